From an optimization exercise on the open Yosys and OpenROAD flow, aimed at small area, a short achievable clock period and few clock cycles per item; shortcuts taken in it are not production practice.
RTL that was checked went through simulation tests only; none was proved equivalent to the original.
The runs stand in the order in which they began. Some may have run side by side, so a run need not build on the results above it, and the first need not be the original design.
The series may have gaps, and a smaller design here may also do less where the tests do not look.
Function not checked in runs 1 and 2: the RTL went through the layout flow alone.

--- run.sh ---
#!/bin/bash
# synth_recipe.tcl (not shown) runs the flow's synth.tcl, then flattens the netlist and writes it again
# the make line also repeats each setting of config.mk as NAME=value (left out here)
make -C /OpenROAD-flow-scripts/flow DESIGN_CONFIG=/design/flow/config.mk WORK_HOME=/design/flow/orfs CLKGATE_MAP_FILE= SYNTH_SCRIPT=/design/flow/synth_recipe.tcl finish
--- config.mk ---
export PLATFORM = sky130hd
export DESIGN_NAME = four_corner_bilinear_gradient_unit
export DESIGN_NICKNAME = four_corner_bilinear_gradient_unit
export VERILOG_FILES = /design/flow/design.v
export SDC_FILE = /design/flow/constraint.sdc
export NUM_CORES = 4
export LEC_CHECK = 0
export CAP_MARGIN = 20
export CORE_MARGIN = 2
export CORE_UTILIZATION = 40
export SLEW_MARGIN = 20
--- constraint.sdc ---
create_clock -name core_clock -period 9.0 [get_ports {clk}]
set_input_delay 1.8000 -clock core_clock [delete_from_list [all_inputs] [get_ports {clk}]]
set_output_delay 1.8000 -clock core_clock [all_outputs]
set_load 0.01 [all_outputs]
--- design.v ---
package fbg_pkg;
	localparam int MaxDim = 4096;
	localparam int DimW = 13;
	localparam int CoordW = 12;
	localparam int ColorW = 24;
	localparam int ChanW = 8;
	localparam int NumChan = 3;
	localparam int SideW = 20;
	localparam int NumW = 32;
	localparam int AreaW = 25;
	localparam int NumCells = ChanW;
	localparam int BeatW = NumChan * NumW + NumW + NumChan * ChanW;
	typedef enum logic [2:0] {
		REG_WIDTH = 3'd0,
		REG_HEIGHT = 3'd1,
		REG_TOP_LEFT = 3'd2,
		REG_TOP_RIGHT = 3'd3,
		REG_BOTTOM_LEFT = 3'd4,
		REG_BOTTOM_RIGHT = 3'd5
	} reg_index_t;
	typedef struct packed {
		logic [NumChan-1:0][NumW-1:0] rem;
		logic [NumW-1:0] dv;
		logic [NumChan-1:0][ChanW-1:0] quo;
	} div_beat_t;
endpackage
module fbg_div_cell (
	input  logic      clk,
	input  logic      arst_n,
	input  logic      en,
	input  logic      vld_i,
	input  fbg_pkg::div_beat_t beat_i,
	output logic      vld_o,
	output fbg_pkg::div_beat_t beat_o
);
	logic      vld_q;
	fbg_pkg::div_beat_t beat_q;
	fbg_pkg::div_beat_t beat_n;
	always_comb begin
		beat_n.dv = beat_i.dv >> 1;
		for (int c = 0; c < fbg_pkg::NumChan; c++) begin
			if (beat_i.rem[c] >= beat_i.dv) begin
				beat_n.rem[c] = beat_i.rem[c] - beat_i.dv;
				beat_n.quo[c] = {beat_i.quo[c][fbg_pkg::ChanW-2:0], 1'b1};
			end else begin
				beat_n.rem[c] = beat_i.rem[c];
				beat_n.quo[c] = {beat_i.quo[c][fbg_pkg::ChanW-2:0], 1'b0};
			end
		end
	end
	always_ff @(posedge clk or negedge arst_n) begin
		if (!arst_n) begin
			vld_q <= 1'b0;
		end else if (en) begin
			vld_q <= vld_i;
		end
	end
	always_ff @(posedge clk) begin
		if (en) begin
			beat_q <= beat_n;
		end
	end
	assign vld_o = vld_q;
	assign beat_o = beat_q;
endmodule
module four_corner_bilinear_gradient_unit (
	input  logic              clk,
	input  logic              arst_n,
	input  logic              cfg_we,
	input  logic [2:0]        cfg_index,
	input  logic [fbg_pkg::ColorW-1:0] cfg_data,
	input  logic              in_valid,
	output logic              in_stall,
	input  logic [fbg_pkg::CoordW-1:0] pixel_x,
	input  logic [fbg_pkg::CoordW-1:0] pixel_y,
	output logic              out_valid,
	input  logic              out_stall,
	output logic [fbg_pkg::ChanW-1:0]  red,
	output logic [fbg_pkg::ChanW-1:0]  green,
	output logic [fbg_pkg::ChanW-1:0]  blue
);
	logic [fbg_pkg::DimW-1:0] width_q, height_q;
	logic [fbg_pkg::ColorW-1:0] tl_q, tr_q, bl_q, br_q;
	logic [fbg_pkg::DimW-1:0] wc, hc, xc, yc;
	logic en;
	logic vld_s1, vld_s2, vld_s3;
	logic [fbg_pkg::DimW-1:0] x_s1, y_s1, wx_s1, hy_s1;
	logic [fbg_pkg::AreaW-1:0] area_s1;
	logic [fbg_pkg::AreaW-1:0] area_s2, area_s3;
	logic [fbg_pkg::DimW-1:0] x_s2, wx_s2;
	logic [fbg_pkg::NumChan-1:0][fbg_pkg::SideW-1:0] left_s2, right_s2;
	logic [fbg_pkg::NumChan-1:0][fbg_pkg::NumW-1:0] num_s3;
	logic [fbg_pkg::NumCells:0] cvld;
	logic [fbg_pkg::NumCells:0][fbg_pkg::BeatW-1:0] cbeat;
	fbg_pkg::div_beat_t beat_first, beat_last;
	always_ff @(posedge clk or negedge arst_n) begin
		if (!arst_n) begin
			width_q <= fbg_pkg::DimW'(1024);
			height_q <= fbg_pkg::DimW'(768);
			tl_q <= '0;
			tr_q <= '0;
			bl_q <= '0;
			br_q <= '0;
		end else if (cfg_we) begin
			unique case (cfg_index)
				fbg_pkg::REG_WIDTH: width_q <= cfg_data[fbg_pkg::DimW-1:0];
				fbg_pkg::REG_HEIGHT: height_q <= cfg_data[fbg_pkg::DimW-1:0];
				fbg_pkg::REG_TOP_LEFT: tl_q <= cfg_data;
				fbg_pkg::REG_TOP_RIGHT: tr_q <= cfg_data;
				fbg_pkg::REG_BOTTOM_LEFT: bl_q <= cfg_data;
				fbg_pkg::REG_BOTTOM_RIGHT: br_q <= cfg_data;
				default: ;
			endcase
		end
	end
	always_comb begin
		priority if (width_q == '0) wc = fbg_pkg::DimW'(1);
		else if (width_q > fbg_pkg::DimW'(fbg_pkg::MaxDim)) wc = fbg_pkg::DimW'(fbg_pkg::MaxDim);
		else wc = width_q;
		priority if (height_q == '0) hc = fbg_pkg::DimW'(1);
		else if (height_q > fbg_pkg::DimW'(fbg_pkg::MaxDim)) hc = fbg_pkg::DimW'(fbg_pkg::MaxDim);
		else hc = height_q;
		xc = ({1'b0, pixel_x} > wc - fbg_pkg::DimW'(1)) ? wc - fbg_pkg::DimW'(1) : {1'b0, pixel_x};
		yc = ({1'b0, pixel_y} > hc - fbg_pkg::DimW'(1)) ? hc - fbg_pkg::DimW'(1) : {1'b0, pixel_y};
	end
	assign en = !(out_valid && out_stall);
	assign in_stall = !en;
	always_ff @(posedge clk or negedge arst_n) begin
		if (!arst_n) begin
			vld_s1 <= 1'b0;
			vld_s2 <= 1'b0;
			vld_s3 <= 1'b0;
		end else if (en) begin
			vld_s1 <= in_valid;
			vld_s2 <= vld_s1;
			vld_s3 <= vld_s2;
		end
	end
	always_ff @(posedge clk) begin
		if (en) begin
			x_s1 <= xc;
			y_s1 <= yc;
			wx_s1 <= wc - xc;
			hy_s1 <= hc - yc;
			area_s1 <= fbg_pkg::AreaW'(wc) * fbg_pkg::AreaW'(hc);
			area_s2 <= area_s1;
			x_s2 <= x_s1;
			wx_s2 <= wx_s1;
			for (int c = 0; c < fbg_pkg::NumChan; c++) begin
				left_s2[c] <= fbg_pkg::SideW'(hy_s1) * fbg_pkg::SideW'(bl_q[c*fbg_pkg::ChanW +: fbg_pkg::ChanW])
					+ fbg_pkg::SideW'(y_s1) * fbg_pkg::SideW'(tl_q[c*fbg_pkg::ChanW +: fbg_pkg::ChanW]);
				right_s2[c] <= fbg_pkg::SideW'(hy_s1) * fbg_pkg::SideW'(br_q[c*fbg_pkg::ChanW +: fbg_pkg::ChanW])
					+ fbg_pkg::SideW'(y_s1) * fbg_pkg::SideW'(tr_q[c*fbg_pkg::ChanW +: fbg_pkg::ChanW]);
				num_s3[c] <= fbg_pkg::NumW'(wx_s2) * fbg_pkg::NumW'(left_s2[c])
					+ fbg_pkg::NumW'(x_s2) * fbg_pkg::NumW'(right_s2[c]);
			end
			area_s3 <= area_s2;
		end
	end
	assign cvld[0] = vld_s3;
	always_comb begin
		beat_first.rem = num_s3;
		beat_first.dv = fbg_pkg::NumW'({area_s3, 7'b0});
		beat_first.quo = '0;
	end
	assign cbeat[0] = beat_first;
	assign beat_last = cbeat[fbg_pkg::NumCells];
	for (genvar k = 0; k < fbg_pkg::NumCells; k++) begin : g_cell
		fbg_div_cell u_cell (
			.clk    (clk),
			.arst_n (arst_n),
			.en     (en),
			.vld_i  (cvld[k]),
			.beat_i (cbeat[k]),
			.vld_o  (cvld[k+1]),
			.beat_o (cbeat[k+1])
		);
	end
	assign out_valid = cvld[fbg_pkg::NumCells];
	assign red = beat_last.quo[2];
	assign green = beat_last.quo[1];
	assign blue = beat_last.quo[0];
endmodule
==> metrics.md, run 1 <==
| Metric | Value |
|---|---|
| Synth Instances | `17,541` |
| Post-synth top flop | `edfxtp_1` |
| Post-layout min period | `7.99 ns` |
| Crit path buffers/inverters | `6` |
| RD Place Congestion | `just over 0.9` |
| Post-CTS Setup Inserts | `0` |
| Initial antenna violation count | `10` |
| Routed wire length | `491,000 um` |
| FMAX | `approximately 130 MHz` |
| DRT Pass-1 Iters | `6` |
| RSZ-0062 raised after global routing | `false` |
| Rows | `242` |
| Worst hold path class | `flop to flop` |
| Final Setup Violations | `0` |
| Area grow syn2layout | `7.68%` |
| Top delay family on crit path | `adder cells` |
| WL per Instance | `approximately 21 um` |
| DIE AREA | `441,000 sq um` |
| Critical Path Max Stage Delay | `0.96 ns` |
| Total core area | `434,000 sq um` |
| Ys Warns | `2` |
| Total I/O pin count | `82` |
| Worst setup startpoint | `wx_s2[3]` |
| Number of synthesized flops with an enable pin | `1,324` |
| Hold buffers post-CTS | `0` |
| Starting Density | `around 40%` |
| Levels on crit path | `25` |
| First-pass GRT wire length | `756,000 um` |
| Period utilization | `88.8%` |
| Largest net degree at the start of global routing | `roughly 160` |
| H-Tree Depth | `4` |
| # DRC | `0` |
| Skew final | `0.109 ns` |
| Crit end category | `flop` |
| ANT nets after route | `0` |
| WP data arrival | `8.65 ns` |
| Post-Syn Area per Cell | `9.94 sq um` |
| Vias/cell | `roughly 5.2` |
| All-Layer GR Usage | `approximately 22%` |
| Critical path class | `flop to flop` |
| # port buffers | `a little over 80` |
| Root buffer cell | `clkbuf_16` |
| Worst r2r path cells | `25` |
| DP Wirelength | `approximately 400,000 um` |
| Die Width | `664 um` |
| Share of layout cells above drive strength 1 | `5.11%` |
| Clock latency on the worst-skew pair | `0.91 ns` |
| Cts bufs inserted | `178` |
| Req. time, crit path | `9.66 ns` |
| Seq/Total Area, Yosys | `24.7%` |
| Clk slew on worst S/H paths | `approximately 0.07 ns` |
| Worst path slowest cell | `edfxtp_1` |
| Mapped cell area | `174,000 sq um` |
| Clock sinks | `approximately 1,500` |
| Setup TNS Final | `0 ns` |
| Slew HR | `20.2%` |
| Util after Layout | `43.2%` |
| Max-cap violation count | `0` |
| Via count | `approximately 120k` |
| Clock Path Buffers | `4` |
| Status | `timing/DRC/antenna clean` |
| FF+latch count, synth | `1,457` |
| Worst slew pin tran | `1.19 ns` |
| Die Height | `664 um` |
| Vias in the first global route | `124,367` |
| Asr flop ratio synth | `9.13%` |
| Cell variety after synth | `roughly 100` |
| Slew Limit Fails | `0` |
| Hold Path Origin | `g_cell[0].u_cell.beat_q[0]` |
| CTS tree | `built` |
| Hold Vio Cnt, Final | `0` |
| Gr ovfl total | `0` |
| Layout Nets | `21,342` |
| Worst reg2reg path startpoint | `wx_s2[3]` |
| Crit path top cell by count | `fa_1` |
| Hold Path Cell Cnt | `0` |
| Post-CTS Resized | `0` |
| Worst setup SP type | `flop` |
| DR iter-0 viols | `8,721` |
| Crit-path max FO | `28` |
## metrics by stage
stage	setup WS, ns	cell area (sq um)	hold WS [ns]	cells
after floorplan	1.24	174000	0.400	17542
after global placement	1.10	182000	0.402	22871
after detailed placement	1.06	182000	0.405	22871
after CTS	1.06	188000	0.383	23197
after global routing	0.590	188000	0.395	23203
final	1.01	188000	0.401	23211
## layout by cell type (no fill, tap or decap), types with 66 or more instances in the layout
cell type,n
a21o_1,354
a21oi_1,748
a31oi_1,66
and2_1,1301
and3_1,69
buf_4,175
clkbuf_16,182
clkdlybuf4s50_1,80
dfrtp_1,130
edfxtp_1,1324
fa_1,2468
ha_1,1498
inv_1,3055
mux2_2,273
nand2_1,2145
nand2b_1,106
nand3_1,139
nand4_1,70
nor2_1,648
nor2b_1,107
nor3_1,153
o21a_1,108
o21ai_0,470
o21bai_1,72
xnor2_1,581
xor2_1,221
## layer usage
layer / GRT usage [%] / part of all wire (%) / up-vias
met5: 0 / 0.073 / -
met3: 2.37 / 4.9 / 787
met1: 28.4 / 41 / 61302
met2: 37.9 / 48 / 3412
li1: - / - / 55833
met4: 11.1 / 6.1 / 8
## final cells by class
type                            instances  area, sq um
Timing Repair Buffer                  284         2700
Sequential cell                      1457        43100
Clock inverter                        117         1240
Antenna cell                           11         27.5
Multi-Input combinational cell      12331       117000
Fill cell                           42015       246000
Inverter                             3068        11500
Clock buffer                          209         4720
Tap cell                             5734         7170
## kinds of logic (layout without fill, tap and decap cells)
group	count (synthesis)	after routing	share of synthesized area, %
simple gates	4973	4973	13.7
fa+ha+maj	3966	3966	39.1
buf+inv	3754	3678	8.12
compound gates	2272	2272	8.23
flops	1457	1457	24.7
xor+xnor	802	802	4.03
mux	316	316	2.06
other cells	1	13	0.00215
## cell usage after synthesis, types with 67 or more instances
cell type,n,area share [%]
nor3_1,154,0.44
fa_1,2468,28
edfxtp_1,1324,23
and2_1,1301,4.7
o21bai_1,72,0.31
xnor2_1,581,2.9
ha_1,1498,11
o21ai_0,470,1.3
nand2_1,2147,4.6
dfrtp_1,130,1.9
nor2b_1,107,0.38
nor2_1,649,1.4
inv_1,3055,6.6
and3_1,69,0.25
xor2_1,221,1.1
nand4_1,70,0.25
o21a_1,108,0.47
clkbuf_1,634,1.4
a31oi_1,67,0.24
nand2b_1,106,0.38
a21o_1,354,1.5
nand3_1,141,0.40
a21oi_1,749,2.2
mux2_2,273,1.8
## final timing paths
kind | endpoint | slack [ns]
worst max-delay path | num_s3[62] | 1.01
worst min-delay path | g_cell[1].u_cell.beat_q[1] | 0.40
worst max register to register | num_s3[62] | 1.01
worst min register to register | g_cell[1].u_cell.beat_q[1] | 0.40
max in group asynchronous | width_q[12] | 6.61
min in group asynchronous | g_cell[6].u_cell.vld_q | 0.93
## registers in the layout, summed over array words and instances (netlist names), 25 cells and up
register,flops
num_s3,96
g_cell.u_cell.beat_q,955
area_s1,25
area_s2,25
left_s2,60
area_s3,25
right_s2,60
Power of run 1 is not shown: default switching activity piles up to over one toggle a cycle in this logic, so the estimate is an artifact.
==> run 2: changes to the inputs <==
==> design.v (replaced) <==
package fbg_pkg;
	localparam int MaxDim = 4096;
	localparam int DimW = 13;
	localparam int CoordW = 12;
	localparam int ColorW = 24;
	localparam int ChanW = 8;
	localparam int NumChan = 3;
	localparam int SideW = 21;      
	localparam int NumW = 33;       
	localparam int AreaW = 25;      
	localparam int RemW = 25;       
	typedef enum logic [2:0] {
		REG_WIDTH = 3'd0,
		REG_HEIGHT = 3'd1,
		REG_TOP_LEFT = 3'd2,
		REG_TOP_RIGHT = 3'd3,
		REG_BOTTOM_LEFT = 3'd4,
		REG_BOTTOM_RIGHT = 3'd5
	} reg_index_t;
endpackage
module fbg_div_cell (
	input  logic [fbg_pkg::RemW-1:0]  rem_i,
	input  logic                      bit_i,
	input  logic [fbg_pkg::AreaW-1:0] dv,
	output logic [fbg_pkg::RemW-1:0]  rem_o
);
	logic              neg;
	logic [fbg_pkg::RemW:0] sum;
	assign neg = rem_i[fbg_pkg::RemW-1];
	assign sum = {rem_i, bit_i} + ({1'b0, dv} ^ {(fbg_pkg::RemW+1){~neg}}) + {{fbg_pkg::RemW{1'b0}}, ~neg};
	assign rem_o = sum[fbg_pkg::RemW-1:0];
endmodule
module four_corner_bilinear_gradient_unit (
	input  logic              clk,
	input  logic              arst_n,
	input  logic              cfg_we,
	input  logic [2:0]        cfg_index,
	input  logic [fbg_pkg::ColorW-1:0] cfg_data,
	input  logic              in_valid,
	output logic              in_stall,
	input  logic [fbg_pkg::CoordW-1:0] pixel_x,
	input  logic [fbg_pkg::CoordW-1:0] pixel_y,
	output logic              out_valid,
	input  logic              out_stall,
	output logic [fbg_pkg::ChanW-1:0]  red,
	output logic [fbg_pkg::ChanW-1:0]  green,
	output logic [fbg_pkg::ChanW-1:0]  blue
);
	localparam int NC = fbg_pkg::NumChan;
	localparam int CW = fbg_pkg::ChanW;
	localparam int SW = fbg_pkg::SideW;
	localparam int MW = fbg_pkg::NumW;
	localparam int AW = fbg_pkg::AreaW;
	localparam int RW = fbg_pkg::RemW;
	logic [fbg_pkg::DimW-1:0] width_q, height_q;
	logic [fbg_pkg::ColorW-1:0] tl_q, tr_q, bl_q, br_q;
	always_ff @(posedge clk or negedge arst_n) begin
		if (!arst_n) begin
			width_q <= fbg_pkg::DimW'(1024);
			height_q <= fbg_pkg::DimW'(768);
			tl_q <= '0;
			tr_q <= '0;
			bl_q <= '0;
			br_q <= '0;
		end else if (cfg_we) begin
			unique case (cfg_index)
				fbg_pkg::REG_WIDTH: width_q <= cfg_data[fbg_pkg::DimW-1:0];
				fbg_pkg::REG_HEIGHT: height_q <= cfg_data[fbg_pkg::DimW-1:0];
				fbg_pkg::REG_TOP_LEFT: tl_q <= cfg_data;
				fbg_pkg::REG_TOP_RIGHT: tr_q <= cfg_data;
				fbg_pkg::REG_BOTTOM_LEFT: bl_q <= cfg_data;
				fbg_pkg::REG_BOTTOM_RIGHT: br_q <= cfg_data;
				default: ;
			endcase
		end
	end
	logic [fbg_pkg::DimW-1:0] wc, hc;
	always_comb begin
		priority if (width_q == '0) wc = fbg_pkg::DimW'(1);
		else if (width_q > fbg_pkg::DimW'(fbg_pkg::MaxDim)) wc = fbg_pkg::DimW'(fbg_pkg::MaxDim);
		else wc = width_q;
		priority if (height_q == '0) hc = fbg_pkg::DimW'(1);
		else if (height_q > fbg_pkg::DimW'(fbg_pkg::MaxDim)) hc = fbg_pkg::DimW'(fbg_pkg::MaxDim);
		else hc = height_q;
	end
	logic [NC-1:0][8:0] dx, dy;    
	logic [NC-1:0][9:0] kk;        
	always_comb begin
		for (int c = 0; c < NC; c++) begin
			dx[c] = {1'b0, br_q[c*CW +: CW]} - {1'b0, bl_q[c*CW +: CW]};
			dy[c] = {1'b0, tl_q[c*CW +: CW]} - {1'b0, bl_q[c*CW +: CW]};
			kk[c] = {2'b0, tr_q[c*CW +: CW]} - {2'b0, tl_q[c*CW +: CW]}
				- {2'b0, br_q[c*CW +: CW]} + {2'b0, bl_q[c*CW +: CW]};
		end
	end
	logic busy_q;
	logic [3:0] bit_q;
	logic [AW-1:0] area_q;
	logic [NC-1:0][SW-1:0] c1_q, c2_q;
	logic hb, wb;
	assign hb = hc[bit_q];
	assign wb = wc[bit_q];
	always_ff @(posedge clk or negedge arst_n) begin
		if (!arst_n) begin
			busy_q <= 1'b0;
			bit_q <= 4'd12;
			area_q <= AW'(1024 * 768);
			c1_q <= '0;
			c2_q <= '0;
		end else if (cfg_we) begin
			busy_q <= 1'b1;
			bit_q <= 4'd12;
			area_q <= '0;
			c1_q <= '0;
			c2_q <= '0;
		end else if (busy_q) begin
			busy_q <= (bit_q != 4'd0);
			bit_q <= bit_q - 4'd1;
			area_q <= {area_q[AW-2:0], 1'b0} + (hb ? AW'(wc) : AW'(0));
			for (int c = 0; c < NC; c++) begin
				c1_q[c] <= {c1_q[c][SW-2:0], 1'b0} + (hb ? SW'($signed(dx[c])) : SW'(0));
				c2_q[c] <= {c2_q[c][SW-2:0], 1'b0} + (wb ? SW'($signed(dy[c])) : SW'(0));
			end
		end
	end
	logic en;
	logic sk_vld_q;
	assign en = !sk_vld_q;
	assign in_stall = busy_q | sk_vld_q;
	logic v1_q;
	logic [fbg_pkg::CoordW-1:0] x1_q, y1_q;
	logic [fbg_pkg::CoordW-1:0] xc, yc;
	always_comb begin
		xc = ({1'b0, pixel_x} >= wc) ? 12'(wc - 13'd1) : pixel_x;
		yc = ({1'b0, pixel_y} >= hc) ? 12'(hc - 13'd1) : pixel_y;
	end
	logic v2_q;
	logic [fbg_pkg::CoordW-1:0] x2_q, y2_q;
	logic [NC-1:0][SW-1:0] s2_q;
	logic v3_q;
	logic [NC-1:0][MW-1:0] m3_q;
	logic [4:1] vd_q;
	logic [4:1][NC-1:0][RW-1:0] rem_q;
	logic [4:1][NC-1:0][6:0] num_q;
	logic [4:1][NC-1:0][6:0] quo_q;
	logic [4:0][NC-1:0][RW-1:0] rem_in;
	logic [4:0][NC-1:0][6:0] num_in;
	logic [4:0][NC-1:0][6:0] quo_in;
	logic [4:1][NC-1:0][RW-1:0] rem_mid, rem_nx;
	always_comb begin
		for (int c = 0; c < NC; c++) begin
			rem_in[0][c] = RW'($signed(m3_q[c][MW-1:9]));
			num_in[0][c] = m3_q[c][8:2];
			quo_in[0][c] = '0;
		end
		for (int j = 1; j <= 4; j++) begin
			rem_in[j] = rem_q[j];
			num_in[j] = num_q[j];
			quo_in[j] = quo_q[j];
		end
	end
	for (genvar j = 1; j <= 4; j++) begin : g_div
		for (genvar c = 0; c < NC; c++) begin : g_ch
			logic b_hi, b_lo;
			if (j == 1) begin : g_first
				assign b_hi = m3_q[c][8];
				assign b_lo = m3_q[c][7];
			end else begin : g_rest
				assign b_hi = num_in[j-1][c][6];
				assign b_lo = num_in[j-1][c][5];
			end
			fbg_div_cell u_a (.rem_i(rem_in[j-1][c]), .bit_i(b_hi), .dv(area_q), .rem_o(rem_mid[j][c]));
			fbg_div_cell u_b (.rem_i(rem_mid[j][c]), .bit_i(b_lo), .dv(area_q), .rem_o(rem_nx[j][c]));
		end
	end
	logic [NC-1:0][RW-1:0] rem_last;
	logic [NC-1:0][CW-1:0] res;
	for (genvar c = 0; c < NC; c++) begin : g_last
		fbg_div_cell u_last (.rem_i(rem_q[4][c]), .bit_i(num_q[4][c][6]), .dv(area_q), .rem_o(rem_last[c]));
		assign res[c] = bl_q[c*CW +: CW]
			+ {quo_q[4][c][5:0], ~rem_q[4][c][RW-1], ~rem_last[c][RW-1]};
	end
	logic ov_q;
	logic [NC-1:0][CW-1:0] o_q, sk_q;
	logic free;
	assign free = !ov_q || !out_stall;
	always_ff @(posedge clk or negedge arst_n) begin
		if (!arst_n) begin
			v1_q <= 1'b0;
			v2_q <= 1'b0;
			v3_q <= 1'b0;
			vd_q <= '0;
			ov_q <= 1'b0;
			sk_vld_q <= 1'b0;
		end else begin
			if (en) begin
				v1_q <= in_valid && !busy_q;
				v2_q <= v1_q;
				v3_q <= v2_q;
				vd_q <= {vd_q[3:1], v3_q};
			end
			if (sk_vld_q) begin
				if (free) begin
					ov_q <= 1'b1;
					sk_vld_q <= 1'b0;
				end
			end else if (free) begin
				ov_q <= vd_q[4];
			end else if (vd_q[4]) begin
				sk_vld_q <= 1'b1;
			end
		end
	end
	always_ff @(posedge clk) begin
		if (en) begin
			x1_q <= xc;
			y1_q <= yc;
			x2_q <= x1_q;
			y2_q <= y1_q;
			for (int c = 0; c < NC; c++) begin
				s2_q[c] <= c1_q[c] + SW'($signed(kk[c]) * $signed({1'b0, y1_q}));
				m3_q[c] <= MW'($signed({1'b0, x2_q}) * $signed(s2_q[c]))
					+ MW'($signed({1'b0, y2_q}) * $signed(c2_q[c]));
			end
			for (int j = 1; j <= 4; j++) begin
				for (int c = 0; c < NC; c++) begin
					rem_q[j][c] <= rem_nx[j][c];
					num_q[j][c] <= (j == 1) ? {m3_q[c][6:0]} : {num_in[j-1][c][4:0], 2'b00};
					quo_q[j][c] <= {quo_in[j-1][c][4:0], ~rem_in[j-1][c][RW-1], ~rem_mid[j][c][RW-1]};
				end
			end
		end
		if (sk_vld_q) begin
			if (free) o_q <= sk_q;
		end else if (free) begin
			o_q <= res;
		end else begin
			sk_q <= res;
		end
	end
	assign out_valid = ov_q;
	assign red = o_q[2];
	assign green = o_q[1];
	assign blue = o_q[0];
endmodule
==> run 2 against run 1 <==
Cell count fell by 15%. Via count shrank 15%. Synthesized cell count down 14%. Design area decreased by 18%. Wire length is 20% lower. Critical path depth decreased by 1. Flip-flop and latch count shrank 528. Utilization up 0.18 points. Hold slack worse by 0.015 ns. Maximum frequency decreased by 7.9%. First-iteration DRC count decreased by 32%. Count of clock-buffer cells in the layout fell by 75. Critical path type unchanged. Largest cell class unchanged. Highest routed layer unchanged.
==> metrics.md, run 2 <==
| Metric | Value |
|---|---|
| Via count | `102,905 (was 121,342)` |
| RD Place Congestion | `0.896 (was 0.923)` |
| Root buffer cell | `clkbuf_16 (unchanged)` |
| First-pass GRT wire length | `618,000 um (was 756,000 um)` |
| DRT Pass-1 Iters | `5 (was 6)` |
| Vias in the first global route | `104,472 (was 124,367)` |
| Req. time, crit path | `9.47 ns (was 9.66 ns)` |
| Reg2reg setup slack | `0.33 ns (was 1.01 ns)` |
| Cell variety after synth | `94 (was 101)` |
| Clock sinks | `929 (was 1,457)` |
| Hold endpoint | `quo_in[88] (was g_cell[1].u_cell.beat_q[1])` |
| Most frequent cells in the layout | `2,310 x inv_1, 1,900 x fa_1, 1,464 x ha_1, 1,358 x nand2_1, 1,231 x xnor2_1 (was 3,055 x inv_1, 2,468 x fa_1, 2,145 x nand2_1, 1,498 x ha_1, 1,324 x edfxtp_1)` |
| Crit-path cells | `buf_4 -> nand2_1 -> fa_1 -> inv_1 -> fa_1 -> inv_1 -> fa_1 -> inv_1 -> fa_1 -> inv_1 -> fa_1 -> fa_1 -> inv_1 -> fa_1 -> ha_1 -> nor4_1 -> a21oi_1 -> a31o_2 -> o41ai_2 -> o21ai_0 -> o41a_1 -> nand2_1 -> nand2_1 -> xor2_1` |
| Die Width | `603 um (was 664 um)` |
| Largest Register | `rem_q (was g_cell.u_cell.beat_q)` |
| Slew HR | `22.0% (was 20.2%)` |
| WL per Instance | `19.9 um (was 21.1 um)` |
| Ys Warns | `1 (was 2)` |
| Worst hold path class | `flop to flop (unchanged)` |
| Crit Reg-Reg Endpoint | `m3_q[91] (was num_s3[62])` |
| WP data arrival | `9.14 ns (was 8.65 ns)` |
| Critical Path Max Stage Delay | `1.00 ns (was 0.96 ns)` |
| Starting Density | `40.2% (about the same)` |
| Post-synth top flop | `edfxtp_1 (unchanged)` |
| CTS tree | `built (unchanged)` |
| Seq/Total Area, Yosys | `18.5% (was 24.7%)` |
| Post-synthesis simple-gate area fraction | `13.1% (was 13.7%)` |
| Worst slew pin tran | `1.17 ns (was 1.19 ns)` |
| Post-layout min period | `8.67 ns (was 7.99 ns)` |
| Crit end category | `flop (unchanged)` |
| Clock latency on the worst-skew pair | `0.82 ns (was 0.91 ns)` |
| Levels on crit path | `24 (was 25)` |
| Cts bufs inserted | `114 (was 178)` |
| FF+latch count, synth | `929 (was 1,457)` |
| Share of layout cells above drive strength 1 | `4.91% (was 5.11%)` |
| Gr ovfl total | `0 (unchanged)` |
| DP Wirelength | `312,000 um (was 399,000 um)` |
| Asr flop ratio synth | `30.9% (was 9.13%)` |
| Util after Layout | `43.4% (was 43.2%)` |
| Max reg flops | `300 (was 955)` |
| Hold buffers post-CTS | `0 (unchanged)` |
| Biggest regs | `rem_q x300, m3_q x99 (was g_cell.u_cell.beat_q x955, num_s3 x96)` |
| Crit path top cell by count | `fa_1 (unchanged)` |
| Initial antenna violation count | `25 (was 10)` |
| Mapped cell area | `143,000 sq um (was 174,000 sq um)` |
| Post-synthesis compound-gate area fraction | `10.0% (was 8.23%)` |
| ANT nets after route | `0 (unchanged)` |
| Worst path slowest cell | `edfxtp_1 (unchanged)` |
| Synth Instances | `15,100 (was 17,541)` |
| Area grow syn2layout | `7.87% (was 7.68%)` |
| Period utilization | `96.3% (was 88.8%)` |
| Clk slew on worst S/H paths | `0.08 ns (was 0.07 ns)` |
| Number of synthesized flops with an enable pin | `642 (was 1,324)` |
| Commonest non-fill, non-tap cell in the layout | `inv_1 (unchanged)` |
| Hold Path Cell Cnt | `0 (unchanged)` |
| Total I/O pin count | `82 (unchanged)` |
| Yosys top cell by area | `fa_1 (unchanged)` |
| Cell with the most instances after synthesis | `inv_1 (unchanged)` |
| Largest net degree at the start of global routing | `164 (was 158)` |
| Vias/cell | `5.19 (was 5.23)` |
| Status | `timing/DRC/antenna clean (unchanged)` |
| Routed wire length | `393,000 um (was 491,000 um)` |
| Max-cap violation count | `0 (unchanged)` |
| H-Tree Depth | `3 (was 4)` |
| DR iter-0 viols | `5,928 (was 8,721)` |
| Layout Nets | `18,372 (was 21,342)` |
| Die Height | `603 um (was 664 um)` |
| FMAX | `115 MHz (was 125 MHz)` |
| DIE AREA | `363,000 sq um (was 441,000 sq um)` |
| Post-synthesis mux area share | `1.84% (was 2.06%)` |
| Clock Path Buffers | `3 (was 4)` |
| Crit path buffers/inverters | `6 (unchanged)` |
| Hold Vio Cnt, Final | `0 (unchanged)` |
| Post-Syn Area per Cell | `9.49 sq um (was 9.94 sq um)` |
| Largest family of logic cells by synthesized area | `adder cells (unchanged)` |
| Top cell type's share of synthesized area | `26.5% (was 28.3%)` |
| # DRC | `0 (unchanged)` |
| Adder-Cell Fraction of Synth Area | `39.3% (was 39.1%)` |
| Layout filler cell count | `34,636 (was 42,015)` |
| Skew final | `0.0975 ns (was 0.109 ns)` |
| Synth top cells by count | `2,310 x inv_1, 1,900 x fa_1, 1,464 x ha_1, 1,358 x nand2_1, 1,243 x xnor2_1 (was 3,055 x inv_1, 2,468 x fa_1, 2,147 x nand2_1, 1,498 x ha_1, 1,324 x edfxtp_1)` |
| XOR/XNOR share of the synthesized area | `9.60% (was 4.03%)` |
| Final Setup Violations | `0 (unchanged)` |
| All-Layer GR Usage | `21.9% (was 22.4%)` |
| Top delay family on crit path | `adder cells (unchanged)` |
| Total core area | `356,000 sq um (was 434,000 sq um)` |
| Crit-path max FO | `18 (was 28)` |
| Rows | `219 (was 242)` |
| Hold Path Origin | `quo_in[65] (was g_cell[0].u_cell.beat_q[0])` |
| Worst setup SP type | `flop (unchanged)` |
| Synth top area cells | `fa_1 27%, edfxtp_1 13%, ha_1 13% (was fa_1 28%, edfxtp_1 23%, ha_1 11%)` |
| Slew Limit Fails | `0 (unchanged)` |
| Critical path class | `flop to flop (unchanged)` |
| Worst reg2reg path startpoint | `y2_q[2] (was wx_s2[3])` |
| # port buffers | `81 (unchanged)` |
| Worst r2r path cells | `24 (was 25)` |
[run 2: per-layer routing]
| layer | GRT usage [%] | vias to the layer above | part of all wire (%) |
|---|---|---|---|
| met2 | 36.5 | 2226 | 47 |
| met4 | 6.99 | 2 | 3.7 |
| met3 | 2.21 | 473 | 4.7 |
| met5 | 0 | - | 0.0033 |
| met1 | 29.7 | 51827 | 45 |
| li1 | - | 48377 | - |
[run 2: what timing repair did]
item	4_1_cts	5_1_grt
setup buffers	0	1
resized for setup	0	21
endpoints found under the setup margin	0	11
[run 2: worst max path at each step]
| stage | startpoint | endpoint | slack [ns] |
|---|---|---|---|
| global route | tl_q[9] | s2_q[40] | -0.01 |
| detailed placement | tl_q[1] | s2_q[19] | 0.19 |
| global placement | tl_q[1] | s2_q[19] | 0.24 |
| floorplan | sk_vld_q | m3_q[0] | 0.17 |
| CTS | tl_q[1] | s2_q[19] | 0.12 |
| finish | y2_q[2] | m3_q[91] | 0.33 |
[run 2: cell type report]
class | instances | area, sq um | share of cell area (%)
clock buffers | 134 | 3050 | 1.97
inverters | 2312 | 8690 | 5.62
diodes | 5 | 12.5 | 0.00809
clock inverters | 83 | 1130 | 0.730
well taps | 4751 | 5940 | 3.84
repair buffers | 343 | 3060 | 1.98
multi-input cells | 11252 | 106000 | 68.7
flip-flops and latches | 929 | 26500 | 17.1
[run 2: cell families (layout without fill, tap and decap cells)]
group,after synthesis,count (layout)
mux,245,245
other cells,0,5
simple gates,3850,3850
xor+xnor,1571,1571
buf+inv,2919,2872
flops,929,929
fa+ha+maj,3364,3364
compound gates,2222,2222
[run 2: metrics by stage]
stage | area, sq um | instances | setup WS, ns | setup TNS, ns | hold slack [ns]
after detailed placement | 150000 | 19586 | 0.193 | 0 | 0.405
after global placement | 150000 | 19585 | 0.237 | 0 | 0.403
final | 155000 | 19809 | 0.330 | 0 | 0.386
after global routing | 155000 | 19805 | -0.00971 | -0.00971 | 0.392
after CTS | 154000 | 19803 | 0.117 | 0 | 0.382
after floorplan | 143000 | 15100 | 0.167 | 0 | 0.400
Power of run 2 is left out for the same reason.
==> run 3: changes to the inputs <==
==> design.v (replaced) <==
package fbg_pkg;
	localparam int MaxDim = 4096;
	localparam int DimW = 13;
	localparam int CoordW = 12;
	localparam int ColorW = 24;
	localparam int ChanW = 8;
	localparam int NumChan = 3;
	localparam int NormW = 13;      
	localparam int SideW = 22;      
	localparam int NumW = 35;       
	localparam int AreaW = 26;      
	localparam int TopW = 14;       
	localparam int InvW = 13;       
	localparam int QuoW = 9;        
	localparam int RemW = 27;       
	typedef enum logic [2:0] {
		REG_WIDTH = 3'd0,
		REG_HEIGHT = 3'd1,
		REG_TOP_LEFT = 3'd2,
		REG_TOP_RIGHT = 3'd3,
		REG_BOTTOM_LEFT = 3'd4,
		REG_BOTTOM_RIGHT = 3'd5
	} reg_index_t;
endpackage
module fbg_div_est (
	input  logic [fbg_pkg::TopW-1:0] top,
	input  logic [fbg_pkg::InvW-1:0] inv,
	output logic [fbg_pkg::QuoW-1:0] q_est
);
	logic [fbg_pkg::TopW+fbg_pkg::InvW-1:0] prod;
	assign prod = top * inv;
	assign q_est = prod[15 +: fbg_pkg::QuoW];
endmodule
module fbg_div_fix (
	input  logic [fbg_pkg::RemW-1:0]  num_lo,
	input  logic [fbg_pkg::QuoW-1:0]  q_est,
	input  logic [fbg_pkg::AreaW-1:0] dv,
	output logic                      ge
);
	logic [fbg_pkg::RemW-1:0] r;
	assign r = num_lo - fbg_pkg::RemW'(q_est) * fbg_pkg::RemW'(dv) - fbg_pkg::RemW'(dv);
	assign ge = ~r[fbg_pkg::RemW-1];
endmodule
module four_corner_bilinear_gradient_unit (
	input  logic              clk,
	input  logic              arst_n,
	input  logic              cfg_we,
	input  logic [2:0]        cfg_index,
	input  logic [fbg_pkg::ColorW-1:0] cfg_data,
	input  logic              in_valid,
	output logic              in_stall,
	input  logic [fbg_pkg::CoordW-1:0] pixel_x,
	input  logic [fbg_pkg::CoordW-1:0] pixel_y,
	output logic              out_valid,
	input  logic              out_stall,
	output logic [fbg_pkg::ChanW-1:0]  red,
	output logic [fbg_pkg::ChanW-1:0]  green,
	output logic [fbg_pkg::ChanW-1:0]  blue
);
	localparam int NC = fbg_pkg::NumChan;
	localparam int CW = fbg_pkg::ChanW;
	localparam int XW = fbg_pkg::NormW;
	localparam int SW = fbg_pkg::SideW;
	localparam int NW = fbg_pkg::NumW;
	localparam int AW = fbg_pkg::AreaW;
	localparam int TW = fbg_pkg::TopW;
	localparam int IW = fbg_pkg::InvW;
	localparam int QW = fbg_pkg::QuoW;
	localparam int RW = fbg_pkg::RemW;
	logic [fbg_pkg::DimW-1:0] width_q, height_q;
	logic [fbg_pkg::ColorW-1:0] tl_q, tr_q, bl_q, br_q;
	always_ff @(posedge clk or negedge arst_n) begin
		if (!arst_n) begin
			width_q <= fbg_pkg::DimW'(1024);
			height_q <= fbg_pkg::DimW'(768);
			tl_q <= '0;
			tr_q <= '0;
			bl_q <= '0;
			br_q <= '0;
		end else if (cfg_we) begin
			unique case (cfg_index)
				fbg_pkg::REG_WIDTH: width_q <= cfg_data[fbg_pkg::DimW-1:0];
				fbg_pkg::REG_HEIGHT: height_q <= cfg_data[fbg_pkg::DimW-1:0];
				fbg_pkg::REG_TOP_LEFT: tl_q <= cfg_data;
				fbg_pkg::REG_TOP_RIGHT: tr_q <= cfg_data;
				fbg_pkg::REG_BOTTOM_LEFT: bl_q <= cfg_data;
				fbg_pkg::REG_BOTTOM_RIGHT: br_q <= cfg_data;
				default: ;
			endcase
		end
	end
	logic [fbg_pkg::DimW-1:0] wc, hc;
	logic [3:0] sw, sh;
	logic [XW-1:0] wn, hn;
	always_comb begin
		priority if (width_q == '0) wc = fbg_pkg::DimW'(1);
		else if (width_q > fbg_pkg::DimW'(fbg_pkg::MaxDim)) wc = fbg_pkg::DimW'(fbg_pkg::MaxDim);
		else wc = width_q;
		priority if (height_q == '0) hc = fbg_pkg::DimW'(1);
		else if (height_q > fbg_pkg::DimW'(fbg_pkg::MaxDim)) hc = fbg_pkg::DimW'(fbg_pkg::MaxDim);
		else hc = height_q;
		sw = 4'd12;
		sh = 4'd12;
		for (int i = 0; i < XW; i++) begin
			if (wc[i]) sw = 4'(XW - 1 - i);
			if (hc[i]) sh = 4'(XW - 1 - i);
		end
		wn = wc << sw;
		hn = hc << sh;
	end
	logic [NC-1:0][8:0] dx, dy;    
	logic [NC-1:0][9:0] kk;        
	always_comb begin
		for (int c = 0; c < NC; c++) begin
			dx[c] = {1'b0, br_q[c*CW +: CW]} - {1'b0, bl_q[c*CW +: CW]};
			dy[c] = {1'b0, tl_q[c*CW +: CW]} - {1'b0, bl_q[c*CW +: CW]};
			kk[c] = {2'b0, tr_q[c*CW +: CW]} - {2'b0, tl_q[c*CW +: CW]}
				- {2'b0, br_q[c*CW +: CW]} + {2'b0, bl_q[c*CW +: CW]};
		end
	end
	logic wr_size;
	assign wr_size = cfg_we && (cfg_index == fbg_pkg::REG_WIDTH || cfg_index == fbg_pkg::REG_HEIGHT);
	localparam logic [1:0] D_IDLE = 2'd0, D_MUL = 2'd1, D_DIV = 2'd2;
	logic [1:0] dst_q;
	logic [3:0] dcnt_q;
	logic [AW-1:0] area_q;
	logic [IW-1:0] inv_q;
	logic [AW:0] drem_q;
	logic [AW:0] drem_sub;
	logic dge;
	always_comb begin
		drem_sub = drem_q - {1'b0, area_q};
		dge = !drem_sub[AW];
	end
	always_ff @(posedge clk or negedge arst_n) begin
		if (!arst_n) begin
			dst_q <= D_IDLE;
			dcnt_q <= 4'd12;
			area_q <= AW'(4096 * 6144);
			inv_q <= IW'(2730);
			drem_q <= '0;
		end else if (wr_size) begin
			dst_q <= D_MUL;
			dcnt_q <= 4'd12;
			area_q <= '0;
		end else begin
			unique case (dst_q)
				D_MUL: begin
					area_q <= {area_q[AW-2:0], 1'b0} + (hn[dcnt_q] ? AW'(wn) : AW'(0));
					dcnt_q <= dcnt_q - 4'd1;
					drem_q <= (AW+1)'(1) << 24;
					if (dcnt_q == 4'd0) begin
						dst_q <= D_DIV;
						dcnt_q <= 4'd12;
					end
				end
				D_DIV: begin
					inv_q <= {inv_q[IW-2:0], dge};
					drem_q <= {(dge ? drem_sub[AW-1:0] : drem_q[AW-1:0]), 1'b0};
					dcnt_q <= dcnt_q - 4'd1;
					if (dcnt_q == 4'd0) dst_q <= D_IDLE;
				end
				default: ;
			endcase
		end
	end
	logic cbusy_q;
	logic [3:0] ccnt_q;
	logic [NC-1:0][SW-1:0] c1_q, c2_q;
	logic [NC-1:0][9:0] k_q;
	always_ff @(posedge clk or negedge arst_n) begin
		if (!arst_n) begin
			cbusy_q <= 1'b0;
			ccnt_q <= 4'd12;
			c1_q <= '0;
			c2_q <= '0;
			k_q <= '0;
		end else if (cfg_we) begin
			cbusy_q <= 1'b1;
			ccnt_q <= 4'd12;
			c1_q <= '0;
			c2_q <= '0;
		end else if (cbusy_q) begin
			cbusy_q <= (ccnt_q != 4'd0);
			ccnt_q <= ccnt_q - 4'd1;
			k_q <= kk;
			for (int c = 0; c < NC; c++) begin
				c1_q[c] <= {c1_q[c][SW-2:0], 1'b0} + (hn[ccnt_q] ? {{(SW-9){dx[c][8]}}, dx[c]} : SW'(0));
				c2_q[c] <= {c2_q[c][SW-2:0], 1'b0} + (wn[ccnt_q] ? {{(SW-9){dy[c][8]}}, dy[c]} : SW'(0));
			end
		end
	end
	logic en, busy;
	logic sk_vld_q;
	assign busy = cbusy_q || (dst_q != D_IDLE);
	assign en = !sk_vld_q;
	assign in_stall = busy || sk_vld_q;
	logic [fbg_pkg::CoordW-1:0] x0_q, y0_q;
	logic [fbg_pkg::CoordW-1:0] xc, yc;
	logic [XW-1:0] x1_q, y1_q;
	always_comb begin
		xc = ({1'b0, x0_q} >= wc) ? 12'(wc - 13'd1) : x0_q;
		yc = ({1'b0, y0_q} >= hc) ? 12'(hc - 13'd1) : y0_q;
	end
	logic [XW-1:0] x2_q;
	logic [NC-1:0][SW-1:0] s2_q;
	logic [NC-1:0][NW-1:0] y2_q, n3_q;
	logic [NC-1:0][SW-1:0] s_nx;
	logic [NC-1:0][NW-1:0] y_nx, n_nx;
	for (genvar c = 0; c < NC; c++) begin : g_mul
		logic signed [9:0] k_s;
		logic signed [XW:0] x_s, y_s;
		logic signed [SW-1:0] c2_s, s_s, ky;
		logic signed [NW-1:0] yc2, xs;
		assign k_s = k_q[c];
		assign x_s = {1'b0, x2_q};
		assign y_s = {1'b0, y1_q};
		assign c2_s = c2_q[c];
		assign s_s = s2_q[c];
		assign ky = k_s * y_s;
		assign yc2 = y_s * c2_s;
		assign xs = x_s * s_s;
		assign s_nx[c] = c1_q[c] + ky;
		assign y_nx[c] = yc2 + {area_q, 8'b0};
		assign n_nx[c] = xs + y2_q[c];
	end
	logic [NC-1:0][QW-1:0] q_est, q4_q;
	logic [NC-1:0][RW-1:0] nlo4_q;
	logic [NC-1:0] ge;
	logic [NC-1:0][CW-1:0] res;
	for (genvar c = 0; c < NC; c++) begin : g_ch
		logic [CW-1:0] base0, base1;
		fbg_div_est u_est (.top(n3_q[c][NW-1 -: TW]), .inv(inv_q), .q_est(q_est[c]));
		fbg_div_fix u_fix (.num_lo(nlo4_q[c]), .q_est(q4_q[c]), .dv(area_q), .ge(ge[c]));
		assign base0 = bl_q[c*CW +: CW] + q4_q[c][CW-1:0];
		assign base1 = bl_q[c*CW +: CW] + q4_q[c][CW-1:0] + CW'(1);
		assign res[c] = ge[c] ? base1 : base0;
	end
	logic [4:0] v_q;
	logic ov_q;
	logic [NC-1:0][CW-1:0] o_q, sk_q;
	logic free;
	assign free = !ov_q || !out_stall;
	always_ff @(posedge clk or negedge arst_n) begin
		if (!arst_n) begin
			v_q <= '0;
			ov_q <= 1'b0;
			sk_vld_q <= 1'b0;
		end else begin
			if (en) begin
				v_q <= {v_q[3:0], in_valid && !busy};
			end
			if (sk_vld_q) begin
				if (free) begin
					ov_q <= 1'b1;
					sk_vld_q <= 1'b0;
				end
			end else if (free) begin
				ov_q <= v_q[4];
			end else if (v_q[4]) begin
				sk_vld_q <= 1'b1;
			end
		end
	end
	always_ff @(posedge clk) begin
		if (en) begin
			x0_q <= pixel_x;
			y0_q <= pixel_y;
			x1_q <= XW'(xc) << sw;
			y1_q <= XW'(yc) << sh;
			x2_q <= x1_q;
			for (int c = 0; c < NC; c++) begin
				s2_q[c] <= s_nx[c];
				y2_q[c] <= y_nx[c];
				n3_q[c] <= n_nx[c];
				q4_q[c] <= q_est[c];
				nlo4_q[c] <= n3_q[c][RW-1:0];
			end
		end
		if (sk_vld_q) begin
			if (free) o_q <= sk_q;
		end else if (free) begin
			o_q <= res;
		end else begin
			sk_q <= res;
		end
	end
	assign out_valid = ov_q;
	assign red = o_q[2];
	assign green = o_q[1];
	assign blue = o_q[0];
endmodule
--- a/config.mk
+++ b/config.mk
@@ -7,5 +7,7 @@
 export LEC_CHECK = 0
 export CAP_MARGIN = 20
 export CORE_MARGIN = 2
-export CORE_UTILIZATION = 40
+export CORE_UTILIZATION = 55
+export PLACE_DENSITY = 0.65
+export SETUP_SLACK_MARGIN = 2
 export SLEW_MARGIN = 20
==> run 3 against run 2 <==
Design area is 13% higher. Clock skew increased by 0.015 ns. Largest cell class unchanged. Cell count rose by 6.2%. Critical endpoint is now y2_q[69]. First-iteration DRC count increased by 55%. Flip-flop and latch count down 67. Setup slack better by 1.8 ns. Synthesized cell count rose by 13%. Hold slack better by 0.011 ns. Via count is 13% higher. Critical path type unchanged. Utilization increased by 16 points.
==> metrics.md, run 3 <==
| Metric | Value |
|---|---|
| Number of synthesized flops with an enable pin | `495 (was 642)` |
| ANT nets after route | `0 (unchanged)` |
| Hold buffers post-CTS | `0 (unchanged)` |
| Post-layout min period | `6.90 ns (was 8.67 ns)` |
| Met1 Use GR | `44.0% (was 29.7%)` |
| CTS tree | `built (unchanged)` |
| Dpl ws | `1.36 ns (was 0.193 ns)` |
| DR iter-0 viols | `9,188 (was 5,928)` |
| Worst reg2reg path startpoint | `y1_q[2] (was y2_q[2])` |
| DP Wirelength | `363,000 um (was 312,000 um)` |
| Most frequent cells in the layout | `3,650 x inv_1, 3,126 x fa_1, 2,124 x nand2_1, 1,443 x and2_1, 1,304 x ha_1 (was 2,310 x inv_1, 1,900 x fa_1, 1,464 x ha_1, 1,358 x nand2_1, 1,231 x xnor2_1)` |
| Critical path class | `flop to flop (unchanged)` |
| WL per Instance | `22.8 um (was 19.9 um)` |
| H-Tree Depth | `3 (unchanged)` |
| Hold Vio Cnt, Final | `0 (unchanged)` |
| Skew final | `0.113 ns (was 0.0975 ns)` |
| Worst setup SP type | `flop (unchanged)` |
| FF+latch count, synth | `862 (was 929)` |
| Status | `timing/DRC/antenna clean (unchanged)` |
| Slew HR | `17.4% (was 22.0%)` |
| Seq/Total Area, Yosys | `14.8% (was 18.5%)` |
| Worst setup margin | `2.10 ns (was 0.330 ns)` |
| Starting Density | `55.3% (was 40.2%)` |
| Clk slew on worst S/H paths | `0.07 ns (was 0.08 ns)` |
| RD Place Congestion | `0.939 (was 0.896)` |
| Clock Path Buffers | `3 (unchanged)` |
| Util after Layout | `59.6% (was 43.4%)` |
| Layout Cells excl Fill | `21,030 (was 19,809)` |
| Vias/cell | `5.53 (was 5.19)` |
| Slew Limit Fails | `0 (unchanged)` |
| Biggest regs | `n3_q x105, y2_q x105, nlo4_q x81 (was rem_q x300, m3_q x99)` |
| First-pass GRT wire length | `735,000 um (was 618,000 um)` |
| Max-cap violation count | `0 (unchanged)` |
| Ys Warns | `1 (unchanged)` |
| Hold Path Origin | `n3_q[48] (was quo_in[65])` |
| Yosys top cell by area | `fa_1 (unchanged)` |
| Synth top area cells | `fa_1 39%, ha_1 10%, edfxtp_1 9.2% (was fa_1 27%, edfxtp_1 13%, ha_1 13%)` |
| Worst setup startpoint | `y1_q[2] (was y2_q[2])` |
| DIE AREA | `300,000 sq um (was 363,000 sq um)` |
| Crit path top cell by count | `fa_1 (unchanged)` |
| Mapped cell area | `162,000 sq um (was 143,000 sq um)` |
| Period utilization | `76.7% (was 96.3%)` |
| Cell variety after synth | `101 (was 94)` |
| Worst path slowest cell | `fa_1 (was edfxtp_1)` |
| Synth top cells by count | `3,679 x inv_1, 3,136 x fa_1, 2,129 x nand2_1, 1,450 x and2_1, 1,323 x ha_1 (was 2,310 x inv_1, 1,900 x fa_1, 1,464 x ha_1, 1,358 x nand2_1, 1,243 x xnor2_1)` |
| Via count | `116,366 (was 102,905)` |
| # placed instances | `20,558 (was 19,586)` |
| RSZ-0062 raised after global routing | `true` |
| Total core area | `294,000 sq um (was 356,000 sq um)` |
| Root buffer cell | `clkbuf_16 (unchanged)` |
| Initial antenna violation count | `48 (was 25)` |
| Die Height | `547 um (was 603 um)` |
| Clock sinks | `862 (was 929)` |
| Top delay family on crit path | `adder cells (unchanged)` |
| Crit end category | `flop (unchanged)` |
| Met2 Use GR | `51.0% (was 36.5%)` |
| Layout Nets | `21,520 (was 18,372)` |
| Asr flop ratio synth | `42.6% (was 30.9%)` |
| Critical Path Max Stage Delay | `0.55 ns (was 1.00 ns)` |
| Area grow syn2layout | `7.88% (was 7.87%)` |
| Share of layout cells above drive strength 1 | `6.27% (was 4.91%)` |
| Setup TNS Final | `0 ns (unchanged)` |
| Cell with the most instances after synthesis | `inv_1 (unchanged)` |
| Rows | `199 (was 219)` |
| Met3 usage | `6.85% (was 2.21%)` |
| Worst slew pin tran | `1.24 ns (was 1.17 ns)` |
| Cts bufs inserted | `108 (was 114)` |
| Commonest non-fill, non-tap cell in the layout | `inv_1 (unchanged)` |
| Reg2reg setup slack | `2.10 ns (was 0.33 ns)` |
| Synth Instances | `17,098 (was 15,100)` |
| DRT Pass-1 Iters | `6 (was 5)` |
| GRT Max-Usage Layer | `met2 (unchanged)` |
| Crit-path max FO | `9 (was 18)` |
| Post-Syn Area per Cell | `9.49 sq um (about the same)` |
| Req. time, crit path | `9.52 ns (was 9.47 ns)` |
| Vias in the first global route | `121,546 (was 104,472)` |
| Worst hold path class | `flop to flop (unchanged)` |
| Routed wire length | `479,000 um (was 393,000 um)` |
| All-Layer GR Usage | `32.4% (was 21.9%)` |
| # DRC | `0 (unchanged)` |
| FMAX | `145 MHz (was 115 MHz)` |
| Gr ovfl total | `0 (unchanged)` |
| Final Setup Violations | `0 (unchanged)` |
| Total I/O pin count | `82 (unchanged)` |
| Post-synth top flop | `edfxtp_1 (unchanged)` |
| Crit path buffers/inverters | `8 (was 6)` |
| Clock latency on the worst-skew pair | `0.85 ns (was 0.82 ns)` |
| WP data arrival | `7.42 ns (was 9.14 ns)` |
| Die Width | `547 um (was 603 um)` |
| # port buffers | `81 (unchanged)` |
| Top cell type's share of synthesized area | `38.7% (was 26.5%)` |
| Largest net degree at the start of global routing | `138 (was 164)` |
-- run 3: final timing paths --
path,end,depth (start not counted)
min,nlo4_q[40],0
max reg2reg,y2_q[69],26
max,y2_q[69],26
min in group asynchronous,inv_q[10],1
max in group asynchronous,c2_q[29],2
min reg2reg,nlo4_q[40],0
-- run 3: through the flow --
stage                     cell area [sq um]  hold WS, ns
after floorplan                      162000        0.400
after global placement               167000        0.401
after detailed placement             167000        0.405
after CTS                            173000        0.394
after global routing                 175000        0.412
final                                175000        0.397
-- run 3: logic make-up (layout without fill, tap and decap cells) --
group,count (synthesis),in the layout,share of synthesized area (%)
fa+ha+maj,4459,4459,48.9
other cells,0,15,0
xor+xnor,659,659,3.56
compound gates,1570,1570,6.30
buf+inv,4437,4435,10.3
flops,862,862,14.8
simple gates,4860,4860,14.5
mux,251,251,1.69
-- run 3: routing by layer --
metal | wire [um] | vias to the layer above
li1 | - | 51921
met3 | 43300 | 784
met5 | 80 | -
met4 | 23800 | 10
met2 | 216000 | 4301
met1 | 196000 | 59350
-- run 3: cell type report --
cell class / count / area [sq um]
repair buffers: 552 / 5830
diodes: 15 / 37.5
fillers: 25390 / 119000
clock inverters: 65 / 900
clock buffers: 136 / 2950
multi-input cells: 11799 / 122000
well taps: 3919 / 4900
flip-flops and latches: 862 / 24100
inverters: 3682 / 13900
-- run 3: what timing repair did --
| item | 4_1_cts | 5_1_grt |
|---|---|---|
| resized for setup | 99 | 209 |
| pin swaps | 7 | 50 |
| gates cloned | 13 | 7 |
| setup endpoints to repair | 93 | 125 |
| setup buffers | 128 | 107 |
Testbench counts for the RTL of run 3, summed over its fixed seeds: cycles 17,472, items 16,384.
Power of run 3 is left out for the same reason.
## Run 4: large edit since run 3, in outline
design.v: 292 -> 3336 lines; modules unchanged: 0
  fbg_mul_s: new, 259 lines, not shown
  fbg_mul_y: new, 492 lines, not shown
  fbg_mul_n: new, 583 lines, shown in part
  fbg_div_est: edited, 9 -> 317 lines, not shown
  fbg_div_fix: edited, 10 -> 441 lines, not shown
  fbg_add_s: new, 163 lines
  fbg_enc13: new, 28 lines
  fbg_enc9n: new, 22 lines
  fbg_add_n: new, 208 lines, not shown
  fbg_add_t: new, 99 lines
  fbg_add_q: new, 183 lines
  fbg_add_r: new, 208 lines
  four_corner_bilinear_gradient_unit: edited, 249 -> 309 lines, not shown
==> module fbg_mul_n as of run 4, first 12 of 583 lines <==
module fbg_mul_n (
	input  logic [6:0] x_one,
	input  logic [6:0] x_two,
	input  logic [6:0] x_neg,
	input  logic [21:0] s,
	input  logic [34:0] ys,
	input  logic [34:0] yc,
	output logic [26:0] ns,
	output logic [26:0] nc,
	output logic [13:0] ts,
	output logic [13:0] tc
);
==> module fbg_add_s as of run 4 <==
module fbg_add_s (
	input  logic [21:0] a,
	input  logic [21:0] b,
	output logic [21:0] s
);
	logic t0, t1, t2, t3, t4, t5, t6, t7, t8, t9, t10, t11, t12, t13, t14, t15, t16, t17, t18, t19, t20, t21, t22, t23, t24, t25, t26, t27, t28, t29, t30, t31, t32, t33, t34, t35, t36, t37, t38, t39, t40, t41, t42, t43, t44, t45, t46, t47, t48, t49, t50, t51, t52, t53, t54, t55, t56, t57, t58, t59, t60, t61, t62, t63, t64, t65, t66, t67, t68, t69, t70, t71, t72, t73, t74, t75, t76, t77, t78, t79, t80, t81, t82, t83, t84, t85, t86, t87, t88, t89, t90, t91, t92, t93, t94, t95, t96, t97, t98, t99, t100, t101, t102, t103, t104, t105, t106, t107, t108, t109, t110, t111, t112, t113, t114, t115, t116, t117, t118, t119, t120, t121, t122, t123, t124, t125, t126, t127, t128, t129, t130, t131, t132, t133, t134, t135, t136, t137, t138, t139, t140, t141, t142, t143, t144, t145, t146, t147, t148, t149, t150, t151, t152, t153, t154;
	assign t0 = a[0] & b[0];
	assign t1 = a[1] & b[1];
	assign t2 = a[2] & b[2];
	assign t3 = a[3] & b[3];
	assign t4 = a[4] & b[4];
	assign t5 = a[5] & b[5];
	assign t6 = a[6] & b[6];
	assign t7 = a[7] & b[7];
	assign t8 = a[8] & b[8];
	assign t9 = a[9] & b[9];
	assign t10 = a[10] & b[10];
	assign t11 = a[11] & b[11];
	assign t12 = a[12] & b[12];
	assign t13 = a[13] & b[13];
	assign t14 = a[14] & b[14];
	assign t15 = a[15] & b[15];
	assign t16 = a[16] & b[16];
	assign t17 = a[17] & b[17];
	assign t18 = a[18] & b[18];
	assign t19 = a[19] & b[19];
	assign t20 = a[20] & b[20];
	assign t21 = a[21] & b[21];
	assign t22 = a[0] ^ b[0];
	assign t23 = a[1] ^ b[1];
	assign t24 = a[2] ^ b[2];
	assign t25 = a[3] ^ b[3];
	assign t26 = a[4] ^ b[4];
	assign t27 = a[5] ^ b[5];
	assign t28 = a[6] ^ b[6];
	assign t29 = a[7] ^ b[7];
	assign t30 = a[8] ^ b[8];
	assign t31 = a[9] ^ b[9];
	assign t32 = a[10] ^ b[10];
	assign t33 = a[11] ^ b[11];
	assign t34 = a[12] ^ b[12];
	assign t35 = a[13] ^ b[13];
	assign t36 = a[14] ^ b[14];
	assign t37 = a[15] ^ b[15];
	assign t38 = a[16] ^ b[16];
	assign t39 = a[17] ^ b[17];
	assign t40 = a[18] ^ b[18];
	assign t41 = a[19] ^ b[19];
	assign t42 = a[20] ^ b[20];
	assign t43 = a[21] ^ b[21];
	assign t44 = t1 | (t23 & t0);
	assign t45 = t23 & t22;
	assign t46 = t3 | (t25 & t2);
	assign t47 = t25 & t24;
	assign t48 = t5 | (t27 & t4);
	assign t49 = t27 & t26;
	assign t50 = t7 | (t29 & t6);
	assign t51 = t29 & t28;
	assign t52 = t9 | (t31 & t8);
	assign t53 = t31 & t30;
	assign t54 = t11 | (t33 & t10);
	assign t55 = t33 & t32;
	assign t56 = t13 | (t35 & t12);
	assign t57 = t35 & t34;
	assign t58 = t15 | (t37 & t14);
	assign t59 = t37 & t36;
	assign t60 = t17 | (t39 & t16);
	assign t61 = t39 & t38;
	assign t62 = t19 | (t41 & t18);
	assign t63 = t41 & t40;
	assign t64 = t21 | (t43 & t20);
	assign t65 = t43 & t42;
	assign t66 = t2 | (t24 & t44);
	assign t67 = t24 & t45;
	assign t68 = t46 | (t47 & t44);
	assign t69 = t47 & t45;
	assign t70 = t6 | (t28 & t48);
	assign t71 = t28 & t49;
	assign t72 = t50 | (t51 & t48);
	assign t73 = t51 & t49;
	assign t74 = t10 | (t32 & t52);
	assign t75 = t32 & t53;
	assign t76 = t54 | (t55 & t52);
	assign t77 = t55 & t53;
	assign t78 = t14 | (t36 & t56);
	assign t79 = t36 & t57;
	assign t80 = t58 | (t59 & t56);
	assign t81 = t59 & t57;
	assign t82 = t18 | (t40 & t60);
	assign t83 = t40 & t61;
	assign t84 = t62 | (t63 & t60);
	assign t85 = t63 & t61;
	assign t86 = t4 | (t26 & t68);
	assign t87 = t26 & t69;
	assign t88 = t48 | (t49 & t68);
	assign t89 = t49 & t69;
	assign t90 = t70 | (t71 & t68);
	assign t91 = t71 & t69;
	assign t92 = t72 | (t73 & t68);
	assign t93 = t73 & t69;
	assign t94 = t12 | (t34 & t76);
	assign t95 = t34 & t77;
	assign t96 = t56 | (t57 & t76);
	assign t97 = t57 & t77;
	assign t98 = t78 | (t79 & t76);
	assign t99 = t79 & t77;
	assign t100 = t80 | (t81 & t76);
	assign t101 = t81 & t77;
	assign t102 = t20 | (t42 & t84);
	assign t103 = t42 & t85;
	assign t104 = t64 | (t65 & t84);
	assign t105 = t65 & t85;
	assign t106 = t8 | (t30 & t92);
	assign t107 = t30 & t93;
	assign t108 = t52 | (t53 & t92);
	assign t109 = t53 & t93;
	assign t110 = t74 | (t75 & t92);
	assign t111 = t75 & t93;
	assign t112 = t76 | (t77 & t92);
	assign t113 = t77 & t93;
	assign t114 = t94 | (t95 & t92);
	assign t115 = t95 & t93;
	assign t116 = t96 | (t97 & t92);
	assign t117 = t97 & t93;
	assign t118 = t98 | (t99 & t92);
	assign t119 = t99 & t93;
	assign t120 = t100 | (t101 & t92);
	assign t121 = t101 & t93;
	assign t122 = t16 | (t38 & t120);
	assign t123 = t38 & t121;
	assign t124 = t60 | (t61 & t120);
	assign t125 = t61 & t121;
	assign t126 = t82 | (t83 & t120);
	assign t127 = t83 & t121;
	assign t128 = t84 | (t85 & t120);
	assign t129 = t85 & t121;
	assign t130 = t102 | (t103 & t120);
	assign t131 = t103 & t121;
	assign t132 = t104 | (t105 & t120);
	assign t133 = t105 & t121;
	assign t134 = t23 ^ t0;
	assign t135 = t24 ^ t44;
	assign t136 = t25 ^ t66;
	assign t137 = t26 ^ t68;
	assign t138 = t27 ^ t86;
	assign t139 = t28 ^ t88;
	assign t140 = t29 ^ t90;
	assign t141 = t30 ^ t92;
	assign t142 = t31 ^ t106;
	assign t143 = t32 ^ t108;
	assign t144 = t33 ^ t110;
	assign t145 = t34 ^ t112;
	assign t146 = t35 ^ t114;
	assign t147 = t36 ^ t116;
	assign t148 = t37 ^ t118;
	assign t149 = t38 ^ t120;
	assign t150 = t39 ^ t122;
	assign t151 = t40 ^ t124;
	assign t152 = t41 ^ t126;
	assign t153 = t42 ^ t128;
	assign t154 = t43 ^ t130;
	assign s = {t154, t153, t152, t151, t150, t149, t148, t147, t146, t145, t144, t143, t142, t141, t140, t139, t138, t137, t136, t135, t134, t22};
endmodule
==> module fbg_enc13 as of run 4 <==
module fbg_enc13 (
	input  logic [12:0] b,
	output logic [6:0] one,
	output logic [6:0] two,
	output logic [6:0] neg
);
	assign one[0] = b[0] ^ 1'b0;
	assign two[0] = (b[1] & ~b[0] & ~1'b0) | (~b[1] & b[0] & 1'b0);
	assign neg[0] = b[1] & ~(b[0] & 1'b0);
	assign one[1] = b[2] ^ b[1];
	assign two[1] = (b[3] & ~b[2] & ~b[1]) | (~b[3] & b[2] & b[1]);
	assign neg[1] = b[3] & ~(b[2] & b[1]);
	assign one[2] = b[4] ^ b[3];
	assign two[2] = (b[5] & ~b[4] & ~b[3]) | (~b[5] & b[4] & b[3]);
	assign neg[2] = b[5] & ~(b[4] & b[3]);
	assign one[3] = b[6] ^ b[5];
	assign two[3] = (b[7] & ~b[6] & ~b[5]) | (~b[7] & b[6] & b[5]);
	assign neg[3] = b[7] & ~(b[6] & b[5]);
	assign one[4] = b[8] ^ b[7];
	assign two[4] = (b[9] & ~b[8] & ~b[7]) | (~b[9] & b[8] & b[7]);
	assign neg[4] = b[9] & ~(b[8] & b[7]);
	assign one[5] = b[10] ^ b[9];
	assign two[5] = (b[11] & ~b[10] & ~b[9]) | (~b[11] & b[10] & b[9]);
	assign neg[5] = b[11] & ~(b[10] & b[9]);
	assign one[6] = b[12] ^ b[11];
	assign two[6] = (1'b0 & ~b[12] & ~b[11]) | (~1'b0 & b[12] & b[11]);
	assign neg[6] = 1'b0 & ~(b[12] & b[11]);
endmodule
==> module fbg_enc9n as of run 4 <==
module fbg_enc9n (
	input  logic [8:0] b,
	output logic [4:0] one,
	output logic [4:0] two,
	output logic [4:0] neg
);
	assign one[0] = b[0] ^ 1'b0;
	assign two[0] = (b[1] & ~b[0] & ~1'b0) | (~b[1] & b[0] & 1'b0);
	assign neg[0] = ~b[1] & (b[0] | 1'b0);
	assign one[1] = b[2] ^ b[1];
	assign two[1] = (b[3] & ~b[2] & ~b[1]) | (~b[3] & b[2] & b[1]);
	assign neg[1] = ~b[3] & (b[2] | b[1]);
	assign one[2] = b[4] ^ b[3];
	assign two[2] = (b[5] & ~b[4] & ~b[3]) | (~b[5] & b[4] & b[3]);
	assign neg[2] = ~b[5] & (b[4] | b[3]);
	assign one[3] = b[6] ^ b[5];
	assign two[3] = (b[7] & ~b[6] & ~b[5]) | (~b[7] & b[6] & b[5]);
	assign neg[3] = ~b[7] & (b[6] | b[5]);
	assign one[4] = b[8] ^ b[7];
	assign two[4] = (1'b0 & ~b[8] & ~b[7]) | (~1'b0 & b[8] & b[7]);
	assign neg[4] = ~1'b0 & (b[8] | b[7]);
endmodule
==> module fbg_add_t as of run 4 <==
module fbg_add_t (
	input  logic [13:0] a,
	input  logic [13:0] b,
	output logic [13:0] s
);
	logic t0, t1, t2, t3, t4, t5, t6, t7, t8, t9, t10, t11, t12, t13, t14, t15, t16, t17, t18, t19, t20, t21, t22, t23, t24, t25, t26, t27, t28, t29, t30, t31, t32, t33, t34, t35, t36, t37, t38, t39, t40, t41, t42, t43, t44, t45, t46, t47, t48, t49, t50, t51, t52, t53, t54, t55, t56, t57, t58, t59, t60, t61, t62, t63, t64, t65, t66, t67, t68, t69, t70, t71, t72, t73, t74, t75, t76, t77, t78, t79, t80, t81, t82, t83, t84, t85, t86, t87, t88, t89, t90;
	assign t0 = a[0] & b[0];
	assign t1 = a[1] & b[1];
	assign t2 = a[2] & b[2];
	assign t3 = a[3] & b[3];
	assign t4 = a[4] & b[4];
	assign t5 = a[5] & b[5];
	assign t6 = a[6] & b[6];
	assign t7 = a[7] & b[7];
	assign t8 = a[8] & b[8];
	assign t9 = a[9] & b[9];
	assign t10 = a[10] & b[10];
	assign t11 = a[11] & b[11];
	assign t12 = a[12] & b[12];
	assign t13 = a[13] & b[13];
	assign t14 = a[0] ^ b[0];
	assign t15 = a[1] ^ b[1];
	assign t16 = a[2] ^ b[2];
	assign t17 = a[3] ^ b[3];
	assign t18 = a[4] ^ b[4];
	assign t19 = a[5] ^ b[5];
	assign t20 = a[6] ^ b[6];
	assign t21 = a[7] ^ b[7];
	assign t22 = a[8] ^ b[8];
	assign t23 = a[9] ^ b[9];
	assign t24 = a[10] ^ b[10];
	assign t25 = a[11] ^ b[11];
	assign t26 = a[12] ^ b[12];
	assign t27 = a[13] ^ b[13];
	assign t28 = t1 | (t15 & t0);
	assign t29 = t15 & t14;
	assign t30 = t3 | (t17 & t2);
	assign t31 = t17 & t16;
	assign t32 = t5 | (t19 & t4);
	assign t33 = t19 & t18;
	assign t34 = t7 | (t21 & t6);
	assign t35 = t21 & t20;
	assign t36 = t9 | (t23 & t8);
	assign t37 = t23 & t22;
	assign t38 = t11 | (t25 & t10);
	assign t39 = t25 & t24;
	assign t40 = t13 | (t27 & t12);
	assign t41 = t27 & t26;
	assign t42 = t2 | (t16 & t28);
	assign t43 = t16 & t29;
	assign t44 = t30 | (t31 & t28);
	assign t45 = t31 & t29;
	assign t46 = t6 | (t20 & t32);
	assign t47 = t20 & t33;
	assign t48 = t34 | (t35 & t32);
	assign t49 = t35 & t33;
	assign t50 = t10 | (t24 & t36);
	assign t51 = t24 & t37;
	assign t52 = t38 | (t39 & t36);
	assign t53 = t39 & t37;
	assign t54 = t4 | (t18 & t44);
	assign t55 = t18 & t45;
	assign t56 = t32 | (t33 & t44);
	assign t57 = t33 & t45;
	assign t58 = t46 | (t47 & t44);
	assign t59 = t47 & t45;
	assign t60 = t48 | (t49 & t44);
	assign t61 = t49 & t45;
	assign t62 = t12 | (t26 & t52);
	assign t63 = t26 & t53;
	assign t64 = t40 | (t41 & t52);
	assign t65 = t41 & t53;
	assign t66 = t8 | (t22 & t60);
	assign t67 = t22 & t61;
	assign t68 = t36 | (t37 & t60);
	assign t69 = t37 & t61;
	assign t70 = t50 | (t51 & t60);
	assign t71 = t51 & t61;
	assign t72 = t52 | (t53 & t60);
	assign t73 = t53 & t61;
	assign t74 = t62 | (t63 & t60);
	assign t75 = t63 & t61;
	assign t76 = t64 | (t65 & t60);
	assign t77 = t65 & t61;
	assign t78 = t15 ^ t0;
	assign t79 = t16 ^ t28;
	assign t80 = t17 ^ t42;
	assign t81 = t18 ^ t44;
	assign t82 = t19 ^ t54;
	assign t83 = t20 ^ t56;
	assign t84 = t21 ^ t58;
	assign t85 = t22 ^ t60;
	assign t86 = t23 ^ t66;
	assign t87 = t24 ^ t68;
	assign t88 = t25 ^ t70;
	assign t89 = t26 ^ t72;
	assign t90 = t27 ^ t74;
	assign s = {t90, t89, t88, t87, t86, t85, t84, t83, t82, t81, t80, t79, t78, t14};
endmodule
==> module fbg_add_q as of run 4 <==
module fbg_add_q (
	input  logic [23:0] a,
	input  logic [23:0] b,
	output logic [8:0] s
);
	logic t0, t1, t2, t3, t4, t5, t6, t7, t8, t9, t10, t11, t12, t13, t14, t15, t16, t17, t18, t19, t20, t21, t22, t23, t24, t25, t26, t27, t28, t29, t30, t31, t32, t33, t34, t35, t36, t37, t38, t39, t40, t41, t42, t43, t44, t45, t46, t47, t48, t49, t50, t51, t52, t53, t54, t55, t56, t57, t58, t59, t60, t61, t62, t63, t64, t65, t66, t67, t68, t69, t70, t71, t72, t73, t74, t75, t76, t77, t78, t79, t80, t81, t82, t83, t84, t85, t86, t87, t88, t89, t90, t91, t92, t93, t94, t95, t96, t97, t98, t99, t100, t101, t102, t103, t104, t105, t106, t107, t108, t109, t110, t111, t112, t113, t114, t115, t116, t117, t118, t119, t120, t121, t122, t123, t124, t125, t126, t127, t128, t129, t130, t131, t132, t133, t134, t135, t136, t137, t138, t139, t140, t141, t142, t143, t144, t145, t146, t147, t148, t149, t150, t151, t152, t153, t154, t155, t156, t157, t158, t159, t160, t161, t162, t163, t164, t165, t166, t167, t168, t169, t170, t171, t172, t173, t174;
	assign t0 = a[0] & b[0];
	assign t1 = a[1] & b[1];
	assign t2 = a[2] & b[2];
	assign t3 = a[3] & b[3];
	assign t4 = a[4] & b[4];
	assign t5 = a[5] & b[5];
	assign t6 = a[6] & b[6];
	assign t7 = a[7] & b[7];
	assign t8 = a[8] & b[8];
	assign t9 = a[9] & b[9];
	assign t10 = a[10] & b[10];
	assign t11 = a[11] & b[11];
	assign t12 = a[12] & b[12];
	assign t13 = a[13] & b[13];
	assign t14 = a[14] & b[14];
	assign t15 = a[15] & b[15];
	assign t16 = a[16] & b[16];
	assign t17 = a[17] & b[17];
	assign t18 = a[18] & b[18];
	assign t19 = a[19] & b[19];
	assign t20 = a[20] & b[20];
	assign t21 = a[21] & b[21];
	assign t22 = a[22] & b[22];
	assign t23 = a[23] & b[23];
	assign t24 = a[0] ^ b[0];
	assign t25 = a[1] ^ b[1];
	assign t26 = a[2] ^ b[2];
	assign t27 = a[3] ^ b[3];
	assign t28 = a[4] ^ b[4];
	assign t29 = a[5] ^ b[5];
	assign t30 = a[6] ^ b[6];
	assign t31 = a[7] ^ b[7];
	assign t32 = a[8] ^ b[8];
	assign t33 = a[9] ^ b[9];
	assign t34 = a[10] ^ b[10];
	assign t35 = a[11] ^ b[11];
	assign t36 = a[12] ^ b[12];
	assign t37 = a[13] ^ b[13];
	assign t38 = a[14] ^ b[14];
	assign t39 = a[15] ^ b[15];
	assign t40 = a[16] ^ b[16];
	assign t41 = a[17] ^ b[17];
	assign t42 = a[18] ^ b[18];
	assign t43 = a[19] ^ b[19];
	assign t44 = a[20] ^ b[20];
	assign t45 = a[21] ^ b[21];
	assign t46 = a[22] ^ b[22];
	assign t47 = a[23] ^ b[23];
	assign t48 = t1 | (t25 & t0);
	assign t49 = t25 & t24;
	assign t50 = t3 | (t27 & t2);
	assign t51 = t27 & t26;
	assign t52 = t5 | (t29 & t4);
	assign t53 = t29 & t28;
	assign t54 = t7 | (t31 & t6);
	assign t55 = t31 & t30;
	assign t56 = t9 | (t33 & t8);
	assign t57 = t33 & t32;
	assign t58 = t11 | (t35 & t10);
	assign t59 = t35 & t34;
	assign t60 = t13 | (t37 & t12);
	assign t61 = t37 & t36;
	assign t62 = t15 | (t39 & t14);
	assign t63 = t39 & t38;
	assign t64 = t17 | (t41 & t16);
	assign t65 = t41 & t40;
	assign t66 = t19 | (t43 & t18);
	assign t67 = t43 & t42;
	assign t68 = t21 | (t45 & t20);
	assign t69 = t45 & t44;
	assign t70 = t23 | (t47 & t22);
	assign t71 = t47 & t46;
	assign t72 = t2 | (t26 & t48);
	assign t73 = t26 & t49;
	assign t74 = t50 | (t51 & t48);
	assign t75 = t51 & t49;
	assign t76 = t6 | (t30 & t52);
	assign t77 = t30 & t53;
	assign t78 = t54 | (t55 & t52);
	assign t79 = t55 & t53;
	assign t80 = t10 | (t34 & t56);
	assign t81 = t34 & t57;
	assign t82 = t58 | (t59 & t56);
	assign t83 = t59 & t57;
	assign t84 = t14 | (t38 & t60);
	assign t85 = t38 & t61;
	assign t86 = t62 | (t63 & t60);
	assign t87 = t63 & t61;
	assign t88 = t18 | (t42 & t64);
	assign t89 = t42 & t65;
	assign t90 = t66 | (t67 & t64);
	assign t91 = t67 & t65;
	assign t92 = t22 | (t46 & t68);
	assign t93 = t46 & t69;
	assign t94 = t70 | (t71 & t68);
	assign t95 = t71 & t69;
	assign t96 = t4 | (t28 & t74);
	assign t97 = t28 & t75;
	assign t98 = t52 | (t53 & t74);
	assign t99 = t53 & t75;
	assign t100 = t76 | (t77 & t74);
	assign t101 = t77 & t75;
	assign t102 = t78 | (t79 & t74);
	assign t103 = t79 & t75;
	assign t104 = t12 | (t36 & t82);
	assign t105 = t36 & t83;
	assign t106 = t60 | (t61 & t82);
	assign t107 = t61 & t83;
	assign t108 = t84 | (t85 & t82);
	assign t109 = t85 & t83;
	assign t110 = t86 | (t87 & t82);
	assign t111 = t87 & t83;
	assign t112 = t20 | (t44 & t90);
	assign t113 = t44 & t91;
	assign t114 = t68 | (t69 & t90);
	assign t115 = t69 & t91;
	assign t116 = t92 | (t93 & t90);
	assign t117 = t93 & t91;
	assign t118 = t94 | (t95 & t90);
	assign t119 = t95 & t91;
	assign t120 = t8 | (t32 & t102);
	assign t121 = t32 & t103;
	assign t122 = t56 | (t57 & t102);
	assign t123 = t57 & t103;
	assign t124 = t80 | (t81 & t102);
	assign t125 = t81 & t103;
	assign t126 = t82 | (t83 & t102);
	assign t127 = t83 & t103;
	assign t128 = t104 | (t105 & t102);
	assign t129 = t105 & t103;
	assign t130 = t106 | (t107 & t102);
	assign t131 = t107 & t103;
	assign t132 = t108 | (t109 & t102);
	assign t133 = t109 & t103;
	assign t134 = t110 | (t111 & t102);
	assign t135 = t111 & t103;
	assign t136 = t16 | (t40 & t134);
	assign t137 = t40 & t135;
	assign t138 = t64 | (t65 & t134);
	assign t139 = t65 & t135;
	assign t140 = t88 | (t89 & t134);
	assign t141 = t89 & t135;
	assign t142 = t90 | (t91 & t134);
	assign t143 = t91 & t135;
	assign t144 = t112 | (t113 & t134);
	assign t145 = t113 & t135;
	assign t146 = t114 | (t115 & t134);
	assign t147 = t115 & t135;
	assign t148 = t116 | (t117 & t134);
	assign t149 = t117 & t135;
	assign t150 = t118 | (t119 & t134);
	assign t151 = t119 & t135;
	assign t152 = t25 ^ t0;
	assign t153 = t26 ^ t48;
	assign t154 = t27 ^ t72;
	assign t155 = t28 ^ t74;
	assign t156 = t29 ^ t96;
	assign t157 = t30 ^ t98;
	assign t158 = t31 ^ t100;
	assign t159 = t32 ^ t102;
	assign t160 = t33 ^ t120;
	assign t161 = t34 ^ t122;
	assign t162 = t35 ^ t124;
	assign t163 = t36 ^ t126;
	assign t164 = t37 ^ t128;
	assign t165 = t38 ^ t130;
	assign t166 = t39 ^ t132;
	assign t167 = t40 ^ t134;
	assign t168 = t41 ^ t136;
	assign t169 = t42 ^ t138;
	assign t170 = t43 ^ t140;
	assign t171 = t44 ^ t142;
	assign t172 = t45 ^ t144;
	assign t173 = t46 ^ t146;
	assign t174 = t47 ^ t148;
	assign s = {t174, t173, t172, t171, t170, t169, t168, t167, t166};
endmodule
==> module fbg_add_r as of run 4 <==
module fbg_add_r (
	input  logic [26:0] a,
	input  logic [26:0] b,
	output logic [0:0] s
);
	logic t0, t1, t2, t3, t4, t5, t6, t7, t8, t9, t10, t11, t12, t13, t14, t15, t16, t17, t18, t19, t20, t21, t22, t23, t24, t25, t26, t27, t28, t29, t30, t31, t32, t33, t34, t35, t36, t37, t38, t39, t40, t41, t42, t43, t44, t45, t46, t47, t48, t49, t50, t51, t52, t53, t54, t55, t56, t57, t58, t59, t60, t61, t62, t63, t64, t65, t66, t67, t68, t69, t70, t71, t72, t73, t74, t75, t76, t77, t78, t79, t80, t81, t82, t83, t84, t85, t86, t87, t88, t89, t90, t91, t92, t93, t94, t95, t96, t97, t98, t99, t100, t101, t102, t103, t104, t105, t106, t107, t108, t109, t110, t111, t112, t113, t114, t115, t116, t117, t118, t119, t120, t121, t122, t123, t124, t125, t126, t127, t128, t129, t130, t131, t132, t133, t134, t135, t136, t137, t138, t139, t140, t141, t142, t143, t144, t145, t146, t147, t148, t149, t150, t151, t152, t153, t154, t155, t156, t157, t158, t159, t160, t161, t162, t163, t164, t165, t166, t167, t168, t169, t170, t171, t172, t173, t174, t175, t176, t177, t178, t179, t180, t181, t182, t183, t184, t185, t186, t187, t188, t189, t190, t191, t192, t193, t194, t195, t196, t197, t198, t199;
	assign t0 = a[0] & b[0];
	assign t1 = a[1] & b[1];
	assign t2 = a[2] & b[2];
	assign t3 = a[3] & b[3];
	assign t4 = a[4] & b[4];
	assign t5 = a[5] & b[5];
	assign t6 = a[6] & b[6];
	assign t7 = a[7] & b[7];
	assign t8 = a[8] & b[8];
	assign t9 = a[9] & b[9];
	assign t10 = a[10] & b[10];
	assign t11 = a[11] & b[11];
	assign t12 = a[12] & b[12];
	assign t13 = a[13] & b[13];
	assign t14 = a[14] & b[14];
	assign t15 = a[15] & b[15];
	assign t16 = a[16] & b[16];
	assign t17 = a[17] & b[17];
	assign t18 = a[18] & b[18];
	assign t19 = a[19] & b[19];
	assign t20 = a[20] & b[20];
	assign t21 = a[21] & b[21];
	assign t22 = a[22] & b[22];
	assign t23 = a[23] & b[23];
	assign t24 = a[24] & b[24];
	assign t25 = a[25] & b[25];
	assign t26 = a[26] & b[26];
	assign t27 = a[0] ^ b[0];
	assign t28 = a[1] ^ b[1];
	assign t29 = a[2] ^ b[2];
	assign t30 = a[3] ^ b[3];
	assign t31 = a[4] ^ b[4];
	assign t32 = a[5] ^ b[5];
	assign t33 = a[6] ^ b[6];
	assign t34 = a[7] ^ b[7];
	assign t35 = a[8] ^ b[8];
	assign t36 = a[9] ^ b[9];
	assign t37 = a[10] ^ b[10];
	assign t38 = a[11] ^ b[11];
	assign t39 = a[12] ^ b[12];
	assign t40 = a[13] ^ b[13];
	assign t41 = a[14] ^ b[14];
	assign t42 = a[15] ^ b[15];
	assign t43 = a[16] ^ b[16];
	assign t44 = a[17] ^ b[17];
	assign t45 = a[18] ^ b[18];
	assign t46 = a[19] ^ b[19];
	assign t47 = a[20] ^ b[20];
	assign t48 = a[21] ^ b[21];
	assign t49 = a[22] ^ b[22];
	assign t50 = a[23] ^ b[23];
	assign t51 = a[24] ^ b[24];
	assign t52 = a[25] ^ b[25];
	assign t53 = a[26] ^ b[26];
	assign t54 = t1 | (t28 & t0);
	assign t55 = t28 & t27;
	assign t56 = t3 | (t30 & t2);
	assign t57 = t30 & t29;
	assign t58 = t5 | (t32 & t4);
	assign t59 = t32 & t31;
	assign t60 = t7 | (t34 & t6);
	assign t61 = t34 & t33;
	assign t62 = t9 | (t36 & t8);
	assign t63 = t36 & t35;
	assign t64 = t11 | (t38 & t10);
	assign t65 = t38 & t37;
	assign t66 = t13 | (t40 & t12);
	assign t67 = t40 & t39;
	assign t68 = t15 | (t42 & t14);
	assign t69 = t42 & t41;
	assign t70 = t17 | (t44 & t16);
	assign t71 = t44 & t43;
	assign t72 = t19 | (t46 & t18);
	assign t73 = t46 & t45;
	assign t74 = t21 | (t48 & t20);
	assign t75 = t48 & t47;
	assign t76 = t23 | (t50 & t22);
	assign t77 = t50 & t49;
	assign t78 = t25 | (t52 & t24);
	assign t79 = t52 & t51;
	assign t80 = t2 | (t29 & t54);
	assign t81 = t29 & t55;
	assign t82 = t56 | (t57 & t54);
	assign t83 = t57 & t55;
	assign t84 = t6 | (t33 & t58);
	assign t85 = t33 & t59;
	assign t86 = t60 | (t61 & t58);
	assign t87 = t61 & t59;
	assign t88 = t10 | (t37 & t62);
	assign t89 = t37 & t63;
	assign t90 = t64 | (t65 & t62);
	assign t91 = t65 & t63;
	assign t92 = t14 | (t41 & t66);
	assign t93 = t41 & t67;
	assign t94 = t68 | (t69 & t66);
	assign t95 = t69 & t67;
	assign t96 = t18 | (t45 & t70);
	assign t97 = t45 & t71;
	assign t98 = t72 | (t73 & t70);
	assign t99 = t73 & t71;
	assign t100 = t22 | (t49 & t74);
	assign t101 = t49 & t75;
	assign t102 = t76 | (t77 & t74);
	assign t103 = t77 & t75;
	assign t104 = t26 | (t53 & t78);
	assign t105 = t53 & t79;
	assign t106 = t4 | (t31 & t82);
	assign t107 = t31 & t83;
	assign t108 = t58 | (t59 & t82);
	assign t109 = t59 & t83;
	assign t110 = t84 | (t85 & t82);
	assign t111 = t85 & t83;
	assign t112 = t86 | (t87 & t82);
	assign t113 = t87 & t83;
	assign t114 = t12 | (t39 & t90);
	assign t115 = t39 & t91;
	assign t116 = t66 | (t67 & t90);
	assign t117 = t67 & t91;
	assign t118 = t92 | (t93 & t90);
	assign t119 = t93 & t91;
	assign t120 = t94 | (t95 & t90);
	assign t121 = t95 & t91;
	assign t122 = t20 | (t47 & t98);
	assign t123 = t47 & t99;
	assign t124 = t74 | (t75 & t98);
	assign t125 = t75 & t99;
	assign t126 = t100 | (t101 & t98);
	assign t127 = t101 & t99;
	assign t128 = t102 | (t103 & t98);
	assign t129 = t103 & t99;
	assign t130 = t8 | (t35 & t112);
	assign t131 = t35 & t113;
	assign t132 = t62 | (t63 & t112);
	assign t133 = t63 & t113;
	assign t134 = t88 | (t89 & t112);
	assign t135 = t89 & t113;
	assign t136 = t90 | (t91 & t112);
	assign t137 = t91 & t113;
	assign t138 = t114 | (t115 & t112);
	assign t139 = t115 & t113;
	assign t140 = t116 | (t117 & t112);
	assign t141 = t117 & t113;
	assign t142 = t118 | (t119 & t112);
	assign t143 = t119 & t113;
	assign t144 = t120 | (t121 & t112);
	assign t145 = t121 & t113;
	assign t146 = t24 | (t51 & t128);
	assign t147 = t51 & t129;
	assign t148 = t78 | (t79 & t128);
	assign t149 = t79 & t129;
	assign t150 = t104 | (t105 & t128);
	assign t151 = t105 & t129;
	assign t152 = t16 | (t43 & t144);
	assign t153 = t43 & t145;
	assign t154 = t70 | (t71 & t144);
	assign t155 = t71 & t145;
	assign t156 = t96 | (t97 & t144);
	assign t157 = t97 & t145;
	assign t158 = t98 | (t99 & t144);
	assign t159 = t99 & t145;
	assign t160 = t122 | (t123 & t144);
	assign t161 = t123 & t145;
	assign t162 = t124 | (t125 & t144);
	assign t163 = t125 & t145;
	assign t164 = t126 | (t127 & t144);
	assign t165 = t127 & t145;
	assign t166 = t128 | (t129 & t144);
	assign t167 = t129 & t145;
	assign t168 = t146 | (t147 & t144);
	assign t169 = t147 & t145;
	assign t170 = t148 | (t149 & t144);
	assign t171 = t149 & t145;
	assign t172 = t150 | (t151 & t144);
	assign t173 = t151 & t145;
	assign t174 = t28 ^ t0;
	assign t175 = t29 ^ t54;
	assign t176 = t30 ^ t80;
	assign t177 = t31 ^ t82;
	assign t178 = t32 ^ t106;
	assign t179 = t33 ^ t108;
	assign t180 = t34 ^ t110;
	assign t181 = t35 ^ t112;
	assign t182 = t36 ^ t130;
	assign t183 = t37 ^ t132;
	assign t184 = t38 ^ t134;
	assign t185 = t39 ^ t136;
	assign t186 = t40 ^ t138;
	assign t187 = t41 ^ t140;
	assign t188 = t42 ^ t142;
	assign t189 = t43 ^ t144;
	assign t190 = t44 ^ t152;
	assign t191 = t45 ^ t154;
	assign t192 = t46 ^ t156;
	assign t193 = t47 ^ t158;
	assign t194 = t48 ^ t160;
	assign t195 = t49 ^ t162;
	assign t196 = t50 ^ t164;
	assign t197 = t51 ^ t166;
	assign t198 = t52 ^ t168;
	assign t199 = t53 ^ t170;
	assign s = {t199};
endmodule
--- a/config.mk
+++ b/config.mk
@@ -9,5 +9,5 @@
 export CORE_MARGIN = 2
 export CORE_UTILIZATION = 55
 export PLACE_DENSITY = 0.65
-export SETUP_SLACK_MARGIN = 2
+export SETUP_SLACK_MARGIN = 4.3
 export SLEW_MARGIN = 20
==> run 4 against run 3 <==
Global-route usage fell by 1.8 points. First-iteration DRC count up 4.7%. Wire length fell by 5.8%. Hold slack got worse by 0.10 ns. Maximum frequency up 53%. Highest routed layer unchanged. Cell count fell by 11%. Synthesized cell count is 11% lower. Non-clock buffer count decreased by 258. Sequential share of layout area grew 16 points.
==> metrics.md, run 4 <==
| Metric | Value |
|---|---|
| Largest Register | `mem_q` |
| Die Width | `543 um (was 547 um)` |
| All-Layer GR Usage | `30.7% (was 32.4%)` |
| Total core area | `288,000 sq um (was 294,000 sq um)` |
| Levels on crit path | `10 (was 26)` |
| Crit path top cell by count | `fa_1 (unchanged)` |
| Post-Syn Area per Cell | `10.5 sq um (was 9.49 sq um)` |
| Max-cap violation count | `0 (unchanged)` |
| Post-CTS Setup Inserts | `0 (was 128)` |
| Vias/cell | `5.83 (was 5.53)` |
| Worst hold path class | `flop to flop (unchanged)` |
| Crit end category | `flop (unchanged)` |
| Crit-path max FO | `34 (was 9)` |
| Routed wire length | `451,000 um (was 479,000 um)` |
| Post-synth top flop | `dfxtp_1 (was edfxtp_1)` |
| RSZ-0062 raised after global routing | `false (was true)` |
| Area of placed instances | `163,000 sq um (was 167,000 sq um)` |
| Most frequent cells in the layout | `2,450 x inv_1, 1,614 x fa_1, 1,502 x a22oi_1, 1,484 x dfxtp_1, 1,291 x xnor2_1 (was 3,650 x inv_1, 3,126 x fa_1, 2,124 x nand2_1, 1,443 x and2_1, 1,304 x ha_1)` |
| CP Capture Point | `ts4_q[1] (was y2_q[69])` |
| Synth top cells by count | `2,451 x inv_1, 1,614 x fa_1, 1,526 x dfxtp_1, 1,502 x a22oi_1, 1,293 x xnor2_1 (was 3,679 x inv_1, 3,136 x fa_1, 2,129 x nand2_1, 1,450 x and2_1, 1,323 x ha_1)` |
| Worst setup startpoint | `x3_two[2] (was y1_q[2])` |
| Seq/Total Area, Yosys | `31.6% (was 14.8%)` |
| Reg2reg setup slack | `4.48 ns (was 2.10 ns)` |
| Cts bufs inserted | `266 (was 108)` |
| DIE AREA | `295,000 sq um (was 300,000 sq um)` |
| Number of synthesized flops with an enable pin | `530 (was 495)` |
| Clock sinks | `2,216 (was 862)` |
| Die Height | `543 um (was 547 um)` |
| Post-layout min period | `4.52 ns (was 6.90 ns)` |
| Slew Limit Fails | `0 (unchanged)` |
| FF+latch count, synth | `2,216 (was 862)` |
| Gr ovfl total | `0 (unchanged)` |
| WL per Instance | `24.0 um (was 22.8 um)` |
| First-pass GRT wire length | `686,000 um (was 735,000 um)` |
| Synth Instances | `15,201 (was 17,098)` |
| WP data arrival | `5.29 ns (was 7.42 ns)` |
| Worst path slowest cell | `dfxtp_2 (was fa_1)` |
| Clk slew on worst S/H paths | `0.06 ns (was 0.07 ns)` |
| Crit-path cells | `buf_4 -> a22oi_1 -> xnor2_1 -> fa_1 -> inv_1 -> ha_1 -> fa_1 -> fa_1 -> inv_1 -> fa_1` |
| RD Place Congestion | `0.923 (was 0.939)` |
| Worst reg2reg path startpoint | `x3_two[2] (was y1_q[2])` |
| Max reg flops | `240` |
| Cell with the most instances after synthesis | `inv_1 (unchanged)` |
| Total I/O pin count | `82 (unchanged)` |
| Period utilization | `50.3% (was 76.7%)` |
| Req. time, crit path | `9.77 ns (was 9.52 ns)` |
| DP Wirelength | `322,000 um (was 363,000 um)` |
| Yosys top cell by area | `fa_1 (unchanged)` |
| Design Area, Final | `172,000 sq um (was 175,000 sq um)` |
| Rows | `197 (was 199)` |
| Slew HR | `15.4% (was 17.4%)` |
| Asr flop ratio synth | `7.22% (was 42.6%)` |
| Biggest regs | `mem_q x240, ys3_q x103, yc3_q x100 (was n3_q x105, y2_q x105, nlo4_q x81)` |
| Setup TNS Final | `0 ns (unchanged)` |
| H-Tree Depth | `5 (was 3)` |
| Hold Vio Cnt, Final | `0 (unchanged)` |
| Ys Warns | `1 (unchanged)` |
| Vias in the first global route | `112,231 (was 121,546)` |
| ANT nets after route | `0 (unchanged)` |
| FMAX | `221 MHz (was 145 MHz)` |
| Cell variety after synth | `103 (was 101)` |
| Dpl ws | `4.19 ns (was 1.36 ns)` |
| Worst setup margin | `4.48 ns (was 2.10 ns)` |
| Worst setup SP type | `flop (unchanged)` |
| Via count | `109,502 (was 116,366)` |
| Initial antenna violation count | `55 (was 48)` |
| Share of layout cells above drive strength 1 | `6.75% (was 6.27%)` |
| Clock latency on the worst-skew pair | `0.92 ns (was 0.85 ns)` |
| Hold Path Origin | `n6_q[15] (was n3_q[48])` |
| # port buffers | `81 (unchanged)` |
| Commonest non-fill, non-tap cell in the layout | `inv_1 (unchanged)` |
| Worst slew pin tran | `1.27 ns (was 1.24 ns)` |
| Top delay family on crit path | `adder cells (unchanged)` |
| Worst r2r path cells | `10 (was 26)` |
| Starting Density | `55.3% (about the same)` |
| Critical path class | `flop to flop (unchanged)` |
| Mapped cell area | `160,000 sq um (was 162,000 sq um)` |
| CTS tree | `built (unchanged)` |
| Crit Reg-Reg Endpoint | `ts4_q[1] (was y2_q[69])` |
| Critical Path Max Stage Delay | `0.96 ns (was 0.55 ns)` |
| # DRC | `0 (unchanged)` |
| Clock Path Buffers | `4 (was 3)` |
| Root buffer cell | `clkbuf_16 (unchanged)` |
| Crit path buffers/inverters | `3 (was 8)` |
| Final hold slack | `0.296 ns (was 0.397 ns)` |
| Status | `timing/DRC/antenna clean (unchanged)` |
| Area grow syn2layout | `7.93% (was 7.88%)` |
| Final Setup Violations | `0 (unchanged)` |
| Skew final | `0.0630 ns (was 0.113 ns)` |
| Largest net degree at the start of global routing | `103 (was 138)` |
| Synth top area cells | `fa_1 20%, dfxtp_1 19%, edfxtp_1 10% (was fa_1 39%, ha_1 10%, edfxtp_1 9.2%)` |
| DR iter-0 viols | `9,620 (was 9,188)` |
| Top cell type's share of synthesized area | `20.2% (was 38.7%)` |
| DRT Pass-1 Iters | `7 (was 6)` |
| Layout Nets | `17,485 (was 21,520)` |
-- run 4: cell count changes after synthesis, sizes merged, moves of 277 or more --
cell / change
inv: -1222
fa: -1522
ha: -277
xnor2: +794
and2: -1344
dfxtp: +1526
nand2: -1754
a22oi: +1494
xor2: +649
-- run 4: how the worst min path moves through the flow --
stage,endpoint,slack [ns],cells after the start
floorplan,n6_q[0],0.31,0
global placement,n7_q[28],0.31,0
detailed placement,n6_q[15],0.31,0
CTS,n7_q[15],0.30,0
global route,n7_q[15],0.30,0
finish,n7_q[15],0.30,0
-- run 4: stage by stage --
step / cells / utilization (%)
floorplan: 15203 / -
global route: 18786 / 59.7
detailed placement: 18281 / 56.6
CTS: 18764 / 59.7
global placement: 18280 / 56.6
finish: 18793 / 59.7
-- run 4: layout make-up --
type / count / area (sq um)
clock buffer: 353 / 7390
inverter: 2460 / 9230
clock inverter: 130 / 1520
multi-input combinational: 9531 / 96300
antenna: 28 / 70.1
sequential: 2216 / 50600
tap: 3781 / 4730
timing repair buffer: 294 / 2450
fill: 24201 / 116000
-- run 4: routing by layer --
| metal | global-route usage [%] | vias to the layer above | wire length, um |
|---|---|---|---|
| li1 | - | 49195 | - |
| met1 | 39.2 | 54394 | 179000 |
| met2 | 49.3 | 4699 | 207000 |
| met3 | 6.49 | 1186 | 39200 |
| met4 | 15.5 | 28 | 25000 |
| met5 | 0 | - | 239 |
-- run 4: repair_timing --
item / CTS / global route
hold buffers: 0 / 0
endpoints found under the setup margin: 24 / 25
gates resized for setup: 3 / 1
gates cloned: 0 / 0
-- run 4: kinds of logic (layout without fill, tap and decap cells) --
kind of cell,after synthesis,in the layout,share of synthesized area (%)
other,2,32,0.00470
DFF,2216,2216,31.6
muxes,342,342,2.75
xor gates and xnor gates,2102,2102,11.5
and+or+nand+nor,1541,1541,4.75
buffers and inverters,3456,3237,8.16
adders and majority gates,2660,2660,28.4
AOI/OAI and AO/OA,2882,2882,12.7
Testbench counts for the RTL of run 4, summed over its fixed seeds: cycles 17,664, items 16,384.
Power of run 4 is left out for the same reason.
--- run 5: outline of the changes from run 4 ---
design.v: 3336 -> 3329 lines; modules unchanged: 9
  fbg_mul_s: edited, 259 -> 246 lines
  fbg_div_est: edited, 317 -> 400 lines, shown in part
  fbg_enc10s: new, 22 lines
  fbg_add_q: edited, 183 -> 63 lines
  four_corner_bilinear_gradient_unit: edited, 309 -> 330 lines
==> module fbg_mul_s as of run 5 <==
module fbg_mul_s (
	input  logic [4:0] k_one,
	input  logic [4:0] k_two,
	input  logic [4:0] k_neg,
	input  logic [12:0] y,
	input  logic [21:0] c1,
	output logic [21:0] ss,
	output logic [21:0] sc
);
	logic [13:0] ys;
	assign ys = {1'b0, y};
	logic t0, t1, t2, t3, t4, t5, t6, t7, t8, t9, t10, t11, t12, t13, t14, t15, t16, t17, t18, t19, t20, t21, t22, t23, t24, t25, t26, t27, t28, t29, t30, t31, t32, t33, t34, t35, t36, t37, t38, t39, t40, t41, t42, t43, t44, t45, t46, t47, t48, t49, t50, t51, t52, t53, t54, t55, t56, t57, t58, t59, t60, t61, t62, t63, t64, t65, t66, t67, t68, t69, t70, t71, t72, t73, t74, t75, t76, t77, t78, t79, t80, t81, t82, t83, t84, t85, t86, t87, t88, t89, t90, t91, t92, t93, t94, t95, t96, t97, t98, t99, t100, t101, t102, t103, t104, t105, t106, t107, t108, t109, t110, t111, t112, t113, t114, t115, t116, t117, t118, t119, t120, t121, t122, t123, t124, t125, t126, t127, t128, t129, t130, t131, t132, t133, t134, t135, t136, t137, t138, t139, t140, t141, t142, t143, t144, t145, t146, t147, t148, t149, t150, t151, t152, t153, t154, t155, t156, t157, t158, t159, t160, t161, t162, t163, t164, t165, t166, t167, t168, t169, t170, t171, t172, t173, t174, t175, t176, t177, t178, t179, t180, t181, t182, t183, t184, t185, t186, t187, t188, t189, t190, t191, t192, t193, t194, t195, t196, t197, t198, t199, t200, t201, t202, t203, t204, t205, t206, t207, t208, t209, t210, t211, t212, t213, t214, t215, t216, t217, t218, t219, t220, t221, t222, t223, t224, t225, t226, t227, t228, t229, t230;
	assign t0 = ((ys[0] & k_one[0]) | (1'b0 & k_two[0])) ^ k_neg[0];
	assign t1 = ((ys[1] & k_one[0]) | (ys[0] & k_two[0])) ^ k_neg[0];
	assign t2 = ((ys[2] & k_one[0]) | (ys[1] & k_two[0])) ^ k_neg[0];
	assign t3 = ((ys[3] & k_one[0]) | (ys[2] & k_two[0])) ^ k_neg[0];
	assign t4 = ((ys[4] & k_one[0]) | (ys[3] & k_two[0])) ^ k_neg[0];
	assign t5 = ((ys[5] & k_one[0]) | (ys[4] & k_two[0])) ^ k_neg[0];
	assign t6 = ((ys[6] & k_one[0]) | (ys[5] & k_two[0])) ^ k_neg[0];
	assign t7 = ((ys[7] & k_one[0]) | (ys[6] & k_two[0])) ^ k_neg[0];
	assign t8 = ((ys[8] & k_one[0]) | (ys[7] & k_two[0])) ^ k_neg[0];
	assign t9 = ((ys[9] & k_one[0]) | (ys[8] & k_two[0])) ^ k_neg[0];
	assign t10 = ((ys[10] & k_one[0]) | (ys[9] & k_two[0])) ^ k_neg[0];
	assign t11 = ((ys[11] & k_one[0]) | (ys[10] & k_two[0])) ^ k_neg[0];
	assign t12 = ((ys[12] & k_one[0]) | (ys[11] & k_two[0])) ^ k_neg[0];
	assign t13 = ((ys[13] & k_one[0]) | (ys[12] & k_two[0])) ^ k_neg[0];
	assign t14 = ~(((ys[13] & k_one[0]) | (ys[13] & k_two[0])) ^ k_neg[0]);
	assign t15 = ((ys[0] & k_one[1]) | (1'b0 & k_two[1])) ^ k_neg[1];
	assign t16 = ((ys[1] & k_one[1]) | (ys[0] & k_two[1])) ^ k_neg[1];
	assign t17 = ((ys[2] & k_one[1]) | (ys[1] & k_two[1])) ^ k_neg[1];
	assign t18 = ((ys[3] & k_one[1]) | (ys[2] & k_two[1])) ^ k_neg[1];
	assign t19 = ((ys[4] & k_one[1]) | (ys[3] & k_two[1])) ^ k_neg[1];
	assign t20 = ((ys[5] & k_one[1]) | (ys[4] & k_two[1])) ^ k_neg[1];
	assign t21 = ((ys[6] & k_one[1]) | (ys[5] & k_two[1])) ^ k_neg[1];
	assign t22 = ((ys[7] & k_one[1]) | (ys[6] & k_two[1])) ^ k_neg[1];
	assign t23 = ((ys[8] & k_one[1]) | (ys[7] & k_two[1])) ^ k_neg[1];
	assign t24 = ((ys[9] & k_one[1]) | (ys[8] & k_two[1])) ^ k_neg[1];
	assign t25 = ((ys[10] & k_one[1]) | (ys[9] & k_two[1])) ^ k_neg[1];
	assign t26 = ((ys[11] & k_one[1]) | (ys[10] & k_two[1])) ^ k_neg[1];
	assign t27 = ((ys[12] & k_one[1]) | (ys[11] & k_two[1])) ^ k_neg[1];
	assign t28 = ((ys[13] & k_one[1]) | (ys[12] & k_two[1])) ^ k_neg[1];
	assign t29 = ~(((ys[13] & k_one[1]) | (ys[13] & k_two[1])) ^ k_neg[1]);
	assign t30 = ((ys[0] & k_one[2]) | (1'b0 & k_two[2])) ^ k_neg[2];
	assign t31 = ((ys[1] & k_one[2]) | (ys[0] & k_two[2])) ^ k_neg[2];
	assign t32 = ((ys[2] & k_one[2]) | (ys[1] & k_two[2])) ^ k_neg[2];
	assign t33 = ((ys[3] & k_one[2]) | (ys[2] & k_two[2])) ^ k_neg[2];
	assign t34 = ((ys[4] & k_one[2]) | (ys[3] & k_two[2])) ^ k_neg[2];
	assign t35 = ((ys[5] & k_one[2]) | (ys[4] & k_two[2])) ^ k_neg[2];
	assign t36 = ((ys[6] & k_one[2]) | (ys[5] & k_two[2])) ^ k_neg[2];
	assign t37 = ((ys[7] & k_one[2]) | (ys[6] & k_two[2])) ^ k_neg[2];
	assign t38 = ((ys[8] & k_one[2]) | (ys[7] & k_two[2])) ^ k_neg[2];
	assign t39 = ((ys[9] & k_one[2]) | (ys[8] & k_two[2])) ^ k_neg[2];
	assign t40 = ((ys[10] & k_one[2]) | (ys[9] & k_two[2])) ^ k_neg[2];
	assign t41 = ((ys[11] & k_one[2]) | (ys[10] & k_two[2])) ^ k_neg[2];
	assign t42 = ((ys[12] & k_one[2]) | (ys[11] & k_two[2])) ^ k_neg[2];
	assign t43 = ((ys[13] & k_one[2]) | (ys[12] & k_two[2])) ^ k_neg[2];
	assign t44 = ~(((ys[13] & k_one[2]) | (ys[13] & k_two[2])) ^ k_neg[2]);
	assign t45 = ((ys[0] & k_one[3]) | (1'b0 & k_two[3])) ^ k_neg[3];
	assign t46 = ((ys[1] & k_one[3]) | (ys[0] & k_two[3])) ^ k_neg[3];
	assign t47 = ((ys[2] & k_one[3]) | (ys[1] & k_two[3])) ^ k_neg[3];
	assign t48 = ((ys[3] & k_one[3]) | (ys[2] & k_two[3])) ^ k_neg[3];
	assign t49 = ((ys[4] & k_one[3]) | (ys[3] & k_two[3])) ^ k_neg[3];
	assign t50 = ((ys[5] & k_one[3]) | (ys[4] & k_two[3])) ^ k_neg[3];
	assign t51 = ((ys[6] & k_one[3]) | (ys[5] & k_two[3])) ^ k_neg[3];
	assign t52 = ((ys[7] & k_one[3]) | (ys[6] & k_two[3])) ^ k_neg[3];
	assign t53 = ((ys[8] & k_one[3]) | (ys[7] & k_two[3])) ^ k_neg[3];
	assign t54 = ((ys[9] & k_one[3]) | (ys[8] & k_two[3])) ^ k_neg[3];
	assign t55 = ((ys[10] & k_one[3]) | (ys[9] & k_two[3])) ^ k_neg[3];
	assign t56 = ((ys[11] & k_one[3]) | (ys[10] & k_two[3])) ^ k_neg[3];
	assign t57 = ((ys[12] & k_one[3]) | (ys[11] & k_two[3])) ^ k_neg[3];
	assign t58 = ((ys[13] & k_one[3]) | (ys[12] & k_two[3])) ^ k_neg[3];
	assign t59 = ~(((ys[13] & k_one[3]) | (ys[13] & k_two[3])) ^ k_neg[3]);
	assign t60 = ((ys[0] & k_one[4]) | (1'b0 & k_two[4])) ^ k_neg[4];
	assign t61 = ((ys[1] & k_one[4]) | (ys[0] & k_two[4])) ^ k_neg[4];
	assign t62 = ((ys[2] & k_one[4]) | (ys[1] & k_two[4])) ^ k_neg[4];
	assign t63 = ((ys[3] & k_one[4]) | (ys[2] & k_two[4])) ^ k_neg[4];
	assign t64 = ((ys[4] & k_one[4]) | (ys[3] & k_two[4])) ^ k_neg[4];
	assign t65 = ((ys[5] & k_one[4]) | (ys[4] & k_two[4])) ^ k_neg[4];
	assign t66 = ((ys[6] & k_one[4]) | (ys[5] & k_two[4])) ^ k_neg[4];
	assign t67 = ((ys[7] & k_one[4]) | (ys[6] & k_two[4])) ^ k_neg[4];
	assign t68 = ((ys[8] & k_one[4]) | (ys[7] & k_two[4])) ^ k_neg[4];
	assign t69 = ((ys[9] & k_one[4]) | (ys[8] & k_two[4])) ^ k_neg[4];
	assign t70 = ((ys[10] & k_one[4]) | (ys[9] & k_two[4])) ^ k_neg[4];
	assign t71 = ((ys[11] & k_one[4]) | (ys[10] & k_two[4])) ^ k_neg[4];
	assign t72 = ((ys[12] & k_one[4]) | (ys[11] & k_two[4])) ^ k_neg[4];
	assign t73 = ((ys[13] & k_one[4]) | (ys[12] & k_two[4])) ^ k_neg[4];
	assign t74 = ~(((ys[13] & k_one[4]) | (ys[13] & k_two[4])) ^ k_neg[4]);
	assign t75 = t8 ^ t21;
	assign t76 = t8 & t21;
	assign t77 = t9 ^ t22;
	assign t78 = t9 & t22;
	assign t79 = t10 ^ t23;
	assign t80 = t10 & t23;
	assign t81 = t11 ^ t24;
	assign t82 = t11 & t24;
	assign t83 = t12 ^ t25;
	assign t84 = t12 & t25;
	assign t85 = t13 ^ t26;
	assign t86 = t13 & t26;
	assign t87 = t14 ^ t27 ^ t40;
	assign t88 = (t14 & t27) | (t40 & (t14 ^ t27));
	assign t89 = t28 ^ t41;
	assign t90 = t28 & t41;
	assign t91 = t4 ^ t17;
	assign t92 = t4 & t17;
	assign t93 = t5 ^ t18;
	assign t94 = t5 & t18;
	assign t95 = t6 ^ t19 ^ t32;
	assign t96 = (t6 & t19) | (t32 & (t6 ^ t19));
	assign t97 = t45 ^ k_neg[3];
	assign t98 = t45 & k_neg[3];
	assign t99 = t7 ^ t20 ^ t33;
	assign t100 = (t7 & t20) | (t33 & (t7 ^ t20));
	assign t101 = t46 ^ c1[7];
	assign t102 = t46 & c1[7];
	assign t103 = t34 ^ t47 ^ t60;
	assign t104 = (t34 & t47) | (t60 & (t34 ^ t47));
	assign t105 = k_neg[4] ^ c1[8] ^ t75;
	assign t106 = (k_neg[4] & c1[8]) | (t75 & (k_neg[4] ^ c1[8]));
	assign t107 = t35 ^ t48 ^ t61;
	assign t108 = (t35 & t48) | (t61 & (t35 ^ t48));
	assign t109 = c1[9] ^ t77 ^ t76;
	assign t110 = (c1[9] & t77) | (t76 & (c1[9] ^ t77));
	assign t111 = t36 ^ t49 ^ t62;
	assign t112 = (t36 & t49) | (t62 & (t36 ^ t49));
	assign t113 = c1[10] ^ t79 ^ t78;
	assign t114 = (c1[10] & t79) | (t78 & (c1[10] ^ t79));
	assign t115 = t37 ^ t50 ^ t63;
	assign t116 = (t37 & t50) | (t63 & (t37 ^ t50));
	assign t117 = c1[11] ^ t81 ^ t80;
	assign t118 = (c1[11] & t81) | (t80 & (c1[11] ^ t81));
	assign t119 = t38 ^ t51 ^ t64;
	assign t120 = (t38 & t51) | (t64 & (t38 ^ t51));
	assign t121 = c1[12] ^ t83 ^ t82;
	assign t122 = (c1[12] & t83) | (t82 & (c1[12] ^ t83));
	assign t123 = t39 ^ t52 ^ t65;
	assign t124 = (t39 & t52) | (t65 & (t39 ^ t52));
	assign t125 = c1[13] ^ t85 ^ t84;
	assign t126 = (c1[13] & t85) | (t84 & (c1[13] ^ t85));
	assign t127 = t53 ^ t66 ^ c1[14];
	assign t128 = (t53 & t66) | (c1[14] & (t53 ^ t66));
	assign t129 = 1'b1 ^ t87 ^ t86;
	assign t130 = (1'b1 & t87) | (t86 & (1'b1 ^ t87));
	assign t131 = t54 ^ t67 ^ c1[15];
	assign t132 = (t54 & t67) | (c1[15] & (t54 ^ t67));
	assign t133 = 1'b1 ^ t89 ^ t88;
	assign t134 = (1'b1 & t89) | (t88 & (1'b1 ^ t89));
	assign t135 = t29 ^ t42 ^ t55;
	assign t136 = (t29 & t42) | (t55 & (t29 ^ t42));
	assign t137 = t68 ^ c1[16] ^ t90;
	assign t138 = (t68 & c1[16]) | (t90 & (t68 ^ c1[16]));
	assign t139 = t43 ^ t56 ^ t69;
	assign t140 = (t43 & t56) | (t69 & (t43 ^ t56));
	assign t141 = c1[17] ^ 1'b1;
	assign t142 = c1[17] & 1'b1;
	assign t143 = t44 ^ t57 ^ t70;
	assign t144 = (t44 & t57) | (t70 & (t44 ^ t57));
	assign t145 = t58 ^ t71;
	assign t146 = t58 & t71;
	assign t147 = t2 ^ t15;
	assign t148 = t2 & t15;
	assign t149 = t3 ^ t16;
	assign t150 = t3 & t16;
	assign t151 = t30 ^ k_neg[2] ^ c1[4];
	assign t152 = (t30 & k_neg[2]) | (c1[4] & (t30 ^ k_neg[2]));
	assign t153 = t31 ^ c1[5] ^ t93;
	assign t154 = (t31 & c1[5]) | (t93 & (t31 ^ c1[5]));
	assign t155 = c1[6] ^ t95 ^ t97;
	assign t156 = (c1[6] & t95) | (t97 & (c1[6] ^ t95));
	assign t157 = t99 ^ t101 ^ t96;
	assign t158 = (t99 & t101) | (t96 & (t99 ^ t101));
	assign t159 = t103 ^ t105 ^ t100;
	assign t160 = (t103 & t105) | (t100 & (t103 ^ t105));
	assign t161 = t107 ^ t109 ^ t104;
	assign t162 = (t107 & t109) | (t104 & (t107 ^ t109));
	assign t163 = t111 ^ t113 ^ t108;
	assign t164 = (t111 & t113) | (t108 & (t111 ^ t113));
	assign t165 = t115 ^ t117 ^ t112;
	assign t166 = (t115 & t117) | (t112 & (t115 ^ t117));
	assign t167 = t119 ^ t121 ^ t116;
	assign t168 = (t119 & t121) | (t116 & (t119 ^ t121));
	assign t169 = t123 ^ t125 ^ t120;
	assign t170 = (t123 & t125) | (t120 & (t123 ^ t125));
	assign t171 = t127 ^ t129 ^ t124;
	assign t172 = (t127 & t129) | (t124 & (t127 ^ t129));
	assign t173 = t131 ^ t133 ^ t128;
	assign t174 = (t131 & t133) | (t128 & (t131 ^ t133));
	assign t175 = t135 ^ t137 ^ t132;
	assign t176 = (t135 & t137) | (t132 & (t135 ^ t137));
	assign t177 = t139 ^ t141 ^ t136;
	assign t178 = (t139 & t141) | (t136 & (t139 ^ t141));
	assign t179 = c1[18] ^ t143 ^ t140;
	assign t180 = (c1[18] & t143) | (t140 & (c1[18] ^ t143));
	assign t181 = c1[19] ^ 1'b1 ^ t145;
	assign t182 = (c1[19] & 1'b1) | (t145 & (c1[19] ^ 1'b1));
	assign t183 = t59 ^ t72 ^ c1[20];
	assign t184 = (t59 & t72) | (c1[20] & (t59 ^ t72));
	assign t185 = t73 ^ c1[21];
	assign t186 = t73 & c1[21];
	assign t187 = t0 ^ k_neg[0];
	assign t188 = t0 & k_neg[0];
	assign t189 = t1 ^ c1[1];
	assign t190 = t1 & c1[1];
	assign t191 = k_neg[1] ^ c1[2] ^ t147;
	assign t192 = (k_neg[1] & c1[2]) | (t147 & (k_neg[1] ^ c1[2]));
	assign t193 = c1[3] ^ t149 ^ t148;
	assign t194 = (c1[3] & t149) | (t148 & (c1[3] ^ t149));
	assign t195 = t91 ^ t151 ^ t150;
	assign t196 = (t91 & t151) | (t150 & (t91 ^ t151));
	assign t197 = t92 ^ t153 ^ t152;
	assign t198 = (t92 & t153) | (t152 & (t92 ^ t153));
	assign t199 = t94 ^ t155 ^ t154;
	assign t200 = (t94 & t155) | (t154 & (t94 ^ t155));
	assign t201 = t98 ^ t157 ^ t156;
	assign t202 = (t98 & t157) | (t156 & (t98 ^ t157));
	assign t203 = t102 ^ t159 ^ t158;
	assign t204 = (t102 & t159) | (t158 & (t102 ^ t159));
	assign t205 = t106 ^ t161 ^ t160;
	assign t206 = (t106 & t161) | (t160 & (t106 ^ t161));
	assign t207 = t110 ^ t163 ^ t162;
	assign t208 = (t110 & t163) | (t162 & (t110 ^ t163));
	assign t209 = t114 ^ t165 ^ t164;
	assign t210 = (t114 & t165) | (t164 & (t114 ^ t165));
	assign t211 = t118 ^ t167 ^ t166;
	assign t212 = (t118 & t167) | (t166 & (t118 ^ t167));
	assign t213 = t122 ^ t169 ^ t168;
	assign t214 = (t122 & t169) | (t168 & (t122 ^ t169));
	assign t215 = t126 ^ t171 ^ t170;
	assign t216 = (t126 & t171) | (t170 & (t126 ^ t171));
	assign t217 = t130 ^ t173 ^ t172;
	assign t218 = (t130 & t173) | (t172 & (t130 ^ t173));
	assign t219 = t134 ^ t175 ^ t174;
	assign t220 = (t134 & t175) | (t174 & (t134 ^ t175));
	assign t221 = t138 ^ t177 ^ t176;
	assign t222 = (t138 & t177) | (t176 & (t138 ^ t177));
	assign t223 = t142 ^ t179 ^ t178;
	assign t224 = (t142 & t179) | (t178 & (t142 ^ t179));
	assign t225 = t144 ^ t181 ^ t180;
	assign t226 = (t144 & t181) | (t180 & (t144 ^ t181));
	assign t227 = t146 ^ t183 ^ t182;
	assign t228 = (t146 & t183) | (t182 & (t146 ^ t183));
	assign t229 = 1'b1 ^ t185 ^ t184;
	assign t230 = (1'b1 & t185) | (t184 & (1'b1 ^ t185));
	assign ss = {t229, t227, t225, t223, t221, t219, t217, t215, t213, t211, t209, t207, t205, t203, t201, t199, t197, t195, t193, t191, t189, c1[0]};
	assign sc = {t228, t226, t224, t222, t220, t218, t216, t214, t212, t210, t208, t206, t204, t202, t200, t198, t196, t194, t192, t190, t188, t187};
endmodule
==> module fbg_div_est, changes in run 5, first 15 of 712 lines <==
@@ -1,317 +1,400 @@
 module fbg_div_est (
 	input  logic [13:0] t,
-	input  logic [12:0] inv,
-	output logic [23:0] es,
-	output logic [23:0] ec
+	input  logic [6:0] inv_one,
+	input  logic [6:0] inv_two,
+	input  logic [6:0] inv_neg,
+	output logic [8:0] es,
+	output logic [8:0] ec,
+	output logic ci
 );
 	logic [14:0] tz;
 	assign tz = {1'b0, t};
==> module fbg_enc10s as of run 5 <==
module fbg_enc10s (
	input  logic [9:0] b,
	output logic [4:0] one,
	output logic [4:0] two,
	output logic [4:0] neg
);
	assign one[0] = b[0] ^ 1'b0;
	assign two[0] = (b[1] & ~b[0] & ~1'b0) | (~b[1] & b[0] & 1'b0);
	assign neg[0] = b[1] & ~(b[0] & 1'b0);
	assign one[1] = b[2] ^ b[1];
	assign two[1] = (b[3] & ~b[2] & ~b[1]) | (~b[3] & b[2] & b[1]);
	assign neg[1] = b[3] & ~(b[2] & b[1]);
	assign one[2] = b[4] ^ b[3];
	assign two[2] = (b[5] & ~b[4] & ~b[3]) | (~b[5] & b[4] & b[3]);
	assign neg[2] = b[5] & ~(b[4] & b[3]);
	assign one[3] = b[6] ^ b[5];
	assign two[3] = (b[7] & ~b[6] & ~b[5]) | (~b[7] & b[6] & b[5]);
	assign neg[3] = b[7] & ~(b[6] & b[5]);
	assign one[4] = b[8] ^ b[7];
	assign two[4] = (b[9] & ~b[8] & ~b[7]) | (~b[9] & b[8] & b[7]);
	assign neg[4] = b[9] & ~(b[8] & b[7]);
endmodule
==> module fbg_add_q as of run 5 <==
module fbg_add_q (
	input  logic [8:0] a,
	input  logic [8:0] b,
	input  logic ci,
	output logic [8:0] s
);
	logic t0, t1, t2, t3, t4, t5, t6, t7, t8, t9, t10, t11, t12, t13, t14, t15, t16, t17, t18, t19, t20, t21, t22, t23, t24, t25, t26, t27, t28, t29, t30, t31, t32, t33, t34, t35, t36, t37, t38, t39, t40, t41, t42, t43, t44, t45, t46, t47, t48, t49, t50, t51, t52, t53;
	assign t0 = a[0] & b[0];
	assign t1 = a[1] & b[1];
	assign t2 = a[2] & b[2];
	assign t3 = a[3] & b[3];
	assign t4 = a[4] & b[4];
	assign t5 = a[5] & b[5];
	assign t6 = a[6] & b[6];
	assign t7 = a[7] & b[7];
	assign t8 = a[8] & b[8];
	assign t9 = a[0] ^ b[0];
	assign t10 = a[1] ^ b[1];
	assign t11 = a[2] ^ b[2];
	assign t12 = a[3] ^ b[3];
	assign t13 = a[4] ^ b[4];
	assign t14 = a[5] ^ b[5];
	assign t15 = a[6] ^ b[6];
	assign t16 = a[7] ^ b[7];
	assign t17 = a[8] ^ b[8];
	assign t18 = t0 | (t9 & ci);
	assign t19 = t1 | (t10 & t18);
	assign t20 = t10 & t9;
	assign t21 = t3 | (t12 & t2);
	assign t22 = t12 & t11;
	assign t23 = t5 | (t14 & t4);
	assign t24 = t14 & t13;
	assign t25 = t7 | (t16 & t6);
	assign t26 = t16 & t15;
	assign t27 = t2 | (t11 & t19);
	assign t28 = t11 & t20;
	assign t29 = t21 | (t22 & t19);
	assign t30 = t22 & t20;
	assign t31 = t6 | (t15 & t23);
	assign t32 = t15 & t24;
	assign t33 = t25 | (t26 & t23);
	assign t34 = t26 & t24;
	assign t35 = t4 | (t13 & t29);
	assign t36 = t13 & t30;
	assign t37 = t23 | (t24 & t29);
	assign t38 = t24 & t30;
	assign t39 = t31 | (t32 & t29);
	assign t40 = t32 & t30;
	assign t41 = t33 | (t34 & t29);
	assign t42 = t34 & t30;
	assign t43 = t8 | (t17 & t41);
	assign t44 = t17 & t42;
	assign t45 = t9 ^ ci;
	assign t46 = t10 ^ t18;
	assign t47 = t11 ^ t19;
	assign t48 = t12 ^ t27;
	assign t49 = t13 ^ t29;
	assign t50 = t14 ^ t35;
	assign t51 = t15 ^ t37;
	assign t52 = t16 ^ t39;
	assign t53 = t17 ^ t41;
	assign s = {t53, t52, t51, t50, t49, t48, t47, t46, t45};
endmodule
==> module four_corner_bilinear_gradient_unit, changes in run 5 <==
@@ -101,7 +101,7 @@
 	logic dge;
 	logic [XW-1:0] dsh_q;    
 	always_comb begin
-		drem_sub = drem_q - {1'b0, area_q};
+		drem_sub = drem_q - {1'b0, acc_q};
 		dge = !drem_sub[AW];
 	end
 	always_ff @(posedge clk or negedge arst_n) begin
@@ -119,18 +119,20 @@
 			end
 		end
 	end
+	logic [AW-1:0] acc_q;
 	always_ff @(posedge clk) begin
 		unique case (dst_q)
 			D_MUL: begin
-				if (dcnt_q == 4'd14) area_q <= '0;
+				if (dcnt_q == 4'd14) acc_q <= '0;
 				else if (dcnt_q == 4'd13) dsh_q <= hn_q[XW-1:0];
 				else begin
 					dsh_q <= {dsh_q[XW-2:0], 1'b0};
-					area_q <= {area_q[AW-2:0], 1'b0} + (dsh_q[XW-1] ? AW'(wn_q[XW-1:0]) : AW'(0));
+					acc_q <= {acc_q[AW-2:0], 1'b0} + (dsh_q[XW-1] ? AW'(wn_q[XW-1:0]) : AW'(0));
 				end
 				drem_q <= (AW+1)'(1) << 24;
 			end
 			D_DIV: begin
+				area_q <= acc_q;
 				inv_q <= {inv_q[IW-2:0], dge};
 				drem_q <= {(dge ? drem_sub[AW-1:0] : drem_q[AW-1:0]), 1'b0};
 			end
@@ -176,11 +178,28 @@
 			end
 		end
 	end
+	logic [NC-1:0][4:0] k_one_q, k_two_q, k_neg_q, k_one, k_two, k_neg;
+	logic [6:0] inv_one_q, inv_two_q, inv_neg_q, inv_one, inv_two, inv_neg;
+	for (genvar c = 0; c < NC; c++) begin : g_ek
+		fbg_enc10s u_ek (.b(k_q[c]), .one(k_one[c]), .two(k_two[c]), .neg(k_neg[c]));
+	end
+	fbg_enc13 u_ei (.b(inv_q), .one(inv_one), .two(inv_two), .neg(inv_neg));
+	always_ff @(posedge clk) begin
+		k_one_q <= k_one;
+		k_two_q <= k_two;
+		k_neg_q <= k_neg;
+		inv_one_q <= inv_one;
+		inv_two_q <= inv_two;
+		inv_neg_q <= inv_neg;
+	end
 	localparam int FD = 11;
-	logic busy, full_q, acc, dlv;
+	logic busy, stall_q, acc, dlv;
+	logic cbusy_nx, dbusy_nx;
 	logic [3:0] cnt_q, cnt_nx;
 	assign busy = cbusy_q || (dst_q != D_IDLE);
-	assign in_stall = busy || full_q;
+	assign in_stall = stall_q;
+	assign cbusy_nx = cfg_we || (cbusy_q && ccnt_q != 4'd0);
+	assign dbusy_nx = wr_size || (dst_q != D_IDLE && !(dst_q == D_DIV && dcnt_q == 4'd0));
 	assign acc = in_valid && !in_stall;
 	assign dlv = out_valid && !out_stall;
 	always_comb begin
@@ -203,7 +222,8 @@
 	logic [NC-1:0][NW-1:0] ys_nx, yc_nx, ys3_q, yc3_q;
 	logic [NC-1:0][RW-1:0] ns_nx, nc_nx, ns4_q, nc4_q, n_nx, n5_q, n6_q, n7_q;
 	logic [NC-1:0][TW-1:0] ts_nx, tc_nx, ts4_q, tc4_q, t_nx, t5_q;
-	logic [NC-1:0][23:0] es_nx, ec_nx, es6_q, ec6_q;
+	logic [NC-1:0][QW-1:0] es_nx, ec_nx, es6_q, ec6_q;
+	logic [NC-1:0] ci_nx, ci6_q;
 	logic [NC-1:0][QW-1:0] q_nx;
 	logic [NC-1:0][RW-1:0] rs_nx, rc_nx, rs8_q, rc8_q;
 	logic [NC-1:0][CW-1:0] q7_q, q8_q;
@@ -213,15 +233,15 @@
 	fbg_enc13 u_ex (.b(x2_q), .one(x_one), .two(x_two), .neg(x_neg));
 	for (genvar c = 0; c < NC; c++) begin : g_ch
 		logic [CW-1:0] base0, base1;
-		fbg_mul_s u_s (.k(k_q[c]), .y(y1_q), .c1(c1_q[c]), .ss(ss_nx[c]), .sc(sc_nx[c]));
+		fbg_mul_s u_s (.k_one(k_one_q[c]), .k_two(k_two_q[c]), .k_neg(k_neg_q[c]), .y(y1_q), .c1(c1_q[c]), .ss(ss_nx[c]), .sc(sc_nx[c]));
 		fbg_add_s u_sa (.a(ss2_q[c]), .b(sc2_q[c]), .s(s_nx[c]));
 		fbg_mul_y u_y (.y_one(y2_one), .y_two(y2_two), .y_neg(y2_neg), .c2(c2_q[c]), .d(area_q), .ys(ys_nx[c]), .yc(yc_nx[c]));
 		fbg_mul_n u_n (.x_one(x3_one), .x_two(x3_two), .x_neg(x3_neg), .s(s3_q[c]), .ys(ys3_q[c]), .yc(yc3_q[c]),
 			.ns(ns_nx[c]), .nc(nc_nx[c]), .ts(ts_nx[c]), .tc(tc_nx[c]));
 		fbg_add_t u_ta (.a(ts4_q[c]), .b(tc4_q[c]), .s(t_nx[c]));
 		fbg_add_n u_na (.a(ns4_q[c]), .b(nc4_q[c]), .s(n_nx[c]));
-		fbg_div_est u_est (.t(t5_q[c]), .inv(inv_q), .es(es_nx[c]), .ec(ec_nx[c]));
-		fbg_add_q u_qa (.a(es6_q[c]), .b(ec6_q[c]), .s(q_nx[c]));
+		fbg_div_est u_est (.t(t5_q[c]), .inv_one(inv_one_q), .inv_two(inv_two_q), .inv_neg(inv_neg_q), .es(es_nx[c]), .ec(ec_nx[c]), .ci(ci_nx[c]));
+		fbg_add_q u_qa (.a(es6_q[c]), .b(ec6_q[c]), .ci(ci6_q[c]), .s(q_nx[c]));
 		fbg_enc9n u_eq (.b(q_nx[c]), .one(q_one[c]), .two(q_two[c]), .neg(q_neg[c]));
 		fbg_div_fix u_fix (.n(n7_q[c]), .q_one(q7_one[c]), .q_two(q7_two[c]), .q_neg(q7_neg[c]), .d(area_q),
 			.rs(rs_nx[c]), .rc(rc_nx[c]));
@@ -244,7 +264,7 @@
 		if (!arst_n) begin
 			v_q <= '0;
 			cnt_q <= '0;
-			full_q <= 1'b0;
+			stall_q <= 1'b1;
 			wp_q <= '0;
 			rp_q <= '0;
 			fill_q <= '0;
@@ -252,7 +272,7 @@
 		end else begin
 			v_q <= {v_q[7:0], acc};
 			cnt_q <= cnt_nx;
-			full_q <= (cnt_nx >= 4'(FD));
+			stall_q <= cbusy_nx || dbusy_nx || (cnt_nx >= 4'(FD));
 			if (to_mem) wp_q <= (wp_q == 4'(FM - 1)) ? '0 : wp_q + 4'd1;
 			if (from_mem) rp_q <= (rp_q == 4'(FM - 1)) ? '0 : rp_q + 4'd1;
 			if (to_mem && !from_mem) fill_q <= fill_q + 4'd1;
@@ -292,6 +312,7 @@
 			n5_q <= n_nx;
 			es6_q <= es_nx;
 			ec6_q <= ec_nx;
+			ci6_q <= ci_nx;
 			n6_q <= n5_q;
 			for (int c = 0; c < NC; c++) q7_q[c] <= q_nx[c][CW-1:0];
 			q7_one <= q_one;
--- a/config.mk
+++ b/config.mk
@@ -9,5 +9,5 @@
 export CORE_MARGIN = 2
 export CORE_UTILIZATION = 55
 export PLACE_DENSITY = 0.65
-export SETUP_SLACK_MARGIN = 4.3
+export SETUP_SLACK_MARGIN = 4.6
 export SLEW_MARGIN = 20
==> run 5 against run 4 <==
Die area fell by 0.30%. Synthesized cell count fell by 0.98%. Setup slack better by 0.23 ns. Maximum frequency is 5.4% higher. Clock skew up 0.017 ns. First-iteration DRC count grew 8.9%. Via count down 1.7%. Register-to-register slack gained 0.23 ns. Area after synthesis decreased by 0.30%. Critical endpoint is now ys3_q[94].
==> metrics.md, run 5 <==
| Metric | Value |
|---|---|
| Number of synthesized flops with an enable pin | `556 (was 530)` |
| Synth top area cells | `fa_1 20%, dfxtp_1 19%, edfxtp_1 10% (unchanged)` |
| Slew HR | `18.5% (was 15.4%)` |
| # port buffers | `81 (unchanged)` |
| Worst setup SP type | `flop (unchanged)` |
| DP Wirelength | `312,000 um (was 322,000 um)` |
| Worst reg2reg path startpoint | `y2_one[1] (was x3_two[2])` |
| Reg2reg setup slack | `4.71 ns (was 4.48 ns)` |
| Clock Path Buffers | `4 (unchanged)` |
| Via count | `107,635 (was 109,502)` |
| Hold Path Origin | `q7_q[1] (was n6_q[15])` |
| Layout Nets | `17,310 (was 17,485)` |
| Routed wire length | `445,000 um (was 451,000 um)` |
| Post-Syn Area per Cell | `10.6 sq um (was 10.5 sq um)` |
| Post-layout min period | `4.29 ns (was 4.52 ns)` |
| Root buffer cell | `clkbuf_16 (unchanged)` |
| Max-cap violation count | `0 (unchanged)` |
| Ys Warns | `1 (unchanged)` |
| Worst slew pin tran | `1.22 ns (was 1.27 ns)` |
| Mapped cell area | `159,000 sq um (was 160,000 sq um)` |
| Largest net degree at the start of global routing | `122 (was 103)` |
| DR iter-0 viols | `10,476 (was 9,620)` |
| Clk slew on worst S/H paths | `0.07 ns (was 0.06 ns)` |
| RSZ-0062 raised after global routing | `false (unchanged)` |
| Die Width | `542 um (was 543 um)` |
| Cell variety after synth | `93 (was 103)` |
| Post-synth top flop | `dfxtp_1 (unchanged)` |
| Critical path class | `flop to flop (unchanged)` |
| # DRC | `0 (unchanged)` |
| Skew final | `0.0798 ns (was 0.0630 ns)` |
| Cts bufs inserted | `243 (was 266)` |
| Gr ovfl total | `0 (unchanged)` |
| Post-CTS Resized | `0 (was 3)` |
| First-pass GRT wire length | `681,000 um (was 686,000 um)` |
| Most frequent cells in the layout | `2,407 x inv_1, 1,623 x fa_1, 1,578 x a22oi_1, 1,461 x dfxtp_1, 1,340 x xnor2_1 (was 2,450 x inv_1, 1,614 x fa_1, 1,502 x a22oi_1, 1,484 x dfxtp_1, 1,291 x xnor2_1)` |
| H-Tree Depth | `4 (was 5)` |
| Initial antenna violation count | `26 (was 55)` |
| RD Place Congestion | `0.913 (was 0.923)` |
| Top cell type's share of synthesized area | `20.4% (was 20.2%)` |
| WL per Instance | `23.9 um (was 24.0 um)` |
| Status | `timing/DRC/antenna clean (unchanged)` |
| Cell with the most instances after synthesis | `inv_1 (unchanged)` |
| Period utilization | `47.7% (was 50.3%)` |
| Total core area | `288,000 sq um (about the same)` |
| Asr flop ratio synth | `7.18% (was 7.22%)` |
| Yosys top cell by area | `fa_1 (unchanged)` |
| Largest Register | `mem_q (unchanged)` |
| Share of layout cells above drive strength 1 | `6.44% (was 6.75%)` |
| Total I/O pin count | `82 (unchanged)` |
| Seq/Total Area, Yosys | `32.0% (was 31.6%)` |
| Crit end category | `flop (unchanged)` |
| Slew Limit Fails | `0 (unchanged)` |
| Starting Density | `55.3% (about the same)` |
| DIE AREA | `294,000 sq um (was 295,000 sq um)` |
| Area grow syn2layout | `7.54% (was 7.93%)` |
| Hold Vio Cnt, Final | `0 (unchanged)` |
| CTS tree | `built (unchanged)` |
| Final Setup Violations | `0 (unchanged)` |
| Req. time, crit path | `9.79 ns (was 9.77 ns)` |
| Worst setup startpoint | `y2_one[1] (was x3_two[2])` |
| ANT nets after route | `0 (unchanged)` |
| Synth Instances | `15,052 (was 15,201)` |
| Clock sinks | `2,227 (was 2,216)` |
| Max reg flops | `240 (unchanged)` |
| All-Layer GR Usage | `30.4% (was 30.7%)` |
| Vias in the first global route | `109,970 (was 112,231)` |
| Setup TNS Final | `0 ns (unchanged)` |
| Post-CTS Setup Inserts | `0 (unchanged)` |
| Biggest regs | `mem_q x240, ys3_q x103, yc3_q x100 (unchanged)` |
| Synth top cells by count | `2,408 x inv_1, 1,623 x fa_1, 1,578 x a22oi_1, 1,511 x dfxtp_1, 1,345 x xnor2_1 (was 2,451 x inv_1, 1,614 x fa_1, 1,526 x dfxtp_1, 1,502 x a22oi_1, 1,293 x xnor2_1)` |
| Die Height | `542 um (was 543 um)` |
| Hold buffers post-CTS | `0 (unchanged)` |
| Vias/cell | `5.79 (was 5.83)` |
| Worst hold path class | `flop to flop (unchanged)` |
| Commonest non-fill, non-tap cell in the layout | `inv_1 (unchanged)` |
| # placed instances | `18,126 (was 18,281)` |
| Crit-path max FO | `46 (was 34)` |
| FF+latch count, synth | `2,227 (was 2,216)` |
| Rows | `197 (unchanged)` |
| DRT Pass-1 Iters | `6 (was 7)` |
| FMAX | `233 MHz (was 221 MHz)` |
| WP data arrival | `5.09 ns (was 5.29 ns)` |
| Clock latency on the worst-skew pair | `0.94 ns (was 0.92 ns)` |
| Layout Cells excl Fill | `18,600 (was 18,793)` |
==> run 5: cells by family (layout without fill, tap and decap cells) <==
| group | count (synthesis) | after routing | share of synthesized area, % |
|---|---|---|---|
| other cells | 2 | 20 | 0.00472 |
| mux | 320 | 320 | 2.54 |
| fa+ha+maj | 2663 | 2663 | 28.6 |
| xor+xnor | 2120 | 2120 | 11.7 |
| flops | 2227 | 2227 | 32.0 |
| simple gates | 1507 | 1507 | 4.64 |
| compound gates | 2818 | 2818 | 12.5 |
| buf+inv | 3395 | 3144 | 8.02 |
==> run 5: worst paths after layout <==
check                            end  cells after the start
max in group asynchronous   bl_q[17]                      2
setup / recovery           ys3_q[94]                     10
setup reg to reg           ys3_q[94]                     10
hold / removal               q8_q[1]                      0
min in group asynchronous    br_q[1]                      1
hold reg to reg              q8_q[1]                      0
==> run 5: stage by stage <==
| stage | setup WS (ns) | area, sq um | hold WS [ns] | util, % |
|---|---|---|---|---|
| finish | 4.71 | 171000 | 0.304 | 59.4 |
| floorplan | 4.63 | 159000 | 0.310 | - |
| detailed placement | 4.63 | 163000 | 0.312 | 56.5 |
| global placement | 4.68 | 163000 | 0.310 | 56.5 |
| CTS | 4.69 | 171000 | 0.312 | 59.4 |
| global route | 4.60 | 171000 | 0.304 | 59.4 |
==> run 5: final cells by class <==
| class | instances | area, sq um |
|---|---|---|
| Clock inverter | 118 | 1300 |
| Tap cell | 3781 | 4730 |
| Clock buffer | 339 | 7080 |
| Fill cell | 24061 | 117000 |
| Multi-Input combinational cell | 9432 | 95600 |
| Antenna cell | 16 | 40.0 |
| Timing Repair Buffer | 272 | 2270 |
| Sequential cell | 2227 | 51100 |
| Inverter | 2415 | 9060 |
==> run 5: metal layers <==
metal  vias to the layer above  wire (um)  global-route usage [%]
met2                      4739     196000                    46.9
met5                         -        139                  0.0329
met4                        16      19800                    12.3
li1                      48599          -                       -
met3                       868      43800                    7.29
met1                     53413     185000                    41.0
==> run 5: critical path: stages, from the launching register on <==
cell	delay, ns
dfxtp_2	0.75
buf_4	0.67
o21ai_0	0.23
xnor2_1	0.20
fa_1	0.58
inv_1	0.05
fa_1	0.49
inv_1	0.06
fa_1	0.54
inv_1	0.06
fa_1	0.45
Testbench counts for the RTL of run 5, summed over its fixed seeds: cycles 17,664, items 16,384.
Power of run 5 is left out for the same reason.
==> run 6: changes to the inputs <==
--- a/design.v
+++ b/design.v
@@ -3090,44 +3090,44 @@
 	end
 	logic wr_size;
 	assign wr_size = cfg_we && (cfg_index == fbg_pkg::REG_WIDTH || cfg_index == fbg_pkg::REG_HEIGHT);
-	localparam logic [1:0] D_IDLE = 2'd0, D_MUL = 2'd1, D_DIV = 2'd2;
+	localparam logic [1:0] D_IDLE = 2'd0, D_PASS = 2'd1, D_DIV = 2'd2;
 	logic [1:0] dst_q;
 	logic [3:0] dcnt_q;
-	logic [AW-1:0] area_q;
+	logic [AW-1:0] area_q, acc_q;
 	logic [IW-1:0] inv_q;
 	logic [AW:0] drem_q;
 	logic [AW:0] drem_sub;
 	logic dge;
-	logic [XW-1:0] dsh_q;    
+	logic d_pass_y, d_pass_x;
+	assign d_pass_y = (dst_q == D_PASS) && (dcnt_q == 4'd3);
+	assign d_pass_x = (dst_q == D_PASS) && (dcnt_q == 4'd4);
 	always_comb begin
 		drem_sub = drem_q - {1'b0, acc_q};
 		dge = !drem_sub[AW];
 	end
 	always_ff @(posedge clk or negedge arst_n) begin
 		if (!arst_n) begin
-			dst_q <= D_MUL;
-			dcnt_q <= 4'd14;
+			dst_q <= D_PASS;
+			dcnt_q <= 4'd1;
 		end else if (wr_size) begin
-			dst_q <= D_MUL;
-			dcnt_q <= 4'd14;
-		end else if (dst_q != D_IDLE) begin
-			dcnt_q <= dcnt_q - 4'd1;
-			if (dcnt_q == 4'd0) begin
-				dst_q <= (dst_q == D_MUL) ? D_DIV : D_IDLE;
+			dst_q <= D_PASS;
+			dcnt_q <= 4'd1;
+		end else if (dst_q == D_PASS) begin
+			dcnt_q <= dcnt_q + 4'd1;
+			if (dcnt_q == 4'd6) begin
+				dst_q <= D_DIV;
 				dcnt_q <= 4'd12;
 			end
+		end else if (dst_q == D_DIV) begin
+			dcnt_q <= dcnt_q - 4'd1;
+			if (dcnt_q == 4'd0) dst_q <= D_IDLE;
 		end
 	end
-	logic [AW-1:0] acc_q;
 	always_ff @(posedge clk) begin
 		unique case (dst_q)
-			D_MUL: begin
-				if (dcnt_q == 4'd14) acc_q <= '0;
-				else if (dcnt_q == 4'd13) dsh_q <= hn_q[XW-1:0];
-				else begin
-					dsh_q <= {dsh_q[XW-2:0], 1'b0};
-					acc_q <= {acc_q[AW-2:0], 1'b0} + (dsh_q[XW-1] ? AW'(wn_q[XW-1:0]) : AW'(0));
-				end
+			D_PASS: begin
+				if (d_pass_y) area_q <= '0;
+				if (dcnt_q == 4'd6) acc_q <= n_nx[0][AW-1:0];
 				drem_q <= (AW+1)'(1) << 24;
 			end
 			D_DIV: begin
@@ -3138,49 +3138,31 @@
 			default: ;
 		endcase
 	end
-	logic cbusy_q;
-	logic [3:0] ccnt_q;
-	logic [NC-1:0][SW-1:0] c1_q, c2_q;
-	logic [NC-1:0][9:0] k_q;
-	logic [NC-1:0][8:0] dx_q, dy_q;
-	logic [XW-1:0] chsh_q, cwsh_q;    
+	logic [2:0] cph_q, cph_nx;
+	logic [NC-1:0][SW-1:0] c1_q, c2_q, c1_in;
+	logic [NC-1:0][9:0] k_src;
+	logic c1_zero;
+	always_comb begin
+		if (cfg_we) cph_nx = 3'd1;
+		else if (cph_q == 3'd5 || cph_q == 3'd0) cph_nx = 3'd0;
+		else cph_nx = cph_q + 3'd1;
+	end
 	always_ff @(posedge clk or negedge arst_n) begin
-		if (!arst_n) begin
-			cbusy_q <= 1'b1;
-			ccnt_q <= 4'd14;
-		end else if (cfg_we) begin
-			cbusy_q <= 1'b1;
-			ccnt_q <= 4'd14;
-		end else if (cbusy_q) begin
-			cbusy_q <= (ccnt_q != 4'd0);
-			ccnt_q <= ccnt_q - 4'd1;
-		end
+		if (!arst_n) cph_q <= 3'd1;
+		else cph_q <= cph_nx;
 	end
-	always_ff @(posedge clk) begin
-		dx_q <= dx;
-		dy_q <= dy;
-		if (cbusy_q) begin
-			k_q <= kk;
-			if (ccnt_q == 4'd14) begin
-				c1_q <= '0;
-				c2_q <= '0;
-			end else if (ccnt_q == 4'd13) begin
-				chsh_q <= hn_q[XW-1:0];
-				cwsh_q <= wn_q[XW-1:0];
-			end else begin
-				chsh_q <= {chsh_q[XW-2:0], 1'b0};
-				cwsh_q <= {cwsh_q[XW-2:0], 1'b0};
-				for (int c = 0; c < NC; c++) begin
-					c1_q[c] <= {c1_q[c][SW-2:0], 1'b0} + (chsh_q[XW-1] ? {{(SW-9){dx_q[c][8]}}, dx_q[c]} : SW'(0));
-					c2_q[c] <= {c2_q[c][SW-2:0], 1'b0} + (cwsh_q[XW-1] ? {{(SW-9){dy_q[c][8]}}, dy_q[c]} : SW'(0));
-				end
-			end
+	assign c1_zero = (cph_q == 3'd3) || (cph_q == 3'd4);
+	always_comb begin
+		for (int c = 0; c < NC; c++) begin
+			k_src[c] = (cph_q == 3'd2) ? {dx[c][8], dx[c]}
+				: (cph_q == 3'd3) ? {dy[c][8], dy[c]} : kk[c];
+			c1_in[c] = c1_zero ? SW'(0) : c1_q[c];
 		end
 	end
 	logic [NC-1:0][4:0] k_one_q, k_two_q, k_neg_q, k_one, k_two, k_neg;
 	logic [6:0] inv_one_q, inv_two_q, inv_neg_q, inv_one, inv_two, inv_neg;
 	for (genvar c = 0; c < NC; c++) begin : g_ek
-		fbg_enc10s u_ek (.b(k_q[c]), .one(k_one[c]), .two(k_two[c]), .neg(k_neg[c]));
+		fbg_enc10s u_ek (.b(k_src[c]), .one(k_one[c]), .two(k_two[c]), .neg(k_neg[c]));
 	end
 	fbg_enc13 u_ei (.b(inv_q), .one(inv_one), .two(inv_two), .neg(inv_neg));
 	always_ff @(posedge clk) begin
@@ -3195,9 +3177,9 @@
 	logic busy, stall_q, acc, dlv;
 	logic cbusy_nx, dbusy_nx;
 	logic [3:0] cnt_q, cnt_nx;
-	assign busy = cbusy_q || (dst_q != D_IDLE);
+	assign busy = (cph_q != 3'd0) || (dst_q != D_IDLE);
 	assign in_stall = stall_q;
-	assign cbusy_nx = cfg_we || (cbusy_q && ccnt_q != 4'd0);
+	assign cbusy_nx = (cph_nx != 3'd0);
 	assign dbusy_nx = wr_size || (dst_q != D_IDLE && !(dst_q == D_DIV && dcnt_q == 4'd0));
 	assign acc = in_valid && !in_stall;
 	assign dlv = out_valid && !out_stall;
@@ -3225,14 +3207,13 @@
 	logic [NC-1:0] ci_nx, ci6_q;
 	logic [NC-1:0][QW-1:0] q_nx;
 	logic [NC-1:0][RW-1:0] rs_nx, rc_nx, rs8_q, rc8_q;
-	logic [NC-1:0][CW-1:0] q7_q, q8_q;
+	logic [NC-1:0][CW-1:0] q7_q, b0_nx, b1_nx, b08_q, b18_q;
 	logic [NC-1:0] r_neg;
 	logic [NC-1:0][CW-1:0] res;
 	fbg_enc13 u_ey (.b(y1_q), .one(y_one), .two(y_two), .neg(y_neg));
 	fbg_enc13 u_ex (.b(x2_q), .one(x_one), .two(x_two), .neg(x_neg));
 	for (genvar c = 0; c < NC; c++) begin : g_ch
-		logic [CW-1:0] base0, base1;
-		fbg_mul_s u_s (.k_one(k_one_q[c]), .k_two(k_two_q[c]), .k_neg(k_neg_q[c]), .y(y1_q), .c1(c1_q[c]), .ss(ss_nx[c]), .sc(sc_nx[c]));
+		fbg_mul_s u_s (.k_one(k_one_q[c]), .k_two(k_two_q[c]), .k_neg(k_neg_q[c]), .y(y1_q), .c1(c1_in[c]), .ss(ss_nx[c]), .sc(sc_nx[c]));
 		fbg_add_s u_sa (.a(ss2_q[c]), .b(sc2_q[c]), .s(s_nx[c]));
 		fbg_mul_y u_y (.y_one(y2_one), .y_two(y2_two), .y_neg(y2_neg), .c2(c2_q[c]), .d(area_q), .ys(ys_nx[c]), .yc(yc_nx[c]));
 		fbg_mul_n u_n (.x_one(x3_one), .x_two(x3_two), .x_neg(x3_neg), .s(s3_q[c]), .ys(ys3_q[c]), .yc(yc3_q[c]),
@@ -3245,9 +3226,9 @@
 		fbg_div_fix u_fix (.n(n7_q[c]), .q_one(q7_one[c]), .q_two(q7_two[c]), .q_neg(q7_neg[c]), .d(area_q),
 			.rs(rs_nx[c]), .rc(rc_nx[c]));
 		fbg_add_r u_ra (.a(rs8_q[c]), .b(rc8_q[c]), .s(r_neg[c]));
-		assign base0 = bl_q[c*CW +: CW] + q8_q[c];
-		assign base1 = bl_q[c*CW +: CW] + q8_q[c] + CW'(1);
-		assign res[c] = r_neg[c] ? base0 : base1;
+		assign b0_nx[c] = bl_q[c*CW +: CW] + q7_q[c];
+		assign b1_nx[c] = bl_q[c*CW +: CW] + q7_q[c] + CW'(1);
+		assign res[c] = r_neg[c] ? b08_q[c] : b18_q[c];
 	end
 	logic [8:0] v_q;
 	localparam int FM = FD - 1;
@@ -3290,17 +3271,21 @@
 		x0_q <= pixel_x;
 		y0_q <= pixel_y;
 			x1_q <= XW'(xc) << sw_q;
-			y1_q <= XW'(yc) << sh_q;
+			y1_q <= (cph_q == 3'd2 || (dst_q == D_PASS && dcnt_q == 4'd2)) ? hn_q[XW-1:0]
+				: (cph_q == 3'd3) ? wn_q[XW-1:0] : XW'(yc) << sh_q;
 			x2_q <= x1_q;
 			y2_one <= y_one;
 			y2_two <= y_two;
 			y2_neg <= y_neg;
 			ss2_q <= ss_nx;
 			sc2_q <= sc_nx;
-			x3_one <= x_one;
-			x3_two <= x_two;
-			x3_neg <= x_neg;
+			x3_one <= d_pass_x ? '0 : x_one;
+			x3_two <= d_pass_x ? '0 : x_two;
+			x3_neg <= d_pass_x ? '0 : x_neg;
 			s3_q <= s_nx;
+			if (cph_q == 3'd4) c1_q <= s_nx;
+			if (cph_q == 3'd5) c2_q <= s_nx;
+			else if (d_pass_y) c2_q[0] <= SW'(wn_q[XW-1:0]);
 			ys3_q <= ys_nx;
 			yc3_q <= yc_nx;
 			ns4_q <= ns_nx;
@@ -3320,7 +3305,8 @@
 			n7_q <= n6_q;
 			rs8_q <= rs_nx;
 			rc8_q <= rc_nx;
-			q8_q <= q7_q;
+			b08_q <= b0_nx;
+			b18_q <= b1_nx;
 	end
 	assign out_valid = ov_q;
 	assign red = out_q[23:16];
==> run 6 against run 5 <==
Critical path depth did not move. Highest routed layer unchanged. Cell count decreased by 5.7%. Flip-flop and latch count down 101. Die area down 4.9%. Setup slack lost 0.047 ns. Still clean on timing, DRC and antenna. Non-clock buffer count fell by 6.
==> metrics.md, run 6 <==
| Metric | Value |
|---|---|
| Crit-path max FO | `31 (was 46)` |
| Top cell type's share of synthesized area | `21.4% (was 20.4%)` |
| Critical Path Max Stage Delay | `1.13 ns (was 0.75 ns)` |
| Routed wire length | `450,000 um (was 445,000 um)` |
| Hold Vio Cnt, Final | `0 (unchanged)` |
| Req. time, crit path | `9.82 ns (was 9.79 ns)` |
| Starting Density | `55.3% (about the same)` |
| Vias/cell | `5.98 (was 5.79)` |
| Crit end category | `flop (unchanged)` |
| WP data arrival | `5.16 ns (was 5.09 ns)` |
| Die Height | `529 um (was 542 um)` |
| Synth top area cells | `fa_1 21%, dfxtp_1 20%, edfxtp_1 9.7% (was fa_1 20%, dfxtp_1 19%, edfxtp_1 10%)` |
| Hold buffers post-CTS | `0 (unchanged)` |
| Synth top cells by count | `2,387 x inv_1, 1,616 x fa_1, 1,562 x a22oi_1, 1,481 x dfxtp_1, 1,268 x xnor2_1 (was 2,408 x inv_1, 1,623 x fa_1, 1,578 x a22oi_1, 1,511 x dfxtp_1, 1,345 x xnor2_1)` |
| Clock Path Buffers | `4 (unchanged)` |
| Yosys top cell by area | `fa_1 (unchanged)` |
| Skew final | `0.0992 ns (was 0.0798 ns)` |
| RSZ-0062 raised after global routing | `true (was false)` |
| Number of synthesized flops with an enable pin | `487 (was 556)` |
| Post-layout min period | `4.34 ns (was 4.29 ns)` |
| All-Layer GR Usage | `32.3% (was 30.4%)` |
| Clk slew on worst S/H paths | `0.07 ns (about the same)` |
| Vias in the first global route | `111,089 (was 109,970)` |
| Most frequent cells in the layout | `2,382 x inv_1, 1,616 x fa_1, 1,562 x a22oi_1, 1,419 x dfxtp_1, 1,267 x xnor2_1 (was 2,407 x inv_1, 1,623 x fa_1, 1,578 x a22oi_1, 1,461 x dfxtp_1, 1,340 x xnor2_1)` |
| DR iter-0 viols | `10,783 (was 10,476)` |
| # DRC | `0 (unchanged)` |
| Cell variety after synth | `89 (was 93)` |
| Mapped cell area | `151,000 sq um (was 159,000 sq um)` |
| Multi-input logic area | `90,700 sq um (was 95,600 sq um)` |
| Setup TNS Final | `0 ns (unchanged)` |
| Rows | `192 (was 197)` |
| Seq/Total Area, Yosys | `31.9% (was 32.0%)` |
| CTS tree | `built (unchanged)` |
| Area of placed instances | `155,000 sq um (was 163,000 sq um)` |
| Cell with the most instances after synthesis | `inv_1 (unchanged)` |
| Asr flop ratio synth | `7.43% (was 7.18%)` |
| Total core area | `274,000 sq um (was 288,000 sq um)` |
| Post-synth top flop | `dfxtp_1 (unchanged)` |
| Clock sinks | `2,126 (was 2,227)` |
| Slew HR | `18.6% (was 18.5%)` |
| Die Width | `529 um (was 542 um)` |
| Ys Warns | `1 (unchanged)` |
| Root buffer cell | `clkbuf_16 (unchanged)` |
| Design Area, Final | `163,000 sq um (was 171,000 sq um)` |
| Initial antenna violation count | `43 (was 26)` |
| Area grow syn2layout | `7.61% (was 7.54%)` |
| DP Wirelength | `313,000 um (was 312,000 um)` |
| Slew Limit Fails | `0 (unchanged)` |
| FF+latch count, synth | `2,126 (was 2,227)` |
| Crit path buffers/inverters | `4 (unchanged)` |
| Post-Syn Area per Cell | `10.6 sq um (about the same)` |
| Status | `timing/DRC/antenna clean (unchanged)` |
| Largest net degree at the start of global routing | `97 (was 122)` |
| Layout filler cell count | `22,622 (was 24,061)` |
| H-Tree Depth | `4 (unchanged)` |
| Largest Register | `mem_q (unchanged)` |
| Top delay family on crit path | `adder cells (unchanged)` |
| Worst setup SP type | `flop (unchanged)` |
| WL per Instance | `25.6 um (was 23.9 um)` |
| # port buffers | `81 (unchanged)` |
| FMAX | `230 MHz (was 233 MHz)` |
| Commonest non-fill, non-tap cell in the layout | `inv_1 (unchanged)` |
| DRT Pass-1 Iters | `7 (was 6)` |
| Seq. cell area | `48,400 sq um (was 51,100 sq um)` |
| DIE AREA | `279,000 sq um (was 294,000 sq um)` |
| Crit-path cells | `buf_4 -> a22oi_1 -> xor2_1 -> fa_1 -> inv_1 -> fa_1 -> inv_1 -> fa_1 -> inv_1 -> fa_1 (was buf_4 -> o21ai_0 -> xnor2_1 -> fa_1 -> inv_1 -> fa_1 -> inv_1 -> fa_1 -> inv_1 -> fa_1)` |
| Max reg flops | `240 (unchanged)` |
| RD Place Congestion | `0.933 (was 0.913)` |
| Via count | `104,867 (was 107,635)` |
| Layout Nets | `16,333 (was 17,310)` |
| ANT nets after route | `0 (unchanged)` |
| Cts bufs inserted | `229 (was 243)` |
| Gr ovfl total | `0 (unchanged)` |
| Total I/O pin count | `82 (unchanged)` |
| Crit path top cell by count | `fa_1 (unchanged)` |
| First-pass GRT wire length | `685,000 um (was 681,000 um)` |
| Worst slew pin tran | `1.22 ns (about the same)` |
| Biggest regs | `mem_q x240, ys3_q x103, yc3_q x100 (unchanged)` |
| Synth Instances | `14,227 (was 15,052)` |
| Max-cap violation count | `0 (unchanged)` |
| Worst path slowest cell | `edfxtp_1 (was dfxtp_2)` |
| Share of layout cells above drive strength 1 | `6.76% (was 6.44%)` |
| Worst hold path class | `flop to flop (unchanged)` |
| Critical path class | `flop to flop (unchanged)` |
| Period utilization | `48.2% (was 47.7%)` |
| Clock latency on the worst-skew pair | `0.94 ns (about the same)` |
| Final Setup Violations | `0 (unchanged)` |
run 6: final timing paths:
path,from,to,slack [ns],cells past startpoint
setup / recovery,area_q[5],rs8_q[63],4.66,10
hold / removal,n6_q[32],n7_q[32],0.31,0
setup reg to reg,area_q[5],rs8_q[63],4.66,10
hold reg to reg,n6_q[32],n7_q[32],0.31,0
max in group asynchronous,arst_n,rp_q[0],6.53,2
min in group asynchronous,arst_n,width_q[7],1.01,1
run 6: area by class of cell:
cell class	count	area share, %
diodes	13	0.0200
clock buffers	284	3.88
clock inverters	145	1.02
inverters	2396	5.52
multi-input cells	8727	55.7
flip-flops and latches	2126	29.7
well taps	3589	2.76
repair buffers	266	1.39
run 6: logic make-up after synthesis:
family | Yosys count | share of synthesized area [%]
buffers and inverters | 3376 | 8.40
other | 2 | 0.00496
DFF | 2126 | 31.9
AOI/OAI and AO/OA | 2650 | 12.5
adders and majority gates | 2531 | 28.9
xor gates and xnor gates | 1984 | 11.5
and+or+nand+nor | 1253 | 4.04
muxes | 305 | 2.71
run 6: stage by stage:
step | util (%) | setup slack, ns | hold WS [ns] | std cells
after floorplan | - | 4.70 | 0.310 | 14229
after global placement | 56.4 | 4.40 | 0.312 | 17090
after detailed placement | 56.5 | 4.29 | 0.312 | 17093
after CTS | 59.4 | 4.63 | 0.289 | 17523
after global routing | 59.5 | 4.60 | 0.312 | 17535
final | 59.5 | 4.66 | 0.308 | 17546
run 6: routing by layer:
layer	part of all wire (%)	vias up	global-route usage (%)	routed length [um]
li1	-	45605	-	-
met1	40	52727	43.3	182000
met2	44	5392	49.2	196000
met3	11	1113	7.92	48000
met4	5.2	30	15.2	23400
met5	0.047	-	0	213
run 6: repair_timing:
action | CTS | global route
cloned | 0 | 0
pin swaps | 0 | 7
resized for setup | 1 | 43
setup buffers | 1 | 9
setup endpoints to repair | 4 | 34
Testbench counts for the RTL of run 6, summed over its fixed seeds: cycles 17,376, items 16,384.
Power of run 6 is left out for the same reason.
==> run 7: changes to the inputs <==
--- a/design.v
+++ b/design.v
@@ -3065,14 +3065,14 @@
 		hn = hc << sh;
 	end
 	logic [3:0] sw_q, sh_q;
-	logic [XW:0] wn_q, hn_q;    
+	logic [XW-1:0] wn_q, hn_q;
 	logic [fbg_pkg::DimW-1:0] wc_q, hc_q;
 	logic [fbg_pkg::CoordW-1:0] wm1_q, hm1_q;
 	always_ff @(posedge clk) begin
 		sw_q <= sw;
 		sh_q <= sh;
-		wn_q <= {1'b0, wn};
-		hn_q <= {1'b0, hn};
+		wn_q <= wn;
+		hn_q <= hn;
 		wc_q <= wc;
 		hc_q <= hc;
 		wm1_q <= 12'(wc - 13'd1);
@@ -3271,8 +3271,8 @@
 		x0_q <= pixel_x;
 		y0_q <= pixel_y;
 			x1_q <= XW'(xc) << sw_q;
-			y1_q <= (cph_q == 3'd2 || (dst_q == D_PASS && dcnt_q == 4'd2)) ? hn_q[XW-1:0]
-				: (cph_q == 3'd3) ? wn_q[XW-1:0] : XW'(yc) << sh_q;
+			y1_q <= (cph_q == 3'd2 || (dst_q == D_PASS && dcnt_q == 4'd2)) ? hn_q
+				: (cph_q == 3'd3) ? wn_q : XW'(yc) << sh_q;
 			x2_q <= x1_q;
 			y2_one <= y_one;
 			y2_two <= y_two;
@@ -3285,7 +3285,7 @@
 			s3_q <= s_nx;
 			if (cph_q == 3'd4) c1_q <= s_nx;
 			if (cph_q == 3'd5) c2_q <= s_nx;
-			else if (d_pass_y) c2_q[0] <= SW'(wn_q[XW-1:0]);
+			else if (d_pass_y) c2_q[0] <= SW'(wn_q);
 			ys3_q <= ys_nx;
 			yc3_q <= yc_nx;
 			ns4_q <= ns_nx;
--- a/config.mk
+++ b/config.mk
@@ -9,5 +9,5 @@
 export CORE_MARGIN = 2
 export CORE_UTILIZATION = 55
 export PLACE_DENSITY = 0.65
-export SETUP_SLACK_MARGIN = 4.6
+export SETUP_SLACK_MARGIN = 4.8
 export SLEW_MARGIN = 20
==> run 7 against run 6 <==
Still clean. Flip-flop and latch count unchanged. Maximum frequency increased by 4.8%. Die area unchanged. Utilization increased by 0.12 points. Critical endpoint is now k_two_q[14]. Area after synthesis about the same. Design area increased by 0.20%.
==> metrics.md, run 7 <==
| Metric | Value |
|---|---|
| Starting Density | `55.3% (about the same)` |
| Rows | `192 (unchanged)` |
| Number of synthesized flops with an enable pin | `487 (unchanged)` |
| Commonest non-fill, non-tap cell in the layout | `inv_1 (unchanged)` |
| Largest net degree at the start of global routing | `99 (was 97)` |
| Critical Path Max Stage Delay | `0.53 ns (was 1.13 ns)` |
| Root buffer cell | `clkbuf_16 (unchanged)` |
| Synth Instances | `14,227 (unchanged)` |
| Area grow syn2layout | `7.83% (was 7.61%)` |
| Ys Warns | `1 (unchanged)` |
| DRT Pass-1 Iters | `8 (was 7)` |
| Worst path slowest cell | `fa_2 (was edfxtp_1)` |
| Layout Cells excl Fill | `17,549 (was 17,546)` |
| Hold Vio Cnt, Final | `0 (unchanged)` |
| Slew HR | `14.8% (was 18.6%)` |
| # port buffers | `81 (unchanged)` |
| Hold buffers post-CTS | `0 (unchanged)` |
| Cell variety after synth | `89 (unchanged)` |
| Routed wire length | `450,000 um (about the same)` |
| Reg2reg setup slack | `4.86 ns (was 4.66 ns)` |
| Via count | `105,143 (was 104,867)` |
| Final Setup Violations | `0 (unchanged)` |
| Crit-path cells | `ha_1 -> fa_2 -> inv_1 -> fa_1 -> ha_1 -> a21o_1 -> a21oi_2 -> o21bai_1 -> a2111oi_4 -> nor4_4 -> nor3_1 -> a31oi_1 -> buf_4 -> or3_1 -> a21oi_1 (was buf_4 -> a22oi_1 -> xor2_1 -> fa_1 -> inv_1 -> fa_1 -> inv_1 -> fa_1 -> inv_1 -> fa_1)` |
| Skew final | `0.113 ns (was 0.0992 ns)` |
| Die Height | `529 um (unchanged)` |
| Die Width | `529 um (unchanged)` |
| Top cell type's share of synthesized area | `21.4% (about the same)` |
| # placed instances | `17,088 (was 17,093)` |
| Clk slew on worst S/H paths | `0.07 ns (about the same)` |
| Setup TNS Final | `0 ns (unchanged)` |
| Share of layout cells above drive strength 1 | `7.01% (was 6.76%)` |
| Cell with the most instances after synthesis | `inv_1 (unchanged)` |
| H-Tree Depth | `4 (unchanged)` |
| Post-synth top flop | `dfxtp_1 (unchanged)` |
| Post-Syn Area per Cell | `10.6 sq um (about the same)` |
| WL per Instance | `25.7 um (was 25.6 um)` |
| Layout Nets | `16,338 (was 16,333)` |
| Most frequent cells in the layout | `2,383 x inv_1, 1,613 x fa_1, 1,562 x a22oi_1, 1,401 x dfxtp_1, 1,267 x xnor2_1 (was 2,382 x inv_1, 1,616 x fa_1, 1,562 x a22oi_1, 1,419 x dfxtp_1, 1,267 x xnor2_1)` |
| Design Area, Final | `163,000 sq um (about the same)` |
| Req. time, crit path | `9.85 ns (was 9.82 ns)` |
| Crit end category | `flop (unchanged)` |
| Initial antenna violation count | `41 (was 43)` |
| DP Wirelength | `314,000 um (was 313,000 um)` |
| Total I/O pin count | `82 (unchanged)` |
| WP data arrival | `4.99 ns (was 5.16 ns)` |
| Asr flop ratio synth | `7.43% (unchanged)` |
| Yosys top cell by area | `fa_1 (unchanged)` |
| ANT nets after route | `0 (unchanged)` |
| Hold Path Origin | `n5_q[28] (was n6_q[32])` |
| Worst hold path class | `flop to flop (unchanged)` |
| Vias in the first global route | `110,560 (was 111,089)` |
| Critical path class | `flop to flop (unchanged)` |
| Post-layout min period | `4.14 ns (was 4.34 ns)` |
| Synth top area cells | `fa_1 21%, dfxtp_1 20%, edfxtp_1 9.7% (unchanged)` |
| Clock latency on the worst-skew pair | `0.98 ns (was 0.94 ns)` |
| Seq/Total Area, Yosys | `31.9% (about the same)` |
| Gr ovfl total | `0 (unchanged)` |
| Crit-path max FO | `2 (was 31)` |
| Worst slew pin tran | `1.28 ns (was 1.22 ns)` |
| Synth top cells by count | `2,387 x inv_1, 1,616 x fa_1, 1,562 x a22oi_1, 1,481 x dfxtp_1, 1,268 x xnor2_1 (unchanged)` |
| Worst setup SP type | `flop (unchanged)` |
| DR iter-0 viols | `11,463 (was 10,783)` |
| Mapped cell area | `151,000 sq um (about the same)` |
| All-Layer GR Usage | `32.3% (about the same)` |
| Vias/cell | `5.99 (was 5.98)` |
| Slew Limit Fails | `0 (unchanged)` |
| Hold endpoint | `n6_q[28] (was n7_q[32])` |
| Clock sinks | `2,126 (unchanged)` |
| FF+latch count, synth | `2,126 (unchanged)` |
| Worst reg2reg path startpoint | `tl_q[16] (was area_q[5])` |
| Worst r2r path cells | `15 (was 10)` |
| DIE AREA | `279,000 sq um (unchanged)` |
| RD Place Congestion | `0.931 (was 0.933)` |
| Area of placed instances | `154,000 sq um (was 155,000 sq um)` |
| Hold Path Cell Cnt | `0 (unchanged)` |
| Crit Reg-Reg Endpoint | `k_two_q[14] (was rs8_q[63])` |
| Crit path top cell by count | `ha_1 (was fa_1)` |
| Period utilization | `46.0% (was 48.2%)` |
| Max reg flops | `240 (unchanged)` |
| CTS tree | `built (unchanged)` |
| Biggest regs | `mem_q x240, ys3_q x103, yc3_q x100 (unchanged)` |
| First-pass GRT wire length | `684,000 um (was 685,000 um)` |
| # DRC | `0 (unchanged)` |
| Max-cap violation count | `0 (unchanged)` |
| Total core area | `274,000 sq um (unchanged)` |
| FMAX | `241 MHz (was 230 MHz)` |
| RSZ-0062 raised after global routing | `true (unchanged)` |
| Clock Path Buffers | `4 (unchanged)` |
| Cts bufs inserted | `232 (was 229)` |
| Status | `timing/DRC/antenna clean (unchanged)` |
| Largest Register | `mem_q (unchanged)` |
[run 7: cell types whose count changed in the layout (fill, tap and decap cells not counted), sizes merged]
cell      previous run  this run
buf                186       187
bufinv              25        17
clkbuf             284       323
clkinv              88        62
clkinvlp            19        12
diode               13        17
[run 7: worst max-delay path by stage]
stage	startpoint	end	cells past startpoint
after floorplan	inv_neg_q[1]	ci6_q[1]	13
after global placement	cfg_we	width_q[8]	4
after detailed placement	cfg_we	width_q[11]	4
after CTS	tl_q[17]	k_one_q[14]	18
after global routing	tl_q[16]	k_neg_q[14]	17
final	tl_q[16]	k_two_q[14]	15
[run 7: worst max-delay path: cells and delay by family (launching register included)]
| kind | cells | cell delay, ns |
|---|---|---|
| adder cells (fa/ha/maj) | 4 | 1.55 |
| AO/OA/AOI/OAI | 6 | 1.19 |
| AND/OR/NAND/NOR | 3 | 0.67 |
| flip-flops | 1 | 0.39 |
| buffers and inverters | 2 | 0.25 |
[run 7: per-layer routing]
layer	wire length (um)	up-vias	track usage, %
met4	22800	18	14.8
met2	196000	5359	49.2
met5	116	-	0
li1	-	45646	-
met1	183000	52989	43.4
met3	47500	1131	7.95
[run 7: cell type report]
cell class / instances / area (sq um)
clock inverters: 104 / 1140
fillers: 22399 / 110000
inverters: 2396 / 8990
well taps: 3589 / 4490
repair buffers: 268 / 2410
clock buffers: 322 / 6800
flip-flops and latches: 2126 / 48400
diodes: 17 / 42.5
multi-input cells: 8727 / 90900
[run 7: per-stage QoR]
step	util, %	hold slack (ns)	setup WS [ns]
3_5_place_dp	56.5	0.312	4.30
5_1_grt	59.6	0.294	4.66
2_1_floorplan	-	0.310	4.74
6_report	59.6	0.274	4.86
4_1_cts	59.4	0.251	4.80
3_3_place_gp	56.4	0.313	4.42
[run 7: timing repair]
action,CTS,global route
gates resized for setup,23,112
setup endpoints to repair,106,120
pin swaps,2,15
setup buffers,12,5
[run 7: cell families after synthesis]
family | share of synthesized area [%]
compound gates | 12.5
flops | 31.9
simple gates | 4.04
mux | 2.71
xor+xnor | 11.5
buf+inv | 8.40
other cells | 0.00496
fa+ha+maj | 28.9
Testbench counts for the RTL of run 7, summed over its fixed seeds: cycles 17,376, items 16,384.
Power of run 7 is left out for the same reason.
==> run 8: changes to the inputs <==
--- a/config.mk
+++ b/config.mk
@@ -9,5 +9,5 @@
 export CORE_MARGIN = 2
 export CORE_UTILIZATION = 55
 export PLACE_DENSITY = 0.65
-export SETUP_SLACK_MARGIN = 4.8
+export SETUP_SLACK_MARGIN = 5.0
 export SLEW_MARGIN = 20
==> run 8 against run 7 <==
Still clean. Synthesized cell count did not move. Global-route usage rose by 0.064 points. Count of clock-buffer cells in the layout fell by 19. Hold slack improved by 0.040 ns. Register-to-register slack improved by 0.11 ns. Setup slack improved by 0.11 ns. Via count rose by 0.33%.
==> metrics.md, run 8 <==
| Metric | Value |
|---|---|
| # DRC | `0 (unchanged)` |
| Period utilization | `44.8% (was 46.0%)` |
| Worst slew pin tran | `1.27 ns (was 1.28 ns)` |
| Critical path class | `flop to flop (unchanged)` |
| Hold Path Cell Cnt | `0 (unchanged)` |
| Clk slew on worst S/H paths | `0.07 ns (about the same)` |
| Area grow syn2layout | `8.94% (was 7.83%)` |
| ANT nets after route | `0 (unchanged)` |
| Asr flop ratio synth | `7.43% (unchanged)` |
| Max-cap violation count | `0 (unchanged)` |
| Layout Nets | `16,397 (was 16,338)` |
| Cts bufs inserted | `234 (was 232)` |
| Clock Path Buffers | `4 (unchanged)` |
| RD Place Congestion | `0.939 (was 0.931)` |
| Total core area | `274,000 sq um (unchanged)` |
| Seq. cell area | `48,500 sq um (was 48,400 sq um)` |
| Starting Density | `55.3% (unchanged)` |
| Worst path slowest cell | `fa_1 (was fa_2)` |
| Largest Register | `mem_q (unchanged)` |
| Final Setup Violations | `0 (unchanged)` |
| Crit Reg-Reg Endpoint | `ci6_q[1] (was k_two_q[14])` |
| Layout filler cell count | `22,184 (was 22,399)` |
| Rows | `192 (unchanged)` |
| Largest net degree at the start of global routing | `95 (was 99)` |
| FF+latch count, synth | `2,126 (unchanged)` |
| Crit-path cells | `a22oi_2 -> xor2_1 -> fa_1 -> fa_1 -> inv_1 -> fa_1 -> fa_1 -> ha_1 -> or3_1 -> o21ai_1 -> a21oi_1 (was ha_1 -> fa_2 -> inv_1 -> fa_1 -> ha_1 -> a21o_1 -> a21oi_2 -> o21bai_1 -> a2111oi_4 -> nor4_4 -> nor3_1 -> a31oi_1 -> buf_4 -> or3_1 -> a21oi_1)` |
| RSZ-0062 raised after global routing | `true (unchanged)` |
| H-Tree Depth | `4 (unchanged)` |
| Critical Path Max Stage Delay | `0.60 ns (was 0.53 ns)` |
| Hold Vio Cnt, Final | `0 (unchanged)` |
| FMAX | `248 MHz (was 241 MHz)` |
| Post-synth top flop | `dfxtp_1 (unchanged)` |
| Cell with the most instances after synthesis | `inv_1 (unchanged)` |
| Number of synthesized flops with an enable pin | `487 (unchanged)` |
| Seq/Total Area, Yosys | `31.9% (unchanged)` |
| Worst r2r path cells | `11 (was 15)` |
| Slew Limit Fails | `0 (unchanged)` |
| Worst setup SP type | `flop (unchanged)` |
| Share of layout cells above drive strength 1 | `8.18% (was 7.01%)` |
| Top cell type's share of synthesized area | `21.4% (unchanged)` |
| Synth top cells by count | `2,387 x inv_1, 1,616 x fa_1, 1,562 x a22oi_1, 1,481 x dfxtp_1, 1,268 x xnor2_1 (unchanged)` |
| First-pass GRT wire length | `685,000 um (was 684,000 um)` |
| Req. time, crit path | `9.79 ns (was 9.85 ns)` |
| Mapped cell area | `151,000 sq um (unchanged)` |
| Initial antenna violation count | `32 (was 41)` |
| Max reg flops | `240 (unchanged)` |
| Hold endpoint | `n7_q[23] (was n6_q[28])` |
| Crit path top cell by count | `fa_1 (was ha_1)` |
| Slew HR | `15.3% (was 14.8%)` |
| WL per Instance | `25.8 um (was 25.7 um)` |
| DRT Pass-1 Iters | `8 (unchanged)` |
| Post-Syn Area per Cell | `10.6 sq um (unchanged)` |
| Top delay family on crit path | `adder cells (unchanged)` |
| CTS tree | `built (unchanged)` |
| Worst reg2reg path startpoint | `t5_q[22] (was tl_q[16])` |
| Synth Instances | `14,227 (unchanged)` |
| Post-layout min period | `4.03 ns (was 4.14 ns)` |
| Crit end category | `flop (unchanged)` |
| Hold buffers post-CTS | `0 (unchanged)` |
| DP Wirelength | `316,000 um (was 314,000 um)` |
| Die Height | `529 um (unchanged)` |
| Via count | `105,485 (was 105,143)` |
| Crit-path max FO | `14 (was 2)` |
| Commonest non-fill, non-tap cell in the layout | `inv_1 (unchanged)` |
| Root buffer cell | `clkbuf_16 (unchanged)` |
| Multi-input logic area | `91,300 sq um (was 90,900 sq um)` |
| Total I/O pin count | `82 (unchanged)` |
| Layout Cells excl Fill | `17,625 (was 17,549)` |
| Vias/cell | `5.98 (was 5.99)` |
| Synth top area cells | `fa_1 21%, dfxtp_1 20%, edfxtp_1 9.7% (unchanged)` |
| Setup TNS Final | `0 ns (unchanged)` |
| Worst setup startpoint | `t5_q[22] (was tl_q[16])` |
| Die Width | `529 um (unchanged)` |
| Vias in the first global route | `110,260 (was 110,560)` |
| DIE AREA | `279,000 sq um (unchanged)` |
| Clock sinks | `2,126 (unchanged)` |
| # port buffers | `81 (unchanged)` |
| All-Layer GR Usage | `32.3% (about the same)` |
| Reg2reg setup slack | `4.97 ns (was 4.86 ns)` |
| Hold Path Origin | `n6_q[23] (was n5_q[28])` |
| Skew final | `0.0851 ns (was 0.113 ns)` |
| Gr ovfl total | `0 (unchanged)` |
| Crit path buffers/inverters | `1 (was 2)` |
| WP data arrival | `4.82 ns (was 4.99 ns)` |
| Worst hold path class | `flop to flop (unchanged)` |
| Routed wire length | `455,000 um (was 450,000 um)` |
| Status | `timing/DRC/antenna clean (unchanged)` |
| Yosys top cell by area | `fa_1 (unchanged)` |
| Biggest regs | `mem_q x240, ys3_q x103, yc3_q x100 (unchanged)` |
| # placed instances | `17,093 (was 17,088)` |
| DR iter-0 viols | `11,464 (was 11,463)` |
| Cell variety after synth | `89 (unchanged)` |
| Most frequent cells in the layout | `2,378 x inv_1, 1,612 x fa_1, 1,553 x a22oi_1, 1,373 x dfxtp_1, 1,263 x xnor2_1 (was 2,383 x inv_1, 1,613 x fa_1, 1,562 x a22oi_1, 1,401 x dfxtp_1, 1,267 x xnor2_1)` |
| Ys Warns | `1 (unchanged)` |
| Clock latency on the worst-skew pair | `0.94 ns (was 0.98 ns)` |
==> run 8: routing by layer <==
metal	track usage [%]	vias to the layer above	wire, um
li1	-	45774	-
met3	8.51	1139	48600
met1	43.1	53135	185000
met4	15.0	12	23300
met2	49.2	5425	198000
met5	0	-	81
==> run 8: final cells by class <==
type	instances	area share, %
multi-input combinational	8727	55.4
sequential	2126	29.4
clock inverter	139	0.966
tap	3589	2.72
clock buffer	303	4.00
timing repair buffer	325	2.04
inverter	2396	5.46
antenna	20	0.0304
==> run 8: how the worst max path moves through the flow <==
stage	endpoint	slack, ns	cells after the start
final	ci6_q[1]	4.97	11
after global routing	k_two_q[4]	4.77	19
after CTS	k_one_q[4]	4.90	16
after detailed placement	width_q[11]	4.37	4
after global placement	width_q[8]	4.46	4
after floorplan	ci6_q[1]	5.00	14
==> run 8: repair_timing <==
action / 4_1_cts / 5_1_grt
setup buffers: 22 / 35
setup endpoints to repair: 291 / 166
gates cloned: 0 / 12
resized for setup: 123 / 223
pin swaps: 14 / 86
==> run 8: through the flow <==
stage | setup slack, ns | hold WS, ns | instance area (sq um) | util (%)
finish | 4.97 | 0.314 | 165000 | 60.2
detailed placement | 4.37 | 0.312 | 154000 | 56.5
global placement | 4.46 | 0.311 | 154000 | 56.4
CTS | 4.90 | 0.301 | 163000 | 59.7
global route | 4.77 | 0.310 | 165000 | 60.2
floorplan | 5.00 | 0.310 | 151000 | -
==> run 8: cell families after synthesis <==
| logic type | synth area share (%) |
|---|---|
| adder cells (fa/ha/maj) | 28.9 |
| other | 0.00496 |
| flip-flops | 31.9 |
| multiplexers | 2.71 |
| XOR/XNOR | 11.5 |
| AND/OR/NAND/NOR | 4.04 |
| AO/OA/AOI/OAI | 12.5 |
| buffers and inverters | 8.40 |
Power of run 8 is left out for the same reason.

==> port drivers added, routing unchanged <==
How much do the figures lean on ideal ports? The routed layouts below were timed once more, with nothing changed but the port constraints.
Step 1 sets driving cells, clkbuf_16 on the clock port and buf_2 on the other inputs (assumed; they add their load-dependent delay and slew).
Step 2, shift: input delay + t, output delay - t, t = (earliest + latest rising clock arrival at the registers) / 2. This alone moves slack from input paths to output paths.
Three values: ideal ports, drivers, drivers and shift; two values: the first two.
| run | shift t [ns] | setup WS [ns] | hold WS [ns] | latest minus earliest clock arrival (ns) |
|---|---|---|---|---|
| run 1 | 0.976 | 1.011 / 1.011 / 1.011 | 0.401 / 0.401 / 0.401 | 0.133 / 0.133 |
| run 2 | 0.887 | 0.330 / 0.330 / 0.330 | 0.386 / 0.386 / 0.386 | 0.099 / 0.099 |
| run 3 | 0.902 | 2.101 / 2.101 / 2.101 | 0.397 / 0.397 / 0.397 | 0.113 / 0.113 |
| run 4 | 0.998 | 4.476 / 4.476 / 4.476 | 0.296 / 0.296 / 0.296 | 0.073 / 0.072 |
| run 5 | 1.011 | 4.707 / 4.707 / 4.707 | 0.304 / 0.304 / 0.304 | 0.100 / 0.100 |
| run 6 | 1.002 | 4.660 / 4.660 / 4.270 | 0.308 / 0.308 / 0.308 | 0.125 / 0.124 |
| run 7 | 1.021 | 4.859 / 4.859 / 4.472 | 0.274 / 0.274 / 0.274 | 0.135 / 0.134 |
| run 8 | 1.010 | 4.966 / 4.966 / 4.536 | 0.314 / 0.314 / 0.314 | 0.097 / 0.097 |
After both steps every run listed still meets setup and hold. The setup slack of run 8, which loses most, moves by 0.000 ns with the drivers and by -0.430 ns with both steps.
